This design comes from an exercise in tuning for small area on the open sky130 flow, not from production work.
Where RTL was checked, it was by simulation tests only, not by an equivalence proof against the original.
Order is by start time. A run may have started before the one above it ended, and the first run may already hold edits.
Not every run is shown, and edits may drop behaviour that the tests do not exercise.
No functional check of the RTL was part of runs 2 to 4, 7 to 10, 18, 21 and 23.
Power is estimated from default activity; no workload was simulated.

### flow/config.mk
export PLATFORM = sky130hd
export DESIGN_NAME = muldiv_unit
export DESIGN_NICKNAME = muldiv_unit
export VERILOG_FILES = /design/flow/design.v
export SDC_FILE = /design/flow/constraint.sdc
export NUM_CORES = 4
export LEC_CHECK = 0
export CAP_MARGIN = 20
export CORE_MARGIN = 2
export CORE_UTILIZATION = 40
export SLEW_MARGIN = 20
### flow/constraint.sdc
create_clock -name core_clock -period 6.0 [get_ports {clk}]
set_input_delay 1.2000 -clock core_clock [delete_from_list [all_inputs] [get_ports {clk}]]
set_output_delay 1.2000 -clock core_clock [all_outputs]
set_load 0.01 [all_outputs]
### flow/design.v
module muldiv_unit #(
    parameter int XLEN  = 64,
    parameter int CNT_W = 7
) (
    input  logic            clk,
    input  logic            reset,
    input  logic            start,
    input  logic [2:0]      funct3,
    input  logic [XLEN-1:0] op_a,
    input  logic [XLEN-1:0] op_b,
    input  logic            kill,
    output logic            busy,
    output logic            done,
    output logic [XLEN-1:0] result
);
    localparam int W     = 8;
    localparam int N     = XLEN / W;
    localparam int DG_W  = 3;             
    localparam int NPASS = 67;
    localparam int CW    = CNT_W + DG_W;
    localparam logic [CW-1:0] LAST_CNT = CW'(NPASS * N);
    logic            run;             
    logic [CW-1:0]   cnt;             
    logic [2:0]      fn;
    logic [XLEN-1:0] qc, bc, pc;      
    logic            r64;             
    logic            cy;              
    logic            pm, qm;          
    logic            mb, pb;          
    logic            an, bn, bnz;     
    logic [CNT_W-1:0] ps;
    logic [DG_W-1:0]  dg;
    assign ps = cnt[CW-1:DG_W];
    assign dg = cnt[DG_W-1:0];
    logic accept, dfirst, dlast;
    logic isdiv, isrem, asig, bsig;
    assign accept = !run && start && !kill;
    assign dfirst = (dg == '0);
    assign dlast  = (dg == DG_W'(N-1));
    assign isdiv  = fn[2];
    assign isrem  = fn[1];
    assign asig   = isdiv ? !fn[0] : (fn[1:0] == 2'b01 || fn[1:0] == 2'b10);
    assign bsig   = isdiv ? !fn[0] : (fn[1:0] == 2'b01);
    assign busy   = run;
    assign done   = run && (cnt == LAST_CNT);
    assign result = qc;
    logic p0, p1, p65, p66;
    assign p0  = (ps == CNT_W'(0));
    assign p1  = (ps == CNT_W'(1));
    assign p65 = (ps == CNT_W'(65));
    assign p66 = (ps == CNT_W'(66));
    logic [W-1:0] pe, pn, be, qe, qn;
    assign pe = pc[W-1:0];
    assign pn = pc[2*W-1:W];
    assign be = bc[W-1:0];
    assign qe = qc[W-1:0];
    assign qn = qc[2*W-1:W];
    logic mulstep, divstep;
    assign mulstep = !isdiv && (ps >= CNT_W'(2)) && (ps <= CNT_W'(66));
    assign divstep = isdiv && !p0 && !p65 && !p66;
    logic         m, inv, ysrcq, cin0, ix;
    logic [W-1:0] x, y, ysrc, s;
    logic         x64, y64, s64, co;
    logic [W-1:0] pg;
    logic         mcur, nq;
    assign mcur = dfirst ? qe[0] : mb;
    assign nq   = (an ^ bn) & bnz;
    always_comb begin
        m     = 1'b0;
        inv   = 1'b0;
        ysrcq = 1'b0;
        ix    = 1'b0;
        x     = '0;
        x64   = 1'b0;
        pg    = pe;
        if (isdiv) begin
            if (p0) begin
                m = 1'b1; ysrcq = 1'b1; inv = an;
            end else if (p65) begin
                m = r64; inv = bn;
                x = pe; x64 = r64;
            end else if (p66) begin
                if (isrem) begin
                    ix = an;
                    x  = pe ^ {W{an}};
                end else begin
                    m = 1'b1; ysrcq = 1'b1; inv = nq;
                end
            end else begin
                m   = 1'b1;
                inv = (p1 || !r64) ^ bn;
                if (p1) pg = '0;
                x   = {pg[W-2:0], dfirst ? qc[XLEN-1] : (pm && !p1)};
                x64 = pg[W-1];
            end
        end else if (mulstep) begin
            m   = mcur && !p66;
            inv = asig && p65;
            if (ps == CNT_W'(2)) begin
                x = '0; x64 = 1'b0;
            end else begin
                x   = {dlast ? r64 : pn[0], pe[W-1:1]};
                x64 = bsig && r64;
            end
        end
        ysrc = ysrcq ? qe : be;
        y    = {W{m}} & (ysrc ^ {W{inv}});
        y64  = m && ((bsig && be[W-1]) ^ inv);
        cin0 = (m && inv) || ix;
    end
    assign {co, s} = {1'b0, x} + {1'b0, y} + {{W{1'b0}}, (dfirst ? cin0 : cy)};
    assign s64 = x64 ^ y64 ^ co;
    logic [W-1:0] qin;
    always_comb begin
        if (isdiv ? (p0 || p66) : (p66 && fn[1:0] != 2'b00))
            qin = s;
        else if (divstep || (isdiv && p65))
            qin = {qe[W-2:0], dfirst ? !r64 : qm};
        else if (mulstep)
            qin = {dlast ? pb : qn[0], qe[W-1:1]};
        else
            qin = qe;
    end
    always_ff @(posedge clk or negedge reset) begin
        if (!reset)
            run <= 1'b0;
        else if (accept)
            run <= 1'b1;
        else if (kill || done)
            run <= 1'b0;
    end
    always_ff @(posedge clk) begin
        if (accept) begin
            qc  <= op_a;
            bc  <= op_b;
            fn  <= funct3;
            cnt <= '0;
        end else begin
            qc  <= {qin, qc[XLEN-1:W]};
            bc  <= {be, bc[XLEN-1:W]};
            cnt <= cnt + 1'b1;
        end
        pc <= {s, pc[XLEN-1:W]};
        cy <= co;
        pm <= pg[W-1];
        qm <= qe[W-1];
        if (dlast) r64 <= s64;
        if (dfirst) begin
            mb <= qe[0];
            pb <= pe[0];
        end
        if (accept) begin
            an <= op_a[XLEN-1] && (funct3[2] ? !funct3[0] : (funct3[1] ^ funct3[0]));
            bn <= op_b[XLEN-1] && (funct3[2] ? !funct3[0] : (funct3[1:0] == 2'b01));
        end
        if (p0)
            bnz <= (bnz && !dfirst) || (|be);
    end
endmodule
### flow/run.sh
#!/bin/bash
# synth_recipe.tcl (not shown) runs the flow's synth.tcl, then flattens the netlist and writes it again
# the make line also repeats each setting of config.mk as NAME=value (left out here)
make -C /OpenROAD-flow-scripts/flow DESIGN_CONFIG=/design/flow/config.mk WORK_HOME=/design/flow/orfs CLKGATE_MAP_FILE= SYNTH_SCRIPT=/design/flow/synth_recipe.tcl finish
==> results of run 1 <==
==> layout make-up <==
cell class	instances	area, µm²	share of cell area [%]
sequential	215	4390	41.3
tap	234	293	2.76
clock inverter	9	83.8	0.789
clock buffer	31	667	6.28
timing repair buffer	202	2030	19.1
inverter	17	63.8	0.601
multi-input combinational	380	3100	29.2
==> layer usage <==
metal / vias up / share of wire [%] / GRT usage, %
li1: 2646 / - / -
met3: 32 / 9.0 / 7.87
met5: - / 0 / 0
met1: 2498 / 40 / 23.3
met4: 0 / 2.2 / 5.05
met2: 186 / 48 / 35.1
==> cell usage in the layout, fill, tap and decap left out, types with 2 or more instances in the layout <==
cell type / instances
dfxtp_1: 206
clkdlybuf4s50_1: 200
mux2_2: 122
nor2_1: 37
nand2_1: 30
clkbuf_16: 24
o21ai_0: 23
mux2i_1: 18
inv_1: 17
nand3_1: 17
a21oi_1: 17
xnor2_1: 14
ha_1: 13
xor2_1: 9
a22oi_1: 8
a211oi_1: 8
edfxtp_1: 8
o31ai_1: 7
nor3_1: 6
nor2b_1: 5
clkbuf_8: 4
nand2b_1: 3
a31oi_1: 3
nor4_1: 3
nand4_1: 3
clkbuf_1: 3
clkinv_2: 3
or3b_1: 2
and2_1: 2
a22o_1: 2
o211ai_1: 2
o21a_1: 2
o22ai_1: 2
fa_1: 2
inv_6: 2
inv_4: 2
==> power breakdown <==
part	internal, W	total, W	switching [W]
clock network	0.000826	0.00139	0.000567
registers	0.00192	0.00218	0.000263
logic	0.000738	0.00130	0.000565
==> final timing paths <==
kind | to
setup / recovery | r64
hold / removal | pc[26]
setup reg to reg | r64
hold reg to reg | pc[26]
max in group asynchronous | run
min in group asynchronous | run
==> cells by family (layout without fill, tap and decap cells) <==
group | count (synthesis) | after routing | synth area share [%]
flops | 215 | 215 | 57.2
compound gates | 86 | 86 | 7.38
fa+ha+maj | 15 | 15 | 2.64
mux | 141 | 141 | 20.4
buf+inv | 44 | 259 | 2.59
xor+xnor | 23 | 23 | 2.62
simple gates | 115 | 115 | 7.17
==> stage by stage <==
stage	worst slack (ns)	std cells
6_report	1.20	1088
5_1_grt	0.857	1088
4_1_cts	1.23	1088
3_5_place_dp	1.25	1048
3_3_place_gp	1.36	1048
2_1_floorplan	2.12	639
==> registers in the layout (all words and copies together) (netlist names), 3 cells and up <==
signal,cells
bc,64
cnt,10
fn,3
pc,64
qc,64
==> worst reg2reg max path, delay by kind of cell (launching register included) <==
kind	cells	cell delay, ns
compound gates	7	1.65
simple gates	3	1.55
fa+ha+maj	2	0.59
flops	1	0.36
xor+xnor	2	0.31
buf+inv	1	0.09
==> run notes, run 1 <==
max_cap viols 0; fin util 56.6%; setup bufs post-CTS 0; fin area 10,600 µm²; Worst-path clk slew 0.07 ns; setup total negative slack 0 ns; Mapped Nets 789; Avg WL per Cell 18.6 µm; crit end category flop; run status finished clean; Reg2Reg Setup Slack 1.20 ns; Critical Path AT 5.07 ns; leakage 4.20 nW; worst-path cell chain nor4_4 -> nand2_1 -> or3b_1 -> o31a_1 -> o221ai_1 -> o21a_1 -> fa_1 -> inv_1 -> fa_1 -> o21ai_0 -> a21oi_1 -> o21ai_0 -> o41a_1 -> xor2_1 -> xnor2_1; GR Overflow Total 0; worst skew pair latency 0.51 ns; CTS tree built; Seq/Total Area, Yosys 57.2%; final RePlAce weighted congestion 0.824; Post-synth EDFFs 8; Slew HR 29.7%; Max stage delay on crit path 0.63 ns; Post-Synthesis Cells 639; Setup-failing EPs final 0; First-pass DRT Iterations 4; share of cells above drive strength 1 19.8%; starting DRC count in detailed routing 225; Worst R2R Path Depth 15; PnR Total Power 0.00487 W; Via density 4.93; CP startpoint cnt[8]; worst hold slack 0.325 ns; Post-CTS Hold Buffers 0; Layout Skew 0.00993 ns; CP max-delay cell nor4_4; Post-synth top flop dfxtp_1; filler cell count 1,605; global-route wire length before repair 31,400 µm; vias in the first global route 5,758; commonest cells in the netlist dfxtp_1 (206), mux2_2 (122), nor2_1 (37), nand2_1 (30), o21ai_0 (23); Hold WC Path Type flop to flop; CTS-repair resized insts 0; Total Routing Usage GR 20.2%; Cell Rows 50; core region area 18,800 µm²; Cell variety after synth 53; IO buf count 200; Peak Freq 0.208 GHz; DRC violations left 0; crit-path leading delay family compound AO/OA/AOI/OAI gates; Vias 5,362; critical path depth in cells 15; Yosys warning count 1; PD cells 459 nW/µm²; Post-Place Cell Area 9870 µm²; Die X 143 µm; nets@finish 989; Post-DP HPWL 15,100 µm; largest net degree at the start of global routing 152; worst hold stages 0; die area 20,300 µm²; top-area cell type share of the netlist area 53.7%; Max IR drop VDD 264 µV; Layout area overhead 38.4%; Slew @ Worst Pin 1.05 ns; crit-path max FO 12; TritonCTS Sinks 215; Die Height 143 µm; largest cells by area after synthesis dfxtp_1 (54%), mux2_2 (18%), edfxtp_1 (3.1%); launch point of the worst reg-to-reg path cnt[8]; worst hold path startpoint pc[34]; async set or reset register ratio after synthesis 0.465%; routed wire length 20,300 µm; antenna violations before repair 0; syn avg cell area 12.0 µm²; Mapped Area 7680 µm²; CTS root buffer clkbuf_16; H-tree levels 1; WP data required 6.26 ns; CTS max path bufs 3; final hold violation count 0; final slew viol count 0; Diodes inserted 0; post-synthesis sequential element count 215; initial core utilization 40.9%; count leader, synth dfxtp_1; IO Count 201; RSZ-0062 raised after global routing no; Tmin final 4.80 ns; CP startpoint kind flop; number of buffers created by CTS 23; WP buf/inv 1; antenna-violating nets left 0; kind of critical path flop to flop; period utilisation layout 80.0%; largest area contributor in the synthesized netlist dfxtp_1
==> run 2: changes to the inputs <==
==> flow/design.v (replaced) <==
module muldiv_unit #(
    parameter int XLEN  = 64,
    parameter int CNT_W = 7
) (
    input  logic            clk,
    input  logic            reset,
    input  logic            start,
    input  logic [2:0]      funct3,
    input  logic [XLEN-1:0] op_a,
    input  logic [XLEN-1:0] op_b,
    input  logic            kill,
    output logic            busy,
    output logic            done,
    output logic [XLEN-1:0] result
);
    localparam int W     = 5;
    localparam int N     = 13;
    localparam int L     = W * N;       
    localparam int DG_W  = 4;
    localparam int NPASS = 67;
    logic             run;              
    logic [CNT_W-1:0] ps;               
    logic [DG_W-1:0]  dg;               
    logic [2:0]       fn;
    logic [L-1:0]     qc, bc, pc;       
    logic [L-1:0]     qs, bs;           
    logic [L-1:0]     qc_nx, bc_nx;
    localparam logic [L-1:0] POL = {
        {W{1'b0}}, {W{1'b1}}, {W{1'b0}}, {W{1'b1}}, {W{1'b0}}, {W{1'b1}}, {W{1'b0}},
        {W{1'b1}}, {W{1'b0}}, {W{1'b1}}, {W{1'b0}}, {W{1'b1}}, {W{1'b0}}};
    assign qc = qs ^ POL;
    assign bc = bs ^ POL;
    logic             rs;               
    logic             cy;               
    logic             pm, qm;           
    logic             mb, pb;           
    logic             an, bn, bnz;      
    logic accept, dfirst, dlast;
    logic isdiv, isrem, asig, bsig;
    assign accept = !run && start && !kill;
    assign dfirst = (dg == '0);
    assign dlast  = (dg == DG_W'(N-1));
    assign isdiv  = fn[2];
    assign isrem  = fn[1];
    assign asig   = isdiv ? !fn[0] : (fn[1] ^ fn[0]);
    assign bsig   = isdiv ? !fn[0] : (fn[1:0] == 2'b01);
    logic in_asig, in_bsig;
    assign in_asig = funct3[2] ? !funct3[0] : (funct3[1] ^ funct3[0]);
    assign in_bsig = funct3[2] ? !funct3[0] : (funct3[1:0] == 2'b01);
    assign busy   = run;
    assign done   = run && (ps == CNT_W'(NPASS));
    assign result = qc[XLEN-1:0];
    logic p0, p1, p2, p65, p66;
    assign p0  = (ps == CNT_W'(0));
    assign p1  = (ps == CNT_W'(1));
    assign p2  = (ps == CNT_W'(2));
    assign p65 = (ps == CNT_W'(65));
    assign p66 = (ps == CNT_W'(66));
    logic [W-1:0] pe, pn, be, qe, qn;
    assign pe = pc[W-1:0];
    assign pn = pc[2*W-1:W];
    assign be = bc[W-1:0];
    assign qe = qc[W-1:0];
    assign qn = qc[2*W-1:W];
    logic mulstep, divstep;
    assign mulstep = !isdiv && !p0 && !p1 && (ps <= CNT_W'(66));
    assign divstep = isdiv && !p0 && !p65 && !p66;
    logic         m, inv, ysrcq, cin0, ix;
    logic [W-1:0] x, y, ysrc, s, pg;
    logic         co, mcur, nq;
    assign mcur = dfirst ? qe[0] : mb;
    assign nq   = (an ^ bn) & bnz;
    always_comb begin
        m     = 1'b0;
        inv   = 1'b0;
        ysrcq = 1'b0;
        ix    = 1'b0;
        x     = '0;
        pg    = pe;
        if (isdiv) begin
            if (p0) begin
                m = 1'b1; ysrcq = 1'b1; inv = an;
            end else if (p65) begin
                m = rs; inv = bn;
                x = pe;
            end else if (p66) begin
                if (isrem) begin
                    ix = an;
                    x  = pe ^ {W{an}};
                end else begin
                    m = 1'b1; ysrcq = 1'b1; inv = nq;
                end
            end else begin
                m   = 1'b1;
                inv = (p1 || !rs) ^ bn;
                if (p1) pg = '0;
                x   = {pg[W-2:0], dfirst ? qc[XLEN-1] : (pm && !p1)};
            end
        end else if (mulstep) begin
            m   = mcur && !p66;
            inv = asig && p65;
            if (!p2)
                x = {dlast ? (bsig && pe[W-1]) : pn[0], pe[W-1:1]};
        end
        ysrc = ysrcq ? qe : be;
        y    = {W{m}} & (ysrc ^ {W{inv}});
        cin0 = (m && inv) || ix;
    end
    assign {co, s} = {1'b0, x} + {1'b0, y} + {{W{1'b0}}, (dfirst ? cin0 : cy)};
    logic [W-1:0] qin;
    always_comb begin
        if (isdiv ? (p0 || p66) : (p66 && fn[1:0] != 2'b00))
            qin = s;
        else if (divstep || (isdiv && p65))
            qin = {qe[W-2:0], dfirst ? !rs : qm};
        else if (mulstep)
            qin = dlast ? {pb, pb, qe[W-2:1]} : {qn[0], qe[W-1:1]};
        else
            qin = qe;
    end
    always_ff @(posedge clk or negedge reset) begin
        if (!reset)
            run <= 1'b0;
        else if (accept)
            run <= 1'b1;
        else if (kill || done)
            run <= 1'b0;
    end
    always_comb begin
        qc_nx[L-1:XLEN] = qin[W-1:W-(L-XLEN)];
        if (accept) begin
            qc_nx[XLEN-1:0] = op_a;
            bc_nx = {in_bsig && op_b[XLEN-1], op_b};
        end else begin
            qc_nx[XLEN-1:0] = {qin[W-(L-XLEN)-1:0], qc[L-1:W]};
            bc_nx = {be, bc[L-1:W]};
        end
    end
    always_ff @(posedge clk) begin
        qs <= qc_nx ^ POL;
        bs <= bc_nx ^ POL;
        if (accept) begin
            fn <= funct3;
            an <= in_asig && op_a[XLEN-1];
            bn <= in_bsig && op_b[XLEN-1];
            ps <= '0;
            dg <= '0;
        end else begin
            ps <= ps + CNT_W'(dlast);
            dg <= dlast ? '0 : dg + 1'b1;
        end
        pc <= {s, pc[L-1:W]};
        cy <= co;
        pm <= pg[W-1];
        qm <= qe[W-1];
        if (dlast) rs <= s[W-1];
        if (dfirst) begin
            mb <= qe[0];
            pb <= pe[0];
        end
        if (p0)
            bnz <= (bnz && !dfirst) || (|be);
    end
endmodule
==> flow/flow/run.sh (new file) <==
#!/bin/bash
set -e
export BUFFER_PORTS_ARGS="-buffer_cell sky130_fd_sc_hd__buf_1"
bash standard.sh > standard.log 2>&1
==> flow/standard.sh (new file) <==
#!/bin/bash
# synth_recipe.tcl (not shown) runs the flow's synth.tcl, then flattens the netlist and writes it again
# the make line also repeats each setting of config.mk as NAME=value (left out here)
make -C /OpenROAD-flow-scripts/flow DESIGN_CONFIG=/design/flow/config.mk WORK_HOME=/design/flow/orfs CLKGATE_MAP_FILE= SYNTH_SCRIPT=/design/flow/synth_recipe.tcl "${@:-finish}"
--- a/flow/config.mk
+++ b/flow/config.mk
@@ -8,4 +8,5 @@
 export CAP_MARGIN = 20
 export CORE_MARGIN = 2
 export CORE_UTILIZATION = 40
+export CTS_BUF_LIST = sky130_fd_sc_hd__clkbuf_4
 export SLEW_MARGIN = 20
removed: flow/run.sh
==> run notes, run 2 <==
area fraction in and, or, nand and nor cells after synthesis 9.33% (was 7.17%); CTS root buffer clkbuf_4 (was clkbuf_16); Yosys warning count 1 (unchanged); Setup-failing EPs final 0 (unchanged); nets@finish 1,068 (was 989); count leader, synth dfxtp_1 (unchanged); IO Count 201 (unchanged); core region area 19,400 µm² (was 18,800 µm²); Slew HR 36.4% (was 29.7%); Mapped Nets 903 (was 789); most frequent cells in the layout dfxtp_1 (210), buf_1 (200), nor2_1 (85) (was dfxtp_1 (206), clkdlybuf4s50_1 (200), mux2_2 (122)); Post-Synthesis Cells 755 (was 639); DRC violations left 0 (unchanged); period utilisation layout 60.6% (was 80.0%); TritonCTS Sinks 219 (was 215); Post-DP HPWL 12,000 µm (was 15,100 µm); CP startpoint kind flop (unchanged); Post-synth EDFFs 8 (unchanged); largest area contributor in the synthesized netlist dfxtp_1 (unchanged); Worst-path clk slew 0.07 ns (about the same); CP max-delay cell dfxtp_1 (was nor4_4); final RePlAce weighted congestion 0.864 (was 0.824); PnR Total Power 0.00393 W (was 0.00487 W); Die Height 144 µm (was 143 µm); adder-cell share of the synthesized area 2.26% (was 2.64%); leakage 3.75 nW (was 4.20 nW); Final Non-Filler Cells 1,213 (was 1,088); Cell variety after synth 58 (was 53); Peak Freq 0.275 GHz (was 0.208 GHz); run status finished clean (unchanged); post-synthesis sequential element count 219 (was 215); max_cap viols 0 (unchanged); setup bufs post-CTS 0 (unchanged); Placed Cells 1,128 (was 1,048); Via density 4.56 (was 4.93); Post-CTS Hold Buffers 0 (unchanged); largest net degree at the start of global routing 76 (was 152); crit end category flop (unchanged); crit-path max FO 21 (was 12); busiest grt layer met2 (unchanged); worst-path cell chain nand2_1 -> nor4_1 -> nor2_1 -> nor2_1 -> a21oi_1 -> fa_1 -> fa_1 -> a21o_1 -> a21oi_1 -> xnor2_1 -> nor2b_1 -> a21oi_1 (was nor4_4 -> nand2_1 -> or3b_1 -> o31a_1 -> o221ai_1 -> o21a_1 -> fa_1 -> inv_1 -> fa_1 -> o21ai_0 -> a21oi_1 -> o21ai_0 -> o41a_1 -> xor2_1 -> xnor2_1); Max stage delay on crit path 0.80 ns (was 0.63 ns); Avg WL per Cell 14.2 µm (was 18.6 µm); Layout area overhead 14.0% (was 38.4%); final hold violation count 0 (unchanged); multiplexer share of the synthesized area 9.31% (was 20.4%); die area 20,800 µm² (was 20,300 µm²); IO buf count 200 (unchanged); kind of critical path flop to flop (unchanged); share of cells above drive strength 1 10.2% (was 19.8%); Post-synth top flop dfxtp_1 (unchanged); crit-path leading delay family simple AND/OR/NAND/NOR gates (was compound AO/OA/AOI/OAI gates); starting DRC count in detailed routing 245 (was 225); XOR/XNOR Fraction of Synth Area 1.56% (was 2.62%); syn avg cell area 10.4 µm² (was 12.0 µm²); setup total negative slack 0 ns (unchanged); RSZ-0062 raised after global routing no (unchanged); final slew viol count 0 (unchanged); routed wire length 17,200 µm (was 20,300 µm); complex-gate fraction of the synthesized area 10.4% (was 7.38%); Critical Path AT 4.21 ns (was 5.07 ns); WP buf/inv 0 (was 1); global-route wire length before repair 26,500 µm (was 31,400 µm); vias in the first global route 5,378 (was 5,758); GR Overflow Total 0 (unchanged); commonest cells in the netlist dfxtp_1 (210), nor2_1 (85), a21oi_1 (76), mux2i_1 (72), buf_4 (64) (was dfxtp_1 (206), mux2_2 (122), nor2_1 (37), nand2_1 (30), o21ai_0 (23)); First-pass DRT Iterations 5 (was 4); PD cells 438 nW/µm² (was 459 nW/µm²); CTS tree built (unchanged); Top Registers bs: 65 flops, pc: 65 flops, qs: 65 flops (was bc: 64 flops, pc: 64 flops, qc: 64 flops); Layout Skew 0.0418 ns (was 0.00993 ns); antenna violations before repair 1 (was 0); GR Util met1 20.3% (was 23.3%); Total Routing Usage GR 16.3% (was 20.2%); Die X 144 µm (was 143 µm); Seq/Total Area, Yosys 56.8% (was 57.2%); Hold WC Path Type flop to flop (unchanged); largest cells by area after synthesis dfxtp_1 (53%), mux2i_1 (9.2%), buf_4 (6.1%) (was dfxtp_1 (54%), mux2_2 (18%), edfxtp_1 (3.1%)); met2 usage 25.6% (was 35.1%); async set or reset register ratio after synthesis 0.457% (was 0.465%); Mapped Area 7860 µm² (was 7680 µm²); grt met3 use 6.13% (was 7.87%); antenna-violating nets left 0 (unchanged); initial core utilization 40.5% (was 40.9%); Slew @ Worst Pin 0.953 ns (was 1.05 ns); WP data required 6.57 ns (was 6.26 ns); Tmin final 3.64 ns (was 4.80 ns); number of buffers created by CTS 55 (was 23); Max IR drop VDD 210 µV (was 264 µV); largest family of logic cells by synthesized area compound AO/OA/AOI/OAI gates (was multiplexers); Vias 5,532 (was 5,362); Cell Rows 51 (was 50); top-area cell type share of the netlist area 53.5% (was 53.7%); CTS max path bufs 3 (unchanged); CTS-repair resized insts 0 (unchanged); worst skew pair latency 0.64 ns (was 0.51 ns); H-tree levels 2 (was 1); commonest non-fill, non-tap cell in the layout dfxtp_1 (unchanged); Critical Path Most Common Cell a21oi_1
-- run 2: power breakdown --
part / total (W) / leakage (nW) / switching [W] / internal [W]
Clock: 0.00112 / 0.375 / 0.000545 / 0.000576
Sequential: 0.00214 / 1.85 / 0.000218 / 0.00192
Combinational: 0.000671 / 1.52 / 0.000388 / 0.000284
Total: 0.00393 / 3.75 / 0.00115 / 0.00278
-- run 2: logic make-up (layout without fill, tap and decap cells) --
logic type	after synthesis	after routing
buffers and inverters	143	335
AOI/OAI and AO/OA	134	134
and+or+nand+nor	159	159
xor gates and xnor gates	14	14
muxes	73	73
other	0	1
adders and majority gates	13	13
DFF	219	219
-- run 2: metal layers --
layer,up-vias,share of wire (%)
met5,-,0
met2,185,47
met4,0,2.0
met3,28,7.6
met1,2501,44
li1,2818,-
-- run 2: final cells by class --
| cell class | instances | area, µm² |
|---|---|---|
| fill | 1972 | 10400 |
| sequential | 219 | 4470 |
| multi-input combinational | 393 | 2590 |
| timing repair buffer | 204 | 781 |
| clock buffer | 76 | 571 |
| tap | 265 | 332 |
| inverter | 47 | 179 |
| clock inverter | 8 | 37.5 |
| antenna | 1 | 2.50 |
-- run 2: final timing paths --
path                              from      to  slack, ns  cells after the start
worst max-delay path             ps[6]  qs[64]       2.36                     12
worst min-delay path            pc[48]  pc[43]       0.32                      0
worst max register to register   ps[6]  qs[64]       2.36                     12
worst min register to register  pc[48]  pc[43]       0.32                      0
max in group asynchronous        reset     run       5.55                      1
min in group asynchronous        reset     run       0.35                      1
-- run 2: through the flow --
step / hold slack [ns] / utilization (%) / setup WS [ns] / cell area [µm²]
detailed placement: 0.312 / 43.0 / 2.16 / 8350
floorplan: 0.310 / - / 2.56 / 7860
global route: 0.283 / 46.2 / 2.08 / 8970
CTS: 0.284 / 46.2 / 2.16 / 8960
global placement: 0.310 / 43.0 / 2.23 / 8350
finish: 0.315 / 46.2 / 2.36 / 8970
-- run 2: worst reg2reg max path: stages (launching register included) --
cell and delay (ns):
dfxtp_1 0.80, nand2_1 0.27, nor4_1 0.43, nor2_1 0.12
nor2_1 0.30, a21oi_1 0.09, fa_1 0.43, fa_1 0.47
a21o_1 0.17, a21oi_1 0.16, xnor2_1 0.17, nor2b_1 0.07
a21oi_1 0.12
==> run 3: changes to the inputs <==
==> flow/design.v (replaced) <==
module muldiv_unit #(
    parameter int XLEN  = 64,
    parameter int CNT_W = 7
) (
    input  logic            clk,
    input  logic            reset,
    input  logic            start,
    input  logic [2:0]      funct3,
    input  logic [XLEN-1:0] op_a,
    input  logic [XLEN-1:0] op_b,
    input  logic            kill,
    output logic            busy,
    output logic            done,
    output logic [XLEN-1:0] result
);
    localparam int W    = 5;
    localparam int N    = 13;
    localparam int L    = W * N;        
    localparam int DG_W = 4;
    logic             run;              
    logic [CNT_W-1:0] ps;               
    logic [DG_W-1:0]  dg;               
    logic             isdiv, hsel;      
    logic [L-1:0]     qc, bc, pc;       
    logic [L-1:0]     qs, bs;           
    logic [L-1:0]     qc_nx, bc_nx;
    logic             rs;               
    logic             cy;               
    logic             pm, qm;           
    logic             mb, pb;           
    logic             an, bn, bnz;      
    localparam logic [L-1:0] POL = {
        {W{1'b0}}, {W{1'b1}}, {W{1'b0}}, {W{1'b1}}, {W{1'b0}}, {W{1'b1}}, {W{1'b0}},
        {W{1'b1}}, {W{1'b0}}, {W{1'b1}}, {W{1'b0}}, {W{1'b1}}, {W{1'b0}}};
    assign qc = qs ^ POL;
    assign bc = bs ^ POL;
    logic accept, dfirst, dlast;
    assign accept = !run && start && !kill;
    assign dfirst = (dg == '0);
    assign dlast  = (dg == DG_W'(N-1));
    logic in_asig, in_bsig;
    assign in_asig = funct3[2] ? !funct3[0] : (funct3[1] ^ funct3[0]);
    assign in_bsig = funct3[2] ? !funct3[0] : (funct3[1:0] == 2'b01);
    logic step, pre, post0, post1, last_step;
    assign step      = !ps[6];
    assign pre       = ps[6] && ps[5];
    assign post0     = ps[6] && !ps[5] && !ps[1] && !ps[0];
    assign post1     = ps[6] && !ps[5] && !ps[1] && ps[0];
    assign last_step = step && (&ps[5:0]);
    assign busy   = run;
    assign done   = run && ps[6] && !ps[5] && ps[1];
    assign result = qc[XLEN-1:0];
    logic [W-1:0] pe, pn, be, qe, qn;
    assign pe = pc[W-1:0];
    assign pn = pc[2*W-1:W];
    assign be = bc[W-1:0];
    assign qe = qc[W-1:0];
    assign qn = qc[2*W-1:W];
    logic         m, inv, ysrcq, cin0, ix;
    logic [W-1:0] x, y, ysrc, s;
    logic         co, mcur, nq;
    assign mcur = dfirst ? qe[0] : mb;
    assign nq   = (an ^ bn) & bnz;
    always_comb begin
        m     = 1'b0;
        inv   = 1'b0;
        ysrcq = 1'b0;
        ix    = 1'b0;
        x     = '0;
        if (isdiv) begin
            if (pre) begin
                m = !ps[0]; ysrcq = 1'b1; inv = an;
            end else if (step) begin
                m   = 1'b1;
                inv = !rs ^ bn;
                x   = {pe[W-2:0], dfirst ? qc[XLEN-1] : pm};
            end else if (post0) begin
                m = rs; inv = bn;
                x = pe;
            end else if (hsel) begin
                ix = an;
                x  = pe ^ {W{an}};
            end else begin
                m = 1'b1; ysrcq = 1'b1; inv = nq;
            end
        end else if (step || post0) begin
            m   = mcur && step;
            inv = an && last_step;
            x   = {dlast ? (bn && pe[W-1]) : pn[0], pe[W-1:1]};
        end
        ysrc = ysrcq ? qe : be;
        y    = {W{m}} & (ysrc ^ {W{inv}});
        cin0 = (m && inv) || ix;
    end
    assign {co, s} = {1'b0, x} + {1'b0, y} + {{W{1'b0}}, (dfirst ? cin0 : cy)};
    logic [W-1:0] qin;
    always_comb begin
        if (isdiv ? ((pre && !ps[0]) || post1) : (post0 && hsel))
            qin = s;
        else if (isdiv && (step || post0))
            qin = {qe[W-2:0], dfirst ? !rs : qm};
        else if (!isdiv && (step || post0))
            qin = dlast ? {pb, pb, qe[W-2:1]} : {qn[0], qe[W-1:1]};
        else
            qin = qe;
    end
    always_comb begin
        qc_nx[L-1:XLEN] = qin[W-1:W-(L-XLEN)];
        if (accept) begin
            qc_nx[XLEN-1:0] = op_a;
            bc_nx = {in_bsig && op_b[XLEN-1], op_b};
        end else begin
            qc_nx[XLEN-1:0] = {qin[W-(L-XLEN)-1:0], qc[L-1:W]};
            bc_nx = {be, bc[L-1:W]};
        end
    end
    always_ff @(posedge clk or negedge reset) begin
        if (!reset)
            run <= 1'b0;
        else if (accept)
            run <= 1'b1;
        else if (kill || done)
            run <= 1'b0;
    end
    always_ff @(posedge clk) begin
        qs <= qc_nx ^ POL;
        bs <= bc_nx ^ POL;
        if (accept) begin
            isdiv <= funct3[2];
            hsel  <= funct3[2] ? funct3[1] : (funct3[1:0] != 2'b00);
            an    <= in_asig && op_a[XLEN-1];
            bn    <= in_bsig && op_b[XLEN-1];
            ps    <= CNT_W'(-2);
            dg    <= '0;
        end else begin
            ps <= ps + CNT_W'(dlast);
            dg <= dlast ? '0 : dg + 1'b1;
        end
        pc <= {s, pc[L-1:W]};
        cy <= co;
        pm <= pe[W-1];
        qm <= qe[W-1];
        if (dlast) rs <= s[W-1];
        if (dfirst) begin
            mb <= qe[0];
            pb <= pe[0];
        end
        if (pre)
            bnz <= (bnz && !dfirst) || (|be);
    end
endmodule
==> flow/flow/run.sh (replaced) <==
#!/bin/bash
set -e
export BUFFER_PORTS_ARGS="-buffer_cell sky130_fd_sc_hd__buf_1"
export CTS_ARGS="-sink_clustering_enable -repair_clock_nets -sink_clustering_size 15 -sink_clustering_max_diameter 50 -buf_list sky130_fd_sc_hd__clkbuf_8 -dont_use_dummy_load"
bash standard.sh > standard.log 2>&1
--- a/flow/config.mk
+++ b/flow/config.mk
@@ -8,5 +8,4 @@
 export CAP_MARGIN = 20
 export CORE_MARGIN = 2
 export CORE_UTILIZATION = 40
-export CTS_BUF_LIST = sky130_fd_sc_hd__clkbuf_4
 export SLEW_MARGIN = 20
==> run notes, run 3 <==
run status finished clean (unchanged); crit end category flop (unchanged); Worst Slack Setup Final 2.21 ns (was 2.36 ns); Post-synth EDFFs 7 (was 8); largest cells by area after synthesis dfxtp_1 (55%), mux2i_1 (10%), buf_4 (6.3%) (was dfxtp_1 (53%), mux2i_1 (9.2%), buf_4 (6.1%)); core region area 18,800 µm² (was 19,400 µm²); post-placement setup slack 2.19 ns (was 2.16 ns); final hold violation count 0 (unchanged); Critical R2R Capture qs[64] (unchanged); kind of critical path flop to flop (unchanged); nets@finish 1,001 (was 1,068); Post-CTS Hold Buffers 0 (unchanged); Yosys warning count 1 (unchanged); CTS root buffer clkbuf_8 (was clkbuf_4); Layout Skew 0.0337 ns (was 0.0418 ns); Post-synth top flop dfxtp_1 (unchanged); initial core utilization 40.8% (was 40.5%); GR Overflow Total 0 (unchanged); Seq/Total Area, Yosys 58.0% (was 56.8%); most frequent cells in the layout dfxtp_1 (210), buf_1 (200), mux2i_1 (80) (was dfxtp_1 (210), buf_1 (200), nor2_1 (85)); WP data required 6.45 ns (was 6.57 ns); Hold WC Path Type flop to flop (unchanged); Mapped Nets 870 (was 903); die area 20,300 µm² (was 20,800 µm²); starting DRC count in detailed routing 228 (was 245); First-pass DRT Iterations 5 (unchanged); worst hold stages 0 (unchanged); DRC violations left 0 (unchanged); Diodes inserted 0 (was 1); period utilisation layout 63.2% (was 60.6%); Top Registers bs: 65 flops, pc: 65 flops, qs: 65 flops (unchanged); final slew viol count 0 (unchanged); fin util 44.7% (was 46.2%); Post-Place Cell Area 8100 µm² (was 8350 µm²); share of cells above drive strength 1 4.11% (was 10.2%); largest net degree at the start of global routing 75 (was 76); worst skew pair latency 0.52 ns (was 0.64 ns); IO Count 201 (unchanged); CP max-delay cell fa_1 (was dfxtp_1); Mapped Area 7650 µm² (was 7860 µm²); Post-Synthesis Cells 723 (was 755); Total Routing Usage GR 15.0% (was 16.3%); final RePlAce weighted congestion 0.822 (was 0.864); Max IR drop VDD 198 µV (was 210 µV); Placed Cells 1,065 (was 1,128); antenna violations before repair 0 (was 1); worst-path cell chain inv_1 -> ha_1 -> nor3b_4 -> mux2_2 -> a211o_1 -> a31o_1 -> fa_1 -> fa_1 -> a21o_1 -> a21oi_1 -> xnor2_1 -> nor2_1 -> a21oi_1 (was nand2_1 -> nor4_1 -> nor2_1 -> nor2_1 -> a21oi_1 -> fa_1 -> fa_1 -> a21o_1 -> a21oi_1 -> xnor2_1 -> nor2b_1 -> a21oi_1); max_cap viols 0 (unchanged); filler cell count 1,845 (was 1,972); number of buffers created by CTS 21 (was 55); top-area cell type share of the netlist area 54.9% (was 53.5%); Final Non-Filler Cells 1,086 (was 1,213); Tmin final 3.79 ns (was 3.64 ns); count leader, synth dfxtp_1 (unchanged); setup total negative slack 0 ns (unchanged); Vias 4,922 (was 5,532); Via density 4.53 (was 4.56); syn avg cell area 10.6 µm² (was 10.4 µm²); Cell variety after synth 53 (was 58); leakage 3.43 nW (was 3.75 nW); Die X 142 µm (was 144 µm); Die Height 142 µm (was 144 µm); CP startpoint kind flop (unchanged); commonest cells in the netlist dfxtp_1 (210), mux2i_1 (80), nor2_1 (76), a21oi_1 (68), buf_4 (64) (was dfxtp_1 (210), nor2_1 (85), a21oi_1 (76), mux2i_1 (72), buf_4 (64)); launch point of the worst reg-to-reg path dg[0] (was ps[6]); Peak Freq 0.264 GHz (was 0.275 GHz); CTS tree built (unchanged); routed wire length 15,700 µm (was 17,200 µm); RSZ-0062 raised after global routing no (unchanged); async set or reset register ratio after synthesis 0.459% (was 0.457%); Reg2Reg Setup Slack 2.21 ns (was 2.36 ns); Critical Path AT 4.24 ns (was 4.21 ns); antenna-violating nets left 0 (unchanged); TritonCTS Sinks 218 (was 219); Layout area overhead 9.62% (was 14.0%); Cell Rows 50 (was 51); H-tree levels 1 (was 2); crit-path max FO 11 (was 21); Post-DP HPWL 11,400 µm (was 12,000 µm); Worst-path clk slew 0.08 ns (was 0.07 ns); Max stage delay on crit path 0.48 ns (was 0.80 ns); post-synthesis sequential element count 218 (was 219); Setup-failing EPs final 0 (unchanged); PD cells 400 nW/µm² (was 438 nW/µm²); CTS max path bufs 3 (unchanged); IO buf count 200 (unchanged); Slew HR 40.8% (was 36.4%); global-route wire length before repair 24,200 µm (was 26,500 µm); setup bufs post-CTS 0 (unchanged); worst hold path startpoint pc[29] (was pc[48]); Avg WL per Cell 14.5 µm (was 14.2 µm); Worst R2R Path Depth 13 (was 12); Slew @ Worst Pin 0.888 ns (was 0.953 ns); Hold EP pc[24] (was pc[43]); largest area contributor in the synthesized netlist dfxtp_1 (unchanged); CTS-repair resized insts 0 (unchanged); vias in the first global route 4,585 (was 5,378); commonest non-fill, non-tap cell in the layout dfxtp_1 (unchanged); fin area 8390 µm² (was 8970 µm²)
==> run 3: changes by cell type in the layout (fill, tap and decap cells not counted), sizes merged, moves of 6 or more <==
| cell | previous run | this run |
|---|---|---|
| a31oi | 6 | 0 |
| nor2 | 85 | 76 |
| nand2 | 25 | 38 |
| inv | 50 | 41 |
| a21oi | 76 | 68 |
| clkbuf | 76 | 21 |
| nand2b | 1 | 9 |
| mux2i | 72 | 80 |
==> run 3: kinds of logic after synthesis <==
kind of cell	after synthesis	synth area share [%]
DFF	218	58.0
and+or+nand+nor	152	8.81
buffers and inverters	136	10.1
AOI/OAI and AO/OA	108	8.37
muxes	83	10.9
xor gates and xnor gates	14	1.60
adders and majority gates	12	2.16
==> run 3: worst max path at each step <==
stage | start | to | slack [ns]
after floorplan | dg[0] | qs[64] | 2.49
after CTS | dg[0] | qs[64] | 2.18
after detailed placement | dg[0] | qs[64] | 2.19
after global routing | dg[0] | qs[64] | 1.92
after global placement | dg[0] | qs[64] | 2.28
final | dg[0] | qs[64] | 2.21
==> run 3: worst max-delay path, delay by kind of cell (launching register included) <==
| family | cells | cell delay [ns] |
|---|---|---|
| AOI/OAI and AO/OA | 5 | 1.14 |
| xor gates and xnor gates | 1 | 0.18 |
| adders and majority gates | 3 | 1.10 |
| buffers and inverters | 1 | 0.06 |
| DFF | 1 | 0.34 |
| muxes | 1 | 0.40 |
| and+or+nand+nor | 2 | 0.50 |
==> run 3: routing by layer <==
metal / share of wire [%] / vias up / routed length (µm) / GRT usage [%]
li1: - / 2571 / - / -
met1: 46 / 2175 / 7240 / 20.8
met2: 43 / 152 / 6780 / 22.3
met3: 9.0 / 24 / 1420 / 5.59
met4: 1.8 / 0 / 290 / 3.13
met5: 0 / - / 0 / 0
==> run 3: through the flow <==
stage / total power (W) / hold WS [ns]
2_1_floorplan: 0.00255 / 0.310
6_report: 0.00336 / 0.303
4_1_cts: 0.00340 / 0.301
5_1_grt: 0.00357 / 0.304
3_5_place_dp: 0.00264 / 0.312
3_3_place_gp: 0.00264 / 0.310
==> run 3: area by class of cell <==
cell class | count | area (µm²) | area share [%]
clock buffer | 21 | 289 | 3.45
inverter | 42 | 160 | 1.91
multi-input combinational | 369 | 2440 | 29.1
sequential | 218 | 4440 | 52.9
tap | 234 | 293 | 3.49
timing repair buffer | 202 | 766 | 9.13
==> run 3: power by group <==
part	switching, W	internal [W]
Sequential	0.000195	0.00185
Clock	0.000443	0.000313
Combinational	0.000309	0.000243
==> run 4: changes to the inputs <==
==> flow/flow/run.sh (replaced) <==
#!/bin/bash
set -e
export BUFFER_PORTS_ARGS="-buffer_cell sky130_fd_sc_hd__buf_1"
export CTS_ARGS="-sink_clustering_enable -repair_clock_nets -sink_clustering_size 30 -sink_clustering_max_diameter 60 -buf_list sky130_fd_sc_hd__clkbuf_16 -dont_use_dummy_load"
bash standard.sh > standard.log 2>&1
==> run notes, run 4 <==
run status finished clean (unchanged); Worst Slack Setup Final 2.22 ns (was 2.21 ns); DRC violations left 0 (unchanged); Cell variety after synth 53 (unchanged); antenna violations before repair 0 (unchanged); busiest grt layer met2 (unchanged); most frequent cells in the layout dfxtp_1 (210), buf_1 (200), mux2i_1 (80) (unchanged); internal cell power 0.00249 W (was 0.00241 W); Max IR drop VDD 217 µV (was 198 µV); Mapped Area 7650 µm² (unchanged); core region area 18,800 µm² (unchanged); Net Sw Frac 27.3% (was 28.2%); CTS tree built (unchanged); final slew viol count 0 (unchanged); grt met3 use 5.38% (was 5.59%); antenna-violating nets left 0 (unchanged); Vias 4,920 (was 4,922); die area 20,300 µm² (unchanged); leakage 3.44 nW (was 3.43 nW); post-synthesis sequential element count 218 (unchanged); count leader, synth dfxtp_1 (unchanged); largest net degree at the start of global routing 75 (unchanged); Post-DP HPWL 11,400 µm (unchanged); crit-path max FO 11 (unchanged); Post-synth top flop dfxtp_1 (unchanged); Post-CTS Hold Buffers 0 (unchanged); Total Routing Usage GR 14.7% (was 15.0%); routed wire length 15,500 µm (was 15,700 µm); commonest cells in the netlist dfxtp_1 (210), mux2i_1 (80), nor2_1 (76), a21oi_1 (68), buf_4 (64) (unchanged); GR Util met1 20.7% (was 20.8%); WP data required 6.41 ns (was 6.45 ns); PD cells 406 nW/µm² (was 400 nW/µm²); IO buf count 200 (unchanged); Post-Place Cell Area 8100 µm² (unchanged); final hold violation count 0 (unchanged); Slew HR 40.8% (about the same); max_cap viols 0 (unchanged); First-pass DRT Iterations 5 (unchanged); nets@finish 993 (was 1,001); Cell Rows 50 (unchanged); Avg WL per Cell 14.4 µm (was 14.5 µm); worst skew pair latency 0.47 ns (was 0.52 ns); Combinational Power Share 16.2% (was 16.4%); Setup-failing EPs final 0 (unchanged); Top Registers bs: 65 flops, pc: 65 flops, qs: 65 flops (unchanged); Reg2Reg Setup Slack 2.22 ns (was 2.21 ns); Post-synth EDFFs 7 (unchanged); kind of critical path flop to flop (unchanged); NetSw 0.000933 W (was 0.000947 W); GR Overflow Total 0 (unchanged); Seq/Total Area, Yosys 58.0% (unchanged); CTS root buffer clkbuf_16 (was clkbuf_8); Hold WC Path Type flop to flop (unchanged); crit end category flop (unchanged); Post-Synthesis Cells 723 (unchanged); CTS max path bufs 3 (unchanged); TritonCTS Sinks 218 (unchanged); Critical Path AT 4.19 ns (was 4.24 ns); largest area contributor in the synthesized netlist dfxtp_1 (unchanged); number of buffers created by CTS 13 (was 21); Yosys warning count 1 (unchanged); share of cells above drive strength 1 3.20% (was 4.11%); vias in the first global route 4,501 (was 4,585); IO Count 201 (unchanged); Worst-path clk slew 0.11 ns (was 0.08 ns); filler cell count 1,837 (was 1,845); setup total negative slack 0 ns (unchanged); initial core utilization 40.8% (unchanged); period utilisation layout 63.0% (was 63.2%); global-route wire length before repair 23,900 µm (was 24,200 µm); Clock power frac 23.9% (was 22.5%); top-area cell type share of the netlist area 54.9% (unchanged); Via density 4.56 (was 4.53); H-tree levels 1 (unchanged); CTS-repair resized insts 0 (unchanged); Diodes inserted 0 (unchanged); Die Height 142 µm (unchanged); largest cells by area after synthesis dfxtp_1 (55%), mux2i_1 (10%), buf_4 (6.3%) (unchanged); Die X 142 µm (unchanged); Tmin final 3.78 ns (was 3.79 ns); async set or reset register ratio after synthesis 0.459% (unchanged); Layout Skew 0.0324 ns (was 0.0337 ns); final RePlAce weighted congestion 0.822 (unchanged); CP startpoint kind flop (unchanged); starting DRC count in detailed routing 227 (was 228); commonest non-fill, non-tap cell in the layout dfxtp_1 (unchanged); fin area 8420 µm² (was 8390 µm²); post-placement setup slack 2.19 ns (unchanged); setup bufs post-CTS 0 (unchanged); Mapped Nets 870 (unchanged); syn avg cell area 10.6 µm² (unchanged); Peak Freq 0.265 GHz (was 0.264 GHz); Layout area overhead 10.1% (was 9.62%); met2 usage 22.0% (was 22.3%); RSZ-0062 raised after global routing no (unchanged); Slew @ Worst Pin 0.888 ns (about the same); Seq pwr share 59.9% (was 61.0%)
## run 4: cell types whose count changed in the layout (fill, tap and decap cells not counted)
cell       before  now
clkbuf_16       0   13
clkbuf_8       21    0
## run 4: kinds of logic after synthesis
family          synth area share, %
compound gates                 8.37
flops                          58.0
simple gates                   8.81
buf+inv                        10.1
mux                            10.9
fa+ha+maj                      2.16
xor+xnor                       1.60
## run 4: worst paths after layout
check / to / from / cells past startpoint
worst min-delay path: pc[46] / pc[51] / 0
max in group asynchronous: run / reset / 1
worst min register to register: pc[46] / pc[51] / 0
worst max register to register: qs[64] / dg[0] / 13
worst max-delay path: qs[64] / dg[0] / 13
min in group asynchronous: run / reset / 1
## run 4: final cells by class
| cell class | instances | area (µm²) | share of cell area (%) |
|---|---|---|---|
| multi-input cells | 369 | 2440 | 29.0 |
| flip-flops and latches | 218 | 4440 | 52.7 |
| well taps | 234 | 293 | 3.48 |
| clock buffers | 13 | 325 | 3.86 |
| repair buffers | 202 | 766 | 9.09 |
| inverters | 42 | 160 | 1.90 |
## run 4: critical path, cell delays in order, from the launching register on
cell,delay [ns]
dfxtp_1,0.34
inv_1,0.06
ha_1,0.15
nor3b_4,0.41
mux2_2,0.40
a211o_1,0.43
a31o_1,0.28
fa_1,0.47
fa_1,0.48
a21o_1,0.17
a21oi_1,0.16
xnor2_1,0.19
nor2_1,0.08
a21oi_1,0.11
## run 4: layer usage
layer | routed length (µm) | vias to the layer above
li1 | - | 2561
met1 | 7180 | 2184
met2 | 6740 | 158
met3 | 1400 | 17
met4 | 230 | 0
met5 | 0 | -
## run 4: per-stage QoR
step	power, W	utilization [%]	hold slack [ns]	instances
finish	0.00342	44.9	0.320	1078
floorplan	0.00255	-	0.310	723
CTS	0.00347	44.9	0.319	1078
detailed placement	0.00264	43.1	0.312	1065
global placement	0.00264	43.1	0.310	1065
global route	0.00363	44.9	0.326	1078
## run 4: power groups by stage
stage	Clock, W	Combinational [W]	Sequential (W)
after global routing	0.000908	0.000629	0.00209
final	0.000817	0.000553	0.00205
after CTS	0.000855	0.000559	0.00206
after detailed placement	0	0.000558	0.00208
after floorplan	0	0.000549	0.00200
after global placement	0	0.000551	0.00208
==> run 5: changes to the inputs <==
--- a/flow/design.v
+++ b/flow/design.v
@@ -27,7 +27,7 @@
     logic             rs;               
     logic             cy;               
     logic             pm, qm;           
-    logic             mb, pb;           
+    logic             mb;               
     logic             an, bn, bnz;      
     localparam logic [L-1:0] POL = {
         {W{1'b0}}, {W{1'b1}}, {W{1'b0}}, {W{1'b1}}, {W{1'b0}}, {W{1'b1}}, {W{1'b0}},
@@ -99,8 +99,8 @@
             qin = s;
         else if (isdiv && (step || post0))
             qin = {qe[W-2:0], dfirst ? !rs : qm};
-        else if (!isdiv && (step || post0))
-            qin = dlast ? {pb, pb, qe[W-2:1]} : {qn[0], qe[W-1:1]};
+        else if (!isdiv && step)
+            qin = dlast ? {pc[W], pc[W], qe[W-2:1]} : {qn[0], qe[W-1:1]};
         else
             qin = qe;
     end
@@ -141,10 +141,8 @@
         pm <= pe[W-1];
         qm <= qe[W-1];
         if (dlast) rs <= s[W-1];
-        if (dfirst) begin
+        if (dfirst)
             mb <= qe[0];
-            pb <= pe[0];
-        end
         if (pre)
             bnz <= (bnz && !dfirst) || (|be);
     end
==> flow/flow/run.sh (replaced) <==
#!/bin/bash
set -e
export BUFFER_PORTS_ARGS="-buffer_cell sky130_fd_sc_hd__buf_1"
export CTS_ARGS="-sink_clustering_enable -repair_clock_nets -sink_clustering_size 15 -sink_clustering_max_diameter 50 -buf_list sky130_fd_sc_hd__clkbuf_8 -dont_use_dummy_load"
bash standard.sh > standard.log 2>&1
==> run notes, run 5 <==
Vias 5,147 (was 4,920); PnR Total Power 0.00333 W (was 0.00342 W); Seq pwr share 60.5% (was 59.9%); Post-DP HPWL 11,800 µm (was 11,400 µm); Slew HR 37.6% (was 40.8%); Top Registers bs: 65 flops, pc: 65 flops, qs: 65 flops (unchanged); Layout area overhead 9.21% (was 10.1%); Setup-failing EPs final 0 (unchanged); NetSw 0.000950 W (was 0.000933 W); syn avg cell area 10.6 µm² (about the same); Post-Synthesis Cells 727 (was 723); setup bufs post-CTS 0 (unchanged); number of buffers created by CTS 22 (was 13); core region area 18,800 µm² (unchanged); H-tree levels 1 (unchanged); Hold EP pc[59] (was pc[46]); Peak Freq 0.266 GHz (was 0.265 GHz); fin util 44.8% (was 44.9%); antenna violations before repair 0 (unchanged); largest net degree at the start of global routing 73 (was 75); WP data required 6.44 ns (was 6.41 ns); share of cells above drive strength 1 4.23% (was 3.20%); most frequent cells in the layout dfxtp_1 (210), buf_1 (200), a21oi_1 (77) (was dfxtp_1 (210), buf_1 (200), mux2i_1 (80)); worst-path cell chain nand2b_4 -> o31ai_4 -> xor2_1 -> o22ai_1 -> a22o_1 -> fa_1 -> fa_1 -> a21o_1 -> a21oi_1 -> xnor2_1 -> inv_1 -> o21ai_0 (was inv_1 -> ha_1 -> nor3b_4 -> mux2_2 -> a211o_1 -> a31o_1 -> fa_1 -> fa_1 -> a21o_1 -> a21oi_1 -> xnor2_1 -> nor2_1 -> a21oi_1); Post-synth EDFFs 6 (was 7); max_cap viols 0 (unchanged); Post-CTS Hold Buffers 0 (unchanged); worst hold path startpoint pc[64] (was pc[51]); async set or reset register ratio after synthesis 0.461% (was 0.459%); final slew viol count 0 (unchanged); IO Count 201 (unchanged); run status finished clean (unchanged); commonest cells in the netlist dfxtp_1 (210), a21oi_1 (77), mux2i_1 (72), nor2_1 (70), buf_4 (66) (was dfxtp_1 (210), mux2i_1 (80), nor2_1 (76), a21oi_1 (68), buf_4 (64)); final hold violation count 0 (unchanged); post-synthesis sequential element count 217 (was 218); leakage 3.47 nW (was 3.44 nW); count leader, synth dfxtp_1 (unchanged); crit end category flop (unchanged); CTS-repair resized insts 0 (unchanged); final RePlAce weighted congestion 0.859 (was 0.822); Reg2Reg Setup Slack 2.24 ns (was 2.22 ns); vias in the first global route 5,102 (was 4,501); Max stage delay on crit path 0.93 ns (was 0.48 ns); crit-path max FO 23 (was 11); CTS tree built (unchanged); Mapped Area 7690 µm² (was 7650 µm²); period utilisation layout 62.6% (was 63.0%); commonest non-fill, non-tap cell in the layout dfxtp_1 (unchanged); Post-synth top flop dfxtp_1 (unchanged); Worst R2R Path Depth 12 (was 13); Yosys warning count 1 (unchanged); Worst-path clk slew 0.09 ns (was 0.11 ns); Avg WL per Cell 15.3 µm (was 14.4 µm); worst hold stages 0 (unchanged); internal cell power 0.00238 W (was 0.00249 W); CP startpoint ps[6] (was dg[0]); Critical Path AT 4.20 ns (was 4.19 ns); Cell Rows 50 (unchanged); starting DRC count in detailed routing 243 (was 227); First-pass DRT Iterations 5 (unchanged); Hold WC Path Type flop to flop (unchanged); setup total negative slack 0 ns (unchanged); CP max-delay cell dfxtp_1 (was fa_1); CTS root buffer clkbuf_8 (was clkbuf_16); TritonCTS Sinks 217 (was 218); Die Height 143 µm (was 142 µm); Combinational Power Share 16.4% (was 16.2%); GR Overflow Total 0 (unchanged); nets@finish 1,001 (was 993); Layout Skew 0.0386 ns (was 0.0324 ns); top-area cell type share of the netlist area 54.7% (was 54.9%); Die X 143 µm (was 142 µm); Seq/Total Area, Yosys 57.3% (was 58.0%); worst skew pair latency 0.52 ns (was 0.47 ns); Cell variety after synth 57 (was 53); global-route wire length before repair 25,900 µm (was 23,900 µm); Max IR drop VDD 225 µV (was 217 µV); antenna-violating nets left 0 (unchanged); IO buf count 200 (unchanged); kind of critical path flop to flop (unchanged); Critical Path Most Common Cell fa_1; launch point of the worst reg-to-reg path ps[6] (was dg[0]); routed wire length 16,600 µm (was 15,500 µm); Total Routing Usage GR 16.1% (was 14.7%); largest area contributor in the synthesized netlist dfxtp_1 (unchanged); largest cells by area after synthesis dfxtp_1 (55%), mux2i_1 (9.4%), buf_4 (6.4%) (was dfxtp_1 (55%), mux2i_1 (10%), buf_4 (6.3%)); CTS max path bufs 3 (unchanged); Mapped Nets 874 (was 870); RSZ-0062 raised after global routing no (unchanged); Via density 4.74 (was 4.56); Tmin final 3.76 ns (was 3.78 ns); CP startpoint kind flop (unchanged); Critical R2R Capture qs[64] (unchanged); initial core utilization 41.0% (was 40.8%); PD cells 397 nW/µm² (was 406 nW/µm²); Clock power frac 23.1% (was 23.9%); die area 20,400 µm² (was 20,300 µm²); DRC violations left 0 (unchanged); Net Sw Frac 28.5% (was 27.3%); Slew @ Worst Pin 0.935 ns (was 0.888 ns)
==> run 5: cell types whose count changed after synthesis, moves of 3 or more <==
cell,previous run,this run
a21oi_1,68,77
a22o_1,0,5
a22oi_1,4,0
buf_2,13,9
buf_6,1,4
clkbuf_1,16,20
inv_1,40,44
mux2i_1,80,72
nand2_1,38,30
nand2b_1,9,3
nor2_1,76,70
o21ai_0,12,17
or3_1,2,5
xor2_1,5,8
==> run 5: through the flow <==
stage	worst slack (ns)	hold slack, ns	instance area [µm²]	instances
after floorplan	2.84	0.310	7690	727
after global placement	2.35	0.310	8090	1064
after detailed placement	2.27	0.312	8090	1064
after CTS	2.27	0.302	8400	1086
after global routing	1.89	0.306	8400	1086
final	2.24	0.299	8400	1087
==> run 5: how the worst max path moves through the flow <==
stage / endpoint / slack, ns / cells past startpoint
after floorplan: qs[64] / 2.84 / 15
after global placement: qs[64] / 2.35 / 12
after detailed placement: qs[64] / 2.27 / 12
after CTS: qs[64] / 2.27 / 12
after global routing: qs[64] / 1.89 / 11
final: qs[64] / 2.24 / 12
==> run 5: metal layers <==
metal / wire length [µm] / global-route usage [%]
met5: 0 / 0
met4: 531 / 6.41
met3: 1120 / 3.82
met2: 7810 / 26.8
met1: 7110 / 20.2
==> run 5: final cells by class <==
| class | instances | area, µm² |
|---|---|---|
| fill | 1849 | 10400 |
| antenna | 1 | 2.50 |
| tap | 234 | 293 |
| timing repair buffer | 202 | 766 |
| clock buffer | 22 | 303 |
| inverter | 45 | 171 |
| multi-input combinational | 366 | 2450 |
| sequential | 217 | 4410 |
==> run 5: power by group through the flow <==
stage	sequential, W	clock, W	combinational [W]
finish	0.00201	0.000771	0.000547
global route	0.00206	0.000854	0.000615
CTS	0.00202	0.000805	0.000552
detailed placement	0.00204	0	0.000549
global placement	0.00205	0	0.000543
floorplan	0.00195	0	0.000540
==> run 5: kinds of logic (layout without fill, tap and decap cells) <==
| group | after synthesis | after routing | synth area share [%] |
|---|---|---|---|
| other | 0 | 1 | 0 |
| AND/OR/NAND/NOR | 137 | 137 | 8.09 |
| adder cells (fa/ha/maj) | 12 | 12 | 2.15 |
| AO/OA/AOI/OAI | 126 | 126 | 10.0 |
| flip-flops | 217 | 217 | 57.3 |
| multiplexers | 75 | 75 | 9.81 |
| XOR/XNOR | 16 | 16 | 1.82 |
| buffers and inverters | 144 | 269 | 10.8 |
==> run 5: critical path: cells and delay by family, from the launching register on <==
kind / cells / cell delay [ns]
AO/OA/AOI/OAI: 6 / 1.28
XOR/XNOR: 2 / 0.36
adder cells (fa/ha/maj): 2 / 0.92
buffers and inverters: 1 / 0.06
flip-flops: 1 / 0.93
AND/OR/NAND/NOR: 1 / 0.15
==> run 6: changes to the inputs <==
==> flow/flow/run.sh (replaced) <==
#!/bin/bash
set -e
export BUFFER_PORTS_ARGS="-buffer_cell sky130_fd_sc_hd__buf_1"
export CTS_ARGS="-sink_clustering_enable -repair_clock_nets -sink_clustering_size 10 -sink_clustering_max_diameter 40 -buf_list sky130_fd_sc_hd__clkbuf_4 -dont_use_dummy_load"
bash standard.sh > standard.log 2>&1
==> run notes, run 6 <==
run status finished clean (unchanged); routed wire length 16,700 µm (was 16,600 µm); CP startpoint kind flop (unchanged); Seq/Total Area, Yosys 57.3% (unchanged); vias in the first global route 5,184 (was 5,102); commonest cells in the netlist dfxtp_1 (210), a21oi_1 (77), mux2i_1 (72), nor2_1 (70), buf_4 (66) (unchanged); period utilisation layout 63.2% (was 62.6%); CP max-delay cell dfxtp_1 (unchanged); largest area contributor in the synthesized netlist dfxtp_1 (unchanged); Post-CTS Hold Buffers 0 (unchanged); Tmin final 3.79 ns (was 3.76 ns); Post-DP HPWL 11,800 µm (unchanged); Critical Path Most Common Cell fa_1 (unchanged); PD cells 388 nW/µm² (was 397 nW/µm²); async set or reset register ratio after synthesis 0.461% (unchanged); syn avg cell area 10.6 µm² (unchanged); Clock power frac 20.7% (was 23.1%); Combinational Power Share 16.9% (was 16.4%); GR Overflow Total 0 (unchanged); NetSw 0.000947 W (was 0.000950 W); Max stage delay on crit path 0.96 ns (was 0.93 ns); Die X 143 µm (unchanged); Total Routing Usage GR 16.2% (was 16.1%); Critical Path AT 4.34 ns (was 4.20 ns); Cell Rows 50 (unchanged); die area 20,400 µm² (unchanged); top-area cell type share of the netlist area 54.7% (unchanged); Yosys warning count 1 (unchanged); Post-synth EDFFs 6 (unchanged); crit end category flop (unchanged); worst skew pair latency 0.64 ns (was 0.52 ns); count leader, synth dfxtp_1 (unchanged); post-synthesis sequential element count 217 (unchanged); Mapped Area 7690 µm² (unchanged); RSZ-0062 raised after global routing no (unchanged); Vias 5,190 (was 5,147); largest net degree at the start of global routing 73 (unchanged); CTS-repair resized insts 0 (unchanged); antenna violations before repair 1 (was 0); global-route wire length before repair 26,200 µm (was 25,900 µm); fin util 44.4% (was 44.8%); Peak Freq 0.264 GHz (was 0.266 GHz); Layout Skew 0.0455 ns (was 0.0386 ns); final RePlAce weighted congestion 0.859 (unchanged); crit-path max FO 23 (unchanged); Slew HR 36.2% (was 37.6%); antenna-violating nets left 0 (unchanged); Via density 4.74 (about the same); initial core utilization 41.0% (unchanged); DRC violations left 0 (unchanged); First-pass DRT Iterations 4 (was 5); Hold WC Path Type flop to flop (unchanged); largest cells by area after synthesis dfxtp_1 (55%), mux2i_1 (9.4%), buf_4 (6.4%) (unchanged); Setup-failing EPs final 0 (unchanged); launch point of the worst reg-to-reg path ps[6] (unchanged); CTS max path bufs 3 (unchanged); CP startpoint ps[6] (unchanged); Post-Synthesis Cells 727 (unchanged); worst-path cell chain nand2b_4 -> o31ai_4 -> xor2_1 -> o22ai_1 -> a22o_1 -> fa_1 -> fa_1 -> a21o_1 -> a21oi_1 -> xnor2_1 -> inv_1 -> o21ai_0 (unchanged); commonest non-fill, non-tap cell in the layout dfxtp_1 (unchanged); Seq pwr share 62.4% (was 60.5%); CTS root buffer clkbuf_4 (was clkbuf_8); IO Count 201 (unchanged); Max IR drop VDD 179 µV (was 225 µV); final slew viol count 0 (unchanged); nets@finish 1,009 (was 1,001); max_cap viols 0 (unchanged); IO buf count 200 (unchanged); core region area 18,800 µm² (unchanged); number of buffers created by CTS 30 (was 22); Worst-path clk slew 0.09 ns (about the same); WP data required 6.55 ns (was 6.44 ns); Cell variety after synth 57 (unchanged); Avg WL per Cell 15.2 µm (was 15.3 µm); Slew @ Worst Pin 0.956 ns (was 0.935 ns); Post-synth top flop dfxtp_1 (unchanged); worst hold path startpoint pc[33] (was pc[64]); H-tree levels 1 (unchanged); Layout area overhead 8.23% (was 9.21%); setup total negative slack 0 ns (unchanged); internal cell power 0.00228 W (was 0.00238 W); Die Height 143 µm (unchanged); TritonCTS Sinks 217 (unchanged); Top Registers bs: 65 flops, pc: 65 flops, qs: 65 flops (unchanged); setup bufs post-CTS 0 (unchanged); most frequent cells in the layout dfxtp_1 (210), buf_1 (200), a21oi_1 (77) (unchanged); leakage 3.45 nW (was 3.47 nW); final hold violation count 0 (unchanged); share of cells above drive strength 1 5.12% (was 4.23%); CTS tree built (unchanged); kind of critical path flop to flop (unchanged); Mapped Nets 874 (unchanged); starting DRC count in detailed routing 205 (was 243); Net Sw Frac 29.3% (was 28.5%)
==> run 6: cell counts after synthesis <==
Identical to the previous run, type by type.
==> run 6: critical path, delay by kind of cell (launching register included) <==
| family | cells | cell delay, ns |
|---|---|---|
| and+or+nand+nor | 1 | 0.15 |
| xor gates and xnor gates | 2 | 0.37 |
| DFF | 1 | 0.96 |
| buffers and inverters | 1 | 0.06 |
| AOI/OAI and AO/OA | 6 | 1.26 |
| adders and majority gates | 2 | 0.92 |
==> run 6: power groups by stage <==
stage / clock network, W / registers (W) / logic [W]
after global routing: 0.000756 / 0.00206 / 0.000616
after floorplan: 0 / 0.00195 / 0.000540
final: 0.000669 / 0.00201 / 0.000546
after CTS: 0.000698 / 0.00202 / 0.000553
after detailed placement: 0 / 0.00204 / 0.000549
after global placement: 0 / 0.00205 / 0.000543
==> run 6: area by class of cell <==
class / instances / area [µm²]
antenna: 2 / 5.00
tap: 234 / 293
timing repair buffer: 202 / 766
multi-input combinational: 366 / 2450
clock buffer: 30 / 225
fill: 1870 / 10400
inverter: 45 / 171
sequential: 217 / 4410
==> run 6: path summary, 6_finish.rpt <==
check / to / slack (ns) / cells past startpoint
max: qs[64] / 2.21 / 12
min: pc[28] / 0.28 / 0
max reg2reg: qs[64] / 2.21 / 12
min reg2reg: pc[28] / 0.28 / 0
max in group asynchronous: run / 5.62 / 1
min in group asynchronous: run / 0.29 / 1
==> run 6: through the flow <==
stage	area [µm²]	std cells	setup WS, ns	power [W]	hold WS [ns]
finish	8320	1096	2.21	0.00323	0.279
global route	8320	1095	1.89	0.00343	0.234
CTS	8320	1094	2.24	0.00327	0.237
detailed placement	8090	1064	2.27	0.00259	0.312
global placement	8090	1064	2.35	0.00259	0.310
floorplan	7690	727	2.84	0.00249	0.310
==> run 6: per-layer routing <==
| layer | wire (µm) | global-route usage (%) |
|---|---|---|
| met5 | 0 | 0 |
| met4 | 420 | 5.84 |
| met3 | 1140 | 4.29 |
| met2 | 7910 | 26.9 |
| met1 | 7220 | 20.3 |
==> run 6: cell families (layout without fill, tap and decap cells) <==
kind of cell | count (synthesis) | in the layout | synth area share, %
AOI/OAI and AO/OA | 126 | 126 | 10.0
xor gates and xnor gates | 16 | 16 | 1.82
adders and majority gates | 12 | 12 | 2.15
buffers and inverters | 144 | 277 | 10.8
DFF | 217 | 217 | 57.3
muxes | 75 | 75 | 9.81
other | 0 | 2 | 0
and+or+nand+nor | 137 | 137 | 8.09
==> run 7: changes to the inputs <==
--- a/flow/design.v
+++ b/flow/design.v
@@ -23,7 +23,6 @@
     logic             isdiv, hsel;      
     logic [L-1:0]     qc, bc, pc;       
     logic [L-1:0]     qs, bs;           
-    logic [L-1:0]     qc_nx, bc_nx;
     logic             rs;               
     logic             cy;               
     logic             pm, qm;           
@@ -104,14 +103,24 @@
         else
             qin = qe;
     end
-    always_comb begin
-        qc_nx[L-1:XLEN] = qin[W-1:W-(L-XLEN)];
-        if (accept) begin
-            qc_nx[XLEN-1:0] = op_a;
-            bc_nx = {in_bsig && op_b[XLEN-1], op_b};
-        end else begin
-            qc_nx[XLEN-1:0] = {qin[W-(L-XLEN)-1:0], qc[L-1:W]};
-            bc_nx = {be, bc[L-1:W]};
+    logic nacc;
+    assign nacc = !accept;
+    logic [L-1:0] qld, bld, qsh, bsh;       
+    assign qld = {qin[W-1:W-(L-XLEN)], op_a};
+    assign bld = {in_bsig && op_b[XLEN-1], op_b};
+    assign qsh = {qin, qc[L-1:W]};
+    assign bsh = {be, bc[L-1:W]};
+    logic [L-1:0] qs_nx, bs_nx;
+    for (genvar i = 0; i < L; i++) begin : g_ld
+        if (i >= L - W) begin : g_top
+            assign qs_nx[i] = (i >= XLEN) ? qsh[i] : (accept ? qld[i] : qsh[i]);
+            assign bs_nx[i] = accept ? bld[i] : bsh[i];
+        end else if (POL[i]) begin : g_inv
+            md_ld_inv u_q (.acc(accept), .nacc(nacc), .d(qld[i]), .q(qs[i+W]), .y(qs_nx[i]));
+            md_ld_inv u_b (.acc(accept), .nacc(nacc), .d(bld[i]), .q(bs[i+W]), .y(bs_nx[i]));
+        end else begin : g_true
+            md_ld_true u_q (.acc(accept), .d(qld[i]), .qn(qs[i+W]), .y(qs_nx[i]));
+            md_ld_true u_b (.acc(accept), .d(bld[i]), .qn(bs[i+W]), .y(bs_nx[i]));
         end
     end
     always_ff @(posedge clk or negedge reset) begin
@@ -123,8 +132,8 @@
             run <= 1'b0;
     end
     always_ff @(posedge clk) begin
-        qs <= qc_nx ^ POL;
-        bs <= bc_nx ^ POL;
+        qs <= qs_nx;
+        bs <= bs_nx;
         if (accept) begin
             isdiv <= funct3[2];
             hsel  <= funct3[2] ? funct3[1] : (funct3[1:0] != 2'b00);
@@ -147,3 +156,20 @@
             bnz <= (bnz && !dfirst) || (|be);
     end
 endmodule
+module md_ld_inv (
+    input  logic acc,
+    input  logic nacc,
+    input  logic d,
+    input  logic q,
+    output logic y
+);
+    assign y = !((acc && d) || (nacc && q));
+endmodule
+module md_ld_true (
+    input  logic acc,
+    input  logic d,
+    input  logic qn,
+    output logic y
+);
+    assign y = !(!(acc && d) && (acc || qn));
+endmodule
==> flow/flow/run.sh (replaced) <==
#!/bin/bash
set -e
export BUFFER_PORTS_ARGS="-buffer_cell sky130_fd_sc_hd__buf_1"
export PRE_FLOORPLAN_TCL="$PWD/flow/downsize.tcl"
export CTS_ARGS="-sink_clustering_enable -repair_clock_nets -sink_clustering_size 10 -sink_clustering_max_diameter 40 -buf_list sky130_fd_sc_hd__clkbuf_4 -dont_use_dummy_load"
bash standard.sh > standard.log 2>&1
==> flow/flow/downsize.tcl (new file) <==
# Area recovery before floorplanning: every combinational cell that synthesis
# mapped to a drive strength above 1 is swapped for the same function at drive
# strength 1. Later timing repair sizes cells back up where timing needs it.
set n_swapped 0
foreach inst [[ord::get_db_block] getInsts] {
  set master [[$inst getMaster] getName]
  if { ![regexp {^(sky130_fd_sc_hd__[a-z0-9]+)_([0-9]+)$} $master -> base drive] } { continue }
  if { $drive <= 1 } { continue }
  if { [regexp {__(df|edf|sdf|dl|tap|fill|decap|conb|clk)} $master] } { continue }
  set target ${base}_1
  if { [llength [get_lib_cells -quiet */$target]] == 0 } { continue }
  replace_cell [$inst getName] $target
  incr n_swapped
}
puts "downsize: swapped $n_swapped cells to drive strength 1"
--- a/flow/config.mk
+++ b/flow/config.mk
@@ -9,3 +9,4 @@
 export CORE_MARGIN = 2
 export CORE_UTILIZATION = 40
 export SLEW_MARGIN = 20
+export SYNTH_HIERARCHICAL = 1
==> run notes, run 7 <==
leakage 3.39 nW (was 3.45 nW); most frequent cells in the layout dfxtp_1 (210), buf_1 (200), nand2_1 (92) (was dfxtp_1 (210), buf_1 (200), a21oi_1 (77)); Mapped Nets 851 (was 874); number of buffers created by CTS 29 (was 30); Combinational Power Share 15.7% (was 16.9%); CTS root buffer clkbuf_4 (unchanged); Die X 137 µm (was 143 µm); Avg WL per Cell 13.9 µm (was 15.2 µm); final slew viol count 0 (unchanged); WP data required 6.53 ns (was 6.55 ns); internal cell power 0.00220 W (was 0.00228 W); antenna violations before repair 1 (unchanged); Post-DP HPWL 10,300 µm (was 11,800 µm); run status finished clean (unchanged); Seq pwr share 63.0% (was 62.4%); CP startpoint kind flop (unchanged); antenna-violating nets left 0 (unchanged); Post-CTS Hold Buffers 0 (unchanged); setup total negative slack 0 ns (unchanged); share of cells above drive strength 1 3.96% (was 5.12%); Final Non-Filler Cells 1,084 (was 1,096); Post-Synthesis Cells 704 (was 727); worst skew pair latency 0.64 ns (about the same); met3 wire len 995 µm (was 1140 µm); Hold WC Path Type flop to flop (unchanged); Clock power frac 21.4% (was 20.7%); Slew HR 25.7% (was 36.2%); final hold violation count 0 (unchanged); initial core utilization 41.0% (about the same); TritonCTS Sinks 217 (unchanged); Critical Path AT 4.78 ns (was 4.34 ns); Die Height 137 µm (was 143 µm); Top Registers bs: 65 flops, pc: 65 flops, qs: 65 flops (unchanged); max_cap viols 0 (unchanged); setup bufs post-CTS 0 (unchanged); Yosys warning count 7 (was 1); Layout Skew 0.0482 ns (was 0.0455 ns); RSZ-0062 raised after global routing no (unchanged); routed wire length 15,000 µm (was 16,700 µm); Max IR drop VDD 197 µV (was 179 µV); Placed Cells 1,054 (was 1,064); met2 routed WL 6770 µm (was 7910 µm); PD cells 377 nW/µm² (was 388 nW/µm²); NetSw 0.000854 W (was 0.000947 W); nets@finish 1,007 (was 1,009); Vias 5,171 (was 5,190); crit-path max FO 19 (was 23); Via density 4.77 (was 4.74); global-route wire length before repair 23,400 µm (was 26,200 µm); largest net degree at the start of global routing 122 (was 73); IO buf count 200 (unchanged); WL met1 6930 µm (was 7220 µm); kind of critical path flop to flop (unchanged); CTS tree built (unchanged); Net Sw Frac 27.9% (was 29.3%); final RePlAce weighted congestion 0.843 (was 0.859); crit end category flop (unchanged); period utilisation layout 70.8% (was 63.2%); Cell Rows 48 (was 50); commonest non-fill, non-tap cell in the layout dfxtp_1 (unchanged); Worst-path clk slew 0.10 ns (was 0.09 ns); die area 18,900 µm² (was 20,400 µm²); GR Overflow Total 0 (unchanged); Peak Freq 0.235 GHz (was 0.264 GHz); DR top layer met4 (unchanged); CTS-repair resized insts 0 (unchanged); vias in the first global route 4,832 (was 5,184); DRC violations left 0 (unchanged); H-tree levels 1 (unchanged); IO Count 201 (unchanged); Setup-failing EPs final 0 (unchanged); First-pass DRT Iterations 4 (unchanged); Tmin final 4.25 ns (was 3.79 ns); starting DRC count in detailed routing 263 (was 205); core region area 17,400 µm² (was 18,800 µm²); Slew @ Worst Pin 1.11 ns (was 0.956 ns); CTS max path bufs 3 (unchanged); Total Routing Usage GR 15.7% (was 16.2%)
==> run 7: worst paths after layout <==
| path | from | cells past startpoint | slack [ns] | to |
|---|---|---|---|---|
| worst max-delay path | ps[6] | 11 | 1.75 | qs[64] |
| worst min-delay path | pc[17] | 0 | 0.30 | pc[12] |
| worst max register to register | ps[6] | 11 | 1.75 | qs[64] |
| worst min register to register | pc[17] | 0 | 0.30 | pc[12] |
| max in group asynchronous | reset | 1 | 5.56 | run |
| min in group asynchronous | reset | 1 | 0.34 | run |
==> run 7: area by class of cell <==
class,instances,area [µm²]
repair buffers,203,773
multi-input cells,363,2240
well taps,225,282
diodes,1,2.50
inverters,46,178
clock buffers,29,218
flip-flops and latches,217,4410
fillers,1672,9260
==> run 7: metrics by stage <==
step	total power, W	area [µm²]	hold slack, ns	setup WS (ns)	util [%]
floorplan	0.00229	7110	0.310	0.193	-
global placement	0.00244	7880	0.310	1.96	45.4
detailed placement	0.00244	7880	0.312	1.83	45.4
CTS	0.00310	8100	0.290	1.82	46.6
global route	0.00324	8100	0.297	1.48	46.7
finish	0.00305	8100	0.299	1.75	46.7
==> run 7: worst max-delay path, stage by stage, from the launching register on <==
cell and delay (ns):
dfxtp_1 0.75, nand2b_1 0.29, o31ai_1 0.95, xnor2_1 0.20, o22ai_1 0.09, a22o_1 0.28
fa_1 0.45, fa_1 0.42, a21o_1 0.17, a21oi_1 0.17, xnor2_1 0.11, mux2_1 0.29
==> run 7: power groups by stage <==
stage          Sequential, W  Clock (W)  Combinational, W
6_report             0.00192   0.000653          0.000478
5_1_grt              0.00196   0.000736          0.000546
4_1_cts              0.00193   0.000686          0.000485
3_5_place_dp         0.00196          0          0.000484
3_3_place_gp         0.00196          0          0.000478
2_1_floorplan        0.00189          0          0.000395
==> run 7: layer usage <==
layer	vias to the layer above	global-route usage, %
li1	2663	-
met1	2345	21.3
met2	128	23.7
met3	35	4.56
met4	0	5.56
met5	-	0
==> run 8: changes to the inputs <==
--- a/flow/design.v
+++ b/flow/design.v
@@ -48,7 +48,7 @@
     assign last_step = step && (&ps[5:0]);
     assign busy   = run;
     assign done   = run && ps[6] && !ps[5] && ps[1];
-    assign result = qc[XLEN-1:0];
+    assign result = pc[XLEN-1:0];
     logic [W-1:0] pe, pn, be, qe, qn;
     assign pe = pc[W-1:0];
     assign pn = pc[2*W-1:W];
@@ -82,10 +82,14 @@
             end else begin
                 m = 1'b1; ysrcq = 1'b1; inv = nq;
             end
-        end else if (step || post0) begin
+        end else if (step || (post0 && hsel)) begin
             m   = mcur && step;
             inv = an && last_step;
             x   = {dlast ? (bn && pe[W-1]) : pn[0], pe[W-1:1]};
+        end else if (post0) begin
+            m = 1'b1; ysrcq = 1'b1;
+        end else if (post1) begin
+            x = pe;
         end
         ysrc = ysrcq ? qe : be;
         y    = {W{m}} & (ysrc ^ {W{inv}});
@@ -94,7 +98,7 @@
     assign {co, s} = {1'b0, x} + {1'b0, y} + {{W{1'b0}}, (dfirst ? cin0 : cy)};
     logic [W-1:0] qin;
     always_comb begin
-        if (isdiv ? ((pre && !ps[0]) || post1) : (post0 && hsel))
+        if (isdiv && pre && !ps[0])
             qin = s;
         else if (isdiv && (step || post0))
             qin = {qe[W-2:0], dfirst ? !rs : qm};
==> run notes, run 8 <==
IO Count 201 (unchanged); crit-path max FO 17 (was 19); CP startpoint isdiv (was ps[6]); filler cell count 1,713 (was 1,672); Worst Slack Setup Final 2.17 ns (was 1.75 ns); setup bufs post-CTS 0 (unchanged); Mapped Nets 835 (was 851); nets@finish 996 (was 1,007); starting DRC count in detailed routing 210 (was 263); WP data required 6.51 ns (was 6.53 ns); worst hold path startpoint pc[39] (was pc[17]); Hold WC Path Type flop to flop (unchanged); Setup-failing EPs final 0 (unchanged); Via density 4.87 (was 4.77); Reg2Reg Setup Slack 2.17 ns (was 1.75 ns); core region area 17,400 µm² (unchanged); Max IR drop VDD 207 µV (was 197 µV); routed wire length 15,500 µm (was 15,000 µm); share of cells above drive strength 1 4.84% (was 3.96%); worst-path cell chain or4_1 -> a21oi_1 -> o211ai_1 -> o211ai_1 -> mux2i_1 -> fa_1 -> fa_1 -> a21o_1 -> a21oi_1 -> xnor2_1 -> nand2_1 -> o21ai_0 (was nand2b_1 -> o31ai_1 -> xnor2_1 -> o22ai_1 -> a22o_1 -> fa_1 -> fa_1 -> a21o_1 -> a21oi_1 -> xnor2_1 -> mux2_1); global-route wire length before repair 24,300 µm (was 23,400 µm); CTS tree built (unchanged); IO buf count 200 (unchanged); fin area 8160 µm² (was 8100 µm²); Die Height 138 µm (was 137 µm); Post-DP HPWL 10,600 µm (was 10,300 µm); leakage 3.22 nW (was 3.39 nW); PD cells 401 nW/µm² (was 377 nW/µm²); final hold violation count 0 (unchanged); TritonCTS Sinks 217 (unchanged); Vias 5,221 (was 5,171); Cell Rows 48 (unchanged); H-tree levels 2 (was 1); final slew viol count 0 (unchanged); Diodes inserted 0 (was 1); CTS root buffer clkbuf_4 (unchanged); vias in the first global route 4,981 (was 4,832); RSZ-0062 raised after global routing no (unchanged); DRC violations left 0 (unchanged); post-placement setup slack 2.22 ns (was 1.83 ns); First-pass DRT Iterations 5 (was 4); launch point of the worst reg-to-reg path isdiv (was ps[6]); Avg WL per Cell 14.5 µm (was 13.9 µm); Yosys warning count 7 (unchanged); period utilisation layout 63.8% (was 70.8%); kind of critical path flop to flop (unchanged); Worst-path clk slew 0.10 ns (about the same); worst skew pair latency 0.60 ns (was 0.64 ns); Peak Freq 0.261 GHz (was 0.235 GHz); most frequent cells in the layout dfxtp_1 (210), buf_1 (200), nand2_1 (79) (was dfxtp_1 (210), buf_1 (200), nand2_1 (92)); antenna-violating nets left 0 (unchanged); Layout Skew 0.0570 ns (was 0.0482 ns); initial core utilization 41.1% (was 41.0%); antenna violations before repair 0 (was 1); Critical Path AT 4.34 ns (was 4.78 ns); final RePlAce weighted congestion 0.858 (was 0.843); die area 18,900 µm² (about the same); Slew @ Worst Pin 0.856 ns (was 1.11 ns); commonest non-fill, non-tap cell in the layout dfxtp_1 (unchanged); Post-CTS Hold Buffers 0 (unchanged); max_cap viols 0 (unchanged); WP buf/inv 0 (unchanged); Post-Synthesis Cells 688 (was 704); CTS-repair resized insts 0 (unchanged); CTS max path bufs 3 (unchanged); crit-path leading delay family compound AO/OA/AOI/OAI gates (unchanged); run status finished clean (unchanged); Tmin final 3.83 ns (was 4.25 ns); crit end category flop (unchanged); Die X 138 µm (was 137 µm); Post-Place Cell Area 7910 µm² (was 7880 µm²); CP startpoint kind flop (unchanged); number of buffers created by CTS 34 (was 29); setup total negative slack 0 ns (unchanged); Top Registers bs: 65 flops, pc: 65 flops, qs: 65 flops (unchanged); largest net degree at the start of global routing 123 (was 122); Slew HR 42.9% (was 25.7%); Max stage delay on crit path 0.62 ns (was 0.95 ns); GR Overflow Total 0 (unchanged); CP max-delay cell a21oi_1 (was o31ai_1); Total Routing Usage GR 16.5% (was 15.7%)
==> run 8: routing by layer <==
layer / share of wire, % / vias up / GRT usage [%]
li1: - / 2681 / -
met1: 45 / 2320 / 21.3
met2: 43 / 185 / 24.5
met3: 9.8 / 35 / 6.29
met4: 2.5 / 0 / 7.04
met5: 0 / - / 0
==> run 8: area by class of cell <==
| type | instances | area (µm²) | area share [%] |
|---|---|---|---|
| clock buffer | 34 | 255 | 3.13 |
| sequential | 217 | 4410 | 54.0 |
| inverter | 19 | 76.3 | 0.935 |
| tap | 225 | 282 | 3.45 |
| timing repair buffer | 205 | 788 | 9.66 |
| multi-input combinational | 372 | 2350 | 28.8 |
==> run 8: worst paths after layout <==
path,end,depth (start not counted)
setup / recovery,qs[64],12
hold / removal,pc[34],0
setup reg to reg,qs[64],12
hold reg to reg,pc[34],0
max in group asynchronous,run,1
min in group asynchronous,run,1
==> run 8: power breakdown <==
group	internal, W	switching [W]	leakage (nW)
clock network	0.000262	0.000454	0.156
logic	0.000239	0.000313	1.24
registers	0.00181	0.000189	1.83
total	0.00231	0.000956	3.22
==> run 8: stage by stage <==
stage	utilization [%]	hold WS (ns)	cells	power (W)
after detailed placement	45.6	0.334	1038	0.00260
after floorplan	-	0.310	688	0.00241
after global placement	45.6	0.330	1038	0.00259
final	47.0	0.297	1072	0.00327
after global routing	47.0	0.304	1072	0.00349
after CTS	47.0	0.308	1072	0.00334
==> run 9: changes to the inputs <==
--- a/flow/design.v
+++ b/flow/design.v
@@ -40,14 +40,14 @@
     logic in_asig, in_bsig;
     assign in_asig = funct3[2] ? !funct3[0] : (funct3[1] ^ funct3[0]);
     assign in_bsig = funct3[2] ? !funct3[0] : (funct3[1:0] == 2'b01);
-    logic step, pre, post0, post1, last_step;
+    logic step, first, pre, post0, last_step;
     assign step      = !ps[6];
+    assign first     = (ps == '0);
     assign pre       = ps[6] && ps[5];
-    assign post0     = ps[6] && !ps[5] && !ps[1] && !ps[0];
-    assign post1     = ps[6] && !ps[5] && !ps[1] && ps[0];
+    assign post0     = ps[6] && !ps[5] && !ps[0];
     assign last_step = step && (&ps[5:0]);
     assign busy   = run;
-    assign done   = run && ps[6] && !ps[5] && ps[1];
+    assign done   = run && ps[6] && !ps[5] && (isdiv ? ps[1] : ps[0]);
     assign result = pc[XLEN-1:0];
     logic [W-1:0] pe, pn, be, qe, qn;
     assign pe = pc[W-1:0];
@@ -68,11 +68,11 @@
         x     = '0;
         if (isdiv) begin
             if (pre) begin
-                m = !ps[0]; ysrcq = 1'b1; inv = an;
+                m = 1'b1; ysrcq = 1'b1; inv = an;
             end else if (step) begin
                 m   = 1'b1;
-                inv = !rs ^ bn;
-                x   = {pe[W-2:0], dfirst ? qc[XLEN-1] : pm};
+                inv = (first || !rs) ^ bn;
+                x   = {pe[W-2:0] & {(W-1){!first}}, dfirst ? qc[XLEN-1] : (pm && !first)};
             end else if (post0) begin
                 m = rs; inv = bn;
                 x = pe;
@@ -82,14 +82,13 @@
             end else begin
                 m = 1'b1; ysrcq = 1'b1; inv = nq;
             end
-        end else if (step || (post0 && hsel)) begin
+        end else if (step || hsel) begin
             m   = mcur && step;
             inv = an && last_step;
-            x   = {dlast ? (bn && pe[W-1]) : pn[0], pe[W-1:1]};
-        end else if (post0) begin
+            if (!first)
+                x = {dlast ? (bn && pe[W-1]) : pn[0], pe[W-1:1]};
+        end else begin
             m = 1'b1; ysrcq = 1'b1;
-        end else if (post1) begin
-            x = pe;
         end
         ysrc = ysrcq ? qe : be;
         y    = {W{m}} & (ysrc ^ {W{inv}});
@@ -98,14 +97,12 @@
     assign {co, s} = {1'b0, x} + {1'b0, y} + {{W{1'b0}}, (dfirst ? cin0 : cy)};
     logic [W-1:0] qin;
     always_comb begin
-        if (isdiv && pre && !ps[0])
+        if (isdiv && pre)
             qin = s;
-        else if (isdiv && (step || post0))
+        else if (isdiv)
             qin = {qe[W-2:0], dfirst ? !rs : qm};
-        else if (!isdiv && step)
+        else
             qin = dlast ? {pc[W], pc[W], qe[W-2:1]} : {qn[0], qe[W-1:1]};
-        else
-            qin = qe;
     end
     logic nacc;
     assign nacc = !accept;
@@ -143,7 +140,7 @@
             hsel  <= funct3[2] ? funct3[1] : (funct3[1:0] != 2'b00);
             an    <= in_asig && op_a[XLEN-1];
             bn    <= in_bsig && op_b[XLEN-1];
-            ps    <= CNT_W'(-2);
+            ps    <= {CNT_W{funct3[2]}};
             dg    <= '0;
         end else begin
             ps <= ps + CNT_W'(dlast);
==> flow/flow/run.sh (replaced) <==
#!/bin/bash
set -e
export BUFFER_PORTS_ARGS="-buffer_cell sky130_fd_sc_hd__buf_1"
export PRE_FLOORPLAN_TCL="$PWD/flow/downsize.tcl"
export CTS_ARGS="-sink_clustering_enable -repair_clock_nets -sink_clustering_size 12 -sink_clustering_max_diameter 35 -buf_list sky130_fd_sc_hd__clkbuf_4 -dont_use_dummy_load"
bash standard.sh > standard.log 2>&1
--- a/flow/config.mk
+++ b/flow/config.mk
@@ -7,6 +7,6 @@
 export LEC_CHECK = 0
 export CAP_MARGIN = 20
 export CORE_MARGIN = 2
-export CORE_UTILIZATION = 40
+export CORE_UTILIZATION = 60
 export SLEW_MARGIN = 20
 export SYNTH_HIERARCHICAL = 1
==> run notes, run 9 <==
nets@finish 998 (was 996); area of the multi-input gates 2290 µm² (was 2350 µm²); vias in the first global route 5,248 (was 4,981); initial core utilization 61.7% (was 41.1%); Post-Place Cell Area 7710 µm² (was 7910 µm²); Hold WC Path Type flop to flop (unchanged); crit-path leading delay family simple AND/OR/NAND/NOR gates (was compound AO/OA/AOI/OAI gates); run status finished clean (unchanged); Worst-path clk slew 0.10 ns (about the same); Max IR drop VDD 443 µV (was 207 µV); crit end category flop (unchanged); core region area 11,400 µm² (was 17,400 µm²); worst hold stages 1 (was 0); Die X 112 µm (was 138 µm); CP startpoint kind flop (unchanged); WP buf/inv 1 (was 0); CTS max path bufs 3 (unchanged); Peak Freq 0.231 GHz (was 0.261 GHz); Via density 5.36 (was 4.87); Mapped Nets 837 (was 835); largest net degree at the start of global routing 152 (was 123); filler cell count 912 (was 1,713); Final Non-Filler Cells 992 (was 1,072); commonest non-fill, non-tap cell in the layout dfxtp_1 (unchanged); PD cells 471 nW/µm² (was 401 nW/µm²); Slew @ Worst Pin 0.993 ns (was 0.856 ns); GR Overflow Total 0 (unchanged); Vias 5,315 (was 5,221); RSZ-0062 raised after global routing no (unchanged); fin area 7960 µm² (was 8160 µm²); Total Routing Usage GR 23.3% (was 16.5%); Tmin final 4.33 ns (was 3.83 ns); worst-path cell chain inv_1 -> ha_1 -> nor3b_1 -> mux2i_1 -> a211oi_1 -> or3b_1 -> mux2i_1 -> fa_1 -> fa_1 -> nand3_1 -> a21oi_1 -> a21oi_1 -> o21ai_0 (was or4_1 -> a21oi_1 -> o211ai_1 -> o211ai_1 -> mux2i_1 -> fa_1 -> fa_1 -> a21o_1 -> a21oi_1 -> xnor2_1 -> nand2_1 -> o21ai_0); worst hold path startpoint qs[59] (was pc[39]); First-pass DRT Iterations 5 (unchanged); final RePlAce weighted congestion 0.906 (was 0.858); leakage 3.23 nW (was 3.22 nW); period utilisation layout 72.2% (was 63.8%); routed wire length 14,700 µm (was 15,500 µm); Avg WL per Cell 14.8 µm (was 14.5 µm); Die Height 112 µm (was 138 µm); number of buffers created by CTS 34 (unchanged); CTS root buffer clkbuf_4 (unchanged); kind of critical path flop to flop (unchanged); share of cells above drive strength 1 4.48% (was 4.84%); H-tree levels 2 (unchanged); DRC violations left 0 (unchanged); antenna-violating nets left 0 (unchanged); fin util 69.7% (was 47.0%); CTS-repair resized insts 0 (unchanged); setup bufs post-CTS 0 (unchanged); Yosys warning count 7 (unchanged); Layout Skew 0.0979 ns (was 0.0570 ns); Post-CTS Hold Buffers 0 (unchanged); sequential cell area 4410 µm² (unchanged); setup total negative slack 0 ns (unchanged); Worst R2R Path Depth 13 (was 12); IO buf count 200 (unchanged); Setup-failing EPs final 0 (unchanged); Diodes inserted 0 (unchanged); Post-Synthesis Cells 690 (was 688); Reg2Reg Setup Slack 1.67 ns (was 2.17 ns); global-route wire length before repair 24,000 µm (was 24,300 µm); launch point of the worst reg-to-reg path dg[0] (was isdiv); Max stage delay on crit path 0.82 ns (was 0.62 ns); worst skew pair latency 0.60 ns (about the same); max_cap viols 0 (unchanged); TritonCTS Sinks 217 (unchanged); crit-path max FO 9 (was 17); final slew viol count 0 (unchanged); CTS tree built (unchanged); IO Count 201 (unchanged); final hold violation count 0 (unchanged); most frequent cells in the layout dfxtp_1 (210), buf_1 (200), nand2_1 (95) (was dfxtp_1 (210), buf_1 (200), nand2_1 (79)); WP data required 6.37 ns (was 6.51 ns); Critical Path AT 4.70 ns (was 4.34 ns); antenna violations before repair 0 (unchanged); Slew HR 33.8% (was 42.9%); Cell Rows 39 (was 48); Placed Cells 958 (was 1,038); PnR Total Power 0.00375 W (was 0.00327 W); starting DRC count in detailed routing 276 (was 210); Post-DP HPWL 10,300 µm (was 10,600 µm); CP max-delay cell a211oi_1 (was a21oi_1); Critical R2R Capture qs[61] (was qs[64]); Hold EP qs[54] (was pc[34]); die area 12,600 µm² (was 18,900 µm²); Top Registers bs: 65 flops, pc: 65 flops, qs: 65 flops (unchanged)
[run 9: metal layers]
metal | wire length, µm | share of wire (%) | up-vias | global-route usage (%)
met5 | 0 | 0 | - | 0
met4 | 389 | 2.7 | 0 | 7.97
met3 | 1100 | 7.5 | 40 | 7.24
met2 | 7100 | 48 | 170 | 39.5
met1 | 6070 | 41 | 2445 | 28.2
li1 | - | - | 2660 | -
[run 9: how the worst max path moves through the flow]
stage                     slack (ns)  endpoint  cells past startpoint  startpoint
after floorplan                 1.98    bs[15]                      4        kill
after global placement          1.90    qs[61]                     13       dg[0]
after detailed placement        1.74    qs[61]                     13       dg[0]
after CTS                       1.67    qs[61]                     13       dg[0]
after global routing            1.36    qs[63]                     13       dg[0]
final                           1.67    qs[61]                     13       dg[0]
[run 9: power by group]
part           switching (W)  leakage (nW)  internal, W
combinational       0.000497          1.24     0.000374
sequential          0.000256          1.83      0.00194
clock               0.000424         0.156     0.000261
[run 9: per-stage QoR]
stage	hold slack [ns]	setup WS, ns
after floorplan	0.310	1.98
after global placement	0.331	1.90
final	0.338	1.67
after CTS	0.339	1.67
after detailed placement	0.329	1.74
after global routing	0.340	1.36
[run 9: layout make-up]
type | instances | area share [%]
sequential | 217 | 55.4
multi-input combinational | 380 | 28.7
timing repair buffer | 202 | 9.62
clock buffer | 34 | 3.21
tap | 143 | 2.25
inverter | 16 | 0.817
[run 9: worst reg2reg max path, stage by stage, from the launching register on]
cell      delay (ns)
dfxtp_1         0.35
inv_1           0.07
ha_1            0.15
nor3b_1         0.77
mux2i_1         0.22
a211oi_1        0.82
or3b_1          0.41
mux2i_1         0.23
fa_1            0.26
fa_1            0.44
nand3_1         0.11
a21oi_1         0.07
a21oi_1         0.12
o21ai_0         0.08
==> run 10: changes to the inputs <==
==> flow/flow/run.sh (replaced) <==
#!/bin/bash
set -e
export BUFFER_PORTS_ARGS="-buffer_cell sky130_fd_sc_hd__buf_1"
export PRE_FLOORPLAN_TCL="$PWD/flow/downsize.tcl"
export CTS_ARGS="-sink_clustering_enable -repair_clock_nets -sink_clustering_size 10 -sink_clustering_max_diameter 40 -buf_list sky130_fd_sc_hd__clkbuf_4 -dont_use_dummy_load"
bash standard.sh > standard.log 2>&1
--- a/flow/config.mk
+++ b/flow/config.mk
@@ -7,6 +7,6 @@
 export LEC_CHECK = 0
 export CAP_MARGIN = 20
 export CORE_MARGIN = 2
-export CORE_UTILIZATION = 60
+export CORE_UTILIZATION = 40
 export SLEW_MARGIN = 20
 export SYNTH_HIERARCHICAL = 1
==> run notes, run 10 <==
run status finished clean (unchanged); commonest non-fill, non-tap cell in the layout dfxtp_1 (unchanged); core region area 17,200 µm² (was 11,400 µm²); antenna-violating nets left 0 (unchanged); CTS tree built (unchanged); Die Height 137 µm (was 112 µm); Setup-failing EPs final 0 (unchanged); Tmin final 3.84 ns (was 4.33 ns); WP buf/inv 1 (unchanged); Vias 5,239 (was 5,315); Max stage delay on crit path 0.64 ns (was 0.82 ns); CTS-repair resized insts 0 (unchanged); Hold WC Path Type input port to async pin (was flop to flop); antenna violations before repair 0 (unchanged); CP startpoint isdiv (was dg[0]); Worst R2R Path Depth 12 (was 13); share of cells above drive strength 1 4.25% (was 4.48%); fin area 8050 µm² (was 7960 µm²); Post-Synthesis Cells 690 (unchanged); number of buffers created by CTS 31 (was 34); WP data required 6.58 ns (was 6.37 ns); period utilisation layout 64.0% (was 72.2%); starting DRC count in detailed routing 223 (was 276); CTS root buffer clkbuf_4 (unchanged); Mapped Nets 837 (unchanged); final RePlAce weighted congestion 0.830 (was 0.906); nets@finish 996 (was 998); routed wire length 15,200 µm (was 14,700 µm); setup total negative slack 0 ns (unchanged); IO Count 201 (unchanged); crit-path max FO 14 (was 9); crit end category flop (unchanged); Diodes inserted 0 (unchanged); kind of critical path flop to flop (unchanged); Die X 137 µm (was 112 µm); internal cell power 0.00254 W (was 0.00257 W); CP startpoint kind flop (unchanged); H-tree levels 1 (was 2); Critical Path AT 4.42 ns (was 4.70 ns); PD cells 464 nW/µm² (was 471 nW/µm²); Total Routing Usage GR 16.1% (was 23.3%); Post-Place Cell Area 7820 µm² (was 7710 µm²); Top Registers bs: 65 flops, pc: 65 flops, qs: 65 flops (unchanged); max_cap viols 0 (unchanged); Worst-path clk slew 0.08 ns (was 0.10 ns); Critical R2R Capture qs[64] (was qs[61]); Seq pwr share 58.7% (was 58.5%); global-route wire length before repair 24,200 µm (was 24,000 µm); Clock power frac 18.1% (was 18.3%); Slew @ Worst Pin 0.910 ns (was 0.993 ns); setup bufs post-CTS 0 (unchanged); Net Sw Frac 31.9% (was 31.4%); most frequent cells in the layout dfxtp_1 (210), buf_1 (200), nand2_1 (95) (unchanged); Combinational Power Share 23.2% (about the same); worst skew pair latency 0.68 ns (was 0.60 ns); Post-DP HPWL 10,400 µm (was 10,300 µm); Via density 4.89 (was 5.36); NetSw 0.00119 W (was 0.00118 W); die area 18,700 µm² (was 12,600 µm²); final slew viol count 0 (unchanged); Cell Rows 48 (was 39); post-placement setup slack 2.20 ns (was 1.74 ns); crit-path leading delay family adder cells (was simple AND/OR/NAND/NOR gates); Yosys warning count 7 (unchanged); largest net degree at the start of global routing 133 (was 152); vias in the first global route 4,968 (was 5,248); Worst Slack Setup Final 2.16 ns (was 1.67 ns); First-pass DRT Iterations 4 (was 5); final hold violation count 0 (unchanged); CTS max path bufs 3 (unchanged); CP max-delay cell edfxtp_1 (was a211oi_1); worst-path cell chain inv_1 -> or3_1 -> mux2i_1 -> nor2_1 -> mux2i_1 -> fa_1 -> fa_1 -> a21o_1 -> a21oi_1 -> xnor2_1 -> nand2_1 -> a21oi_1 (was inv_1 -> ha_1 -> nor3b_1 -> mux2i_1 -> a211oi_1 -> or3b_1 -> mux2i_1 -> fa_1 -> fa_1 -> nand3_1 -> a21oi_1 -> a21oi_1 -> o21ai_0); TritonCTS Sinks 217 (unchanged); Avg WL per Cell 14.2 µm (was 14.8 µm); RSZ-0062 raised after global routing no (unchanged); leakage 3.22 nW (was 3.23 nW); Layout Skew 0.0796 ns (was 0.0979 ns); filler cell count 1,709 (was 912); initial core utilization 40.9% (was 61.7%); Slew HR 39.3% (was 33.8%); Max IR drop VDD 272 µV (was 443 µV); Peak Freq 0.261 GHz (was 0.231 GHz); IO buf count 200 (unchanged); launch point of the worst reg-to-reg path isdiv (was dg[0]); Reg2Reg Setup Slack 2.16 ns (was 1.67 ns); GR Overflow Total 0 (unchanged); DRC violations left 0 (unchanged); Post-CTS Hold Buffers 0 (unchanged)
==> run 10: cell types whose count changed in the layout (fill, tap and decap cells not counted) <==
| cell | change |
|---|---|
| buf_4 | +1 |
| clkbuf_4 | -3 |
==> run 10: worst reg2reg max path: stages, from the launching register on <==
cell	delay (ns)
edfxtp_1	0.64
inv_1	0.34
or3_1	0.42
mux2i_1	0.38
nor2_1	0.19
mux2i_1	0.19
fa_1	0.49
fa_1	0.42
a21o_1	0.18
a21oi_1	0.17
xnor2_1	0.17
nand2_1	0.08
a21oi_1	0.12
==> run 10: how the worst max path moves through the flow <==
stage          endpoint  slack (ns)  cells after the start
2_1_floorplan    bs[15]        1.98                      4
3_3_place_gp     qs[64]        2.26                     12
3_5_place_dp     qs[64]        2.20                     12
4_1_cts          qs[64]        2.18                     12
5_1_grt          qs[64]        1.88                     12
6_report         qs[64]        2.16                     12
==> run 10: through the flow <==
stage	power (W)	hold slack [ns]	util (%)	instances
final	0.00373	0.312	46.7	1072
after global routing	0.00401	0.255	46.7	1072
after CTS	0.00380	0.248	46.7	1072
after detailed placement	0.00310	0.333	45.4	1041
after global placement	0.00309	0.332	45.4	1041
after floorplan	0.00284	0.310	-	690
==> run 10: area by class of cell <==
cell class              count  area, µm²  share of cell area (%)
multi-input cells         380       2290                    28.4
clock buffers              31        233                    2.89
inverters                  16       65.1                   0.808
flip-flops and latches    217       4410                    54.8
repair buffers            203        773                    9.61
well taps                 225        282                    3.50
==> run 10: layer usage <==
layer,track usage (%),up-vias,routed length [µm]
met5,0,-,0
met4,4.28,0,329
met3,6.78,30,1620
met2,25.1,180,6510
met1,20.5,2358,6750
li1,-,2671,-
==> run 10: power by group through the flow <==
stage | registers [W] | clock network [W] | logic [W]
after global routing | 0.00226 | 0.000769 | 0.000986
after floorplan | 0.00211 | 0 | 0.000731
after CTS | 0.00220 | 0.000717 | 0.000875
after detailed placement | 0.00223 | 0 | 0.000874
after global placement | 0.00222 | 0 | 0.000864
final | 0.00219 | 0.000676 | 0.000867
==> run 11: changes to the inputs <==
==> flow/design.v (replaced) <==
module muldiv_unit #(
    parameter int XLEN  = 64,
    parameter int CNT_W = 7
) (
    input  logic            clk,
    input  logic            reset,
    input  logic            start,
    input  logic [2:0]      funct3,
    input  logic [XLEN-1:0] op_a,
    input  logic [XLEN-1:0] op_b,
    input  logic            kill,
    output logic            busy,
    output logic            done,
    output logic [XLEN-1:0] result
);
    localparam int W    = 5;
    localparam int N    = 13;
    localparam int L    = W * N;        
    localparam int DG_W = 4;
    logic             run;              
    logic [CNT_W-1:0] ps;               
    logic [DG_W-1:0]  dg;               
    logic             isdiv, hsel;      
    logic [L-1:0]     qc, bc, pc;       
    logic [L-1:0]     qs, bs;           
    logic             rs;               
    logic             cyn;              
    logic             pm, qm;           
    logic             mb;               
    logic             an, bn, bnz;      
    localparam logic [L-1:0] POL = {
        {W{1'b0}}, {W{1'b1}}, {W{1'b0}}, {W{1'b1}}, {W{1'b0}}, {W{1'b1}}, {W{1'b0}},
        {W{1'b1}}, {W{1'b0}}, {W{1'b1}}, {W{1'b0}}, {W{1'b1}}, {W{1'b0}}};
    assign qc = qs ^ POL;
    assign bc = bs ^ POL;
    logic accept, dfirst, dlast;
    assign accept = !run && start && !kill;
    assign dfirst = (dg == '0);
    assign dlast  = (dg == DG_W'(N-1));
    logic in_asig, in_bsig;
    assign in_asig = funct3[2] ? !funct3[0] : (funct3[1] ^ funct3[0]);
    assign in_bsig = funct3[2] ? !funct3[0] : (funct3[1:0] == 2'b01);
    logic step, first, pre, post0, post1, last_step;
    assign step      = !ps[6];
    assign first     = (ps == '0);
    assign pre       = ps[6] && ps[5];
    assign post0     = ps[6] && !ps[5] && !ps[0];
    assign post1     = ps[6] && !ps[5] && ps[0];
    assign last_step = step && (&ps[5:0]);
    assign busy   = run;
    assign done   = run && ps[6] && !ps[5] && (isdiv ? ps[1] : ps[0]);
    assign result = pc[XLEN-1:0];
    logic [W-1:0] pe, be, qe;
    assign pe = pc[W-1:0];
    assign be = bc[W-1:0];
    assign qe = qc[W-1:0];
    logic mcur, nq;
    assign mcur = dfirst ? qe[0] : mb;
    assign nq   = (an ^ bn) & bnz;
    logic xd, xdg, xm, xp, gq, gb, yi, qss, qsd;
    always_comb begin
        if (isdiv) begin
            xd  = step;
            xm  = 1'b0;
            xp  = post0;
            gq  = pre || post1;
            gb  = step || (post0 && rs);
            if (pre)
                yi = an;                         
            else if (step)
                yi = (first || !rs) ^ bn;        
            else if (post0)
                yi = bn && rs;                   
            else
                yi = hsel ? an : nq;             
            qss = pre || (post0 && hsel);        
            qsd = !qss;
        end else begin
            xd  = 1'b0;
            xm  = (step || hsel) && !first;      
            xp  = 1'b0;
            gq  = !step && !hsel;                
            gb  = step && mcur;
            yi  = an && last_step && mcur;       
            qss = 1'b0;
            qsd = 1'b0;
        end
    end
    assign xdg = xd && !first;                   
    logic lin, rin, qlin, q3m;
    assign lin  = dfirst ? qc[XLEN-1] : (pm && !first);      
    assign rin  = dlast ? (bn && pe[W-1]) : pc[W];           
    assign qlin = dfirst ? !rs : qm;                         
    assign q3m  = dlast ? pc[W] : qe[4];                     
    logic [W-1:0] xn, yn, sn, s, con, qinn;
    logic [W:0]   cn;
    logic [W-1:0] pl, pr, ql, qr, yao;
    assign pl = {pe[W-2:0], 1'b0};
    assign pr = {rin, pe[W-1:1]};
    assign ql = {qe[W-2:0], qlin};
    assign qr = {qc[W], q3m, qe[W-2:1]};
    assign cn[0] = dfirst ? !yi : cyn;
    for (genvar j = 0; j < W; j++) begin : g_bit
        logic xl;
        assign xl = (j == 0) ? lin : pl[j];
        md_aoi222 u_x (.a0(j == 0 ? xd : xdg), .b0(xl), .a1(xm), .b1(pr[j]),
                       .a2(xp), .b2(pe[j]), .y(xn[j]));
        md_aoi22  u_y (.a0(gq), .b0(qe[j]), .a1(gb), .b1(be[j]), .y(yao[j]));
        assign yn[j] = yao[j] ^ yi;
        md_fa     u_a (.a(xn[j]), .b(yn[j]), .c(cn[j]), .s(sn[j]), .co(cn[j+1]));
        assign s[j] = !sn[j];
        md_aoi222 u_q (.a0(qss), .b0(s[j]), .a1(qsd), .b1(ql[j]),
                       .a2(!isdiv), .b2(qr[j]), .y(qinn[j]));
    end
    logic nacc;
    assign nacc = !accept;
    logic [L-1:0] bld, bsh, qs_nx, bs_nx;
    assign bld = {in_bsig && op_b[XLEN-1], op_b};
    assign bsh = {be, bc[L-1:W]};
    for (genvar i = 0; i < L; i++) begin : g_ld
        if (i >= XLEN) begin : g_q64
            assign qs_nx[i] = !qinn[i-(L-W)];
            assign bs_nx[i] = accept ? bld[i] : bsh[i];
        end else if (i >= L - W) begin : g_top
            md_ld_true u_q (.acc(accept), .d(op_a[i]), .qn(qinn[i-(L-W)]), .y(qs_nx[i]));
            assign bs_nx[i] = accept ? bld[i] : bsh[i];
        end else if (POL[i]) begin : g_inv
            md_ld_inv u_q (.acc(accept), .nacc(nacc), .d(op_a[i]), .q(qs[i+W]), .y(qs_nx[i]));
            md_ld_inv u_b (.acc(accept), .nacc(nacc), .d(bld[i]), .q(bs[i+W]), .y(bs_nx[i]));
        end else begin : g_true
            md_ld_true u_q (.acc(accept), .d(op_a[i]), .qn(qs[i+W]), .y(qs_nx[i]));
            md_ld_true u_b (.acc(accept), .d(bld[i]), .qn(bs[i+W]), .y(bs_nx[i]));
        end
    end
    always_ff @(posedge clk or negedge reset) begin
        if (!reset)
            run <= 1'b0;
        else if (accept)
            run <= 1'b1;
        else if (kill || done)
            run <= 1'b0;
    end
    always_ff @(posedge clk) begin
        qs <= qs_nx;
        bs <= bs_nx;
        pc <= {s, pc[L-1:W]};
        if (accept) begin
            isdiv <= funct3[2];
            hsel  <= funct3[2] ? funct3[1] : (funct3[1:0] != 2'b00);
            an    <= in_asig && op_a[XLEN-1];
            bn    <= in_bsig && op_b[XLEN-1];
            ps    <= {CNT_W{funct3[2]}};
            dg    <= '0;
        end else begin
            ps <= ps + CNT_W'(dlast);
            dg <= dlast ? '0 : dg + 1'b1;
        end
        cyn <= cn[W];
        pm  <= pe[W-1];
        qm  <= qe[W-1];
        if (dlast) rs <= s[W-1];
        if (dfirst) mb <= qe[0];
        if (pre)
            bnz <= (bnz && !dfirst) || (|be);
    end
endmodule
module md_aoi222 (
    input  logic a0, b0, a1, b1, a2, b2,
    output logic y
);
    assign y = !((a0 && b0) || (a1 && b1) || (a2 && b2));
endmodule
module md_aoi22 (
    input  logic a0, b0, a1, b1,
    output logic y
);
    assign y = !((a0 && b0) || (a1 && b1));
endmodule
module md_fa (
    input  logic a, b, c,
    output logic s, co
);
    assign {co, s} = {1'b0, a} + {1'b0, b} + {1'b0, c};
endmodule
module md_ld_inv (
    input  logic acc, nacc, d, q,
    output logic y
);
    assign y = !((acc && d) || (nacc && q));
endmodule
module md_ld_true (
    input  logic acc, d, qn,
    output logic y
);
    assign y = !(!(acc && d) && (acc || qn));
endmodule
==> run notes, run 11 <==
run status finished clean (unchanged); nets@finish 941 (was 996); Cell Rows 47 (was 48); WP data required 6.51 ns (was 6.58 ns); routed wire length 14,400 µm (was 15,200 µm); GR Overflow Total 0 (unchanged); most frequent cells in the layout dfxtp_1 (210), buf_1 (200), nand2_1 (101) (was dfxtp_1 (210), buf_1 (200), nand2_1 (95)); RSZ-0062 raised after global routing no (unchanged); CTS-repair resized insts 0 (unchanged); Die Height 134 µm (was 137 µm); Avg WL per Cell 14.2 µm (about the same); Top Registers bs: 65 flops, pc: 65 flops, qs: 65 flops (unchanged); setup bufs post-CTS 0 (unchanged); core region area 16,500 µm² (was 17,200 µm²); crit end category flop (unchanged); PnR Total Power 0.00365 W (was 0.00373 W); leakage 3.03 nW (was 3.22 nW); sequential cell area 4410 µm² (unchanged); Via density 4.81 (was 4.89); number of buffers created by CTS 31 (unchanged); Mapped Nets 776 (was 837); setup total negative slack 0 ns (unchanged); filler cell count 1,603 (was 1,709); Slew @ Worst Pin 0.903 ns (was 0.910 ns); IO buf count 200 (unchanged); starting DRC count in detailed routing 212 (was 223); First-pass DRT Iterations 6 (was 4); largest net degree at the start of global routing 176 (was 133); Die X 134 µm (was 137 µm); Max IR drop VDD 207 µV (was 272 µV); area of the multi-input gates 1990 µm² (was 2290 µm²); IO Count 201 (unchanged); launch point of the worst reg-to-reg path dg[0] (was isdiv); max_cap viols 0 (unchanged); final RePlAce weighted congestion 0.875 (was 0.830); kind of critical path flop to flop (unchanged); CTS root buffer clkbuf_4 (unchanged); Worst R2R Path Depth 15 (was 12); Total Routing Usage GR 15.9% (was 16.1%); share of cells above drive strength 1 4.41% (was 4.25%); PD cells 471 nW/µm² (was 464 nW/µm²); Worst-path clk slew 0.09 ns (was 0.08 ns); Max stage delay on crit path 0.57 ns (was 0.64 ns); Hold WC Path Type input port to async pin (unchanged); Post-CTS Hold Buffers 0 (unchanged); initial core utilization 40.8% (was 40.9%); DRC violations left 0 (unchanged); worst-path cell chain inv_1 -> ha_1 -> nor3b_1 -> mux2i_1 -> a31oi_1 -> a221o_1 -> mux2_1 -> fa_1 -> fa_1 -> fa_1 -> fa_1 -> fa_1 -> inv_1 -> a222oi_1 -> inv_1 (was inv_1 -> or3_1 -> mux2i_1 -> nor2_1 -> mux2i_1 -> fa_1 -> fa_1 -> a21o_1 -> a21oi_1 -> xnor2_1 -> nand2_1 -> a21oi_1); worst skew pair latency 0.65 ns (was 0.68 ns); Post-DP HPWL 9990 µm (was 10,400 µm); antenna violations before repair 0 (unchanged); Critical Path Most Common Cell fa_1; Reg2Reg Setup Slack 0.98 ns (was 2.16 ns); Layout Skew 0.0735 ns (was 0.0796 ns); period utilisation layout 83.7% (was 64.0%); commonest non-fill, non-tap cell in the layout dfxtp_1 (unchanged); Setup-failing EPs final 0 (unchanged); Critical R2R Capture qs[64] (unchanged); crit-path max FO 6 (was 14); Yosys warning count 7 (unchanged); Slew HR 39.8% (was 39.3%); CP startpoint kind flop (unchanged); Diodes inserted 0 (unchanged); global-route wire length before repair 23,200 µm (was 24,200 µm); TritonCTS Sinks 217 (unchanged); Tmin final 5.02 ns (was 3.84 ns); antenna-violating nets left 0 (unchanged); H-tree levels 1 (unchanged); vias in the first global route 4,844 (was 4,968); final hold violation count 0 (unchanged); Post-Synthesis Cells 630 (was 690); Critical Path AT 5.53 ns (was 4.42 ns); die area 17,800 µm² (was 18,700 µm²); CP max-delay cell nor3b_1 (was edfxtp_1); final slew viol count 0 (unchanged); CTS max path bufs 3 (unchanged); Peak Freq 0.199 GHz (was 0.261 GHz); Vias 4,869 (was 5,239); CTS tree built (unchanged)
run 11: where the power goes:
group / internal (W) / switching, W / total (W)
Clock: 0.000235 / 0.000430 / 0.000665
Sequential: 0.00195 / 0.000256 / 0.00221
Combinational: 0.000313 / 0.000461 / 0.000774
run 11: worst max-delay path, delay by kind of cell (launching register included):
family | cells | cell delay, ns
simple gates | 1 | 0.57
fa+ha+maj | 6 | 2.25
compound gates | 3 | 0.85
mux | 2 | 0.73
flops | 1 | 0.34
buf+inv | 3 | 0.19
run 11: stage by stage:
stage,area (µm²),worst slack (ns),hold slack [ns],utilization [%],std cells
after floorplan,6710,0.342,0.310,-,630
after global placement,7500,1.17,0.333,45.5,982
after detailed placement,7500,1.01,0.335,45.5,982
after CTS,7730,0.982,0.258,46.9,1013
after global routing,7730,0.653,0.252,47.0,1013
final,7730,0.981,0.317,47.0,1013
run 11: how the worst max path moves through the flow:
stage / start / to / slack (ns) / cells after the start
after detailed placement: dg[0] / qs[64] / 1.01 / 15
final: dg[0] / qs[64] / 0.98 / 15
after global routing: dg[0] / qs[64] / 0.65 / 15
after floorplan: start / bs[64] / 0.34 / 4
after CTS: dg[0] / qs[64] / 0.98 / 15
after global placement: dg[0] / qs[64] / 1.17 / 15
run 11: final cells by class:
| cell class | count | share of cell area, % |
|---|---|---|
| timing repair buffer | 202 | 9.90 |
| clock buffer | 31 | 3.01 |
| multi-input combinational | 329 | 25.7 |
| tap | 220 | 3.56 |
| inverter | 14 | 0.777 |
| sequential | 217 | 57.0 |
run 11: layer usage:
layer	share of wire, %	global-route usage [%]
met2	44	25.1
met1	43	20.2
met3	10	5.94
met5	0	0
met4	2.0	5.02
==> run 12: changes to the inputs <==
==> flow/flow/run.sh (replaced) <==
#!/bin/bash
set -e
export BUFFER_PORTS_ARGS="-buffer_cell sky130_fd_sc_hd__buf_1"
export PRE_FLOORPLAN_TCL="$PWD/flow/downsize.tcl"
export CTS_ARGS="-sink_clustering_enable -repair_clock_nets -sink_clustering_size 20 -sink_clustering_max_diameter 45 -buf_list sky130_fd_sc_hd__clkbuf_8 -dont_use_dummy_load"
bash standard.sh > standard.log 2>&1
==> run notes, run 12 <==
Via density 4.80 (was 4.81); Critical Path Most Common Cell fa_1 (unchanged); crit-path max FO 6 (unchanged); core region area 16,500 µm² (unchanged); share of cells above drive strength 1 3.56% (was 4.41%); number of buffers created by CTS 24 (was 31); antenna-violating nets left 0 (unchanged); Vias 4,827 (was 4,869); CTS max path bufs 3 (unchanged); Mapped Nets 776 (unchanged); CTS root buffer clkbuf_8 (was clkbuf_4); vias in the first global route 4,813 (was 4,844); final hold violation count 0 (unchanged); DRC violations left 0 (unchanged); CTS tree built (unchanged); commonest non-fill, non-tap cell in the layout dfxtp_1 (unchanged); Die Height 134 µm (unchanged); crit end category flop (unchanged); RSZ-0062 raised after global routing no (unchanged); setup bufs post-CTS 0 (unchanged); IO Count 201 (unchanged); final slew viol count 0 (unchanged); Setup-failing EPs final 0 (unchanged); die area 17,800 µm² (unchanged); Total Routing Usage GR 16.0% (was 15.9%); Critical Path AT 5.43 ns (was 5.53 ns); worst hold slack 0.313 ns (was 0.317 ns); most frequent cells in the layout dfxtp_1 (210), buf_1 (200), nand2_1 (101) (unchanged); leakage 3.06 nW (was 3.03 nW); Hold WC Path Type flop to flop (was input port to async pin); setup total negative slack 0 ns (unchanged); Slew @ Worst Pin 0.930 ns (was 0.903 ns); Avg WL per Cell 14.4 µm (was 14.2 µm); Tmin final 5.06 ns (was 5.02 ns); antenna violations before repair 0 (unchanged); routed wire length 14,500 µm (was 14,400 µm); Max stage delay on crit path 0.56 ns (was 0.57 ns); Worst-path clk slew 0.10 ns (was 0.09 ns); GR Overflow Total 0 (unchanged); starting DRC count in detailed routing 256 (was 212); First-pass DRT Iterations 4 (was 6); post-placement setup slack 1.01 ns (unchanged); Post-Place Cell Area 7500 µm² (unchanged); Yosys warning count 7 (unchanged); Worst Slack Setup Final 0.937 ns (was 0.981 ns); Post-Synthesis Cells 630 (unchanged); period utilisation layout 84.4% (was 83.7%); TritonCTS Sinks 217 (unchanged); Diodes inserted 0 (unchanged); run status finished clean (unchanged); initial core utilization 40.8% (unchanged); Layout Skew 0.0506 ns (was 0.0735 ns); largest net degree at the start of global routing 176 (unchanged); crit-path leading delay family adder cells (unchanged); Max IR drop VDD 233 µV (was 207 µV); worst skew pair latency 0.54 ns (was 0.65 ns); Post-CTS Hold Buffers 0 (unchanged); CTS-repair resized insts 0 (unchanged); fin area 7830 µm² (was 7730 µm²); CP startpoint kind flop (unchanged); Cell Rows 47 (unchanged); filler cell count 1,586 (was 1,603); final RePlAce weighted congestion 0.875 (unchanged); CP max-delay cell nor3b_1 (unchanged); global-route wire length before repair 23,300 µm (was 23,200 µm); PD cells 483 nW/µm² (was 471 nW/µm²); H-tree levels 1 (unchanged); Slew HR 38.0% (was 39.8%); Die X 134 µm (unchanged); IO buf count 200 (unchanged); max_cap viols 0 (unchanged); WP buf/inv 3 (unchanged); fin util 47.6% (was 47.0%); kind of critical path flop to flop (unchanged); Top Registers bs: 65 flops, pc: 65 flops, qs: 65 flops (unchanged); worst-path cell chain inv_1 -> ha_1 -> nor3b_1 -> mux2i_1 -> a31oi_1 -> a221o_1 -> mux2_1 -> fa_1 -> fa_1 -> fa_1 -> fa_1 -> fa_1 -> inv_1 -> a222oi_1 -> inv_1 (unchanged); Peak Freq 0.198 GHz (was 0.199 GHz); nets@finish 934 (was 941); WP data required 6.37 ns (was 6.51 ns); Post-DP HPWL 9990 µm (unchanged)
==> run 12: cell count changes in the layout (fill, tap and decap cells not counted) <==
cell | before | now
clkbuf_8 | 0 | 24
clkbuf_4 | 31 | 0
==> run 12: per-stage QoR <==
stage,cells,total power (W)
6_report,1006,0.00378
5_1_grt,1006,0.00403
4_1_cts,1006,0.00383
3_5_place_dp,982,0.00302
3_3_place_gp,982,0.00300
2_1_floorplan,630,0.00277
==> run 12: layer usage <==
layer	wire length, µm	up-vias	global-route usage (%)
met5	0	-	0
met4	357	0	4.61
met3	1330	33	5.75
met2	6510	181	25.3
met1	6320	2168	20.6
li1	-	2445	-
==> run 12: cell type report <==
type / count / area, µm² / area share [%]
Inverter: 14 / 60.1 / 0.767
Multi-Input combinational cell: 329 / 1990 / 25.4
Sequential cell: 217 / 4410 / 56.3
Tap cell: 220 / 275 / 3.52
Timing Repair Buffer: 202 / 766 / 9.78
Clock buffer: 24 / 330 / 4.22
==> run 12: path summary, 6_finish.rpt <==
path,from,slack (ns),endpoint,cells past startpoint
worst max register to register,dg[0],0.94,qs[64],15
worst min-delay path,pc[62],0.31,pc[57],0
min in group asynchronous,reset,0.46,run,1
worst max-delay path,dg[0],0.94,qs[64],15
worst min register to register,pc[62],0.31,pc[57],0
max in group asynchronous,reset,5.45,run,1
==> run 12: report_power, final <==
group	internal [W]	total (W)	switching [W]
clock	0.000354	0.000798	0.000443
combinational	0.000313	0.000774	0.000460
sequential	0.00195	0.00221	0.000256
==> run 13: changes to the inputs <==
==> flow/flow/run.sh (replaced) <==
#!/bin/bash
set -e
export BUFFER_PORTS_ARGS="-buffer_cell sky130_fd_sc_hd__buf_1"
export PRE_FLOORPLAN_TCL="$PWD/flow/downsize.tcl"
export CTS_ARGS="-sink_clustering_enable -repair_clock_nets -sink_clustering_size 6 -sink_clustering_max_diameter 30 -buf_list sky130_fd_sc_hd__clkbuf_2 -dont_use_dummy_load"
bash standard.sh > standard.log 2>&1
==> run notes, run 13 <==
CP startpoint kind flop (unchanged); launch point of the worst reg-to-reg path dg[0] (unchanged); Peak Freq 0.200 GHz (was 0.198 GHz); Diodes inserted 0 (unchanged); antenna violations before repair 0 (unchanged); vias in the first global route 5,018 (was 4,813); Worst Slack Setup Final 1.00 ns (was 0.937 ns); Max IR drop VDD 197 µV (was 233 µV); Critical Path AT 5.64 ns (was 5.43 ns); final slew viol count 0 (unchanged); Slew HR 36.8% (was 38.0%); leakage 3.08 nW (was 3.06 nW); final hold violation count 0 (unchanged); worst skew pair latency 0.75 ns (was 0.54 ns); Post-Synthesis Cells 630 (unchanged); Yosys warning count 7 (unchanged); CTS max path bufs 3 (unchanged); Setup crit end qs[64] (unchanged); PD cells 473 nW/µm² (was 483 nW/µm²); Avg WL per Cell 14.4 µm (about the same); Via density 4.82 (was 4.80); CP startpoint dg[0] (unchanged); Slew @ Worst Pin 0.948 ns (was 0.930 ns); TritonCTS Sinks 217 (unchanged); Worst-path clk slew 0.10 ns (about the same); H-tree levels 2 (was 1); antenna-violating nets left 0 (unchanged); First-pass DRT Iterations 5 (was 4); fin area 7730 µm² (was 7830 µm²); Total Routing Usage GR 16.6% (was 16.0%); crit-path max FO 6 (unchanged); core region area 16,500 µm² (unchanged); Die X 134 µm (unchanged); Placed Cells 982 (unchanged); RSZ-0062 raised after global routing no (unchanged); Setup-failing EPs final 0 (unchanged); Mapped Nets 776 (unchanged); Top Registers bs: 65 flops, pc: 65 flops, qs: 65 flops (unchanged); final RePlAce weighted congestion 0.875 (unchanged); CTS root buffer clkbuf_2 (was clkbuf_8); Seq pwr share 60.3% (was 58.4%); routed wire length 14,800 µm (was 14,500 µm); initial core utilization 40.8% (unchanged); Critical R2R Capture qs[64] (unchanged); NetSw 0.00119 W (was 0.00116 W); CTS-repair resized insts 0 (unchanged); Reg2Reg Setup Slack 1.0 ns (was 0.94 ns); starting DRC count in detailed routing 262 (was 256); crit end category flop (unchanged); Post-CTS Hold Buffers 0 (unchanged); Cell Rows 47 (unchanged); Combinational Power Share 21.2% (was 20.5%); number of buffers created by CTS 47 (was 24); CTS tree built (unchanged); Clock power frac 18.5% (was 21.1%); most frequent cells in the layout dfxtp_1 (210), buf_1 (200), nand2_1 (101) (unchanged); Worst R2R Path Depth 15 (unchanged); Net Sw Frac 32.6% (was 30.7%); max_cap viols 0 (unchanged); die area 17,800 µm² (unchanged); post-placement setup slack 1.01 ns (unchanged); IO buf count 200 (unchanged); global-route wire length before repair 23,800 µm (was 23,300 µm); Post-DP HPWL 9990 µm (unchanged); Vias 4,962 (was 4,827); Layout Skew 0.139 ns (was 0.0506 ns); commonest non-fill, non-tap cell in the layout dfxtp_1 (unchanged); Post-Place Cell Area 7500 µm² (unchanged); largest net degree at the start of global routing 176 (unchanged); share of cells above drive strength 1 6.30% (was 3.56%); setup bufs post-CTS 0 (unchanged); IO Count 201 (unchanged); setup total negative slack 0 ns (unchanged); nets@finish 957 (was 934); DRC violations left 0 (unchanged); run status finished clean (unchanged); GR Overflow Total 0 (unchanged); period utilisation layout 83.3% (was 84.4%); Die Height 134 µm (unchanged); Tmin final 5.00 ns (was 5.06 ns); Final Non-Filler Cells 1,029 (was 1,006); Hold WC Path Type input port to async pin (was flop to flop); WP data required 6.64 ns (was 6.37 ns); kind of critical path flop to flop (unchanged); internal cell power 0.00247 W (was 0.00262 W)
run 13: area by class of cell:
| type | instances | area [µm²] |
|---|---|---|
| sequential | 217 | 4410 |
| tap | 220 | 275 |
| multi-input combinational | 329 | 1990 |
| timing repair buffer | 202 | 766 |
| fill | 1626 | 8730 |
| clock buffer | 47 | 235 |
| inverter | 14 | 60.1 |
run 13: how the worst min path moves through the flow:
stage          endpoint  cells past startpoint  slack (ns)    from
3_5_place_dp     pc[19]                      0        0.33  pc[24]
6_report            run                      1        0.29   reset
3_3_place_gp     pc[46]                      0        0.33  pc[51]
4_1_cts             run                      1        0.21   reset
5_1_grt             run                      1        0.18   reset
2_1_floorplan    pc[59]                      0        0.31  pc[64]
run 13: worst max-delay path, cell delays in order (launching register included):
cell	delay (ns)
dfxtp_1	0.35
inv_1	0.06
ha_1	0.19
nor3b_1	0.57
mux2i_1	0.37
a31oi_1	0.13
a221o_1	0.41
mux2_1	0.37
fa_1	0.39
fa_1	0.40
fa_1	0.39
fa_1	0.38
fa_1	0.49
inv_1	0.06
a222oi_1	0.31
inv_1	0.07
run 13: metal layers:
metal / vias to the layer above / wire length, µm / track usage, %
li1: 2498 / - / -
met1: 2226 / 6370 / 20.2
met2: 210 / 6580 / 25.9
met3: 28 / 1590 / 7.42
met4: 0 / 291 / 5.97
met5: - / 0 / 0
run 13: power by group through the flow:
stage          registers [W]  logic [W]  clock network (W)
2_1_floorplan        0.00213   0.000635                  0
3_3_place_gp         0.00223   0.000770                  0
3_5_place_dp         0.00224   0.000782                  0
4_1_cts              0.00221   0.000785           0.000724
5_1_grt              0.00226   0.000872           0.000780
6_report             0.00221   0.000775           0.000678
run 13: metrics by stage:
stage	hold WS [ns]	power [W]	utilization, %
floorplan	0.310	0.00277	-
global placement	0.333	0.00300	45.5
detailed placement	0.335	0.00302	45.5
CTS	0.211	0.00372	47.0
global route	0.183	0.00391	47.0
finish	0.289	0.00366	47.0
==> run 14: changes to the inputs <==
==> flow/flow/run.sh (replaced) <==
#!/bin/bash
set -e
export BUFFER_PORTS_ARGS="-buffer_cell sky130_fd_sc_hd__buf_1"
export PRE_FLOORPLAN_TCL="$PWD/flow/downsize.tcl"
export CTS_ARGS="-sink_clustering_enable -repair_clock_nets -sink_clustering_size 12 -sink_clustering_max_diameter 40 -buf_list sky130_fd_sc_hd__clkbuf_4 -dont_use_dummy_load"
bash standard.sh > standard.log 2>&1
==> run notes, run 14 <==
Reg2Reg Setup Slack 0.96 ns (was 1.0 ns); final RePlAce weighted congestion 0.875 (unchanged); Post-DP HPWL 9990 µm (unchanged); GR Overflow Total 0 (unchanged); Worst R2R Path Depth 15 (unchanged); Max stage delay on crit path 0.56 ns (was 0.57 ns); Slew @ Worst Pin 0.902 ns (was 0.948 ns); Combinational Power Share 21.3% (was 21.2%); Worst-path clk slew 0.11 ns (was 0.10 ns); CP startpoint dg[0] (unchanged); antenna-violating nets left 0 (unchanged); H-tree levels 1 (was 2); launch point of the worst reg-to-reg path dg[0] (unchanged); run status finished clean (unchanged); Post-CTS Hold Buffers 0 (unchanged); Net Sw Frac 31.5% (was 32.6%); Clock power frac 18.2% (was 18.5%); setup total negative slack 0 ns (unchanged); CTS root buffer clkbuf_4 (was clkbuf_2); core region area 16,500 µm² (unchanged); Die Height 134 µm (unchanged); initial core utilization 40.8% (unchanged); Mapped Nets 776 (unchanged); WP data required 6.51 ns (was 6.64 ns); Diodes inserted 0 (unchanged); CTS tree built (unchanged); nets@finish 941 (was 957); crit-path leading delay family adder cells (unchanged); CTS-repair resized insts 0 (unchanged); leakage 3.03 nW (was 3.08 nW); critical path depth in cells 15 (unchanged); Critical R2R Capture qs[64] (unchanged); WP buf/inv 3 (unchanged); Yosys warning count 7 (unchanged); number of buffers created by CTS 31 (was 47); crit-path max FO 6 (unchanged); Post-Synthesis Cells 630 (unchanged); Vias 4,903 (was 4,962); most frequent cells in the layout dfxtp_1 (210), buf_1 (200), nand2_1 (101) (unchanged); worst skew pair latency 0.65 ns (was 0.75 ns); NetSw 0.00115 W (was 0.00119 W); starting DRC count in detailed routing 215 (was 262); Cell Rows 47 (unchanged); Setup crit end qs[64] (unchanged); worst-path cell chain inv_1 -> ha_1 -> nor3b_1 -> mux2i_1 -> a31oi_1 -> a221o_1 -> mux2_1 -> fa_1 -> fa_1 -> fa_1 -> fa_1 -> fa_1 -> inv_1 -> a222oi_1 -> inv_1 (unchanged); largest net degree at the start of global routing 176 (unchanged); CTS max path bufs 3 (unchanged); PD cells 471 nW/µm² (was 473 nW/µm²); IO buf count 200 (unchanged); Critical Path Most Common Cell fa_1 (unchanged); Tmin final 5.04 ns (was 5.00 ns); global-route wire length before repair 23,300 µm (was 23,800 µm); TritonCTS Sinks 217 (unchanged); kind of critical path flop to flop (unchanged); DRC violations left 0 (unchanged); RSZ-0062 raised after global routing no (unchanged); First-pass DRT Iterations 7 (was 5); Worst Slack Setup Final 0.962 ns (was 1.00 ns); Top Registers bs: 65 flops, pc: 65 flops, qs: 65 flops (unchanged); IO Count 201 (unchanged); Via density 4.84 (was 4.82); Slew HR 39.8% (was 36.8%); Hold WC Path Type flop to flop (was input port to async pin); vias in the first global route 4,867 (was 5,018); Peak Freq 0.198 GHz (was 0.200 GHz); final slew viol count 0 (unchanged); CP max-delay cell nor3b_1 (unchanged); Critical Path AT 5.54 ns (was 5.64 ns); internal cell power 0.00250 W (was 0.00247 W); Max IR drop VDD 226 µV (was 197 µV); Layout Skew 0.0767 ns (was 0.139 ns); max_cap viols 0 (unchanged); share of cells above drive strength 1 4.41% (was 6.30%); period utilisation layout 84.0% (was 83.3%); antenna violations before repair 0 (unchanged); CP startpoint kind flop (unchanged); Setup-failing EPs final 0 (unchanged); final hold violation count 0 (unchanged); Seq pwr share 60.5% (was 60.3%); crit end category flop (unchanged); setup bufs post-CTS 0 (unchanged); commonest non-fill, non-tap cell in the layout dfxtp_1 (unchanged); Avg WL per Cell 14.3 µm (was 14.4 µm); Die X 134 µm (unchanged); Total Routing Usage GR 15.9% (was 16.6%); routed wire length 14,500 µm (was 14,800 µm); post-placement setup slack 1.01 ns (unchanged); die area 17,800 µm² (unchanged)
[run 14: metal layers]
layer	track usage, %	wire, µm
met3	6.16	1500
met5	0	0
met4	4.85	287
met1	20.1	6260
met2	25.3	6440
[run 14: final cells by class]
type,count,area (µm²)
fillers,1609,8730
clock buffers,31,233
well taps,220,275
repair buffers,202,766
flip-flops and latches,217,4410
inverters,14,60.1
multi-input cells,329,1990
[run 14: worst register-to-register path: stages, from the launching register on]
cell,delay (ns)
dfxtp_1,0.35
inv_1,0.06
ha_1,0.19
nor3b_1,0.56
mux2i_1,0.36
a31oi_1,0.12
a221o_1,0.40
mux2_1,0.37
fa_1,0.39
fa_1,0.40
fa_1,0.39
fa_1,0.39
fa_1,0.49
inv_1,0.06
a222oi_1,0.32
inv_1,0.08
[run 14: through the flow]
stage          instances  utilization, %  hold WS, ns  total power (W)  area, µm²
2_1_floorplan        630               -        0.310          0.00277       6710
3_3_place_gp         982            45.5        0.333          0.00300       7500
3_5_place_dp         982            45.5        0.335          0.00302       7500
4_1_cts             1013            46.9        0.259          0.00370       7730
5_1_grt             1013            47.0        0.247          0.00390       7730
6_report            1013            47.0        0.287          0.00365       7730
[run 14: worst min-delay path by stage]
stage	depth (start not counted)	end	startpoint	slack, ns
after detailed placement	0	pc[19]	pc[24]	0.33
after global routing	1	run	reset	0.25
after floorplan	0	pc[59]	pc[64]	0.31
final	0	pc[15]	pc[20]	0.29
after global placement	0	pc[46]	pc[51]	0.33
after CTS	1	run	reset	0.26
[run 14: power groups by stage]
stage / clock [W] / combinational, W / sequential, W
after floorplan: 0 / 0.000635 / 0.00213
after global placement: 0 / 0.000770 / 0.00223
after detailed placement: 0 / 0.000782 / 0.00224
after CTS: 0.000704 / 0.000785 / 0.00221
after global routing: 0.000761 / 0.000871 / 0.00226
final: 0.000665 / 0.000776 / 0.00220
==> run 15: changes to the inputs <==
==> flow/flow/run.sh (replaced) <==
#!/bin/bash
set -e
export BUFFER_PORTS_ARGS="-buffer_cell sky130_fd_sc_hd__buf_1"
export PRE_FLOORPLAN_TCL="$PWD/flow/downsize.tcl"
export CTS_ARGS="-sink_clustering_enable -repair_clock_nets -sink_clustering_size 10 -sink_clustering_max_diameter 40 -buf_list sky130_fd_sc_hd__clkbuf_4 -dont_use_dummy_load"
bash standard.sh > standard.log 2>&1
--- a/flow/config.mk
+++ b/flow/config.mk
@@ -7,6 +7,6 @@
 export LEC_CHECK = 0
 export CAP_MARGIN = 20
 export CORE_MARGIN = 2
-export CORE_UTILIZATION = 40
+export CORE_UTILIZATION = 50
 export SLEW_MARGIN = 20
 export SYNTH_HIERARCHICAL = 1
==> run notes, run 15 <==
period utilisation layout 82.2% (was 84.0%); initial core utilization 50.9% (was 40.8%); max_cap viols 0 (unchanged); antenna-violating nets left 0 (unchanged); PD cells 472 nW/µm² (was 471 nW/µm²); Critical Path Most Common Cell fa_1 (unchanged); Via density 5.07 (was 4.84); largest net degree at the start of global routing 101 (was 176); Layout Skew 0.0543 ns (was 0.0767 ns); IO Count 201 (unchanged); number of buffers created by CTS 30 (was 31); worst skew pair latency 0.63 ns (was 0.65 ns); Post-CTS Hold Buffers 0 (unchanged); Critical Path AT 5.45 ns (was 5.54 ns); crit end category flop (unchanged); share of cells above drive strength 1 4.29% (was 4.41%); Cell Rows 42 (was 47); CTS root buffer clkbuf_4 (unchanged); Max stage delay on crit path 0.53 ns (was 0.56 ns); Placed Cells 938 (was 982); Worst-path clk slew 0.10 ns (was 0.11 ns); worst hold slack 0.329 ns (was 0.287 ns); setup bufs post-CTS 0 (unchanged); core region area 13,200 µm² (was 16,500 µm²); commonest non-fill, non-tap cell in the layout dfxtp_1 (unchanged); Final Non-Filler Cells 968 (was 1,013); leakage 3.02 nW (was 3.03 nW); Post-DP HPWL 9470 µm (was 9990 µm); Worst Slack Setup Final 1.07 ns (was 0.962 ns); most frequent cells in the layout dfxtp_1 (210), buf_1 (200), nand2_1 (101) (unchanged); global-route wire length before repair 22,000 µm (was 23,300 µm); worst-path cell chain inv_1 -> ha_1 -> nor3b_1 -> mux2i_1 -> a31oi_1 -> a221o_1 -> mux2_1 -> fa_1 -> fa_1 -> fa_1 -> fa_1 -> fa_1 -> inv_1 -> a222oi_1 -> inv_1 (unchanged); antenna violations before repair 0 (unchanged); die area 14,400 µm² (was 17,800 µm²); crit-path leading delay family adder cells (unchanged); final slew viol count 0 (unchanged); starting DRC count in detailed routing 284 (was 215); run status finished clean (unchanged); RSZ-0062 raised after global routing no (unchanged); post-placement setup slack 1.07 ns (was 1.01 ns); GR Overflow Total 0 (unchanged); setup total negative slack 0 ns (unchanged); DRC violations left 0 (unchanged); WP data required 6.52 ns (was 6.51 ns); Avg WL per Cell 14.1 µm (was 14.3 µm); vias in the first global route 4,649 (was 4,867); Slew @ Worst Pin 1.02 ns (was 0.902 ns); H-tree levels 1 (unchanged); Yosys warning count 7 (unchanged); Setup-failing EPs final 0 (unchanged); First-pass DRT Iterations 7 (unchanged); Total Routing Usage GR 18.9% (was 15.9%); Mapped Nets 776 (unchanged); Hold WC Path Type input port to async pin (was flop to flop); TritonCTS Sinks 217 (unchanged); final RePlAce weighted congestion 0.875 (about the same); Die Height 120 µm (was 134 µm); Post-Synthesis Cells 630 (unchanged); Slew HR 31.8% (was 39.8%); Diodes inserted 0 (unchanged); Vias 4,906 (was 4,903); CP startpoint kind flop (unchanged); CP max-delay cell nor3b_1 (unchanged); CTS-repair resized insts 0 (unchanged); nets@finish 940 (was 941); IO buf count 200 (unchanged); routed wire length 13,600 µm (was 14,500 µm); CTS tree built (unchanged); Max IR drop VDD 179 µV (was 226 µV); crit-path max FO 6 (unchanged); Reg2Reg Setup Slack 1.07 ns (was 0.96 ns); CTS max path bufs 3 (unchanged); WP buf/inv 3 (unchanged); kind of critical path flop to flop (unchanged); Top Registers bs: 65 flops, pc: 65 flops, qs: 65 flops (unchanged); Peak Freq 0.203 GHz (was 0.198 GHz); Tmin final 4.93 ns (was 5.04 ns); final hold violation count 0 (unchanged); Die X 120 µm (was 134 µm)
[run 15: layout make-up]
cell class	count	area, µm²
Multi-Input combinational cell	329	1990
Clock buffer	30	225
Sequential cell	217	4410
Fill cell	1217	5520
Tap cell	176	220
Inverter	14	57.6
Timing Repair Buffer	202	766
[run 15: routing by layer]
metal  track usage [%]  vias to the layer above  wire length [µm]
met5                 0                        -                 0
met4              6.10                        0               315
met3              6.42                       33              1200
met2              29.2                      189              6040
met1              25.0                     2219              6070
li1                  -                     2465                 -
[run 15: worst reg2reg max path, stage by stage (launching register included)]
cell      delay, ns
dfxtp_1        0.34
inv_1          0.07
ha_1           0.18
nor3b_1        0.53
mux2i_1        0.31
a31oi_1        0.11
a221o_1        0.40
mux2_1         0.36
fa_1           0.39
fa_1           0.40
fa_1           0.40
fa_1           0.39
fa_1           0.49
inv_1          0.06
a222oi_1       0.33
inv_1          0.07
[run 15: final timing paths]
| path | from | end | cells after the start |
|---|---|---|---|
| max in group asynchronous | reset | run | 1 |
| worst max-delay path | dg[0] | qs[64] | 15 |
| worst min-delay path | reset | run | 1 |
| min in group core_clock | pc[54] | pc[49] | 0 |
| worst min register to register | pc[54] | pc[49] | 0 |
| worst max register to register | dg[0] | qs[64] | 15 |
[run 15: per-stage QoR]
stage / total power (W) / util (%) / area, µm²
2_1_floorplan: 0.00277 / - / 6710
3_3_place_gp: 0.00298 / 56.4 / 7440
3_5_place_dp: 0.00301 / 56.4 / 7440
4_1_cts: 0.00367 / 58.1 / 7670
5_1_grt: 0.00387 / 58.1 / 7670
6_report: 0.00362 / 58.1 / 7670
[run 15: power by group]
part | switching, W | total [W] | leakage [nW] | internal (W)
sequential | 0.000251 | 0.00220 | 1.83 | 0.00195
clock | 0.000420 | 0.000649 | 0.138 | 0.000229
combinational | 0.000452 | 0.000767 | 1.05 | 0.000315
total | 0.00112 | 0.00362 | 3.02 | 0.00249
==> run 16: changes to the inputs <==
--- a/flow/config.mk
+++ b/flow/config.mk
@@ -7,6 +7,7 @@
 export LEC_CHECK = 0
 export CAP_MARGIN = 20
 export CORE_MARGIN = 2
-export CORE_UTILIZATION = 50
+export CORE_UTILIZATION = 40
+export PLACE_DENSITY = 0.8
 export SLEW_MARGIN = 20
 export SYNTH_HIERARCHICAL = 1
==> run notes, run 16 <==
setup total negative slack 0 ns (unchanged); number of buffers created by CTS 29 (was 30); PD cells 471 nW/µm² (was 472 nW/µm²); Critical R2R Capture qs[64] (unchanged); IO Count 201 (unchanged); Post-CTS Hold Buffers 0 (unchanged); WP data required 6.52 ns (about the same); antenna violations before repair 0 (unchanged); max_cap viols 0 (unchanged); run status finished clean (unchanged); Via density 4.90 (was 5.07); commonest non-fill, non-tap cell in the layout dfxtp_1 (unchanged); most frequent cells in the layout dfxtp_1 (210), buf_1 (200), nand2_1 (101) (unchanged); Avg WL per Cell 14.3 µm (was 14.1 µm); CP startpoint kind flop (unchanged); Vias 4,961 (was 4,906); CTS-repair resized insts 0 (unchanged); Die X 134 µm (was 120 µm); Slew @ Worst Pin 0.830 ns (was 1.02 ns); share of cells above drive strength 1 4.29% (unchanged); Yosys warning count 7 (unchanged); crit-path max FO 6 (unchanged); launch point of the worst reg-to-reg path dg[0] (unchanged); TritonCTS Sinks 217 (unchanged); Worst R2R Path Depth 15 (unchanged); GR Overflow Total 0 (unchanged); fin util 46.9% (was 58.1%); final slew viol count 0 (unchanged); largest net degree at the start of global routing 113 (was 101); Critical Path AT 5.31 ns (was 5.45 ns); H-tree levels 1 (unchanged); initial core utilization 40.8% (was 50.9%); Reg2Reg Setup Slack 1.21 ns (was 1.07 ns); Die Height 134 µm (was 120 µm); Diodes inserted 0 (unchanged); CTS root buffer clkbuf_4 (unchanged); Cell Rows 47 (was 42); Top Registers bs: 65 flops, pc: 65 flops, qs: 65 flops (unchanged); nets@finish 940 (unchanged); global-route wire length before repair 22,900 µm (was 22,000 µm); CTS tree built (unchanged); Hold WC Path Type input port to async pin (unchanged); Layout Skew 0.0505 ns (was 0.0543 ns); Max IR drop VDD 235 µV (was 179 µV); routed wire length 14,500 µm (was 13,600 µm); worst skew pair latency 0.64 ns (was 0.63 ns); vias in the first global route 4,669 (was 4,649); starting DRC count in detailed routing 209 (was 284); die area 17,800 µm² (was 14,400 µm²); Worst-path clk slew 0.09 ns (was 0.10 ns); leakage 3.02 nW (about the same); Slew HR 44.6% (was 31.8%); Tmin final 4.79 ns (was 4.93 ns); First-pass DRT Iterations 5 (was 7); antenna-violating nets left 0 (unchanged); Total Routing Usage GR 15.9% (was 18.9%); CTS max path bufs 3 (unchanged); Setup-failing EPs final 0 (unchanged); Peak Freq 0.209 GHz (was 0.203 GHz); core region area 16,500 µm² (was 13,200 µm²); RSZ-0062 raised after global routing no (unchanged); Mapped Nets 776 (unchanged); DRC violations left 0 (unchanged); crit end category flop (unchanged); Post-Synthesis Cells 630 (unchanged); kind of critical path flop to flop (unchanged); Post-DP HPWL 10,200 µm (was 9470 µm); filler cell count 1,585 (was 1,217); final RePlAce weighted congestion 0.911 (was 0.875); setup bufs post-CTS 0 (unchanged); final hold violation count 0 (unchanged); IO buf count 200 (unchanged); period utilisation layout 79.9% (was 82.2%)
[run 16: final cells by class]
class | instances | area, µm² | share of cell area (%)
multi-input combinational | 329 | 1990 | 25.8
inverter | 14 | 57.6 | 0.745
tap | 220 | 275 | 3.56
sequential | 217 | 4410 | 57.1
timing repair buffer | 203 | 773 | 10.0
clock buffer | 29 | 218 | 2.82
[run 16: how the worst max path moves through the flow]
stage                     startpoint  endpoint  slack (ns)  depth (start not counted)
after floorplan                start    bs[64]        0.34                          4
after detailed placement       dg[0]    qs[64]        1.20                         15
after CTS                      ps[6]    qs[64]        1.20                         13
final                          dg[0]    qs[64]        1.21                         15
after global routing           dg[0]    qs[64]        0.89                         15
after global placement         dg[0]    qs[64]        1.26                         15
[run 16: critical path, cell delays in order, from the launching register on]
cell and delay [ns]:
dfxtp_1 0.35, inv_1 0.06, ha_1 0.18, nor3b_1 0.47, mux2i_1 0.30, a31oi_1 0.11, a221o_1 0.40, mux2_1 0.35
fa_1 0.38, fa_1 0.40, fa_1 0.39, fa_1 0.38, fa_1 0.49, inv_1 0.06, a222oi_1 0.30, inv_1 0.07
[run 16: where the power goes]
part / internal (W) / total (W) / switching (W) / leakage [nW]
clock: 0.000221 / 0.000650 / 0.000429 / 0.133
sequential: 0.00195 / 0.00222 / 0.000268 / 1.83
combinational: 0.000315 / 0.000770 / 0.000455 / 1.05
total: 0.00249 / 0.00364 / 0.00115 / 3.02
[run 16: stage by stage]
step / std cells / hold slack [ns] / area (µm²) / total power, W / worst slack (ns)
floorplan: 630 / 0.310 / 6710 / 0.00277 / 0.342
finish: 1012 / 0.327 / 7720 / 0.00364 / 1.21
global route: 1012 / 0.270 / 7720 / 0.00389 / 0.890
global placement: 983 / 0.333 / 7500 / 0.00300 / 1.26
CTS: 1012 / 0.261 / 7720 / 0.00369 / 1.20
detailed placement: 983 / 0.334 / 7500 / 0.00303 / 1.20
[run 16: layer usage]
| layer | vias up | share of wire, % | GRT usage (%) | wire length (µm) |
|---|---|---|---|---|
| met5 | - | 0 | 0 | 0 |
| met4 | 0 | 1.9 | 4.20 | 278 |
| met3 | 26 | 9.9 | 5.86 | 1440 |
| met2 | 214 | 46 | 26.4 | 6630 |
| met1 | 2248 | 42 | 19.5 | 6150 |
| li1 | 2473 | - | - | - |
==> run 17: changes to the inputs <==
--- a/flow/design.v
+++ b/flow/design.v
@@ -27,7 +27,8 @@
     logic             cyn;              
     logic             pm, qm;           
     logic             mb;               
-    logic             an, bn, bnz;      
+    logic             an, bn;           
+    logic             q63;              
     localparam logic [L-1:0] POL = {
         {W{1'b0}}, {W{1'b1}}, {W{1'b0}}, {W{1'b1}}, {W{1'b0}}, {W{1'b1}}, {W{1'b0}},
         {W{1'b1}}, {W{1'b0}}, {W{1'b1}}, {W{1'b0}}, {W{1'b1}}, {W{1'b0}}};
@@ -56,7 +57,7 @@
     assign qe = qc[W-1:0];
     logic mcur, nq;
     assign mcur = dfirst ? qe[0] : mb;
-    assign nq   = (an ^ bn) & bnz;
+    assign nq   = (an ^ bn) & !q63;
     logic xd, xdg, xm, xp, gq, gb, yi, qss, qsd;
     always_comb begin
         if (isdiv) begin
@@ -160,8 +161,8 @@
         qm  <= qe[W-1];
         if (dlast) rs <= s[W-1];
         if (dfirst) mb <= qe[0];
-        if (pre)
-            bnz <= (bnz && !dfirst) || (|be);
+        if (post0 && dlast)
+            q63 <= qe[W-3];                      
     end
 endmodule
 module md_aoi222 (
--- a/flow/config.mk
+++ b/flow/config.mk
@@ -8,6 +8,5 @@
 export CAP_MARGIN = 20
 export CORE_MARGIN = 2
 export CORE_UTILIZATION = 40
-export PLACE_DENSITY = 0.8
 export SLEW_MARGIN = 20
 export SYNTH_HIERARCHICAL = 1
==> run notes, run 17 <==
Peak Freq 0.214 GHz (was 0.209 GHz); CTS-repair resized insts 0 (unchanged); Top Registers bs: 65 flops, pc: 65 flops, qs: 65 flops (unchanged); die area 17,800 µm² (about the same); antenna-violating nets left 0 (unchanged); filler cell count 1,608 (was 1,585); Mapped Nets 775 (was 776); CTS max path bufs 3 (unchanged); PD cells 472 nW/µm² (was 471 nW/µm²); Seq pwr share 60.6% (was 61.0%); nets@finish 940 (unchanged); sequential cell area 4410 µm² (unchanged); Slew HR 38.9% (was 44.6%); area of the multi-input gates 1960 µm² (was 1990 µm²); vias in the first global route 4,839 (was 4,669); Combinational Power Share 21.4% (was 21.2%); Setup-failing EPs final 0 (unchanged); Avg WL per Cell 14.2 µm (was 14.3 µm); Post-CTS Hold Buffers 0 (unchanged); kind of critical path flop to flop (unchanged); worst skew pair latency 0.65 ns (was 0.64 ns); TritonCTS Sinks 217 (unchanged); CTS root buffer clkbuf_4 (unchanged); Max IR drop VDD 221 µV (was 235 µV); Critical Path AT 5.22 ns (was 5.31 ns); First-pass DRT Iterations 5 (unchanged); CP startpoint kind flop (unchanged); IO Count 201 (unchanged); share of cells above drive strength 1 4.29% (unchanged); CTS tree built (unchanged); Total Routing Usage GR 16.0% (was 15.9%); max_cap viols 0 (unchanged); Die X 133 µm (was 134 µm); Post-Synthesis Cells 629 (was 630); final hold violation count 0 (unchanged); Hold WC Path Type input port to async pin (unchanged); NetSw 0.00116 W (was 0.00115 W); WP data required 6.55 ns (was 6.52 ns); final slew viol count 0 (unchanged); CP max-delay cell fa_1 (unchanged); DRC violations left 0 (unchanged); Cell Rows 47 (unchanged); period utilisation layout 77.8% (was 79.9%); Via density 4.76 (was 4.90); Yosys warning count 7 (unchanged); met2 usage 25.5% (was 26.4%); grt met3 use 4.87% (was 5.86%); leakage 3.03 nW (was 3.02 nW); initial core utilization 40.6% (was 40.8%); Max stage delay on crit path 0.49 ns (about the same); starting DRC count in detailed routing 213 (was 209); number of buffers created by CTS 29 (unchanged); GR Util met1 20.5% (was 19.5%); fin area 7710 µm² (was 7720 µm²); crit end category flop (unchanged); Layout Skew 0.0425 ns (was 0.0505 ns); WP buf/inv 4 (was 3); global-route wire length before repair 23,200 µm (was 22,900 µm); Net Sw Frac 31.7% (about the same); RSZ-0062 raised after global routing no (unchanged); internal cell power 0.00249 W (about the same); Post-Place Cell Area 7490 µm² (was 7500 µm²); H-tree levels 1 (unchanged); Clock power frac 18.0% (was 17.9%); antenna violations before repair 1 (was 0); GR Overflow Total 0 (unchanged); core region area 16,500 µm² (unchanged); worst-path cell chain inv_1 -> ha_1 -> nor3b_1 -> mux2i_1 -> a41oi_1 -> a311oi_1 -> buf_4 -> xor2_1 -> fa_1 -> fa_1 -> fa_1 -> fa_1 -> fa_1 -> inv_1 -> a222oi_1 -> inv_1 (was inv_1 -> ha_1 -> nor3b_1 -> mux2i_1 -> a31oi_1 -> a221o_1 -> mux2_1 -> fa_1 -> fa_1 -> fa_1 -> fa_1 -> fa_1 -> inv_1 -> a222oi_1 -> inv_1); Worst-path clk slew 0.10 ns (was 0.09 ns); most frequent cells in the layout dfxtp_1 (210), buf_1 (200), nand2_1 (100) (was dfxtp_1 (210), buf_1 (200), nand2_1 (101)); Vias 4,826 (was 4,961); Post-DP HPWL 9900 µm (was 10,200 µm); routed wire length 14,400 µm (was 14,500 µm); final RePlAce weighted congestion 0.832 (was 0.911); setup total negative slack 0 ns (unchanged); largest net degree at the start of global routing 176 (was 113); crit-path max FO 6 (unchanged); Tmin final 4.67 ns (was 4.79 ns); run status finished clean (unchanged); commonest non-fill, non-tap cell in the layout dfxtp_1 (unchanged); IO buf count 200 (unchanged); setup bufs post-CTS 0 (unchanged); Slew @ Worst Pin 0.916 ns (was 0.830 ns); crit-path leading delay family adder cells (unchanged); busiest grt layer met2 (unchanged); Die Height 133 µm (was 134 µm); Critical Path Most Common Cell fa_1 (unchanged)
-- run 17: power groups by stage --
stage          logic, W  registers [W]  clock network (W)
2_1_floorplan  0.000637        0.00213                  0
3_3_place_gp   0.000777        0.00223                  0
5_1_grt        0.000892        0.00226           0.000748
4_1_cts        0.000789        0.00222           0.000697
6_report       0.000778        0.00221           0.000656
3_5_place_dp   0.000788        0.00224                  0
-- run 17: cell type report --
cell class,count,share of cell area (%)
Timing Repair Buffer,203,10.0
Clock buffer,29,2.82
Tap cell,220,3.57
Inverter,16,0.876
Multi-Input combinational cell,327,25.5
Antenna cell,1,0.0325
Sequential cell,217,57.2
-- run 17: stage by stage --
step / setup WS, ns / power [W] / hold WS, ns / cells / utilization (%)
2_1_floorplan: 0.342 / 0.00277 / 0.310 / 629 / -
3_3_place_gp: 1.41 / 0.00301 / 0.333 / 983 / 45.5
3_5_place_dp: 1.25 / 0.00303 / 0.335 / 983 / 45.5
4_1_cts: 1.32 / 0.00370 / 0.238 / 1012 / 46.8
5_1_grt: 1.01 / 0.00390 / 0.255 / 1013 / 46.8
6_report: 1.33 / 0.00364 / 0.295 / 1013 / 46.8
-- run 17: per-layer routing --
layer / part of all wire (%) / vias up / wire [µm]
li1: - / 2456 / -
met1: 45 / 2171 / 6460
met2: 45 / 168 / 6520
met3: 7.6 / 31 / 1100
met4: 2.1 / 0 / 306
met5: 0 / - / 0
-- run 17: final timing paths --
kind / slack (ns) / cells past startpoint / end / startpoint
worst max register to register: 1.33 / 16 / qs[64] / dg[0]
min in group core_clock: 0.31 / 0 / pc[49] / pc[54]
worst min-delay path: 0.30 / 1 / run / reset
worst min register to register: 0.31 / 0 / pc[49] / pc[54]
max in group asynchronous: 5.61 / 1 / run / reset
worst max-delay path: 1.33 / 16 / qs[64] / dg[0]
==> run 18: changes to the inputs <==
--- a/flow/design.v
+++ b/flow/design.v
@@ -71,7 +71,7 @@
             else if (step)
                 yi = (first || !rs) ^ bn;        
             else if (post0)
-                yi = bn && rs;                   
+                yi = bn;                         
             else
                 yi = hsel ? an : nq;             
             qss = pre || (post0 && hsel);        
@@ -82,7 +82,7 @@
             xp  = 1'b0;
             gq  = !step && !hsel;                
             gb  = step && mcur;
-            yi  = an && last_step && mcur;       
+            yi  = an && last_step;               
             qss = 1'b0;
             qsd = 1'b0;
         end
==> run notes, run 18 <==
Max IR drop VDD 224 µV (was 221 µV); die area 17,700 µm² (was 17,800 µm²); CTS-repair resized insts 0 (unchanged); commonest non-fill, non-tap cell in the layout dfxtp_1 (unchanged); Peak Freq 0.210 GHz (was 0.214 GHz); Die Height 133 µm (about the same); Via density 4.84 (was 4.76); Setup-failing EPs final 0 (unchanged); TritonCTS Sinks 217 (unchanged); Critical Path AT 5.30 ns (was 5.22 ns); routed wire length 14,100 µm (was 14,400 µm); PD cells 471 nW/µm² (was 472 nW/µm²); antenna violations before repair 0 (was 1); nets@finish 932 (was 940); final RePlAce weighted congestion 0.879 (was 0.832); First-pass DRT Iterations 6 (was 5); IO buf count 200 (unchanged); Slew @ Worst Pin 0.999 ns (was 0.916 ns); crit end category flop (unchanged); setup bufs post-CTS 0 (unchanged); antenna-violating nets left 0 (unchanged); CP max-delay cell a211oi_1 (was fa_1); setup total negative slack 0 ns (unchanged); kind of critical path flop to flop (unchanged); Worst-path clk slew 0.10 ns (about the same); worst-path cell chain nor4_1 -> a21boi_1 -> xor2_1 -> a211oi_1 -> xor2_1 -> fa_1 -> fa_1 -> fa_1 -> fa_1 -> fa_1 -> inv_1 -> a222oi_1 -> inv_1 (was inv_1 -> ha_1 -> nor3b_1 -> mux2i_1 -> a41oi_1 -> a311oi_1 -> buf_4 -> xor2_1 -> fa_1 -> fa_1 -> fa_1 -> fa_1 -> fa_1 -> inv_1 -> a222oi_1 -> inv_1); worst skew pair latency 0.64 ns (was 0.65 ns); Vias 4,863 (was 4,826); DRC violations left 0 (unchanged); Post-CTS Hold Buffers 0 (unchanged); final hold violation count 0 (unchanged); IO Count 201 (unchanged); starting DRC count in detailed routing 205 (was 213); Critical Path Most Common Cell fa_1 (unchanged); initial core utilization 40.5% (was 40.6%); Placed Cells 974 (was 983); global-route wire length before repair 23,100 µm (was 23,200 µm); largest net degree at the start of global routing 170 (was 176); PnR Total Power 0.00361 W (was 0.00364 W); H-tree levels 1 (unchanged); Max stage delay on crit path 0.84 ns (was 0.49 ns); fin util 46.7% (was 46.8%); GR Overflow Total 0 (unchanged); Yosys warning count 7 (unchanged); Die X 133 µm (about the same); CTS root buffer clkbuf_4 (unchanged); Layout Skew 0.0640 ns (was 0.0425 ns); Total Routing Usage GR 15.8% (was 16.0%); worst hold slack 0.324 ns (was 0.295 ns); WP data required 6.53 ns (was 6.55 ns); core region area 16,400 µm² (was 16,500 µm²); vias in the first global route 4,865 (was 4,839); CTS tree built (unchanged); Hold WC Path Type input port to async pin (unchanged); period utilisation layout 79.4% (was 77.8%); Post-Synthesis Cells 620 (was 629); max_cap viols 0 (unchanged); Avg WL per Cell 14.0 µm (was 14.2 µm); Final Non-Filler Cells 1,004 (was 1,013); Reg2Reg Setup Slack 1.23 ns (was 1.33 ns); Cell Rows 47 (unchanged); Tmin final 4.77 ns (was 4.67 ns); Diodes inserted 0 (was 1); most frequent cells in the layout dfxtp_1 (210), buf_1 (200), nand2_1 (94) (was dfxtp_1 (210), buf_1 (200), nand2_1 (100)); run status finished clean (unchanged); Slew HR 33.0% (was 38.9%); leakage 3.01 nW (was 3.03 nW); CTS max path bufs 3 (unchanged); crit-path max FO 6 (unchanged); RSZ-0062 raised after global routing no (unchanged); CP startpoint kind flop (unchanged); Post-DP HPWL 9690 µm (was 9900 µm); share of cells above drive strength 1 4.34% (was 4.29%); Mapped Nets 766 (was 775); number of buffers created by CTS 30 (was 29); Top Registers bs: 65 flops, pc: 65 flops, qs: 65 flops (unchanged); final slew viol count 0 (unchanged)
run 18: routing by layer:
layer / share of wire [%] / vias up / GRT usage [%]
met5: 0 / - / 0
met1: 43 / 2175 / 19.8
met3: 10 / 36 / 6.32
li1: - / 2438 / -
met4: 3.2 / 0 / 5.79
met2: 44 / 214 / 24.8
run 18: through the flow:
stage / area, µm² / setup WS [ns]
final: 7660 / 1.23
after global placement: 7440 / 1.32
after detailed placement: 7440 / 1.27
after floorplan: 6640 / 0.342
after CTS: 7660 / 1.25
after global routing: 7660 / 0.903
run 18: cell type report:
cell class / instances / area, µm²
fillers: 1555 / 8740
flip-flops and latches: 217 / 4410
multi-input cells: 318 / 1920
repair buffers: 202 / 766
well taps: 220 / 275
clock buffers: 30 / 225
inverters: 17 / 71.3
run 18: worst max-delay path: cells and delay by family (launching register included):
kind	cells	cell delay, ns
adder cells (fa/ha/maj)	5	2.14
flip-flops	1	0.36
AO/OA/AOI/OAI	3	1.29
AND/OR/NAND/NOR	1	0.37
XOR/XNOR	2	0.35
buffers and inverters	2	0.14
run 18: power breakdown:
group / internal, W / total, W / switching, W / leakage (nW)
logic: 0.000302 / 0.000764 / 0.000462 / 1.04
clock network: 0.000228 / 0.000654 / 0.000426 / 0.138
registers: 0.00195 / 0.00219 / 0.000244 / 1.84
total: 0.00248 / 0.00361 / 0.00113 / 3.01
run 18: worst paths after layout:
path / endpoint / startpoint / depth (start not counted)
max: qs[64] / ps[3] / 13
min: run / reset / 1
max reg2reg: qs[64] / ps[3] / 13
min reg2reg: pc[48] / pc[53] / 0
max in group asynchronous: run / reset / 1
min in group core_clock: pc[48] / pc[53] / 0
==> run 19: changes to the inputs <==
--- a/flow/design.v
+++ b/flow/design.v
@@ -113,24 +113,24 @@
         md_aoi222 u_q (.a0(qss), .b0(s[j]), .a1(qsd), .b1(ql[j]),
                        .a2(!isdiv), .b2(qr[j]), .y(qinn[j]));
     end
-    logic nacc;
-    assign nacc = !accept;
+    logic idle;
+    assign idle = !run;
     logic [L-1:0] bld, bsh, qs_nx, bs_nx;
     assign bld = {in_bsig && op_b[XLEN-1], op_b};
     assign bsh = {be, bc[L-1:W]};
     for (genvar i = 0; i < L; i++) begin : g_ld
         if (i >= XLEN) begin : g_q64
             assign qs_nx[i] = !qinn[i-(L-W)];
-            assign bs_nx[i] = accept ? bld[i] : bsh[i];
+            assign bs_nx[i] = idle ? bld[i] : bsh[i];
         end else if (i >= L - W) begin : g_top
-            md_ld_true u_q (.acc(accept), .d(op_a[i]), .qn(qinn[i-(L-W)]), .y(qs_nx[i]));
-            assign bs_nx[i] = accept ? bld[i] : bsh[i];
+            md_ld_true u_q (.acc(idle), .d(op_a[i]), .qn(qinn[i-(L-W)]), .y(qs_nx[i]));
+            assign bs_nx[i] = idle ? bld[i] : bsh[i];
         end else if (POL[i]) begin : g_inv
-            md_ld_inv u_q (.acc(accept), .nacc(nacc), .d(op_a[i]), .q(qs[i+W]), .y(qs_nx[i]));
-            md_ld_inv u_b (.acc(accept), .nacc(nacc), .d(bld[i]), .q(bs[i+W]), .y(bs_nx[i]));
+            md_ld_inv u_q (.acc(idle), .nacc(run), .d(op_a[i]), .q(qs[i+W]), .y(qs_nx[i]));
+            md_ld_inv u_b (.acc(idle), .nacc(run), .d(bld[i]), .q(bs[i+W]), .y(bs_nx[i]));
         end else begin : g_true
-            md_ld_true u_q (.acc(accept), .d(op_a[i]), .qn(qs[i+W]), .y(qs_nx[i]));
-            md_ld_true u_b (.acc(accept), .d(bld[i]), .qn(bs[i+W]), .y(bs_nx[i]));
+            md_ld_true u_q (.acc(idle), .d(op_a[i]), .qn(qs[i+W]), .y(qs_nx[i]));
+            md_ld_true u_b (.acc(idle), .d(bld[i]), .qn(bs[i+W]), .y(bs_nx[i]));
         end
     end
     always_ff @(posedge clk or negedge reset) begin
@@ -145,7 +145,7 @@
         qs <= qs_nx;
         bs <= bs_nx;
         pc <= {s, pc[L-1:W]};
-        if (accept) begin
+        if (idle) begin
             isdiv <= funct3[2];
             hsel  <= funct3[2] ? funct3[1] : (funct3[1:0] != 2'b00);
             an    <= in_asig && op_a[XLEN-1];
==> run notes, run 19 <==
worst-path cell chain inv_1 -> ha_1 -> nand2_1 -> mux2_1 -> nor2_1 -> o21ai_0 -> a22oi_1 -> xor2_1 -> fa_1 -> fa_1 -> fa_1 -> fa_1 -> fa_1 -> inv_1 -> a222oi_1 -> inv_1 (was nor4_1 -> a21boi_1 -> xor2_1 -> a211oi_1 -> xor2_1 -> fa_1 -> fa_1 -> fa_1 -> fa_1 -> fa_1 -> inv_1 -> a222oi_1 -> inv_1); Placed Cells 967 (was 974); largest net degree at the start of global routing 124 (was 170); sequential cell area 4410 µm² (about the same); CTS root buffer clkbuf_4 (unchanged); share of cells above drive strength 1 4.50% (was 4.34%); IO buf count 200 (unchanged); Peak Freq 0.216 GHz (was 0.210 GHz); Vias 4,850 (was 4,863); die area 17,600 µm² (was 17,700 µm²); Post-DP HPWL 10,000 µm (was 9690 µm); Hold WC Path Type input port to async pin (unchanged); run status finished clean (unchanged); filler cell count 1,593 (was 1,555); setup bufs post-CTS 0 (unchanged); PnR Total Power 0.00327 W (was 0.00361 W); worst hold slack 0.323 ns (was 0.324 ns); DRC violations left 0 (unchanged); CTS tree built (unchanged); Critical Path AT 5.19 ns (was 5.30 ns); CTS-repair resized insts 0 (unchanged); PD cells 427 nW/µm² (was 471 nW/µm²); final slew viol count 0 (unchanged); CP startpoint kind flop (unchanged); Yosys warning count 7 (unchanged); Layout Skew 0.0900 ns (was 0.0640 ns); crit end category flop (unchanged); crit-path max FO 6 (unchanged); H-tree levels 1 (unchanged); Post-Synthesis Cells 614 (was 620); GR Overflow Total 0 (unchanged); Avg WL per Cell 14.4 µm (was 14.0 µm); Slew @ Worst Pin 0.863 ns (was 0.999 ns); initial core utilization 40.5% (about the same); Die Height 133 µm (about the same); Tmin final 4.64 ns (was 4.77 ns); final hold violation count 0 (unchanged); RSZ-0062 raised after global routing no (unchanged); core region area 16,400 µm² (unchanged); max_cap viols 0 (unchanged); IO Count 201 (unchanged); Final Non-Filler Cells 998 (was 1,004); area of the multi-input gates 1900 µm² (was 1920 µm²); Critical Path Most Common Cell fa_1 (unchanged); nets@finish 926 (was 932); leakage 3.06 nW (was 3.01 nW); Slew HR 42.5% (was 33.0%); Total Routing Usage GR 16.1% (was 15.8%); WP buf/inv 3 (was 2); antenna violations before repair 0 (unchanged); Cell Rows 47 (unchanged); Die X 133 µm (about the same); Setup-failing EPs final 0 (unchanged); Diodes inserted 0 (unchanged); Max IR drop VDD 197 µV (was 224 µV); period utilisation layout 77.3% (was 79.4%); most frequent cells in the layout dfxtp_1 (210), buf_1 (200), nand2_1 (84) (was dfxtp_1 (210), buf_1 (200), nand2_1 (94)); WP data required 6.56 ns (was 6.53 ns); crit-path leading delay family adder cells (unchanged); antenna-violating nets left 0 (unchanged); starting DRC count in detailed routing 247 (was 205); CTS max path bufs 3 (unchanged); setup total negative slack 0 ns (unchanged); global-route wire length before repair 23,300 µm (was 23,100 µm); final RePlAce weighted congestion 0.887 (was 0.879); Worst-path clk slew 0.09 ns (was 0.10 ns); CP max-delay cell fa_1 (was a211oi_1); routed wire length 14,400 µm (was 14,100 µm); fin util 46.7% (unchanged); worst skew pair latency 0.68 ns (was 0.64 ns); Top Registers bs: 65 flops, pc: 65 flops, qs: 65 flops (unchanged); commonest non-fill, non-tap cell in the layout dfxtp_1 (unchanged); Max stage delay on crit path 0.50 ns (was 0.84 ns); Mapped Nets 760 (was 766); number of buffers created by CTS 31 (was 30); Via density 4.86 (was 4.84); vias in the first global route 4,893 (was 4,865); TritonCTS Sinks 217 (unchanged); kind of critical path flop to flop (unchanged); First-pass DRT Iterations 5 (was 6); Post-CTS Hold Buffers 0 (unchanged)
[run 19: cell types whose count changed in the layout (fill, tap and decap cells not counted), sizes merged, moves of 2 or more]
cell / before / now
mux2: 3 / 7
nor4: 2 / 4
nor2: 11 / 13
nand2: 94 / 84
a21oi: 9 / 7
nor3: 5 / 3
[run 19: final cells by class]
cell class | instances | area share, %
timing repair buffer | 202 | 10.0
multi-input combinational | 310 | 24.8
clock buffer | 31 | 3.04
tap | 220 | 3.59
sequential | 217 | 57.6
inverter | 18 | 0.947
[run 19: power by group]
part	switching, W	leakage [nW]	internal, W
combinational	0.000385	1.08	0.000220
clock	0.000429	0.143	0.000236
sequential	0.000193	1.84	0.00181
[run 19: per-layer routing]
metal	vias to the layer above	routed length (µm)	global-route usage, %
met5	-	0	0
met4	0	446	5.91
met3	33	1400	6.13
met2	195	6370	25.4
met1	2188	6160	20.0
li1	2434	-	-
[run 19: final timing paths]
| check | cells after the start | end | slack (ns) | start |
|---|---|---|---|---|
| max in group asynchronous | 1 | run | 5.57 | reset |
| worst max-delay path | 16 | qs[64] | 1.36 | dg[0] |
| worst max register to register | 16 | qs[64] | 1.36 | dg[0] |
| min in group core_clock | 0 | pc[46] | 0.33 | pc[51] |
| worst min-delay path | 1 | run | 0.32 | reset |
| worst min register to register | 0 | pc[46] | 0.33 | pc[51] |
[run 19: metrics by stage]
stage          area [µm²]  worst slack [ns]
3_3_place_gp         7430              1.62
3_5_place_dp         7430              1.39
2_1_floorplan        6640             0.257
4_1_cts              7660              1.42
6_report             7660              1.36
5_1_grt              7660              1.17
==> run 20: changes to the inputs <==
==> flow/flow/run.sh (replaced) <==
#!/bin/bash
set -e
export BUFFER_PORTS_ARGS="-buffer_cell sky130_fd_sc_hd__buf_1"
export PRE_FLOORPLAN_TCL="$PWD/flow/downsize.tcl"
export CTS_ARGS="-sink_clustering_enable -repair_clock_nets -sink_clustering_size 10 -sink_clustering_max_diameter 40 -buf_list {sky130_fd_sc_hd__clkbuf_2 sky130_fd_sc_hd__clkbuf_4} -dont_use_dummy_load"
bash standard.sh > standard.log 2>&1
==> run notes, run 20 <==
Yosys warning count 7 (unchanged); WP buf/inv 3 (unchanged); WL met1 6160 µm (unchanged); Critical Path Most Common Cell fa_1 (unchanged); PnR Total Power 0.00327 W (unchanged); First-pass DRT Iterations 5 (unchanged); nets@finish 926 (unchanged); Slew @ Worst Pin 0.863 ns (unchanged); Setup-failing EPs final 0 (unchanged); Hold WC Path Type input port to async pin (unchanged); initial core utilization 40.5% (unchanged); final RePlAce weighted congestion 0.887 (unchanged); Peak Freq 0.216 GHz (unchanged); crit-path leading delay family adder cells (unchanged); H-tree levels 1 (unchanged); most frequent cells in the layout dfxtp_1 (210), buf_1 (200), nand2_1 (84) (unchanged); Placed Cells 967 (unchanged); Post-CTS Hold Buffers 0 (unchanged); CTS tree built (unchanged); Slew HR 42.5% (unchanged); setup total negative slack 0 ns (unchanged); GR Overflow Total 0 (unchanged); Reg2Reg Setup Slack 1.36 ns (about the same); launch point of the worst reg-to-reg path dg[0] (unchanged); Post-Synthesis Cells 614 (unchanged); kind of critical path flop to flop (unchanged); vias in the first global route 4,893 (unchanged); CP startpoint dg[0] (unchanged); met3 wire len 1400 µm (unchanged); Cell Rows 47 (unchanged); PD cells 427 nW/µm² (unchanged); Top Registers bs: 65 flops, pc: 65 flops, qs: 65 flops (unchanged); crit end category flop (unchanged); met2 routed WL 6370 µm (unchanged); RSZ-0062 raised after global routing no (unchanged); DR top layer met4 (unchanged); antenna-violating nets left 0 (unchanged); period utilisation layout 77.3% (unchanged); Vias 4,850 (unchanged); fin area 7660 µm² (unchanged); core region area 16,400 µm² (unchanged); Die Height 133 µm (unchanged); global-route wire length before repair 23,300 µm (unchanged); Diodes inserted 0 (unchanged); die area 17,600 µm² (unchanged); number of buffers created by CTS 31 (unchanged); worst skew pair latency 0.68 ns (about the same); CTS root buffer clkbuf_4 (unchanged); starting DRC count in detailed routing 247 (unchanged); worst hold slack 0.323 ns (unchanged); Post-DP HPWL 10,000 µm (unchanged); routed wire length 14,400 µm (unchanged); CP startpoint kind flop (unchanged); Via density 4.86 (unchanged); TritonCTS Sinks 217 (unchanged); crit-path max FO 6 (unchanged); Critical Path AT 5.19 ns (about the same); largest net degree at the start of global routing 124 (unchanged); share of cells above drive strength 1 4.50% (unchanged); Layout Skew 0.0900 ns (unchanged); run status finished clean (unchanged); Max stage delay on crit path 0.50 ns (about the same); Post-Place Cell Area 7430 µm² (unchanged); CTS-repair resized insts 0 (unchanged); CP max-delay cell fa_1 (unchanged); Worst-path clk slew 0.09 ns (about the same); Tmin final 4.64 ns (unchanged); Worst R2R Path Depth 16 (unchanged); antenna violations before repair 0 (unchanged); Critical R2R Capture qs[64] (unchanged); Mapped Nets 760 (unchanged); WP data required 6.56 ns (about the same); Max IR drop VDD 197 µV (unchanged); leakage 3.06 nW (unchanged); IO buf count 200 (unchanged); IO Count 201 (unchanged); setup bufs post-CTS 0 (unchanged); Die X 133 µm (unchanged); final slew viol count 0 (unchanged); CTS max path bufs 3 (unchanged); DRC violations left 0 (unchanged); Final Non-Filler Cells 998 (unchanged); worst-path cell chain inv_1 -> ha_1 -> nand2_1 -> mux2_1 -> nor2_1 -> o21ai_0 -> a22oi_1 -> xor2_1 -> fa_1 -> fa_1 -> fa_1 -> fa_1 -> fa_1 -> inv_1 -> a222oi_1 -> inv_1 (unchanged); commonest non-fill, non-tap cell in the layout dfxtp_1 (unchanged); final hold violation count 0 (unchanged); max_cap viols 0 (unchanged); Avg WL per Cell 14.4 µm (unchanged); Total Routing Usage GR 16.1% (unchanged)
## run 20: worst register-to-register path, delay by kind of cell, from the launching register on
kind            cells  cell delay, ns
fa+ha+maj           6            2.40
compound gates      3            0.96
flops               1            0.41
simple gates        2            0.23
xor+xnor            1            0.22
buf+inv             3            0.20
mux                 1            0.19
## run 20: worst max path at each step
stage	to	slack, ns	cells past startpoint
finish	qs[64]	1.36	16
global route	qs[64]	1.17	16
CTS	qs[64]	1.42	16
detailed placement	qs[64]	1.39	16
global placement	qs[64]	1.62	16
floorplan	done	0.26	3
## run 20: final cells by class
cell class | count | area, µm²
inverter | 18 | 72.6
clock buffer | 31 | 233
fill | 1593 | 8740
multi-input combinational | 310 | 1900
tap | 220 | 275
timing repair buffer | 202 | 769
sequential | 217 | 4410
## run 20: where the power goes
group | leakage (nW) | total, W | internal (W) | switching [W]
clock network | 0.143 | 0.000665 | 0.000236 | 0.000429
registers | 1.84 | 0.00200 | 0.00181 | 0.000193
logic | 1.08 | 0.000605 | 0.000220 | 0.000385
total | 3.06 | 0.00327 | 0.00227 | 0.00101
## run 20: through the flow
step / utilization, % / setup WS, ns
CTS: 46.7 / 1.42
global route: 46.7 / 1.17
floorplan: - / 0.257
finish: 46.7 / 1.36
detailed placement: 45.3 / 1.39
global placement: 45.3 / 1.62
## run 20: routing by layer
layer,vias up,global-route usage (%)
li1,2434,-
met5,-,0
met2,195,25.4
met3,33,6.13
met4,0,5.91
met1,2188,20.0
==> run 21: changes to the inputs <==
--- a/flow/design.v
+++ b/flow/design.v
@@ -37,7 +37,7 @@
     logic accept, dfirst, dlast;
     assign accept = !run && start && !kill;
     assign dfirst = (dg == '0);
-    assign dlast  = (dg == DG_W'(N-1));
+    assign dlast  = dg[3] && dg[2];              
     logic in_asig, in_bsig;
     assign in_asig = funct3[2] ? !funct3[0] : (funct3[1] ^ funct3[0]);
     assign in_bsig = funct3[2] ? !funct3[0] : (funct3[1:0] == 2'b01);
@@ -45,11 +45,11 @@
     assign step      = !ps[6];
     assign first     = (ps == '0);
     assign pre       = ps[6] && ps[5];
-    assign post0     = ps[6] && !ps[5] && !ps[0];
-    assign post1     = ps[6] && !ps[5] && ps[0];
-    assign last_step = step && (&ps[5:0]);
+    assign post0     = ps[6] && !ps[1] && !ps[0];            
+    assign post1     = ps[6] && !ps[1] && ps[0];             
+    assign last_step = step && (&ps[5:0]);                   
     assign busy   = run;
-    assign done   = run && ps[6] && !ps[5] && (isdiv ? ps[1] : ps[0]);
+    assign done   = run && ps[6] && (isdiv ? (ps[1] && !ps[0]) : ps[0]);
     assign result = pc[XLEN-1:0];
     logic [W-1:0] pe, be, qe;
     assign pe = pc[W-1:0];
==> flow/flow/run.sh (replaced) <==
#!/bin/bash
set -e
export BUFFER_PORTS_ARGS="-buffer_cell sky130_fd_sc_hd__buf_1"
export PRE_FLOORPLAN_TCL="$PWD/flow/downsize.tcl"
export CTS_ARGS="-sink_clustering_enable -repair_clock_nets -sink_clustering_size 10 -sink_clustering_max_diameter 40 -buf_list sky130_fd_sc_hd__clkbuf_4 -dont_use_dummy_load"
bash standard.sh > standard.log 2>&1
==> run notes, run 21 <==
run status finished clean (unchanged); fin area 7700 µm² (was 7660 µm²); worst skew pair latency 0.65 ns (was 0.68 ns); initial core utilization 40.7% (was 40.5%); Critical Path Most Common Cell fa_1 (unchanged); Slew HR 35.5% (was 42.5%); Yosys warning count 7 (unchanged); Total Routing Usage GR 16.3% (was 16.1%); most frequent cells in the layout dfxtp_1 (210), buf_1 (200), nand2_1 (81) (was dfxtp_1 (210), buf_1 (200), nand2_1 (84)); max_cap viols 0 (unchanged); Hold WC Path Type flop to flop (was input port to async pin); GR Overflow Total 0 (unchanged); PD cells 427 nW/µm² (about the same); Hold EP pc[10]; Reg2Reg Setup Slack 1.33 ns (was 1.36 ns); crit end category flop (unchanged); WP data required 6.52 ns (was 6.56 ns); setup bufs post-CTS 0 (unchanged); routed wire length 14,800 µm (was 14,400 µm); CP startpoint kind flop (unchanged); CTS max path bufs 3 (unchanged); Post-Place Cell Area 7480 µm² (was 7430 µm²); CTS tree built (unchanged); DRC violations left 0 (unchanged); Via density 4.85 (was 4.86); largest net degree at the start of global routing 105 (was 124); PnR Total Power 0.00329 W (was 0.00327 W); Die X 133 µm (about the same); RSZ-0062 raised after global routing no (unchanged); Tmin final 4.67 ns (was 4.64 ns); Cell Rows 47 (unchanged); CTS root buffer clkbuf_4 (unchanged); crit-path max FO 5 (was 6); Peak Freq 0.214 GHz (was 0.216 GHz); leakage 3.06 nW (about the same); Avg WL per Cell 14.8 µm (was 14.4 µm); final slew viol count 0 (unchanged); core region area 16,500 µm² (was 16,400 µm²); antenna-violating nets left 0 (unchanged); final RePlAce weighted congestion 0.881 (was 0.887); number of buffers created by CTS 30 (was 31); setup total negative slack 0 ns (unchanged); worst-path cell chain inv_1 -> ha_1 -> nor3b_1 -> mux2_1 -> nor2_1 -> o21ai_0 -> a22oi_1 -> xnor2_1 -> fa_1 -> fa_1 -> fa_1 -> fa_1 -> fa_1 -> inv_1 -> a222oi_1 -> inv_1 (was inv_1 -> ha_1 -> nand2_1 -> mux2_1 -> nor2_1 -> o21ai_0 -> a22oi_1 -> xor2_1 -> fa_1 -> fa_1 -> fa_1 -> fa_1 -> fa_1 -> inv_1 -> a222oi_1 -> inv_1); final hold violation count 0 (unchanged); nets@finish 927 (was 926); IO Count 201 (unchanged); Worst-path clk slew 0.09 ns (about the same); Post-Synthesis Cells 619 (was 614); Post-DP HPWL 10,300 µm (was 10,000 µm); share of cells above drive strength 1 4.49% (was 4.50%); First-pass DRT Iterations 7 (was 5); sequential cell area 4410 µm² (unchanged); Setup-failing EPs final 0 (unchanged); filler cell count 1,580 (was 1,593); CP startpoint dg[0] (unchanged); IO buf count 200 (unchanged); worst hold stages 0; worst hold path startpoint pc[15]; Max stage delay on crit path 0.49 ns (was 0.50 ns); CTS-repair resized insts 0 (unchanged); starting DRC count in detailed routing 258 (was 247); global-route wire length before repair 23,700 µm (was 23,300 µm); Layout Skew 0.0628 ns (was 0.0900 ns); CP max-delay cell fa_1 (unchanged); commonest non-fill, non-tap cell in the layout dfxtp_1 (unchanged); Max IR drop VDD 207 µV (was 197 µV); kind of critical path flop to flop (unchanged); vias in the first global route 4,858 (was 4,893); Top Registers bs: 65 flops, pc: 65 flops, qs: 65 flops (unchanged); Diodes inserted 0 (unchanged); Mapped Nets 765 (was 760); Die Height 133 µm (about the same); Critical Path AT 5.19 ns (about the same); Vias 4,848 (was 4,850); H-tree levels 1 (unchanged); launch point of the worst reg-to-reg path dg[0] (unchanged); TritonCTS Sinks 217 (unchanged); die area 17,800 µm² (was 17,600 µm²); period utilisation layout 77.8% (was 77.3%); Worst R2R Path Depth 16 (unchanged); Post-CTS Hold Buffers 0 (unchanged); Slew @ Worst Pin 0.968 ns (was 0.863 ns); Critical R2R Capture qs[64] (unchanged); antenna violations before repair 0 (unchanged); area of the multi-input gates 1950 µm² (was 1900 µm²)
==> run 21: layout make-up <==
| cell class | instances | share of cell area, % |
|---|---|---|
| clock buffer | 30 | 2.92 |
| inverter | 17 | 0.893 |
| multi-input combinational | 312 | 25.3 |
| sequential | 217 | 57.2 |
| tap | 220 | 3.57 |
| timing repair buffer | 203 | 10.0 |
==> run 21: how the worst max path moves through the flow <==
stage,to,slack (ns)
finish,qs[64],1.33
global route,qs[64],0.97
CTS,qs[64],1.37
detailed placement,qs[64],1.36
global placement,qs[64],1.48
floorplan,qs[64],1.17
==> run 21: metrics by stage <==
| stage | utilization (%) | hold WS (ns) | std cells | worst slack (ns) |
|---|---|---|---|---|
| floorplan | - | 0.310 | 619 | 1.17 |
| global placement | 45.4 | 0.335 | 969 | 1.48 |
| detailed placement | 45.4 | 0.335 | 969 | 1.36 |
| CTS | 46.8 | 0.261 | 999 | 1.37 |
| global route | 46.8 | 0.289 | 999 | 0.975 |
| finish | 46.8 | 0.305 | 999 | 1.33 |
==> run 21: worst max-delay path, delay by kind of cell (launching register included) <==
kind,cells,cell delay (ns)
compound gates,3,0.79
xor+xnor,1,0.13
fa+ha+maj,6,2.23
buf+inv,3,0.20
flops,1,0.34
mux,1,0.38
simple gates,2,0.49
==> run 21: per-layer routing <==
layer	routed length (µm)	up-vias	GRT usage [%]	part of all wire (%)
li1	-	2439	-	-
met1	6530	2178	20.9	44
met2	6430	193	25.2	44
met3	1310	38	5.94	8.9
met4	478	0	6.03	3.2
met5	0	-	0	0
==> run 21: power breakdown <==
group / internal [W] / switching, W / total (W) / leakage [nW]
combinational: 0.000227 / 0.000381 / 0.000608 / 1.09
sequential: 0.00181 / 0.000204 / 0.00202 / 1.84
clock: 0.000228 / 0.000436 / 0.000664 / 0.138
==> run 22: changes to the inputs <==
--- a/flow/design.v
+++ b/flow/design.v
@@ -37,7 +37,7 @@
     logic accept, dfirst, dlast;
     assign accept = !run && start && !kill;
     assign dfirst = (dg == '0);
-    assign dlast  = dg[3] && dg[2];              
+    assign dlast  = (dg == DG_W'(N-1));
     logic in_asig, in_bsig;
     assign in_asig = funct3[2] ? !funct3[0] : (funct3[1] ^ funct3[0]);
     assign in_bsig = funct3[2] ? !funct3[0] : (funct3[1:0] == 2'b01);
@@ -45,11 +45,11 @@
     assign step      = !ps[6];
     assign first     = (ps == '0);
     assign pre       = ps[6] && ps[5];
-    assign post0     = ps[6] && !ps[1] && !ps[0];            
-    assign post1     = ps[6] && !ps[1] && ps[0];             
-    assign last_step = step && (&ps[5:0]);                   
+    assign post0     = ps[6] && !ps[5] && !ps[0];
+    assign post1     = ps[6] && !ps[5] && ps[0];
+    assign last_step = step && (&ps[5:0]);
     assign busy   = run;
-    assign done   = run && ps[6] && (isdiv ? (ps[1] && !ps[0]) : ps[0]);
+    assign done   = run && ps[6] && !ps[5] && (isdiv ? ps[1] : ps[0]);
     assign result = pc[XLEN-1:0];
     logic [W-1:0] pe, be, qe;
     assign pe = pc[W-1:0];
==> flow/flow/run.sh (replaced) <==
#!/bin/bash
set -e
export BUFFER_PORTS_ARGS="-buffer_cell sky130_fd_sc_hd__buf_1"
export PRE_FLOORPLAN_TCL="$PWD/flow/downsize.tcl"
export CTS_ARGS="-sink_clustering_enable -repair_clock_nets -sink_clustering_size 11 -sink_clustering_max_diameter 45 -buf_list sky130_fd_sc_hd__clkbuf_4 -dont_use_dummy_load"
bash standard.sh > standard.log 2>&1
--- a/flow/config.mk
+++ b/flow/config.mk
@@ -5,6 +5,7 @@
 export SDC_FILE = /design/flow/constraint.sdc
 export NUM_CORES = 4
 export LEC_CHECK = 0
+export ABC_CLOCK_PERIOD_IN_PS = 20000
 export CAP_MARGIN = 20
 export CORE_MARGIN = 2
 export CORE_UTILIZATION = 40
==> run notes, run 22 <==
largest net degree at the start of global routing 124 (was 105); First-pass DRT Iterations 6 (was 7); crit-path max FO 6 (was 5); Hold WC Path Type flop to flop (unchanged); antenna violations before repair 0 (unchanged); CTS-repair resized insts 0 (unchanged); antenna-violating nets left 0 (unchanged); Setup-failing EPs final 0 (unchanged); IO Count 201 (unchanged); CP startpoint kind flop (unchanged); DRC violations left 0 (unchanged); Layout Skew 0.0608 ns (was 0.0628 ns); Net Sw Frac 30.9% (was 31.0%); commonest non-fill, non-tap cell in the layout dfxtp_1 (unchanged); Post-Place Cell Area 7430 µm² (was 7480 µm²); Die X 133 µm (about the same); Post-CTS Hold Buffers 0 (unchanged); Post-DP HPWL 10,000 µm (was 10,300 µm); Yosys warning count 7 (unchanged); number of buffers created by CTS 26 (was 30); setup total negative slack 0 ns (unchanged); Max IR drop VDD 199 µV (was 207 µV); worst hold slack 0.313 ns (was 0.305 ns); initial core utilization 40.5% (was 40.7%); Mapped Nets 760 (was 765); Peak Freq 0.213 GHz (was 0.214 GHz); Worst-path clk slew 0.10 ns (was 0.09 ns); Die Height 133 µm (about the same); period utilisation layout 78.1% (was 77.8%); kind of critical path flop to flop (unchanged); final RePlAce weighted congestion 0.887 (was 0.881); GR Util met1 20.2% (was 20.9%); filler cell count 1,595 (was 1,580); post-placement setup slack 1.39 ns (was 1.36 ns); worst skew pair latency 0.63 ns (was 0.65 ns); Post-Synthesis Cells 614 (was 619); Combinational Power Share 18.8% (was 18.5%); Worst Slack Setup Final 1.31 ns (was 1.33 ns); Clock power frac 19.1% (was 20.2%); crit-path leading delay family adder cells (unchanged); max_cap viols 0 (unchanged); PnR Total Power 0.00323 W (was 0.00329 W); global-route wire length before repair 23,200 µm (was 23,700 µm); fin area 7630 µm² (was 7700 µm²); worst-path cell chain inv_1 -> ha_1 -> nand2_1 -> mux2_1 -> nor2_1 -> o21ai_0 -> a22oi_1 -> xor2_1 -> fa_1 -> fa_1 -> fa_1 -> fa_1 -> fa_1 -> inv_1 -> a222oi_1 -> inv_1 (was inv_1 -> ha_1 -> nor3b_1 -> mux2_1 -> nor2_1 -> o21ai_0 -> a22oi_1 -> xnor2_1 -> fa_1 -> fa_1 -> fa_1 -> fa_1 -> fa_1 -> inv_1 -> a222oi_1 -> inv_1); starting DRC count in detailed routing 280 (was 258); met2 usage 25.3% (was 25.2%); Vias 4,815 (was 4,848); leakage 3.04 nW (was 3.06 nW); final slew viol count 0 (unchanged); setup bufs post-CTS 0 (unchanged); CTS root buffer clkbuf_4 (unchanged); run status finished clean (unchanged); Slew @ Worst Pin 0.846 ns (was 0.968 ns); nets@finish 921 (was 927); WP data required 6.51 ns (was 6.52 ns); Via density 4.85 (about the same); WP buf/inv 3 (unchanged); share of cells above drive strength 1 3.88% (was 4.49%); PD cells 423 nW/µm² (was 427 nW/µm²); crit end category flop (unchanged); Avg WL per Cell 14.5 µm (was 14.8 µm); CTS max path bufs 3 (unchanged); core region area 16,400 µm² (was 16,500 µm²); die area 17,600 µm² (was 17,800 µm²); Max stage delay on crit path 0.50 ns (was 0.49 ns); grt met3 use 5.94% (about the same); final hold violation count 0 (unchanged); H-tree levels 1 (unchanged); internal cell power 0.00223 W (was 0.00227 W); CP max-delay cell fa_1 (unchanged); Critical Path AT 5.19 ns (about the same); Slew HR 43.6% (was 35.5%); Cell Rows 47 (unchanged); vias in the first global route 4,844 (was 4,858); Total Routing Usage GR 16.0% (was 16.3%); GR Overflow Total 0 (unchanged); Tmin final 4.69 ns (was 4.67 ns); Critical Path Most Common Cell fa_1 (unchanged); most frequent cells in the layout dfxtp_1 (210), buf_1 (200), nand2_1 (84) (was dfxtp_1 (210), buf_1 (200), nand2_1 (81)); TritonCTS Sinks 217 (unchanged); busiest grt layer met2 (unchanged); routed wire length 14,400 µm (was 14,800 µm); CTS tree built (unchanged); Diodes inserted 0 (unchanged); IO buf count 200 (unchanged); NetSw 0.000998 W (was 0.00102 W); Top Registers bs: 65 flops, pc: 65 flops, qs: 65 flops (unchanged); RSZ-0062 raised after global routing no (unchanged); Seq pwr share 62.1% (was 61.3%)
-- run 22: final cells by class --
cell class	instances	area (µm²)	share of cell area, %
sequential	217	4410	57.8
multi-input combinational	310	1900	25.0
timing repair buffer	202	769	10.1
tap	220	275	3.61
clock buffer	26	195	2.56
inverter	18	72.6	0.952
-- run 22: power groups by stage --
stage	Combinational [W]	Clock (W)	Sequential, W
6_report	0.000607	0.000617	0.00200
4_1_cts	0.000611	0.000664	0.00201
5_1_grt	0.000669	0.000718	0.00205
3_3_place_gp	0.000598	0	0.00203
3_5_place_dp	0.000610	0	0.00204
2_1_floorplan	0.000483	0	0.00196
-- run 22: path summary, 6_finish.rpt --
kind / startpoint / endpoint / slack, ns / depth (start not counted)
hold reg to reg: pc[56] / pc[51] / 0.31 / 0
setup reg to reg: dg[1] / qs[64] / 1.31 / 16
max in group asynchronous: reset / run / 5.55 / 1
setup / recovery: dg[1] / qs[64] / 1.31 / 16
hold / removal: pc[56] / pc[51] / 0.31 / 0
min in group asynchronous: reset / run / 0.34 / 1
-- run 22: metal layers --
metal / part of all wire [%] / routed length, µm / up-vias
li1: - / - / 2417
met1: 43 / 6230 / 2162
met2: 44 / 6310 / 204
met3: 9.6 / 1370 / 32
met4: 3.0 / 437 / 0
met5: 0 / 0 / -
-- run 22: stage by stage --
step           instances  util [%]
2_1_floorplan        614         -
3_3_place_gp         967      45.3
3_5_place_dp         967      45.3
4_1_cts              993      46.5
5_1_grt              993      46.5
6_report             993      46.5
==> run 23: changes to the inputs <==
--- a/flow/design.v
+++ b/flow/design.v
@@ -37,7 +37,7 @@
     logic accept, dfirst, dlast;
     assign accept = !run && start && !kill;
     assign dfirst = (dg == '0);
-    assign dlast  = (dg == DG_W'(N-1));
+    assign dlast  = dg[3] && dg[2];              
     logic in_asig, in_bsig;
     assign in_asig = funct3[2] ? !funct3[0] : (funct3[1] ^ funct3[0]);
     assign in_bsig = funct3[2] ? !funct3[0] : (funct3[1:0] == 2'b01);
@@ -45,11 +45,11 @@
     assign step      = !ps[6];
     assign first     = (ps == '0);
     assign pre       = ps[6] && ps[5];
-    assign post0     = ps[6] && !ps[5] && !ps[0];
-    assign post1     = ps[6] && !ps[5] && ps[0];
-    assign last_step = step && (&ps[5:0]);
+    assign post0     = ps[6] && !ps[1] && !ps[0];            
+    assign post1     = ps[6] && !ps[1] && ps[0];             
+    assign last_step = step && (&ps[5:0]);                   
     assign busy   = run;
-    assign done   = run && ps[6] && !ps[5] && (isdiv ? ps[1] : ps[0]);
+    assign done   = run && ps[6] && (isdiv ? (ps[1] && !ps[0]) : ps[0]);
     assign result = pc[XLEN-1:0];
     logic [W-1:0] pe, be, qe;
     assign pe = pc[W-1:0];
==> run notes, run 23 <==
run status finished clean (unchanged); Post-CTS Hold Buffers 0 (unchanged); H-tree levels 1 (unchanged); global-route wire length before repair 23,600 µm (was 23,200 µm); largest net degree at the start of global routing 105 (was 124); Diodes inserted 0 (unchanged); PD cells 425 nW/µm² (was 423 nW/µm²); Die Height 133 µm (about the same); Vias 4,837 (was 4,815); CTS root buffer clkbuf_4 (unchanged); CP startpoint kind flop (unchanged); Slew @ Worst Pin 0.958 ns (was 0.846 ns); Avg WL per Cell 14.8 µm (was 14.5 µm); initial core utilization 40.7% (was 40.5%); CTS-repair resized insts 0 (unchanged); max_cap viols 0 (unchanged); Setup-failing EPs final 0 (unchanged); Mapped Nets 765 (was 760); Top Registers bs: 65 flops, pc: 65 flops, qs: 65 flops (unchanged); final slew viol count 0 (unchanged); final hold violation count 0 (unchanged); IO buf count 200 (unchanged); number of buffers created by CTS 27 (was 26); vias in the first global route 4,800 (was 4,844); antenna-violating nets left 0 (unchanged); worst-path cell chain inv_1 -> ha_1 -> nor3b_1 -> mux2_1 -> nor2_1 -> o21ai_0 -> a22oi_1 -> xnor2_1 -> fa_1 -> fa_1 -> fa_1 -> fa_1 -> fa_1 -> inv_1 -> a222oi_1 -> inv_1 (was inv_1 -> ha_1 -> nand2_1 -> mux2_1 -> nor2_1 -> o21ai_0 -> a22oi_1 -> xor2_1 -> fa_1 -> fa_1 -> fa_1 -> fa_1 -> fa_1 -> inv_1 -> a222oi_1 -> inv_1); routed wire length 14,700 µm (was 14,400 µm); crit-path leading delay family adder cells (unchanged); Post-DP HPWL 10,300 µm (was 10,000 µm); Post-Place Cell Area 7480 µm² (was 7430 µm²); worst hold slack 0.308 ns (was 0.313 ns); die area 17,800 µm² (was 17,600 µm²); leakage 3.05 nW (was 3.04 nW); kind of critical path flop to flop (unchanged); share of cells above drive strength 1 4.12% (was 3.88%); Die X 133 µm (about the same); antenna violations before repair 0 (unchanged); nets@finish 924 (was 921); Yosys warning count 7 (unchanged); setup bufs post-CTS 0 (unchanged); commonest non-fill, non-tap cell in the layout dfxtp_1 (unchanged); First-pass DRT Iterations 5 (was 6); sequential cell area 4410 µm² (unchanged); WP buf/inv 3 (unchanged); GR Overflow Total 0 (unchanged); core region area 16,500 µm² (was 16,400 µm²); final RePlAce weighted congestion 0.881 (was 0.887); area of the multi-input gates 1950 µm² (was 1900 µm²); Critical Path Most Common Cell fa_1 (unchanged); Slew HR 36.2% (was 43.6%); fin area 7680 µm² (was 7630 µm²); Layout Skew 0.0649 ns (was 0.0608 ns); CP max-delay cell fa_1 (unchanged); RSZ-0062 raised after global routing no (unchanged); CTS tree built (unchanged); starting DRC count in detailed routing 276 (was 280); setup total negative slack 0 ns (unchanged); Max IR drop VDD 192 µV (was 199 µV); Via density 4.86 (was 4.85); TritonCTS Sinks 217 (unchanged); Post-Synthesis Cells 619 (was 614); Max stage delay on crit path 0.50 ns (about the same); Peak Freq 0.215 GHz (was 0.213 GHz); Critical Path AT 5.18 ns (was 5.19 ns); WP data required 6.52 ns (was 6.51 ns); period utilisation layout 77.6% (was 78.1%); crit end category flop (unchanged); Cell Rows 47 (unchanged); filler cell count 1,586 (was 1,595); Hold WC Path Type flop to flop (unchanged); most frequent cells in the layout dfxtp_1 (210), buf_1 (200), nand2_1 (81) (was dfxtp_1 (210), buf_1 (200), nand2_1 (84)); Worst-path clk slew 0.10 ns (about the same); DRC violations left 0 (unchanged); crit-path max FO 5 (was 6); Total Routing Usage GR 16.2% (was 16.0%); fin util 46.7% (was 46.5%); IO Count 201 (unchanged); Tmin final 4.66 ns (was 4.69 ns); CTS max path bufs 3 (unchanged); worst skew pair latency 0.63 ns (about the same); PnR Total Power 0.00326 W (was 0.00323 W)
run 23: stage by stage:
step / cells / setup WS, ns
floorplan: 619 / 1.17
global placement: 969 / 1.48
detailed placement: 969 / 1.36
CTS: 996 / 1.38
global route: 996 / 0.971
finish: 996 / 1.34
run 23: where the power goes:
| group | internal (W) | switching, W | total [W] |
|---|---|---|---|
| combinational | 0.000227 | 0.000382 | 0.000610 |
| sequential | 0.00181 | 0.000204 | 0.00202 |
| clock | 0.000206 | 0.000429 | 0.000635 |
run 23: path summary, 6_finish.rpt:
check                       start     end  slack, ns  cells past startpoint
setup / recovery            dg[1]  qs[64]       1.34                     16
hold / removal             pc[52]  pc[47]       0.31                      0
setup reg to reg            dg[1]  qs[64]       1.34                     16
hold reg to reg            pc[52]  pc[47]       0.31                      0
max in group asynchronous   reset     run       5.56                      1
min in group asynchronous   reset     run       0.34                      1
run 23: metal layers:
layer,wire [µm],global-route usage [%]
met5,0,0
met4,352,5.32
met3,1360,6.05
met2,6400,24.9
met1,6620,21.2
run 23: final cells by class:
cell class	count	area share, %
Multi-Input combinational cell	312	25.4
Sequential cell	217	57.4
Timing Repair Buffer	203	10.1
Tap cell	220	3.58
Inverter	17	0.896
Clock buffer	27	2.64
==> run 24: changes to the inputs <==
--- a/flow/design.v
+++ b/flow/design.v
@@ -37,7 +37,7 @@
     logic accept, dfirst, dlast;
     assign accept = !run && start && !kill;
     assign dfirst = (dg == '0);
-    assign dlast  = dg[3] && dg[2];              
+    assign dlast  = (dg == DG_W'(N-1));
     logic in_asig, in_bsig;
     assign in_asig = funct3[2] ? !funct3[0] : (funct3[1] ^ funct3[0]);
     assign in_bsig = funct3[2] ? !funct3[0] : (funct3[1:0] == 2'b01);
@@ -45,11 +45,11 @@
     assign step      = !ps[6];
     assign first     = (ps == '0);
     assign pre       = ps[6] && ps[5];
-    assign post0     = ps[6] && !ps[1] && !ps[0];            
-    assign post1     = ps[6] && !ps[1] && ps[0];             
-    assign last_step = step && (&ps[5:0]);                   
+    assign post0     = ps[6] && !ps[5] && !ps[0];
+    assign post1     = ps[6] && !ps[5] && ps[0];
+    assign last_step = step && (&ps[5:0]);
     assign busy   = run;
-    assign done   = run && ps[6] && (isdiv ? (ps[1] && !ps[0]) : ps[0]);
+    assign done   = run && ps[6] && !ps[5] && (isdiv ? ps[1] : ps[0]);
     assign result = pc[XLEN-1:0];
     logic [W-1:0] pe, be, qe;
     assign pe = pc[W-1:0];
--- a/flow/config.mk
+++ b/flow/config.mk
@@ -5,7 +5,6 @@
 export SDC_FILE = /design/flow/constraint.sdc
 export NUM_CORES = 4
 export LEC_CHECK = 0
-export ABC_CLOCK_PERIOD_IN_PS = 20000
 export CAP_MARGIN = 20
 export CORE_MARGIN = 2
 export CORE_UTILIZATION = 40
==> run notes, run 24 <==
DRC violations left 0 (unchanged); First-pass DRT Iterations 6 (was 5); Layout Skew 0.0608 ns (was 0.0649 ns); crit-path max FO 6 (was 5); CTS tree built (unchanged); most frequent cells in the layout dfxtp_1 (210), buf_1 (200), nand2_1 (84) (was dfxtp_1 (210), buf_1 (200), nand2_1 (81)); Slew @ Worst Pin 0.846 ns (was 0.958 ns); H-tree levels 1 (unchanged); CP startpoint kind flop (unchanged); Final Non-Filler Cells 993 (was 996); Setup-failing EPs final 0 (unchanged); post-placement setup slack 1.39 ns (was 1.36 ns); Post-Synthesis Cells 614 (was 619); worst hold slack 0.313 ns (was 0.308 ns); CTS-repair resized insts 0 (unchanged); largest net degree at the start of global routing 124 (was 105); worst skew pair latency 0.63 ns (about the same); kind of critical path flop to flop (unchanged); routed wire length 14,400 µm (was 14,700 µm); max_cap viols 0 (unchanged); Mapped Nets 760 (was 765); Tmin final 4.69 ns (was 4.66 ns); Die Height 133 µm (about the same); setup total negative slack 0 ns (unchanged); commonest non-fill, non-tap cell in the layout dfxtp_1 (unchanged); leakage 3.04 nW (was 3.05 nW); Worst-path clk slew 0.10 ns (about the same); Slew HR 43.6% (was 36.2%); IO buf count 200 (unchanged); final RePlAce weighted congestion 0.887 (was 0.881); antenna violations before repair 0 (unchanged); run status finished clean (unchanged); Worst R2R Path Depth 16 (unchanged); CTS max path bufs 3 (unchanged); WP data required 6.51 ns (was 6.52 ns); Vias 4,815 (was 4,837); final hold violation count 0 (unchanged); global-route wire length before repair 23,200 µm (was 23,600 µm); number of buffers created by CTS 26 (was 27); Yosys warning count 7 (unchanged); Max IR drop VDD 199 µV (was 192 µV); nets@finish 921 (was 924); core region area 16,400 µm² (was 16,500 µm²); Worst Slack Setup Final 1.31 ns (was 1.34 ns); period utilisation layout 78.1% (was 77.6%); GR Overflow Total 0 (unchanged); initial core utilization 40.5% (was 40.7%); starting DRC count in detailed routing 280 (was 276); worst hold stages 0 (unchanged); Critical Path AT 5.19 ns (was 5.18 ns); RSZ-0062 raised after global routing no (unchanged); CTS root buffer clkbuf_4 (unchanged); PD cells 423 nW/µm² (was 425 nW/µm²); Die X 133 µm (about the same); Diodes inserted 0 (unchanged); share of cells above drive strength 1 3.88% (was 4.12%); Critical R2R Capture qs[64] (unchanged); Post-CTS Hold Buffers 0 (unchanged); worst hold path startpoint pc[56] (was pc[52]); Via density 4.85 (was 4.86); Avg WL per Cell 14.5 µm (was 14.8 µm); IO Count 201 (unchanged); die area 17,600 µm² (was 17,800 µm²); setup bufs post-CTS 0 (unchanged); TritonCTS Sinks 217 (unchanged); PnR Total Power 0.00323 W (was 0.00326 W); Placed Cells 967 (was 969); vias in the first global route 4,844 (was 4,800); launch point of the worst reg-to-reg path dg[1] (unchanged); Hold EP pc[51] (was pc[47]); Post-DP HPWL 10,000 µm (was 10,300 µm); Total Routing Usage GR 16.0% (was 16.2%); Reg2Reg Setup Slack 1.31 ns (was 1.34 ns); Peak Freq 0.213 GHz (was 0.215 GHz); Top Registers bs: 65 flops, pc: 65 flops, qs: 65 flops (unchanged); Hold WC Path Type flop to flop (unchanged); crit end category flop (unchanged); antenna-violating nets left 0 (unchanged); final slew viol count 0 (unchanged); Cell Rows 47 (unchanged)
[run 24: changes by cell type in the layout (fill, tap and decap cells not counted), moves of 3 or more]
cell     change
xor2_1       +4
nand2_1      +3
nor4_1       +3
a21oi_1      -5
nor2_1       +5
[run 24: area by class of cell]
class / instances / area, µm²
Sequential cell: 217 / 4410
Inverter: 18 / 72.6
Timing Repair Buffer: 202 / 769
Fill cell: 1595 / 8780
Clock buffer: 26 / 195
Multi-Input combinational cell: 310 / 1900
Tap cell: 220 / 275
[run 24: worst max-delay path, stage by stage (launching register included)]
cell and delay [ns]:
dfxtp_1 0.35, inv_1 0.08, ha_1 0.23, nand2_1 0.17
mux2_1 0.27, nor2_1 0.04, o21ai_0 0.47, a22oi_1 0.19
xor2_1 0.21, fa_1 0.45, fa_1 0.40, fa_1 0.41
fa_1 0.39, fa_1 0.50, inv_1 0.06, a222oi_1 0.32
inv_1 0.07
[run 24: metrics by stage]
stage               utilization, %  area (µm²)
finish                        46.5        7630
global route                  46.5        7630
CTS                           46.5        7620
detailed placement            45.3        7430
global placement              45.3        7430
floorplan                        -        6640
[run 24: how the worst max path moves through the flow]
stage / endpoint / slack [ns] / depth (start not counted) / startpoint
after floorplan: done / 0.26 / 3 / run
after global placement: qs[64] / 1.62 / 16 / dg[0]
after detailed placement: qs[64] / 1.39 / 16 / dg[0]
after CTS: qs[64] / 1.39 / 16 / dg[1]
after global routing: qs[64] / 1.16 / 16 / dg[0]
final: qs[64] / 1.31 / 16 / dg[1]
[run 24: power by group]
| part | switching, W | internal, W | leakage (nW) | total [W] |
|---|---|---|---|---|
| Clock | 0.000418 | 0.000199 | 0.120 | 0.000617 |
| Combinational | 0.000386 | 0.000220 | 1.08 | 0.000607 |
| Sequential | 0.000194 | 0.00181 | 1.84 | 0.00200 |
[run 24: per-layer routing]
layer | global-route usage [%] | vias to the layer above | routed length (µm)
li1 | - | 2417 | -
met3 | 5.94 | 32 | 1370
met4 | 5.85 | 0 | 437
met5 | 0 | - | 0
met1 | 20.2 | 2162 | 6230
met2 | 25.3 | 204 | 6310
==> run 25: changes to the inputs <==
--- a/flow/design.v
+++ b/flow/design.v
@@ -93,7 +93,7 @@
     assign rin  = dlast ? (bn && pe[W-1]) : pc[W];           
     assign qlin = dfirst ? !rs : qm;                         
     assign q3m  = dlast ? pc[W] : qe[4];                     
-    logic [W-1:0] xn, yn, sn, s, con, qinn;
+    logic [W-1:0] xn, yn, sn, s, qinn;
     logic [W:0]   cn;
     logic [W-1:0] pl, pr, ql, qr, yao;
     assign pl = {pe[W-2:0], 1'b0};
@@ -101,7 +101,8 @@
     assign ql = {qe[W-2:0], qlin};
     assign qr = {qc[W], q3m, qe[W-2:1]};
     assign cn[0] = dfirst ? !yi : cyn;
-    for (genvar j = 0; j < W; j++) begin : g_bit
+    genvar j;
+    for (j = 0; j < W; j++) begin : g_bit
         logic xl;
         assign xl = (j == 0) ? lin : pl[j];
         md_aoi222 u_x (.a0(j == 0 ? xd : xdg), .b0(xl), .a1(xm), .b1(pr[j]),
@@ -118,7 +119,8 @@
     logic [L-1:0] bld, bsh, qs_nx, bs_nx;
     assign bld = {in_bsig && op_b[XLEN-1], op_b};
     assign bsh = {be, bc[L-1:W]};
-    for (genvar i = 0; i < L; i++) begin : g_ld
+    genvar i;
+    for (i = 0; i < L; i++) begin : g_ld
         if (i >= XLEN) begin : g_q64
             assign qs_nx[i] = !qinn[i-(L-W)];
             assign bs_nx[i] = idle ? bld[i] : bsh[i];
==> run notes, run 25 <==
run status finished clean (unchanged); GR Overflow Total 0 (unchanged); H-tree levels 1 (unchanged); Post-DP HPWL 10,000 µm (unchanged); launch point of the worst reg-to-reg path dg[1] (unchanged); antenna violations before repair 0 (unchanged); Post-Place Cell Area 7430 µm² (unchanged); kind of critical path flop to flop (unchanged); most frequent cells in the layout dfxtp_1 (210), buf_1 (200), nand2_1 (84) (unchanged); final slew viol count 0 (unchanged); CTS-repair resized insts 0 (unchanged); worst hold slack 0.313 ns (unchanged); IO buf count 200 (unchanged); core region area 16,400 µm² (unchanged); CP startpoint kind flop (unchanged); WP data required 6.51 ns (about the same); largest net degree at the start of global routing 124 (unchanged); worst skew pair latency 0.63 ns (about the same); Via density 4.85 (unchanged); Critical Path AT 5.19 ns (about the same); vias in the first global route 4,844 (unchanged); leakage 3.04 nW (unchanged); Slew @ Worst Pin 0.846 ns (unchanged); number of buffers created by CTS 26 (unchanged); max_cap viols 0 (unchanged); Vias 4,815 (unchanged); Worst R2R Path Depth 16 (unchanged); share of cells above drive strength 1 3.88% (unchanged); RSZ-0062 raised after global routing no (unchanged); Post-CTS Hold Buffers 0 (unchanged); Layout Skew 0.0608 ns (unchanged); period utilisation layout 78.1% (unchanged); Yosys warning count 7 (unchanged); setup bufs post-CTS 0 (unchanged); antenna-violating nets left 0 (unchanged); fin util 46.5% (unchanged); global-route wire length before repair 23,200 µm (unchanged); filler cell count 1,595 (unchanged); Diodes inserted 0 (unchanged); nets@finish 921 (unchanged); CP startpoint dg[1] (unchanged); Hold WC Path Type flop to flop (unchanged); IO Count 201 (unchanged); TritonCTS Sinks 217 (unchanged); PD cells 423 nW/µm² (unchanged); commonest non-fill, non-tap cell in the layout dfxtp_1 (unchanged); final RePlAce weighted congestion 0.887 (unchanged); Cell Rows 47 (unchanged); post-placement setup slack 1.39 ns (unchanged); routed wire length 14,400 µm (unchanged); starting DRC count in detailed routing 280 (unchanged); Avg WL per Cell 14.5 µm (unchanged); initial core utilization 40.5% (unchanged); CTS root buffer clkbuf_4 (unchanged); Reg2Reg Setup Slack 1.31 ns (about the same); Setup crit end qs[64] (unchanged); Slew HR 43.6% (unchanged); Die X 133 µm (unchanged); Max IR drop VDD 199 µV (unchanged); CTS max path bufs 3 (unchanged); die area 17,600 µm² (unchanged); Top Registers bs: 65 flops, pc: 65 flops, qs: 65 flops (unchanged); Die Height 133 µm (unchanged); Critical R2R Capture qs[64] (unchanged); Post-Synthesis Cells 614 (unchanged); crit-path max FO 6 (unchanged); Setup-failing EPs final 0 (unchanged); setup total negative slack 0 ns (unchanged); CTS tree built (unchanged); First-pass DRT Iterations 6 (unchanged); Worst-path clk slew 0.10 ns (about the same); Total Routing Usage GR 16.0% (unchanged); Mapped Nets 760 (unchanged); final hold violation count 0 (unchanged); crit end category flop (unchanged); Peak Freq 0.213 GHz (unchanged); Worst Slack Setup Final 1.31 ns (unchanged); DRC violations left 0 (unchanged); fin area 7630 µm² (unchanged); Tmin final 4.69 ns (unchanged)
[run 25: metal layers]
| layer | vias up | wire, µm | track usage [%] |
|---|---|---|---|
| met3 | 32 | 1370 | 5.94 |
| li1 | 2417 | - | - |
| met1 | 2162 | 6230 | 20.2 |
| met4 | 0 | 437 | 5.85 |
| met5 | - | 0 | 0 |
| met2 | 204 | 6310 | 25.3 |
[run 25: cell type report]
class | count | area [µm²] | share of cell area (%)
multi-input combinational | 310 | 1900 | 25.0
timing repair buffer | 202 | 769 | 10.1
inverter | 18 | 72.6 | 0.952
clock buffer | 26 | 195 | 2.56
sequential | 217 | 4410 | 57.8
tap | 220 | 275 | 3.61
[run 25: power by group]
part | switching (W) | internal (W)
clock network | 0.000418 | 0.000199
registers | 0.000194 | 0.00181
logic | 0.000386 | 0.000220
total | 0.000998 | 0.00223
[run 25: how the worst min path moves through the flow]
| stage | startpoint | to | depth (start not counted) |
|---|---|---|---|
| 2_1_floorplan | pc[64] | pc[59] | 0 |
| 3_5_place_dp | pc[16] | pc[11] | 0 |
| 5_1_grt | reset | run | 1 |
| 4_1_cts | reset | run | 1 |
| 6_report | pc[56] | pc[51] | 0 |
| 3_3_place_gp | pc[57] | pc[52] | 0 |
[run 25: worst max-delay path: stages (launching register included)]
cell	delay [ns]
dfxtp_1	0.35
inv_1	0.08
ha_1	0.23
nand2_1	0.17
mux2_1	0.27
nor2_1	0.04
o21ai_0	0.47
a22oi_1	0.19
xor2_1	0.21
fa_1	0.45
fa_1	0.40
fa_1	0.41
fa_1	0.39
fa_1	0.50
inv_1	0.06
a222oi_1	0.32
inv_1	0.07
[run 25: through the flow]
step	cells	total power (W)
2_1_floorplan	614	0.00244
3_3_place_gp	967	0.00262
3_5_place_dp	967	0.00265
4_1_cts	993	0.00329
5_1_grt	993	0.00343
6_report	993	0.00323
==> run 26: changes to the inputs <==
--- a/flow/config.mk
+++ b/flow/config.mk
@@ -5,8 +5,8 @@
 export SDC_FILE = /design/flow/constraint.sdc
 export NUM_CORES = 4
 export LEC_CHECK = 0
-export CAP_MARGIN = 20
+export CAP_MARGIN = 0
 export CORE_MARGIN = 2
 export CORE_UTILIZATION = 40
-export SLEW_MARGIN = 20
+export SLEW_MARGIN = 0
 export SYNTH_HIERARCHICAL = 1
==> run notes, run 26 <==
run status finished clean (unchanged); worst skew pair latency 0.63 ns (about the same); worst-path cell chain inv_1 -> ha_1 -> nand2_1 -> mux2_1 -> nor2_1 -> o21ai_0 -> a22oi_1 -> xor2_1 -> fa_1 -> fa_1 -> fa_1 -> fa_1 -> fa_1 -> inv_1 -> a222oi_1 -> inv_1 (unchanged); Avg WL per Cell 14.4 µm (was 14.5 µm); WP buf/inv 3 (unchanged); NetSw 0.000997 W (was 0.000998 W); Top Registers bs: 65 flops, pc: 65 flops, qs: 65 flops (unchanged); number of buffers created by CTS 26 (unchanged); Setup-failing EPs final 0 (unchanged); antenna-violating nets left 0 (unchanged); Seq pwr share 62.1% (about the same); Critical Path AT 5.17 ns (was 5.19 ns); kind of critical path flop to flop (unchanged); CTS root buffer clkbuf_4 (unchanged); WP data required 6.51 ns (about the same); Peak Freq 0.215 GHz (was 0.213 GHz); Via density 4.85 (about the same); most frequent cells in the layout dfxtp_1 (210), buf_1 (200), nand2_1 (84) (unchanged); share of cells above drive strength 1 3.88% (unchanged); worst hold slack 0.313 ns (about the same); max_cap viols 0 (unchanged); Critical Path Most Common Cell fa_1 (unchanged); starting DRC count in detailed routing 280 (unchanged); Yosys warning count 7 (unchanged); Worst-path clk slew 0.10 ns (about the same); Hold WC Path Type flop to flop (unchanged); worst hold stages 0 (unchanged); internal cell power 0.00223 W (about the same); leakage 3.04 nW (about the same); CTS-repair resized insts 0 (unchanged); worst hold path startpoint pc[56] (unchanged); final RePlAce weighted congestion 0.887 (unchanged); Vias 4,816 (was 4,815); post-placement setup slack 1.39 ns (unchanged); filler cell count 1,596 (was 1,595); Reg2Reg Setup Slack 1.34 ns (was 1.31 ns); Max IR drop VDD 199 µV (about the same); Max stage delay on crit path 0.50 ns (about the same); Post-CTS Hold Buffers 0 (unchanged); crit end category flop (unchanged); routed wire length 14,300 µm (was 14,400 µm); final slew viol count 0 (unchanged); global-route wire length before repair 23,200 µm (unchanged); CTS max path bufs 3 (unchanged); vias in the first global route 4,844 (unchanged); Die Height 133 µm (unchanged); core region area 16,400 µm² (unchanged); Net Sw Frac 30.9% (about the same); launch point of the worst reg-to-reg path dg[1] (unchanged); RSZ-0062 raised after global routing no (unchanged); nets@finish 921 (unchanged); antenna violations before repair 0 (unchanged); crit-path leading delay family adder cells (unchanged); Tmin final 4.66 ns (was 4.69 ns); setup total negative slack 0 ns (unchanged); setup bufs post-CTS 0 (unchanged); TritonCTS Sinks 217 (unchanged); Layout Skew 0.0609 ns (was 0.0608 ns); commonest non-fill, non-tap cell in the layout dfxtp_1 (unchanged); Slew HR 22.3% (was 43.6%); H-tree levels 1 (unchanged); IO buf count 200 (unchanged); largest net degree at the start of global routing 124 (unchanged); Mapped Nets 760 (unchanged); DRC violations left 0 (unchanged); final hold violation count 0 (unchanged); crit-path max FO 6 (unchanged); Cell Rows 47 (unchanged); Hold EP pc[51] (unchanged); Critical R2R Capture qs[64] (unchanged); Diodes inserted 0 (unchanged); Total Routing Usage GR 16.0% (unchanged); Post-DP HPWL 10,000 µm (unchanged); Combinational Power Share 18.8% (about the same); IO Count 201 (unchanged); Clock power frac 19.1% (about the same); Worst R2R Path Depth 16 (unchanged); Post-Synthesis Cells 614 (unchanged); Placed Cells 967 (unchanged); die area 17,600 µm² (unchanged); PD cells 423 nW/µm² (about the same); CP max-delay cell fa_1 (unchanged); period utilisation layout 77.7% (was 78.1%); Slew @ Worst Pin 1.16 ns (was 0.846 ns); Die X 133 µm (unchanged); GR Overflow Total 0 (unchanged); Worst Slack Setup Final 1.34 ns (was 1.31 ns); Final Non-Filler Cells 993 (unchanged); initial core utilization 40.5% (unchanged); First-pass DRT Iterations 5 (was 6); CP startpoint kind flop (unchanged); CTS tree built (unchanged)
## run 26: area by class of cell
| class | count | area [µm²] | area share (%) |
|---|---|---|---|
| inverter | 18 | 72.6 | 0.952 |
| multi-input combinational | 310 | 1900 | 25.0 |
| clock buffer | 26 | 195 | 2.56 |
| tap | 220 | 275 | 3.61 |
| sequential | 217 | 4410 | 57.9 |
| timing repair buffer | 202 | 766 | 10.0 |
## run 26: metal layers
metal / global-route usage, % / share of wire, % / vias to the layer above / routed length [µm]
met5: 0 / 0 / - / 0
met4: 5.85 / 3.1 / 0 / 445
met1: 20.2 / 43 / 2163 / 6220
met2: 25.3 / 44 / 202 / 6310
li1: - / - / 2417 / -
met3: 5.94 / 9.5 / 34 / 1370
## run 26: power groups by stage
stage / logic, W / registers, W / clock network (W)
5_1_grt: 0.000668 / 0.00205 / 0.000718
2_1_floorplan: 0.000483 / 0.00196 / 0
3_5_place_dp: 0.000610 / 0.00204 / 0
4_1_cts: 0.000611 / 0.00201 / 0.000664
6_report: 0.000606 / 0.00200 / 0.000617
3_3_place_gp: 0.000598 / 0.00203 / 0
## run 26: per-stage QoR
step	instance area [µm²]	utilization, %	total power [W]
CTS	7620	46.5	0.00329
global placement	7430	45.3	0.00262
finish	7620	46.5	0.00323
global route	7620	46.5	0.00343
detailed placement	7430	45.3	0.00265
floorplan	6640	-	0.00244
## run 26: worst reg2reg max path: stages, from the launching register on
cell      delay [ns]
dfxtp_1         0.35
inv_1           0.08
ha_1            0.23
nand2_1         0.17
mux2_1          0.27
nor2_1          0.04
o21ai_0         0.45
a22oi_1         0.18
xor2_1          0.21
fa_1            0.45
fa_1            0.40
fa_1            0.41
fa_1            0.39
fa_1            0.50
inv_1           0.06
a222oi_1        0.32
inv_1           0.07
## run 26: worst max path at each step
stage / end / cells past startpoint / startpoint / slack [ns]
6_report: qs[64] / 16 / dg[1] / 1.34
2_1_floorplan: done / 3 / run / 0.26
4_1_cts: qs[64] / 16 / dg[1] / 1.39
5_1_grt: qs[64] / 16 / dg[0] / 1.16
3_3_place_gp: qs[64] / 16 / dg[0] / 1.62
3_5_place_dp: qs[64] / 16 / dg[0] / 1.39

re-timing with driven ports:
The flow's constraints put no driver on any port. The routed layouts listed below were extracted and timed again, unchanged, in two steps. Step 1 (the two cells are an assumption about what drives the block):
set clk [get_ports {clk}]
set_driving_cell -lib_cell sky130_fd_sc_hd__clkbuf_16 $clk
set_driving_cell -lib_cell sky130_fd_sc_hd__buf_2 [delete_from_list [all_inputs] $clk]
Step 2 adds t to the input delays and takes it off the output delays; t is the mean of the earliest and latest rising clock arrival at the registers after step 1. Input paths then give back, and output paths get back, about the clock's delay inside the block. Three values: ideal, step 1, step 2; two values: the first two.
| run | t, ns | setup WS [ns] | worst setup path at the end | slew at the worst register clock pin (ns) |
|---|---|---|---|---|
| run 1 | 0.550 | 1.198 / 1.198 / 1.198 | register to register | 0.07 / 0.07 |
| run 2 | 0.662 | 2.363 / 2.363 / 2.363 | register to register | 0.07 / 0.07 |
| run 3 | 0.540 | 2.210 / 2.210 / 2.210 | register to register | 0.09 / 0.09 |
| run 4 | 0.498 | 2.222 / 2.222 / 2.222 | register to register | 0.11 / 0.11 |
| run 5 | 0.534 | 2.244 / 2.244 / 2.244 | register to register | 0.09 / 0.09 |
| run 6 | 0.660 | 2.209 / 2.209 / 2.209 | register to register | 0.11 / 0.11 |
| run 7 | 0.660 | 1.751 / 1.751 / 1.751 | register to register | 0.11 / 0.11 |
| run 8 | 0.607 | 2.172 / 2.172 / 2.172 | register to register | 0.10 / 0.10 |
| run 9 | 0.586 | 1.669 / 1.669 / 1.669 | register to register | 0.11 / 0.11 |
| run 10 | 0.675 | 2.162 / 2.162 / 2.162 | register to register | 0.10 / 0.10 |
| run 11 | 0.649 | 0.981 / 0.981 / 0.981 | register to register | 0.10 / 0.10 |
| run 12 | 0.537 | 0.937 / 0.937 / 0.937 | register to register | 0.10 / 0.10 |
| run 13 | 0.720 | 1.000 / 1.000 / 1.000 | register to register | 0.11 / 0.11 |
| run 14 | 0.650 | 0.962 / 0.962 / 0.962 | register to register | 0.11 / 0.11 |
| run 15 | 0.637 | 1.069 / 1.069 / 1.069 | register to register | 0.10 / 0.10 |
| run 16 | 0.649 | 1.207 / 1.207 / 1.207 | register to register | 0.10 / 0.10 |
| run 17 | 0.669 | 1.332 / 1.332 / 1.332 | register to register | 0.11 / 0.11 |
| run 18 | 0.646 | 1.233 / 1.233 / 1.233 | register to register | 0.10 / 0.10 |
| run 19 | 0.665 | 1.365 / 1.365 / 1.365 | register to register | 0.10 / 0.10 |
| run 20 | 0.665 | 1.365 / 1.365 / 1.365 | register to register | 0.10 / 0.10 |
| run 21 | 0.656 | 1.334 / 1.334 / 1.334 | register to register | 0.11 / 0.11 |
| run 22 | 0.631 | 1.314 / 1.314 / 1.314 | register to register | 0.12 / 0.12 |
| run 23 | 0.634 | 1.343 / 1.343 / 1.343 | register to register | 0.11 / 0.11 |
| run 24 | 0.631 | 1.314 / 1.314 / 1.314 | register to register | 0.12 / 0.12 |
| run 25 | 0.631 | 1.314 / 1.314 / 1.314 | register to register | 0.12 / 0.12 |
| run 26 | 0.631 | 1.341 / 1.341 / 1.341 | register to register | 0.12 / 0.12 |
After both steps every run listed still meets setup and hold.
